From an optimization exercise on the open Yosys and OpenROAD flow, aimed at small area, a short achievable clock period and few clock cycles; shortcuts taken in it are not production practice.
RTL that was checked went through simulation tests only; none was proved equivalent to the original.
The runs stand in the order in which they began. Some may have run side by side, so a run need not build on the results above it, and the first need not be the original design.
The series may have gaps, and a smaller design here may also do less where the tests do not look.
Function not checked in runs 3 to 5: the RTL went through the layout flow alone.
No activity file was given, so power comes from the tool's default toggle rates.

### flow/run.sh
#!/bin/bash
# synth_recipe.tcl (not shown) runs the flow's synth.tcl, then flattens the netlist and writes it again
# the make line also repeats each setting of config.mk as NAME=value (left out here)
make -C /OpenROAD-flow-scripts/flow DESIGN_CONFIG=/design/flow/config.mk WORK_HOME=/design/flow/orfs CLKGATE_MAP_FILE= SYNTH_SCRIPT=/design/flow/synth_recipe.tcl finish
### flow/config.mk
export PLATFORM = sky130hd
export DESIGN_NAME = triangle_raster_ctrl
export DESIGN_NICKNAME = triangle_raster_ctrl
export VERILOG_FILES = /design/flow/design.v
export SDC_FILE = /design/flow/constraint.sdc
export NUM_CORES = 4
export LEC_CHECK = 0
export CAP_MARGIN = 20
export CORE_MARGIN = 2
export CORE_UTILIZATION = 40
export SLEW_MARGIN = 20
### flow/constraint.sdc
create_clock -name core_clock -period 10.0 [get_ports {clk}]
set_input_delay 2.0000 -clock core_clock [delete_from_list [all_inputs] [get_ports {clk}]]
set_output_delay 2.0000 -clock core_clock [all_outputs]
set_load 0.01 [all_outputs]
### flow/design.v
module triangle_raster_ctrl #(
  parameter int unsigned COORD_W   = 12,
  parameter bit          INCLUSIVE = 1'b1
) (
  input  logic               clk,
  input  logic               rst,
  input  logic               start,
  input  logic [COORD_W-1:0] p1x,
  input  logic [COORD_W-1:0] p1y,
  input  logic [COORD_W-1:0] p2x,
  input  logic [COORD_W-1:0] p2y,
  input  logic [COORD_W-1:0] p3x,
  input  logic [COORD_W-1:0] p3y,
  output logic               busy,
  output logic               out_valid,
  input  logic               out_ready,
  output logic [COORD_W-1:0] out_x,
  output logic [COORD_W-1:0] out_y,
  output logic               done
);
  localparam int unsigned DW = COORD_W + 1;
  localparam int unsigned PW = 2 * COORD_W + 2;
  localparam int unsigned SW = 2 * COORD_W + 3;
  typedef logic [COORD_W-1:0] coord_t;
  typedef enum logic [2:0] {
    StIdle,
    StBbox,
    StEval0,
    StEval1,
    StEval2,
    StEmit,
    StDone
  } state_t;
  state_t       state_q, state_d;
  coord_t [2:0] vx_q, vx_d, vy_q, vy_d;
  coord_t       xmin_q, xmin_d, xmax_q, xmax_d, ymin_q, ymin_d, ymax_q, ymax_d;
  coord_t       x_q, x_d, y_q, y_d;
  coord_t       out_x_q, out_x_d, out_y_q, out_y_d;
  logic         acc_q, acc_d;
  function automatic coord_t min3(input coord_t a, input coord_t b, input coord_t c);
    coord_t m;
    m = (a < b) ? a : b;
    min3 = (c < m) ? c : m;
  endfunction
  function automatic coord_t max3(input coord_t a, input coord_t b, input coord_t c);
    coord_t m;
    m = (a > b) ? a : b;
    max3 = (c > m) ? c : m;
  endfunction
  coord_t ax, ay, bx, by;
  always_comb begin
    ax = vx_q[2];
    ay = vy_q[2];
    bx = vx_q[0];
    by = vy_q[0];
    if (state_q == StEval0) begin
      ax = vx_q[0];
      ay = vy_q[0];
      bx = vx_q[1];
      by = vy_q[1];
    end else if (state_q == StEval1) begin
      ax = vx_q[1];
      ay = vy_q[1];
      bx = vx_q[2];
      by = vy_q[2];
    end
  end
  logic signed [DW-1:0] dtx, day, dax, dty;
  logic signed [PW-1:0] prod_a, prod_b;
  logic signed [SW-1:0] s;
  logic                 pass;
  assign dtx    = $signed({1'b0, x_q}) - $signed({1'b0, bx});
  assign day    = $signed({1'b0, ay}) - $signed({1'b0, by});
  assign dax    = $signed({1'b0, ax}) - $signed({1'b0, bx});
  assign dty    = $signed({1'b0, y_q}) - $signed({1'b0, by});
  assign prod_a = PW'(dtx) * PW'(day);
  assign prod_b = PW'(dax) * PW'(dty);
  assign s      = SW'(prod_a) - SW'(prod_b);
  assign pass   = ~s[SW-1] & (INCLUSIVE | (|s));
  logic x_at_max, last;
  assign x_at_max = (x_q == xmax_q);
  assign last     = x_at_max && (y_q == ymax_q);
  always_comb begin
    state_d = state_q;
    vx_d    = vx_q;
    vy_d    = vy_q;
    xmin_d  = xmin_q;
    xmax_d  = xmax_q;
    ymin_d  = ymin_q;
    ymax_d  = ymax_q;
    x_d     = x_q;
    y_d     = y_q;
    out_x_d = out_x_q;
    out_y_d = out_y_q;
    acc_d   = acc_q;
    case (state_q)
      StIdle: begin
        if (start) begin
          vx_d    = {p3x, p2x, p1x};
          vy_d    = {p3y, p2y, p1y};
          state_d = StBbox;
        end
      end
      StBbox: begin
        xmin_d  = min3(vx_q[0], vx_q[1], vx_q[2]);
        xmax_d  = max3(vx_q[0], vx_q[1], vx_q[2]);
        ymin_d  = min3(vy_q[0], vy_q[1], vy_q[2]);
        ymax_d  = max3(vy_q[0], vy_q[1], vy_q[2]);
        x_d     = xmin_d;
        y_d     = ymin_d;
        state_d = StEval0;
      end
      StEval0: begin
        acc_d   = pass;
        state_d = StEval1;
      end
      StEval1: begin
        acc_d   = acc_q & pass;
        state_d = StEval2;
      end
      StEval2, StEmit: begin
        if (state_q == StEval2 && acc_q && pass) begin
          out_x_d = x_q;
          out_y_d = y_q;
          state_d = StEmit;
        end else if (state_q == StEval2 || out_ready) begin
          if (last) begin
            state_d = StDone;
          end else begin
            state_d = StEval0;
            if (!x_at_max) begin
              x_d = x_q + coord_t'(1);
            end else begin
              x_d = xmin_q;
              y_d = y_q + coord_t'(1);
            end
          end
        end
      end
      StDone:  state_d = StIdle;
      default: state_d = StIdle;
    endcase
  end
  always_ff @(posedge clk) begin
    if (rst) begin
      state_q <= StIdle;
      vx_q    <= '0;
      vy_q    <= '0;
      xmin_q  <= '0;
      xmax_q  <= '0;
      ymin_q  <= '0;
      ymax_q  <= '0;
      x_q     <= '0;
      y_q     <= '0;
      out_x_q <= '0;
      out_y_q <= '0;
      acc_q   <= 1'b0;
    end else begin
      state_q <= state_d;
      vx_q    <= vx_d;
      vy_q    <= vy_d;
      xmin_q  <= xmin_d;
      xmax_q  <= xmax_d;
      ymin_q  <= ymin_d;
      ymax_q  <= ymax_d;
      x_q     <= x_d;
      y_q     <= y_d;
      out_x_q <= out_x_d;
      out_y_q <= out_y_d;
      acc_q   <= acc_d;
    end
  end
  assign busy      = (state_q != StIdle);
  assign out_valid = (state_q == StEmit);
  assign done      = (state_q == StDone);
  assign out_x     = out_x_q;
  assign out_y     = out_y_q;
endmodule
==> results of run 1 <==
-- flip-flops by register name, indices dropped and copies added, names as in the netlist --
register  cells
state_q       3
out_x_q      12
ymax_q       12
acc_q         1
xmax_q       12
vx_q         36
out_y_q      12
y_q          12
xmin_q       12
vy_q         36
x_q          12
-- final timing paths --
check | from | end
worst min-delay path | xmin_q[6] | xmin_q[6]
worst max register to register | state_q[2] | out_x_q[4]
worst max-delay path | state_q[2] | out_x_q[4]
worst min register to register | xmin_q[6] | xmin_q[6]
-- layer usage --
metal | vias to the layer above | part of all wire | wire length [um]
li1 | 9807 | - | -
met1 | 10100 | 0.45 | 33300
met2 | 601 | 0.47 | 34300
met3 | 92 | 0.062 | 4530
met4 | 0 | 0.018 | 1290
met5 | - | 0 | 0
-- worst reg2reg max path, delay by kind of cell, from the launching register on --
kind | cells | cell delay (ns)
compound gates | 7 | 1.56
xor+xnor | 1 | 0.49
fa+ha+maj | 10 | 4.51
buf+inv | 6 | 0.63
flops | 1 | 0.31
mux | 1 | 0.19
simple gates | 9 | 1.71
-- metrics by stage --
stage | instance area (sq um) | cells | utilization
6_report | 29100 | 4004 | 0.461
3_5_place_dp | 28300 | 3971 | 0.449
3_3_place_gp | 28300 | 3971 | 0.449
5_1_grt | 29100 | 4004 | 0.461
4_1_cts | 28900 | 4003 | 0.458
2_1_floorplan | 25500 | 3001 | -
-- Yosys cell counts (all sizes together), types with 5 or more instances --
cell	count
fa	391
clkbuf	104
a211oi	17
nand2	355
a21o	30
o22ai	10
a221oi	6
inv	501
and3	8
o21a	15
a21oi	199
a31oi	7
nand4	20
and2	25
buf	28
or3	20
maj3	6
nor3	39
a21boi	5
or2	19
xor2	38
nand2b	83
mux2	14
o21ai	74
nor2b	31
o32ai	8
xnor2	67
o31ai	7
nor2	268
nand3	37
mux2i	131
o211ai	9
dfxtp	160
ha	229
nor4	6
-- cell families after synthesis --
family | synth area share
DFF | 0.126
buffers and inverters | 0.0962
AOI/OAI and AO/OA | 0.0980
muxes | 0.0578
and+or+nand+nor | 0.162
xor gates and xnor gates | 0.0387
adders and majority gates | 0.422
-- final cells by class --
type,count,area [sq um]
Sequential cell,160,3210
Tap cell,846,1060
Multi-Input combinational cell,2207,20000
Fill cell,6317,34000
Clock inverter,11,130
Timing Repair Buffer,258,2310
Inverter,502,1890
Clock buffer,20,457
-- timing repair --
item | in CTS | in global routing
endpoints found under the setup margin | 2 | 51
setup buffers | 1 | 1
pin swaps | 1 | 7
hold buffers | 0 | 0
gates resized for setup | 0 | 55
==> metrics.md, run 1 <==
| Metric | Value |
|---|---|
| Status | `complete, no violations` |
| GRT Total Usage | `0.227` |
| Commonest non-fill, non-tap cells in the layout | `inv_1, fa_1, nand2_1` |
| Die Height | `257 um` |
| Initial antenna violation count | `0` |
| Crit-path leading delay family | `adder cells` |
| Number of cell rows | `92` |
| Busiest grt layer | `met2` |
| Final worst setup slack | `0.454 ns` |
| HPWL Detailed | `60600 um` |
| Cells on worst reg2reg path | `34` |
| Critical Path AT | `9.85 ns` |
| F_max | `105 MHz` |
| ANT cells | `0` |
| Total grt overflow | `0` |
| Max-cap violations | `0` |
| Cells after Synth | `3001` |
| Hold Fails Final Rpt | `0` |
| WL/cell | `18.3 um` |
| Sink Count | `160` |
| Final critical-path share of the clock period | `0.955` |
| Worst Tran Pin Value | `1.10 ns` |
| CP Launch Type | `flop` |
| Die ar. | `65800 sq um` |
| Worst path bufs/invs | `6` |
| Io pins | `103` |
| Initial Util | `0.405` |
| Worst slew margin | `0.268` |
| Worst Hold Class | `flop to flop` |
| Clock latency (worst-skew pair) | `0.45 ns` |
| GPL Wtd Cong | `0.898` |
| Crit end category | `flop` |
| Synth area leader | `fa_1` |
| Vias | `20600` |
| Post-synth EDFFs | `0` |
| CP max-delay cell | `fa_1` |
| CP dominant cell by count | `fa_1` |
| Levels on crit path | `34` |
| Met2 track demand over resource | `0.371` |
| Number of global-route vias before repair | `20900` |
| WHS Path Cells | `2` |
| Syn Nets | `3697` |
| Main area contributors after synthesis | `fa_1, dfxtp_1, ha_1` |
| Top_reg_cell synth | `dfxtp_1` |
| Fraction of layout cells with a size suffix above 1 | `0.0921` |
| Die Wd | `257 um` |
| Mapped Avg Cell Area | `8.50 sq um` |
| CTS Buf Count | `17` |
| Critical path's largest stage delay | `0.61 ns` |
| Seq cells post-synth | `160` |
| Synthesis Warnings | `1` |
| Detail Route Antenna Nets | `0` |
| Worst-path clk slew | `0.06 ns` |
| Via/cell ratio | `5.14` |
| Met3 usage | `0.0378` |
| Distinct cells, synth | `80` |
| Setup TNS | `0 ns` |
| Sequential area share after synthesis | `0.126` |
| CTS max path bufs | `2` |
| CTS Root Buffer Type | `clkbuf_16` |
| Crit Path Category | `flop to flop` |
| Met1 Use GR | `0.314` |
| Setup violators final | `0` |
| Cell Area, Synth | `25500 sq um` |
| Slew Viols, Final | `0` |
| Post-synth ARST share | `0` |
| Starting DRT DRC Count | `1516` |
| Synth-to-layout area growth | `14.0%` |
| Synth top area share | `0.307` |
| Clock Skew | `0.0123 ns` |
| PortBufs | `102` |
| Final min period | `9.55 ns` |
| Most common cell after layout, fill and taps aside | `inv_1` |
| Required time worst endpoint | `10.30 ns` |
| Largest net degree at the start of global routing | `103` |
| DP Worst Slack | `0.0644 ns` |
| Final #Nets | `3842` |
| RSZ-0062 raised after global routing | `yes` |
| Htree depth | `4` |
| Final wirelength | `73500 um` |
| CTS tree | `built` |
| Reg-to-reg setup timing slack | `0.45 ns` |
| Hold slack | `0.458 ns` |
| DR pass1 iterations | `5` |
| CP Max Fanout | `16` |
| First-pass GRT wire length | `117000 um` |
| DRC viols | `0` |
| Core area | `63100 sq um` |
Testbench counts, summed over its fixed seeds: cycles 230,147.
Power of run 1 is not shown: default switching activity piles up to over one toggle a cycle in this logic, so the estimate is an artifact.
==> inputs of run 2 (changes only) <==
==> flow/design.v (replaced) <==
module triangle_raster_ctrl #(
  parameter int unsigned COORD_W   = 12,
  parameter bit          INCLUSIVE = 1'b1
) (
  input  logic               clk,
  input  logic               rst,
  input  logic               start,
  input  logic [COORD_W-1:0] p1x,
  input  logic [COORD_W-1:0] p1y,
  input  logic [COORD_W-1:0] p2x,
  input  logic [COORD_W-1:0] p2y,
  input  logic [COORD_W-1:0] p3x,
  input  logic [COORD_W-1:0] p3y,
  output logic               busy,
  output logic               out_valid,
  input  logic               out_ready,
  output logic [COORD_W-1:0] out_x,
  output logic [COORD_W-1:0] out_y,
  output logic               done
);
  localparam int unsigned DW = COORD_W + 1;       
  localparam int unsigned EW = 2 * COORD_W + 2;   
  typedef logic [COORD_W-1:0] coord_t;
  typedef logic [DW-1:0]      diff_t;
  typedef logic [EW-1:0]      edge_t;
  typedef enum logic [2:0] {
    StIdle,
    StSetup,
    StMul0,
    StMul,
    StFin,
    StSearch,
    StEmit,
    StNext
  } state_t;
  state_t       st_q;
  logic         done_q;
  diff_t  [2:0] dx_q, dy_q;
  edge_t  [2:0] e_q, r_q;
  coord_t       x_q, y_q, xs_q, ymax_q;
  logic   [3:0] cnt_q;
  logic   [1:0] tv_q;
  logic         flat_q;
  logic [2:0] inc, dec, flt;
  always_comb begin
    for (int k = 0; k < 3; k++) begin
      dec[k] = dy_q[k][DW-1];
      flt[k] = (dy_q[k] == '0);
      inc[k] = ~dec[k] & ~flt[k];
    end
  end
  function automatic logic [3:0] classify(input logic [2:0] neg, input logic [2:0] inc_i,
                                          input logic [2:0] dec_i, input logic [2:0] flt_i);
    logic ln, rn, zn;
    ln = |(neg & inc_i);
    rn = |(neg & dec_i);
    zn = |(neg & flt_i);
    classify = {~|neg, ln & ~rn & ~zn, rn & ~ln & ~zn, zn | (ln & rn)};
  endfunction
  function automatic edge_t sx(input diff_t d);
    sx = {{(EW-DW){d[DW-1]}}, d};
  endfunction
  edge_t [2:0] add_a, add_b, sum;
  logic        add_inv, split;
  logic [2:0]  cur_neg, nb_neg;
  logic [3:0]  cur_cls, nb_cls;
  logic        c_c, c_l, c_r, c_e, n_c, n_l;
  assign cur_neg = {e_q[2][EW-1], e_q[1][EW-1], e_q[0][EW-1]};
  assign cur_cls = classify(cur_neg, inc, dec, flt);
  assign {c_c, c_l, c_r, c_e} = cur_cls;
  logic bit0, bit1;
  assign bit0 = dx_q[0][cnt_q];
  assign bit1 = dx_q[1][cnt_q];
  always_comb begin
    split   = 1'b0;
    add_inv = 1'b0;
    for (int k = 0; k < 3; k++) begin
      add_a[k] = e_q[k];
      add_b[k] = sx(dy_q[k]);
    end
    case (st_q)
      StSetup: begin
        split   = 1'b1;
        add_inv = 1'b1;
        add_b[0] = e_q[1];
        add_b[1] = e_q[2];
        add_b[2] = e_q[0];
      end
      StMul0: begin
        add_a[0] = '0;
        add_a[1] = '0;
        add_b[0] = dx_q[0][DW-1] ? ~sx(dy_q[1]) : '0;
        add_b[1] = dx_q[1][DW-1] ? sx(dy_q[0]) : '0;
      end
      StMul: begin
        add_a[0] = {e_q[0][EW-2:0], 1'b0};
        add_a[1] = {e_q[1][EW-2:0], 1'b0};
        add_b[0] = bit0 ? sx(dy_q[1]) : '0;
        add_b[1] = bit1 ? ~sx(dy_q[0]) : '1;
      end
      StFin: begin
        add_b[1] = e_q[0];
      end
      StSearch: begin
        if (!c_l) add_inv = 1'b1;
      end
      StNext: begin
        add_inv = 1'b1;
        for (int k = 0; k < 3; k++) begin
          add_a[k] = r_q[k];
          add_b[k] = sx(dx_q[k]);
        end
      end
      default: ;
    endcase
  end
  logic cin0, cin1;
  always_comb begin
    cin0 = add_inv;
    cin1 = add_inv;
    if (st_q == StMul0) begin
      cin0 = dx_q[0][DW-1];
      cin1 = 1'b0;
    end else if (st_q == StMul) begin
      cin0 = 1'b0;
      cin1 = 1'b1;
    end
  end
  always_comb begin
    for (int k = 0; k < 3; k++) begin
      logic [DW:0]       lo;
      logic [EW-DW-1:0]  hi;
      edge_t             b;
      logic              ci;
      b  = (add_inv && st_q != StMul0 && st_q != StMul) ? ~add_b[k] : add_b[k];
      ci = (k == 0) ? cin0 : (k == 1) ? cin1 : add_inv;
      lo = {1'b0, add_a[k][DW-1:0]} + {1'b0, b[DW-1:0]} + {{DW{1'b0}}, ci};
      hi = add_a[k][EW-1:DW] + b[EW-1:DW] + {{(EW-DW-1){1'b0}}, split | lo[DW]};
      sum[k] = {hi, lo[DW-1:0]};
    end
  end
  assign nb_neg = {sum[2][EW-1], sum[1][EW-1], sum[0][EW-1]};
  assign nb_cls = classify(nb_neg, inc, dec, flt);
  assign n_c    = nb_cls[3];
  assign n_l    = nb_cls[2];
  logic   ax, bx, cx, ay, by, cy;
  logic   flat;
  coord_t vx0, vx1, vx2, vy0, vy1, vy2;
  coord_t xmin_s, xmax_s, ymin_s, ymax_s, xtop_s;
  logic [1:0] top_s;
  assign vx0 = e_q[0][EW-2 -: COORD_W];
  assign vx1 = e_q[1][EW-2 -: COORD_W];
  assign vx2 = e_q[2][EW-2 -: COORD_W];
  assign vy0 = e_q[0][COORD_W-1:0];
  assign vy1 = e_q[1][COORD_W-1:0];
  assign vy2 = e_q[2][COORD_W-1:0];
  assign ax  = sum[0][EW-1];
  assign bx  = sum[1][EW-1];
  assign cx  = sum[2][EW-1];
  assign ay  = sum[0][DW-1];
  assign by  = sum[1][DW-1];
  assign cy  = sum[2][DW-1];
  assign flat = ~ay & ~by & ~cy;
  always_comb begin
    xmin_s = vx0;
    if (bx & ~ax) xmin_s = vx1;
    else if (cx & ~bx) xmin_s = vx2;
    xmax_s = vx0;
    if (ax & ~bx) xmax_s = vx1;
    else if (bx & ~cx) xmax_s = vx2;
    ymin_s = vy0;
    top_s  = 2'd0;
    xtop_s = vx0;
    if (by & ~ay) begin
      ymin_s = vy1;
      top_s  = 2'd1;
      xtop_s = vx1;
    end else if (cy & ~by) begin
      ymin_s = vy2;
      top_s  = 2'd2;
      xtop_s = vx2;
    end
    ymax_s = vy0;
    if (ay & ~by) ymax_s = vy1;
    else if (by & ~cy) ymax_s = vy2;
  end
  logic [3:0] nstart;
  always_comb begin
    nstart = 4'd0;
    for (int i = 0; i < DW - 1; i++) begin
      if ((dx_q[0][i] != dx_q[0][DW-1]) || (dx_q[1][i] != dx_q[1][DW-1])) nstart = i[3:0] + 4'd1;
    end
  end
  logic x_end;
  logic last_row;
  logic taken;
  assign x_end    = flat_q && (x_q == dx_q[0][COORD_W-1:0]);
  assign last_row = (y_q == ymax_q);
  assign taken    = out_ready;
  always_ff @(posedge clk) begin
    if (rst) begin
      st_q   <= StIdle;
      done_q <= 1'b0;
    end else begin
      done_q <= 1'b0;
      case (st_q)
        StIdle: begin
          if (start && !done_q) begin
            st_q <= StSetup;
            e_q[0] <= {1'b0, p1x, 1'b0, p1y};
            e_q[1] <= {1'b0, p2x, 1'b0, p2y};
            e_q[2] <= {1'b0, p3x, 1'b0, p3y};
          end
        end
        StSetup: begin
          for (int k = 0; k < 3; k++) begin
            dx_q[k] <= sum[k][EW-1:DW];
            dy_q[k] <= sum[k][DW-1:0];
          end
          if (flat) begin
            dx_q[0] <= {1'b0, xmax_s};
            dy_q[0] <= {{(DW-1){1'b0}}, 1'b1};
          end
          x_q    <= flat ? xmin_s : xtop_s;
          y_q    <= ymin_s;
          ymax_q <= ymax_s;
          tv_q   <= top_s;
          flat_q <= flat;
          st_q   <= StMul0;
        end
        StMul0: begin
          e_q[0] <= sum[0];
          e_q[1] <= sum[1];
          cnt_q  <= nstart - 4'd1;
          st_q   <= (nstart == 4'd0) ? StFin : StMul;
        end
        StMul: begin
          e_q[0] <= sum[0];
          e_q[1] <= sum[1];
          cnt_q  <= cnt_q - 4'd1;
          if (cnt_q == 4'd0) st_q <= StFin;
        end
        StFin: begin
          e_q[0] <= (tv_q == 2'd2 && !flat_q) ? sum[1] : '0;
          e_q[1] <= (tv_q == 2'd0 && !flat_q) ? sum[1] : '0;
          e_q[2] <= (tv_q == 2'd1 && !flat_q) ? sum[1] : '0;
          if (sum[1][EW-1] && !flat_q) begin
            st_q   <= StIdle;
            done_q <= 1'b1;
          end else begin
            st_q <= StSearch;
          end
        end
        StSearch: begin
          if (c_e) begin
            if (last_row) begin
              st_q   <= StIdle;
              done_q <= 1'b1;
            end else st_q <= StNext;
          end else if (c_c) begin
            if (n_c) begin
              e_q <= sum;
              x_q <= x_q - 12'd1;
            end else begin
              r_q  <= e_q;
              xs_q <= x_q;
              st_q <= StEmit;
            end
          end else begin
            e_q <= sum;
            x_q <= c_l ? x_q + 12'd1 : x_q - 12'd1;
            if (c_l && n_c) begin
              r_q  <= sum;
              xs_q <= x_q + 12'd1;
              st_q <= StEmit;
            end else if (!(n_c || (c_l ? n_l : nb_cls[1]))) begin
              if (last_row) begin
                st_q   <= StIdle;
                done_q <= 1'b1;
              end else st_q <= StNext;
            end
          end
        end
        StEmit: begin
          if (taken) begin
            if (n_c && !x_end) begin
              e_q <= sum;
              x_q <= x_q + 12'd1;
            end else if (last_row) begin
              st_q   <= StIdle;
              done_q <= 1'b1;
            end else begin
              st_q <= StNext;
            end
          end
        end
        StNext: begin
          e_q  <= sum;
          r_q  <= sum;
          x_q  <= xs_q;
          y_q  <= y_q + 12'd1;
          st_q <= StSearch;
        end
        default: st_q <= StIdle;
      endcase
    end
  end
  assign busy      = (st_q != StIdle) || done_q;
  assign out_valid = (st_q == StEmit);
  assign done      = done_q;
  assign out_x     = x_q;
  assign out_y     = y_q;
endmodule
==> run 2 against run 1 <==
Still clean on timing, DRC and antenna. Global-route usage up 8.4 points. Final area down 14%. Core utilization up 0.18 points. Wire length up 21%. Count of clock-buffer cells in the layout up 32. Non-clock buffer count down 79. Largest cell class unchanged. Clock skew up 0.0024 ns.
==> metrics.md, run 2 <==
| Metric | Value |
|---|---|
| Status | `complete, no violations` |
| CTS max path bufs | `3` |
| Cells after Synth | `2467` |
| Starting DRT DRC Count | `2695` |
| Synthesis Warnings | `1` |
| Top_reg_cell synth | `edfxtp_1` |
| Crit end category | `flop` |
| Post-synth EDFFs | `289` |
| CP max-delay cell | `a21oi_4` |
| Hold-fix buffers at CTS | `0` |
| F_max | `108 MHz` |
| Synth area leader | `edfxtp_1` |
| Core area | `53800 sq um` |
| Hold Fails Final Rpt | `0` |
| Top cell types by occurrence after synthesis | `nand2_1, edfxtp_1, nor2_1, o21ai_0, clkbuf_1` |
| Die Height | `237 um` |
| Clock Skew | `0.0147 ns` |
| Number of cell rows | `85` |
| Mapped Avg Cell Area | `8.82 sq um` |
| Setup TNS | `0 ns` |
| Detail Route Antenna Nets | `0` |
| Reg-to-reg setup timing slack | `0.78 ns` |
| Max-cap violations | `0` |
| Capturing point of the worst reg2reg path | `e_q[59]` |
| PortBufs | `102` |
| CTS tree | `built` |
| CTS Buf Count | `37` |
| Initial antenna violation count | `1` |
| Resized Gates After CTS | `0` |
| Distinct cells, synth | `69` |
| Worst Hold Class | `flop to flop` |
| Io pins | `103` |
| Synth-to-layout area growth | `14.5%` |
| Crit path to | `e_q[59]` |
| Final wirelength | `89000 um` |
| CP Max Fanout | `26` |
| First-pass GRT wire length | `130000 um` |
| CP Launch Point | `dy_q[25]` |
| Most frequent cell after synthesis | `nand2_1` |
| Fraction of layout cells with a size suffix above 1 | `0.0687` |
| Worst Tran Pin Value | `1.22 ns` |
| Vias | `20700` |
| Post-synth ARST share | `0` |
| Cell Area, Synth | `21800 sq um` |
| Syn Nets | `2628` |
| Setup violators final | `0` |
| WL/cell | `27.6 um` |
| Clock latency (worst-skew pair) | `0.57 ns` |
| GRT Total Usage | `0.311` |
| DRC viols | `0` |
| Required time worst endpoint | `10.21 ns` |
| Final #Nets | `2669` |
| RSZ-0062 raised after global routing | `no` |
| Die Wd | `237 um` |
| Final critical-path share of the clock period | `0.922` |
| Post-CTS setup buffers | `0` |
| Total grt overflow | `0` |
| DR pass1 iterations | `7` |
| Worst slew margin | `0.185` |
| Slew Viols, Final | `0` |
| Hold_sp | `xs_q[4]` |
| Critical path's largest stage delay | `0.63 ns` |
| Htree depth | `2` |
| Largest net degree at the start of global routing | `80` |
| Number of global-route vias before repair | `19500` |
| Most common cell after layout, fill and taps aside | `nand2_1` |
| CTS Root Buffer Type | `clkbuf_16` |
| Main area contributors after synthesis | `edfxtp_1, nand2_1, xnor2_1` |
| RR Startpoint | `dy_q[25]` |
| CP Launch Type | `flop` |
| Seq cells post-synth | `293` |
| Initial Util | `0.404` |
| GPL Wtd Cong | `0.987` |
| Crit Path Category | `flop to flop` |
| Top flop regs | `e_q: 78 flops, r_q: 78 flops` |
| Sequential area share after synthesis | `0.403` |
| Synth top area share | `0.399` |
| Sink Count | `293` |
| Commonest non-fill, non-tap cells in the layout | `nand2_1, edfxtp_1, nor2_1` |
| Worst-path clk slew | `0.06 ns` |
| Cells on worst reg2reg path | `34` |
| Critical Path AT | `9.43 ns` |
| Via/cell ratio | `6.40` |
| HPWL Detailed | `64800 um` |
| Die ar. | `56300 sq um` |
| Final min period | `9.22 ns` |
[run 2: logic make-up (layout without fill, tap and decap cells)]
kind of cell,count (synthesis),after routing,synth area share
xor+xnor,201,201,0.0813
mux,74,74,0.0394
simple gates,874,874,0.172
flops,293,293,0.403
fa+ha+maj,85,85,0.0530
other cells,0,1,0
buf+inv,245,312,0.0438
compound gates,695,695,0.208
[run 2: worst min path at each step]
stage,slack [ns],end,depth (start not counted)
2_1_floorplan,0.54,x_q[4],2
3_3_place_gp,0.62,x_q[4],2
3_5_place_dp,0.63,x_q[4],2
4_1_cts,0.65,x_q[4],2
5_1_grt,0.66,x_q[4],2
6_report,0.66,x_q[4],2
[run 2: through the flow]
step	setup WS, ns	hold slack (ns)	util	cells	cell area (sq um)
after floorplan	0.140	0.537	-	2467	21800
after global placement	1.05	0.622	0.440	3164	23700
after detailed placement	0.968	0.628	0.440	3164	23700
after CTS	0.956	0.649	0.462	3229	24900
after global routing	0.000848	0.661	0.463	3230	24900
final	0.782	0.658	0.463	3231	24900
[run 2: area by class of cell]
cell class | count | area [sq um]
diodes | 1 | 2.50
fillers | 5199 | 28900
clock buffers | 52 | 1040
inverters | 68 | 255
well taps | 696 | 871
flip-flops and latches | 293 | 8760
clock inverters | 13 | 164
repair buffers | 179 | 1640
multi-input cells | 1929 | 12200
[run 2: critical path, delay by kind of cell (launching register included)]
family                     cells  cell delay (ns)
and+or+nand+nor               10             1.98
adders and majority gates      3             0.79
buffers and inverters          2             0.79
DFF                            1             0.59
AOI/OAI and AO/OA             17             4.15
xor gates and xnor gates       2             0.50
[run 2: layer usage]
layer,routed length (um),track usage,vias up,part of all wire
met5,0,0,-,0
met4,3630,0.122,0,0.041
met3,10600,0.0696,223,0.12
met2,39000,0.473,1294,0.44
met1,35800,0.430,10100,0.40
li1,-,-,9097,-
Testbench counts for the RTL of run 2, summed over its fixed seeds: cycles 31,997.
Power of run 2 is left out for the same reason.
==> inputs of run 3 (changes only) <==
==> flow/design.v (replaced) <==
module triangle_raster_ctrl #(
  parameter int unsigned COORD_W   = 12,
  parameter bit          INCLUSIVE = 1'b1
) (
  input  logic               clk,
  input  logic               rst,
  input  logic               start,
  input  logic [COORD_W-1:0] p1x,
  input  logic [COORD_W-1:0] p1y,
  input  logic [COORD_W-1:0] p2x,
  input  logic [COORD_W-1:0] p2y,
  input  logic [COORD_W-1:0] p3x,
  input  logic [COORD_W-1:0] p3y,
  output logic               busy,
  output logic               out_valid,
  input  logic               out_ready,
  output logic [COORD_W-1:0] out_x,
  output logic [COORD_W-1:0] out_y,
  output logic               done
);
  localparam int DW = 13;   
  localparam int EW = 26;   
  typedef logic [11:0]   coord_t;
  typedef logic [DW-1:0] diff_t;
  typedef logic [EW-1:0] edge_t;
  typedef enum logic [2:0] {
    StIdle,
    StSetup,
    StMul0,
    StMul,
    StFin,
    StSearch,
    StEmit,
    StNext
  } state_t;
  state_t       st_q;
  logic         done_q;
  diff_t  [2:0] dx_q, dy_q;
  edge_t  [2:0] e_q, r_q;
  coord_t       x_q, y_q, xs_q, ymax_q;
  logic   [3:0] cnt_q;
  logic   [1:0] tv_q;
  logic         flat_q;
  logic   [2:0] flt_q;
  logic         left_q;    
  logic         first_q;   
  function automatic edge_t sx(input diff_t d);
    sx = {{(EW-DW){d[DW-1]}}, d};
  endfunction
  function automatic edge_t padd(input edge_t a, input edge_t b, input logic ci,
                                 input logic split);
    edge_t g, p, gg, pp, gn, pn;
    g = a & b;
    p = a ^ b;
    gg = g;
    gg[0] = g[0] | (p[0] & ci);
    gg[DW-1] = gg[DW-1] | split;
    pp = p;
    for (int d = 1; d < EW; d = d * 2) begin
      gn = gg;
      pn = pp;
      for (int i = d; i < EW; i++) begin
        gn[i] = gg[i] | (pp[i] & gg[i-d]);
        pn[i] = pp[i] & pp[i-d];
      end
      gg = gn;
      pp = pn;
    end
    padd = p ^ {gg[EW-2:0], ci};
  endfunction
  logic [2:0] inc, dec;
  always_comb begin
    for (int k = 0; k < 3; k++) begin
      dec[k] = dy_q[k][DW-1];
      inc[k] = ~dec[k] & ~flt_q[k];
    end
  end
  function automatic logic [3:0] classify(input logic [2:0] neg, input logic [2:0] inc_i,
                                          input logic [2:0] dec_i, input logic [2:0] flt_i);
    logic ln, rn, zn;
    ln = |(neg & inc_i);
    rn = |(neg & dec_i);
    zn = |(neg & flt_i);
    classify = {~|neg, ln & ~rn & ~zn, rn & ~ln & ~zn, zn | (ln & rn)};
  endfunction
  edge_t [2:0] add_a, add_b, sum;
  logic  [2:0] cin;
  logic        split;
  logic [2:0]  cur_neg, nb_neg;
  logic [3:0]  cur_cls, nb_cls;
  logic        c_c, c_l, c_r, c_e, n_c, n_l, n_r;
  assign cur_neg = {e_q[2][EW-1], e_q[1][EW-1], e_q[0][EW-1]};
  assign cur_cls = classify(cur_neg, inc, dec, flt_q);
  assign {c_c, c_l, c_r, c_e} = cur_cls;
  logic bit0, bit1;
  assign bit0 = dx_q[0][cnt_q];
  assign bit1 = dx_q[1][cnt_q];
  always_comb begin
    split = 1'b0;
    for (int k = 0; k < 3; k++) begin
      add_a[k] = e_q[k];
      add_b[k] = sx(dy_q[k]);
      cin[k]   = 1'b0;
    end
    case (st_q)
      StSetup: begin
        split = 1'b1;
        for (int k = 0; k < 3; k++) begin
          add_b[k] = ~e_q[(k+1)%3];
          cin[k]   = 1'b1;
        end
      end
      StMul0: begin
        add_a[0] = '0;
        add_a[1] = '0;
        add_b[0] = dx_q[0][DW-1] ? ~sx(dy_q[1]) : '0;
        add_b[1] = dx_q[1][DW-1] ? sx(dy_q[0]) : '0;
        cin[0]   = dx_q[0][DW-1];
      end
      StMul: begin
        add_a[0] = {e_q[0][EW-2:0], 1'b0};
        add_a[1] = {e_q[1][EW-2:0], 1'b0};
        add_b[0] = bit0 ? sx(dy_q[1]) : '0;
        add_b[1] = bit1 ? ~sx(dy_q[0]) : '1;
        cin[1]   = 1'b1;
      end
      StFin: begin
        add_b[1] = e_q[0];
      end
      StSearch: begin
        for (int k = 0; k < 3; k++) begin
          add_b[k] = left_q ? ~sx(dy_q[k]) : sx(dy_q[k]);
          cin[k]   = left_q;
        end
      end
      StNext: begin
        for (int k = 0; k < 3; k++) begin
          add_a[k] = r_q[k];
          add_b[k] = ~sx(dx_q[k]);
          cin[k]   = 1'b1;
        end
      end
      default: ;
    endcase
  end
  always_comb begin
    for (int k = 0; k < 3; k++) sum[k] = padd(add_a[k], add_b[k], cin[k], split);
  end
  assign nb_neg = {sum[2][EW-1], sum[1][EW-1], sum[0][EW-1]};
  assign nb_cls = classify(nb_neg, inc, dec, flt_q);
  assign n_c    = nb_cls[3];
  assign n_l    = nb_cls[2];
  assign n_r    = nb_cls[1];
  logic   ax, bx, cx, ay, by, cy;
  logic   flat;
  coord_t vx0, vx1, vx2, vy0, vy1, vy2;
  coord_t xmin_s, xmax_s, ymin_s, ymax_s, xtop_s;
  logic [1:0] top_s;
  assign vx0 = e_q[0][EW-2 -: 12];
  assign vx1 = e_q[1][EW-2 -: 12];
  assign vx2 = e_q[2][EW-2 -: 12];
  assign vy0 = e_q[0][11:0];
  assign vy1 = e_q[1][11:0];
  assign vy2 = e_q[2][11:0];
  assign ax  = sum[0][EW-1];
  assign bx  = sum[1][EW-1];
  assign cx  = sum[2][EW-1];
  assign ay  = sum[0][DW-1];
  assign by  = sum[1][DW-1];
  assign cy  = sum[2][DW-1];
  assign flat = ~ay & ~by & ~cy;
  always_comb begin
    xmin_s = vx0;
    if (bx & ~ax) xmin_s = vx1;
    else if (cx & ~bx) xmin_s = vx2;
    xmax_s = vx0;
    if (ax & ~bx) xmax_s = vx1;
    else if (bx & ~cx) xmax_s = vx2;
    ymin_s = vy0;
    top_s  = 2'd0;
    xtop_s = vx0;
    if (by & ~ay) begin
      ymin_s = vy1;
      top_s  = 2'd1;
      xtop_s = vx1;
    end else if (cy & ~by) begin
      ymin_s = vy2;
      top_s  = 2'd2;
      xtop_s = vx2;
    end
    ymax_s = vy0;
    if (ay & ~by) ymax_s = vy1;
    else if (by & ~cy) ymax_s = vy2;
  end
  logic [3:0] nstart;
  always_comb begin
    nstart = 4'd0;
    for (int i = 0; i < DW - 1; i++) begin
      if ((dx_q[0][i] != dx_q[0][DW-1]) || (dx_q[1][i] != dx_q[1][DW-1])) nstart = i[3:0] + 4'd1;
    end
  end
  logic x_end, last_row;
  assign x_end    = flat_q && (x_q == dx_q[0][11:0]);
  assign last_row = (y_q == ymax_q);
  always_ff @(posedge clk) begin
    if (rst) begin
      st_q   <= StIdle;
      done_q <= 1'b0;
    end else begin
      done_q <= 1'b0;
      case (st_q)
        StIdle:  if (start && !done_q) st_q <= StSetup;
        StSetup: st_q <= StMul0;
        StMul0:  st_q <= (nstart == 4'd0) ? StFin : StMul;
        StMul:   if (cnt_q == 4'd0) st_q <= StFin;
        StFin: begin
          if (sum[1][EW-1] && !flat_q) begin
            st_q   <= StIdle;
            done_q <= 1'b1;
          end else begin
            st_q <= StSearch;
          end
        end
        StSearch: begin
          if (c_c ? !n_c : (c_l && n_c)) begin
            st_q <= StEmit;
          end else if (c_e || !(n_c || (c_l ? n_l : n_r))) begin
            if (last_row) begin
              st_q   <= StIdle;
              done_q <= 1'b1;
            end else st_q <= StNext;
          end
        end
        StEmit: begin
          if (out_ready && !(n_c && !x_end)) begin
            if (last_row) begin
              st_q   <= StIdle;
              done_q <= 1'b1;
            end else begin
              st_q <= StNext;
            end
          end
        end
        StNext:  st_q <= StSearch;
        default: st_q <= StIdle;
      endcase
    end
  end
  always_ff @(posedge clk) begin
    first_q <= 1'b0;
    left_q  <= ~n_l;
    case (st_q)
      StIdle: begin
        e_q[0] <= {1'b0, p1x, 1'b0, p1y};
        e_q[1] <= {1'b0, p2x, 1'b0, p2y};
        e_q[2] <= {1'b0, p3x, 1'b0, p3y};
      end
      StSetup: begin
        for (int k = 0; k < 3; k++) begin
          dx_q[k] <= sum[k][EW-1:DW];
          dy_q[k] <= sum[k][DW-1:0];
        end
        if (flat) begin
          dx_q[0] <= {1'b0, xmax_s};
          dy_q[0] <= 13'd1;
        end
        x_q    <= flat ? xmin_s : xtop_s;
        y_q    <= ymin_s;
        ymax_q <= ymax_s;
        tv_q   <= top_s;
        flat_q <= flat;
      end
      StMul0: begin
        e_q[0] <= sum[0];
        e_q[1] <= sum[1];
        cnt_q  <= nstart - 4'd1;
        for (int k = 0; k < 3; k++) flt_q[k] <= (dy_q[k] == '0);
      end
      StMul: begin
        e_q[0] <= sum[0];
        e_q[1] <= sum[1];
        cnt_q  <= cnt_q - 4'd1;
      end
      StFin: begin
        e_q[0] <= (tv_q == 2'd2 && !flat_q) ? sum[1] : '0;
        e_q[1] <= (tv_q == 2'd0 && !flat_q) ? sum[1] : '0;
        e_q[2] <= (tv_q == 2'd1 && !flat_q) ? sum[1] : '0;
        left_q <= 1'b1;
      end
      StSearch: begin
        if (c_c ? n_c : 1'b1) begin
          e_q <= sum;
          x_q <= left_q ? x_q - 12'd1 : x_q + 12'd1;
        end
        first_q <= c_c ? !n_c : (c_l && n_c);
      end
      StEmit: begin
        if (first_q) begin
          r_q  <= e_q;
          xs_q <= x_q;
        end
        if (out_ready) begin
          e_q <= sum;
          x_q <= x_q + 12'd1;
        end
      end
      StNext: begin
        e_q <= sum;
        r_q <= sum;
        x_q <= xs_q;
        y_q <= y_q + 12'd1;
      end
      default: ;
    endcase
  end
  assign busy      = (st_q != StIdle) || done_q;
  assign out_valid = (st_q == StEmit);
  assign done      = done_q;
  assign out_x     = x_q;
  assign out_y     = y_q;
endmodule
==> run 3 against run 2 <==
Still clean on timing, DRC and antenna. Count of clock-buffer cells in the layout shrank 3. Final cell count grew 4.9%. Worst setup slack gained 1.5 ns. Synthesized area grew 3.3%. Non-clock buffer count shrank 26. Worst hold slack lost 0.10 ns. Register-to-register slack gained 1.5 ns. Sequential cell count grew 5. Synthesized cell count grew 5.2%. Largest cell class unchanged.
==> metrics.md, run 3 <==
| Metric | Value |
|---|---|
| Top cell types by occurrence after synthesis | `nand2_1, edfxtp_1, a21oi_1, nor2_1, o21ai_0` |
| Die ar. | `58100 sq um` |
| HPWL Detailed | `73800 um` |
| Final critical-path share of the clock period | `0.770` |
| Hold-fix buffers at CTS | `0` |
| CTS tree | `built` |
| Starting DRT DRC Count | `3432` |
| Top flop regs | `e_q: 78 flops, r_q: 78 flops` |
| Met2 track demand over resource | `0.513` |
| WHS Path Cells | `2` |
| Sequential area share after synthesis | `0.396` |
| Via/cell ratio | `6.53` |
| DRC viols | `0` |
| Cells after Synth | `2595` |
| Resized Gates After CTS | `0` |
| Critical Path AT | `8.01 ns` |
| ANT cells | `0` |
| Worst-path clk slew | `0.06 ns` |
| Max-cap violations | `0` |
| Main area contributors after synthesis | `edfxtp_1, nand2_1, a21oi_1` |
| Status | `complete, no violations` |
| CTS Root Buffer Type | `clkbuf_16` |
| Largest net degree at the start of global routing | `85` |
| Number of cell rows | `86` |
| Busiest grt layer | `met2` |
| Synth area leader | `edfxtp_1` |
| Synth top area share | `0.390` |
| Setup violators final | `0` |
| Area of the multi-input gates | `12600 sq um` |
| CTS max path bufs | `3` |
| Slew Viols, Final | `0` |
| GRT Total Usage | `0.343` |
| F_max | `130 MHz` |
| Htree depth | `2` |
| Post-route non-filler standard cell count | `3389` |
| Die Wd | `241 um` |
| Fraction of layout cells with a size suffix above 1 | `0.0610` |
| Fillers | `5423` |
| Setup TNS | `0 ns` |
| Final min period | `7.70 ns` |
| Post-synth EDFFs | `292` |
| Critical path's largest stage delay | `0.90 ns` |
| Io pins | `103` |
| Worst Tran Pin Value | `1.32 ns` |
| Detail Route Antenna Nets | `0` |
| Crit Path Category | `flop to flop` |
| Vias | `22100` |
| Number of global-route vias before repair | `20500` |
| CTS Buf Count | `38` |
| Worst slew margin | `0.116` |
| Cells along the critical path | `clkinv_1 -> nor2_1 -> nand2_1 -> nor2_1 -> a21oi_1 -> o221ai_1 -> ha_1 -> a211oi_1 -> o21ai_1 -> a2111oi_0 -> or4_1 -> nand2_1 -> a21o_1 -> nor2_1 -> inv_1 -> nor2_2 -> nor2_1 -> a211oi_1 -> a21oi_1` |
| Hold Fails Final Rpt | `0` |
| Clock Skew | `0.0277 ns` |
| Reg-to-reg setup timing slack | `2.30 ns` |
| Final wirelength | `101000 um` |
| First-pass GRT wire length | `144000 um` |
| Synthesis Warnings | `1` |
| Clock latency (worst-skew pair) | `0.58 ns` |
| Cells on worst reg2reg path | `19` |
| CP Max Fanout | `53` |
| Core area | `55300 sq um` |
| Final #Nets | `2771` |
| CP max-delay cell | `nor2_1` |
| RSZ-0062 raised after global routing | `no` |
| DR pass1 iterations | `6` |
| CP dominant cell by count | `nor2_1` |
| Die Height | `241 um` |
| Initial antenna violation count | `5` |
| Cell Area, Synth | `22500 sq um` |
| Top_reg_cell synth | `edfxtp_1` |
| Seq cells post-synth | `298` |
| Total grt overflow | `0` |
| Distinct cells, synth | `85` |
| GPL Wtd Cong | `1.03` |
| Crit end category | `flop` |
| Required time worst endpoint | `10.31 ns` |
| Initial Util | `0.406` |
| Met1 Use GR | `0.477` |
| Met3 usage | `0.0930` |
| WL/cell | `29.7 um` |
| Post-CTS setup buffers | `0` |
| Sequential cell area | `8900 sq um` |
| Dpl cells | `3321` |
| Most frequent cell after synthesis | `nand2_1` |
| Synth-to-layout area growth | `13.6%` |
| Syn Nets | `2753` |
| PortBufs | `102` |
| Commonest non-fill, non-tap cells in the layout | `nand2_1, edfxtp_1, a21oi_1` |
| Sink Count | `298` |
| Mapped Avg Cell Area | `8.66 sq um` |
| Worst Hold Class | `flop to flop` |
| Most common cell after layout, fill and taps aside | `nand2_1` |
| CP Launch Type | `flop` |
| Post-synth ARST share | `0` |
[run 3: changes by cell type in the layout (fill, tap and decap cells not counted), moves of 19 or more]
cell / change
o221ai_1: +47
a211oi_1: +19
buf_4: -23
nor2_1: +66
o22ai_1: -39
nand2_1: -63
a221oi_1: -25
a21oi_1: +114
xnor2_1: -19
mux2i_1: -46
inv_1: +28
o21ai_0: +27
[run 3: path summary, 6_finish.rpt]
path	endpoint	start
worst min-delay path	r_q[38]	e_q[38]
worst max register to register	dx_q[9]	st_q[0]
worst max-delay path	dx_q[9]	st_q[0]
worst min register to register	r_q[38]	e_q[38]
[run 3: kinds of logic (layout without fill, tap and decap cells)]
kind of cell / count (synthesis) / after routing / share of synthesized area
simple gates: 849 / 849 / 0.162
mux: 32 / 32 / 0.0197
buf+inv: 271 / 317 / 0.0468
flops: 298 / 298 / 0.396
compound gates: 892 / 892 / 0.261
fa+ha+maj: 82 / 82 / 0.0477
xor+xnor: 171 / 171 / 0.0678
[run 3: layer usage]
metal	vias to the layer above	wire, um
met3	255	12500
met4	8	3950
met2	1444	42700
li1	9650	-
met1	10800	41500
met5	-	48
[run 3: cell type report]
| cell class | count | area share |
|---|---|---|
| Multi-Input combinational cell | 2026 | 0.495 |
| Sequential cell | 298 | 0.349 |
| Timing Repair Buffer | 153 | 0.0550 |
| Clock buffer | 49 | 0.0414 |
| Tap cell | 748 | 0.0367 |
| Inverter | 96 | 0.0143 |
| Clock inverter | 19 | 0.00931 |
[run 3: per-stage QoR]
step | cell area (sq um) | util | hold slack [ns] | setup WS (ns)
floorplan | 22500 | - | 0.504 | 1.13
global placement | 24200 | 0.438 | 0.537 | 2.75
detailed placement | 24200 | 0.438 | 0.548 | 2.59
CTS | 25500 | 0.461 | 0.553 | 2.55
global route | 25500 | 0.462 | 0.596 | 1.79
finish | 25500 | 0.462 | 0.554 | 2.30
[run 3: critical path: cells and delay by family (launching register included)]
| kind | cells | cell delay (ns) |
|---|---|---|
| buffers and inverters | 2 | 0.89 |
| AOI/OAI and AO/OA | 8 | 2.11 |
| adders and majority gates | 1 | 0.31 |
| DFF | 1 | 0.78 |
| and+or+nand+nor | 8 | 3.32 |
Power of run 3 is left out for the same reason.
==> inputs of run 4 (changes only) <==
--- a/flow/config.mk
+++ b/flow/config.mk
@@ -8,4 +8,5 @@
 export CAP_MARGIN = 20
 export CORE_MARGIN = 2
 export CORE_UTILIZATION = 40
+export SETUP_SLACK_MARGIN = 5
 export SLEW_MARGIN = 20
==> run 4 against run 3 <==
Largest cell class unchanged. Wire length grew 9.3%. Critical path depth did not move. Still clean on timing, DRC and antenna. Die area is the same. Highest routed layer unchanged. Worst hold slack better by 0.043 ns.
==> metrics.md, run 4 <==
| Metric | Value |
|---|---|
| Cells after Synth | `2595` |
| Top_reg_cell synth | `edfxtp_1` |
| Worst-path clk slew | `0.06 ns` |
| Sequential cell area | `8900 sq um` |
| Clock Skew | `0.0386 ns` |
| Fraction of layout cells with a size suffix above 1 | `0.210` |
| Met3 usage | `0.0997` |
| Final wirelength | `110000 um` |
| DRC viols | `0` |
| Final min period | `5.48 ns` |
| GPL Wtd Cong | `0.983` |
| Crit Path Category | `flop to flop` |
| CTS Buf Count | `39` |
| PortBufs | `102` |
| CP Max Fanout | `14` |
| Top cell types by occurrence after synthesis | `nand2_1, edfxtp_1, a21oi_1, nor2_1, o21ai_0` |
| Area of the multi-input gates | `14200 sq um` |
| Die ar. | `58100 sq um` |
| Starting DRT DRC Count | `4462` |
| Sink Count | `298` |
| CP Launch Point | `dx_q[14]` |
| Final #Nets | `2993` |
| GRT Total Usage | `0.364` |
| Capturing point of the worst reg2reg path | `done_q` |
| CTS max path bufs | `3` |
| Initial Util | `0.406` |
| Fillers | `5038` |
| Number of cell rows | `86` |
| HPWL Detailed | `72700 um` |
| Distinct cells, synth | `85` |
| Sequential area share after synthesis | `0.396` |
| Synth-to-layout area growth | `31.1%` |
| Io pins | `103` |
| Synth top area share | `0.390` |
| Post-synth EDFFs | `292` |
| Mapped Avg Cell Area | `8.66 sq um` |
| Largest net degree at the start of global routing | `72` |
| Synth area leader | `edfxtp_1` |
| Met2 track demand over resource | `0.528` |
| F_max | `182 MHz` |
| Slew Viols, Final | `0` |
| Required time worst endpoint | `10.43 ns` |
| Number of global-route vias before repair | `21700` |
| Hold Fails Final Rpt | `0` |
| Cells on worst reg2reg path | `19` |
| RR Startpoint | `dx_q[14]` |
| Detail Route Antenna Nets | `0` |
| Setup violators final | `0` |
| Met1 Use GR | `0.506` |
| CP Launch Type | `flop` |
| CTS Root Buffer Type | `clkbuf_16` |
| Setup TNS | `0 ns` |
| Hold endpoint | `x_q[9]` |
| Core area | `55300 sq um` |
| Cell Area, Synth | `22500 sq um` |
| RSZ-0062 raised after global routing | `yes` |
| Hold_sp | `xs_q[9]` |
| Max-cap violations | `0` |
| Synthesis Warnings | `1` |
| Top flop regs | `e_q: 78 flops, r_q: 78 flops` |
| WL/cell | `30.5 um` |
| Main area contributors after synthesis | `edfxtp_1, nand2_1, a21oi_1` |
| Htree depth | `2` |
| Reg-to-reg setup timing slack | `4.52 ns` |
| Status | `complete, no violations` |
| CTS tree | `built` |
| Vias | `24100` |
| Clock latency (worst-skew pair) | `0.60 ns` |
| Critical Path AT | `5.91 ns` |
| Worst slew margin | `0.186` |
| Busiest grt layer | `met2` |
| DR pass1 iterations | `6` |
| Worst Hold Class | `flop to flop` |
| WHS Path Cells | `2` |
| Seq cells post-synth | `298` |
| Post-synth ARST share | `0` |
| Via/cell ratio | `6.66` |
| Die Wd | `241 um` |
| Final critical-path share of the clock period | `0.548` |
| First-pass GRT wire length | `153000 um` |
| Crit end category | `flop` |
| Die Height | `241 um` |
| Most frequent cell after synthesis | `nand2_1` |
| Most common cell after layout, fill and taps aside | `nand2_1` |
| Syn Nets | `2753` |
| Initial antenna violation count | `5` |
| Commonest non-fill, non-tap cells in the layout | `nand2_1, edfxtp_1, nor2_1` |
| Total grt overflow | `0` |
| Worst Tran Pin Value | `1.21 ns` |
==> run 4: layout make-up <==
class / count / share of cell area
Multi-Input combinational cell: 2033 / 0.482
Clock buffer: 45 / 0.0339
Sequential cell: 298 / 0.302
Tap cell: 748 / 0.0318
Antenna cell: 3 / 0.000255
Timing Repair Buffer: 365 / 0.129
Clock inverter: 23 / 0.00569
Inverter: 96 / 0.0142
Timing Repair inverter: 2 / 0.000510
==> run 4: cells by family (layout without fill, tap and decap cells) <==
kind of cell,Yosys count,after routing,share of synthesized area
multiplexers,32,32,0.0197
AND/OR/NAND/NOR,849,856,0.162
buffers and inverters,271,531,0.0468
XOR/XNOR,171,171,0.0678
AO/OA/AOI/OAI,892,892,0.261
other,0,3,0
flip-flops,298,298,0.396
adder cells (fa/ha/maj),82,82,0.0477
==> run 4: what timing repair did <==
action	CTS	global route
cloned	14	11
endpoints found under the setup margin	364	207
resized for setup	213	211
pin swaps	56	115
setup buffers	132	70
hold buffers	0	0
==> run 4: critical path: stages (launching register included) <==
cell	delay, ns
edfxtp_1	0.54
mux4_2	0.50
mux2_2	0.31
nand4_1	0.10
and3_2	0.51
a21oi_1	0.13
ha_1	0.23
nand2b_1	0.29
o21bai_1	0.28
a211o_4	0.39
a21o_4	0.26
o41ai_4	0.21
buf_6	0.17
buf_6	0.11
xnor2_4	0.09
buf_6	0.18
and3_4	0.15
o41ai_2	0.31
a31oi_1	0.08
o41ai_2	0.43
==> run 4: worst max path at each step <==
stage                          to  slack (ns)  cells after the start
after detailed placement  dx_q[3]        2.86                     20
after global routing       done_q        4.46                     23
after CTS                  done_q        4.63                     23
final                      done_q        4.52                     19
after global placement    dx_q[3]        2.89                     20
after floorplan            e_q[0]        4.31                     18
==> run 4: stage by stage <==
stage | cell area, sq um | util | std cells | hold WS [ns] | setup WS (ns)
after floorplan | 22600 | - | 2595 | 0.504 | 4.31
after detailed placement | 24300 | 0.439 | 3315 | 0.537 | 2.86
final | 29500 | 0.533 | 3613 | 0.597 | 4.52
after global routing | 29500 | 0.533 | 3610 | 0.617 | 4.46
after CTS | 27800 | 0.502 | 3529 | 0.562 | 4.63
after global placement | 24300 | 0.439 | 3315 | 0.534 | 2.89
==> run 4: per-layer routing <==
metal  wire, um  vias to the layer above  part of all wire
met5          8                        -          0.000073
met4       6550                        2             0.060
met3      15600                      398              0.14
met2      45700                     1877              0.41
met1      42300                    11700              0.38
li1           -                    10100                 -
Power of run 4 is left out for the same reason.
==> inputs of run 5 (changes only) <==
==> flow/design.v (replaced) <==
module triangle_raster_ctrl #(
  parameter int unsigned COORD_W   = 12,
  parameter bit          INCLUSIVE = 1'b1
) (
  input  logic               clk,
  input  logic               rst,
  input  logic               start,
  input  logic [COORD_W-1:0] p1x,
  input  logic [COORD_W-1:0] p1y,
  input  logic [COORD_W-1:0] p2x,
  input  logic [COORD_W-1:0] p2y,
  input  logic [COORD_W-1:0] p3x,
  input  logic [COORD_W-1:0] p3y,
  output logic               busy,
  output logic               out_valid,
  input  logic               out_ready,
  output logic [COORD_W-1:0] out_x,
  output logic [COORD_W-1:0] out_y,
  output logic               done
);
  localparam int DW = 13;   
  localparam int EW = 26;   
  typedef logic [11:0]   coord_t;
  typedef logic [DW-1:0] diff_t;
  typedef logic [EW-1:0] edge_t;
  typedef enum logic [3:0] {
    StIdle,
    StSetup,
    StMul0,
    StMul,
    StFin,
    StSearch,
    StReady,
    StNext,
    StEnd
  } state_t;
  state_t       st_q;
  logic         done_q;
  logic         emit_q;    
  diff_t  [2:0] dx_q, dy_q;
  edge_t  [2:0] e_q, r_q;
  coord_t       x_q, y_q, xq_q, yq_q, ymax_q;
  logic   [3:0] cnt_q;
  logic   [1:0] tv_q;
  logic         flat_q;
  logic   [2:0] flt_q;
  logic         left_q;    
  function automatic edge_t sx(input diff_t d);
    sx = {{(EW-DW){d[DW-1]}}, d};
  endfunction
  function automatic edge_t padd(input edge_t a, input edge_t b, input logic ci,
                                 input logic split);
    edge_t g, p, gg, pp, gn, pn;
    g = a & b;
    p = a ^ b;
    gg = g;
    gg[0] = g[0] | (p[0] & ci);
    gg[DW-1] = gg[DW-1] | split;
    pp = p;
    for (int d = 1; d < EW; d = d * 2) begin
      gn = gg;
      pn = pp;
      for (int i = d; i < EW; i++) begin
        gn[i] = gg[i] | (pp[i] & gg[i-d]);
        pn[i] = pp[i] & pp[i-d];
      end
      gg = gn;
      pp = pn;
    end
    padd = p ^ {gg[EW-2:0], ci};
  endfunction
  logic [2:0] inc, dec;
  always_comb begin
    for (int k = 0; k < 3; k++) begin
      dec[k] = dy_q[k][DW-1];
      inc[k] = ~dec[k] & ~flt_q[k];
    end
  end
  function automatic logic [3:0] classify(input logic [2:0] neg, input logic [2:0] inc_i,
                                          input logic [2:0] dec_i, input logic [2:0] flt_i);
    logic ln, rn, zn;
    ln = |(neg & inc_i);
    rn = |(neg & dec_i);
    zn = |(neg & flt_i);
    classify = {~|neg, ln & ~rn & ~zn, rn & ~ln & ~zn, zn | (ln & rn)};
  endfunction
  edge_t [2:0] add_a, add_b, sum;
  logic  [2:0] cin;
  logic        split;
  logic [3:0]  cur_cls, nb_cls;
  logic        c_c, c_l, c_r, c_e, n_c, n_l, n_r;
  assign cur_cls = classify({r_q[2][EW-1], r_q[1][EW-1], r_q[0][EW-1]}, inc, dec, flt_q);
  assign {c_c, c_l, c_r, c_e} = cur_cls;
  logic bit0, bit1;
  assign bit0 = dx_q[0][cnt_q];
  assign bit1 = dx_q[1][cnt_q];
  always_comb begin
    split = 1'b0;
    for (int k = 0; k < 3; k++) begin
      add_a[k] = r_q[k];
      add_b[k] = ~sx(dx_q[k]);
      cin[k]   = 1'b1;
    end
    case (st_q)
      StSetup: begin
        split = 1'b1;
        for (int k = 0; k < 3; k++) add_b[k] = ~r_q[(k+1)%3];
      end
      StMul0: begin
        add_a[0] = '0;
        add_a[1] = '0;
        add_b[0] = dx_q[0][DW-1] ? ~sx(dy_q[1]) : '0;
        add_b[1] = dx_q[1][DW-1] ? sx(dy_q[0]) : '0;
        cin[0]   = dx_q[0][DW-1];
        cin[1]   = 1'b0;
      end
      StMul: begin
        add_a[0] = {r_q[0][EW-2:0], 1'b0};
        add_a[1] = {r_q[1][EW-2:0], 1'b0};
        add_b[0] = bit0 ? sx(dy_q[1]) : '0;
        add_b[1] = bit1 ? ~sx(dy_q[0]) : '1;
        cin[0]   = 1'b0;
      end
      StFin: begin
        add_b[1] = r_q[0];
        cin[1]   = 1'b0;
      end
      StSearch: begin
        for (int k = 0; k < 3; k++) begin
          add_b[k] = left_q ? ~sx(dy_q[k]) : sx(dy_q[k]);
          cin[k]   = left_q;
        end
      end
      default: ;
    endcase
  end
  always_comb begin
    for (int k = 0; k < 3; k++) sum[k] = padd(add_a[k], add_b[k], cin[k], split);
  end
  assign nb_cls = classify({sum[2][EW-1], sum[1][EW-1], sum[0][EW-1]}, inc, dec, flt_q);
  assign n_c    = nb_cls[3];
  assign n_l    = nb_cls[2];
  assign n_r    = nb_cls[1];
  edge_t [2:0] esum;
  logic        e_nc;
  always_comb begin
    for (int k = 0; k < 3; k++) esum[k] = padd(e_q[k], sx(dy_q[k]), 1'b0, 1'b0);
  end
  assign e_nc = ~(esum[0][EW-1] | esum[1][EW-1] | esum[2][EW-1]);
  logic   ax, bx, cx, ay, by, cy;
  logic   flat;
  coord_t vx0, vx1, vx2, vy0, vy1, vy2;
  coord_t xmin_s, xmax_s, ymin_s, ymax_s, xtop_s;
  logic [1:0] top_s;
  assign vx0 = r_q[0][EW-2 -: 12];
  assign vx1 = r_q[1][EW-2 -: 12];
  assign vx2 = r_q[2][EW-2 -: 12];
  assign vy0 = r_q[0][11:0];
  assign vy1 = r_q[1][11:0];
  assign vy2 = r_q[2][11:0];
  assign ax  = sum[0][EW-1];
  assign bx  = sum[1][EW-1];
  assign cx  = sum[2][EW-1];
  assign ay  = sum[0][DW-1];
  assign by  = sum[1][DW-1];
  assign cy  = sum[2][DW-1];
  assign flat = ~ay & ~by & ~cy;
  always_comb begin
    xmin_s = vx0;
    if (bx & ~ax) xmin_s = vx1;
    else if (cx & ~bx) xmin_s = vx2;
    xmax_s = vx0;
    if (ax & ~bx) xmax_s = vx1;
    else if (bx & ~cx) xmax_s = vx2;
    ymin_s = vy0;
    top_s  = 2'd0;
    xtop_s = vx0;
    if (by & ~ay) begin
      ymin_s = vy1;
      top_s  = 2'd1;
      xtop_s = vx1;
    end else if (cy & ~by) begin
      ymin_s = vy2;
      top_s  = 2'd2;
      xtop_s = vx2;
    end
    ymax_s = vy0;
    if (ay & ~by) ymax_s = vy1;
    else if (by & ~cy) ymax_s = vy2;
  end
  logic [3:0] nstart;
  always_comb begin
    nstart = 4'd0;
    for (int i = 0; i < DW - 1; i++) begin
      if ((dx_q[0][i] != dx_q[0][DW-1]) || (dx_q[1][i] != dx_q[1][DW-1])) nstart = i[3:0] + 4'd1;
    end
  end
  logic x_end, q_last, row_done, handoff, s_found, s_empty;
  assign x_end    = flat_q && (x_q == dx_q[0][11:0]);
  assign q_last   = (yq_q == ymax_q);
  assign row_done = !emit_q || (out_ready && !(e_nc && !x_end));
  assign handoff  = row_done && (st_q == StReady);
  assign s_found  = c_c ? !n_c : (c_l && n_c);
  assign s_empty  = c_e || !(n_c || (c_l ? n_l : n_r));
  always_ff @(posedge clk) begin
    if (rst) begin
      st_q   <= StIdle;
      done_q <= 1'b0;
      emit_q <= 1'b0;
    end else begin
      done_q <= 1'b0;
      case (st_q)
        StIdle:  if (start && !done_q) st_q <= StSetup;
        StSetup: st_q <= StMul0;
        StMul0:  st_q <= (nstart == 4'd0) ? StFin : StMul;
        StMul:   if (cnt_q == 4'd0) st_q <= StFin;
        StFin: begin
          if (sum[1][EW-1] && !flat_q) begin
            st_q   <= StIdle;
            done_q <= 1'b1;
          end else begin
            st_q <= StSearch;
          end
        end
        StSearch: begin
          if (s_found) st_q <= StReady;
          else if (s_empty) st_q <= q_last ? StEnd : StNext;
        end
        StReady: if (handoff) st_q <= q_last ? StEnd : StSearch;
        StNext:  st_q <= StSearch;
        StEnd: begin
          if (row_done) begin
            st_q   <= StIdle;
            done_q <= 1'b1;
          end
        end
        default: st_q <= StIdle;
      endcase
      if (row_done) emit_q <= handoff;
    end
  end
  always_ff @(posedge clk) begin
    left_q <= ~n_l;
    case (st_q)
      StIdle: begin
        r_q[0] <= {1'b0, p1x, 1'b0, p1y};
        r_q[1] <= {1'b0, p2x, 1'b0, p2y};
        r_q[2] <= {1'b0, p3x, 1'b0, p3y};
      end
      StSetup: begin
        for (int k = 0; k < 3; k++) begin
          dx_q[k] <= sum[k][EW-1:DW];
          dy_q[k] <= sum[k][DW-1:0];
        end
        if (flat) begin
          dx_q[0] <= {1'b0, xmax_s};
          dy_q[0] <= 13'd1;
        end
        xq_q   <= flat ? xmin_s : xtop_s;
        yq_q   <= ymin_s;
        ymax_q <= ymax_s;
        tv_q   <= top_s;
        flat_q <= flat;
      end
      StMul0: begin
        r_q[0] <= sum[0];
        r_q[1] <= sum[1];
        cnt_q  <= nstart - 4'd1;
        for (int k = 0; k < 3; k++) flt_q[k] <= (dy_q[k] == '0);
      end
      StMul: begin
        r_q[0] <= sum[0];
        r_q[1] <= sum[1];
        cnt_q  <= cnt_q - 4'd1;
      end
      StFin: begin
        r_q[0] <= (tv_q == 2'd2 && !flat_q) ? sum[1] : '0;
        r_q[1] <= (tv_q == 2'd0 && !flat_q) ? sum[1] : '0;
        r_q[2] <= (tv_q == 2'd1 && !flat_q) ? sum[1] : '0;
        left_q <= 1'b1;
      end
      StSearch: begin
        if (c_c ? n_c : 1'b1) begin
          r_q  <= sum;
          xq_q <= left_q ? xq_q - 12'd1 : xq_q + 12'd1;
        end
      end
      StNext: begin
        r_q  <= sum;
        yq_q <= yq_q + 12'd1;
      end
      StReady: begin
        if (handoff) begin
          r_q  <= sum;
          yq_q <= yq_q + 12'd1;
        end
      end
      default: ;
    endcase
    if (handoff) begin
      e_q <= r_q;
      x_q <= xq_q;
      y_q <= yq_q;
    end else if (emit_q && out_ready) begin
      e_q <= esum;
      x_q <= x_q + 12'd1;
    end
  end
  assign busy      = (st_q != StIdle) || done_q;
  assign out_valid = emit_q;
  assign done      = done_q;
  assign out_x     = x_q;
  assign out_y     = y_q;
endmodule
==> run 5 against run 4 <==
Still clean. Global-route usage is 3.5 points lower. Wire length is 2.4% higher. Clock skew is 0.017 ns lower. Sequential cell count is 13 higher. Core utilization is 3.7 points lower. Synthesized cell count is 11% higher. Count of clock-buffer cells in the layout is 2 higher. Final cell count is 8.6% higher. Sequential share of layout area is 0.46 points lower. First-iteration DRC count is 16% lower. Register-to-register slack better by 0.15 ns. Worst hold slack worse by 0.045 ns. Critical endpoint is now dx_q[9]. Highest routed layer unchanged.
==> metrics.md, run 5 <==
| Metric | Value |
|---|---|
| Worst Tran Pin Value | `1.23 ns` |
| Main area contributors after synthesis | `edfxtp_1, ha_1, nand2_1` |
| Initial antenna violation count | `2` |
| Cell Area, Synth | `25400 sq um` |
| Most common cell after layout, fill and taps aside | `nand2_1` |
| Largest net degree at the start of global routing | `144` |
| HPWL Detailed | `77700 um` |
| WL/cell | `28.7 um` |
| Starting DRT DRC Count | `3728` |
| Most frequent cell after synthesis | `nand2_1` |
| Max-cap violations | `0` |
| Slew Viols, Final | `0` |
| Io pins | `103` |
| Clock latency (worst-skew pair) | `0.58 ns` |
| GPL Wtd Cong | `0.999` |
| Fraction of layout cells with a size suffix above 1 | `0.150` |
| Syn Nets | `3118` |
| Synth top area share | `0.359` |
| RSZ-0062 raised after global routing | `yes` |
| Final wirelength | `113000 um` |
| Core area | `63000 sq um` |
| CP Launch Type | `flop` |
| Commonest non-fill, non-tap cells in the layout | `nand2_1, edfxtp_1, nor2_1` |
| Sink Count | `311` |
| Final critical-path share of the clock period | `0.534` |
| Worst slew margin | `0.176` |
| F_max | `187 MHz` |
| Setup TNS | `0 ns` |
| Final min period | `5.34 ns` |
| Initial Util | `0.404` |
| Via/cell ratio | `6.50` |
| Worst-path clk slew | `0.06 ns` |
| Top_reg_cell synth | `edfxtp_1` |
| Htree depth | `2` |
| GRT Total Usage | `0.330` |
| Worst Hold Class | `flop to flop` |
| DRC viols | `0` |
| Top flop regs | `e_q: 78 flops, r_q: 78 flops` |
| Die ar. | `65600 sq um` |
| Final #Nets | `3294` |
| Number of global-route vias before repair | `23800` |
| Post-synth ARST share | `0` |
| Top cell types by occurrence after synthesis | `nand2_1, edfxtp_1, nor2_1, a21oi_1, ha_1` |
| Total grt overflow | `0` |
| PortBufs | `102` |
| Fillers | `5758` |
| Crit Path Category | `flop to flop` |
| Die Height | `256 um` |
| Critical Path AT | `5.64 ns` |
| Required time worst endpoint | `10.30 ns` |
| CP Max Fanout | `10` |
| Crit end category | `flop` |
| Hold Fails Final Rpt | `0` |
| First-pass GRT wire length | `161000 um` |
| Detail Route Antenna Nets | `0` |
| Clock Skew | `0.0219 ns` |
| DR pass1 iterations | `11` |
| Hold-fix buffers at CTS | `0` |
| Distinct cells, synth | `91` |
| Synthesis Warnings | `1` |
| CTS Buf Count | `39` |
| Synth-to-layout area growth | `22.7%` |
| Cells after Synth | `2872` |
| Status | `complete, no violations` |
| Vias | `25500` |
| Die Wd | `256 um` |
| CTS tree | `built` |
| Synth area leader | `edfxtp_1` |
| Number of cell rows | `92` |
| Seq cells post-synth | `311` |
| CTS max path bufs | `3` |
| Post-synth EDFFs | `304` |
| CTS Root Buffer Type | `clkbuf_16` |
| Mapped Avg Cell Area | `8.86 sq um` |
| Setup violators final | `0` |
| Sequential area share after synthesis | `0.364` |
[run 5: changes by cell type after synthesis, sizes merged, moves of 25 or more]
cell | before | now
nor2 | 246 | 287
o221ai | 64 | 11
nand2 | 404 | 340
a21oi | 249 | 224
xor2 | 72 | 117
o21a | 24 | 62
inv | 94 | 61
ha | 76 | 160
nor3 | 29 | 72
nand3 | 48 | 106
[run 5: metrics by stage]
step                 util  area, sq um  worst slack (ns)  cells  hold WS [ns]
floorplan               -        25700              4.33   2872         0.491
global placement    0.436        27500              2.57   3711         0.549
detailed placement  0.436        27500              2.90   3711         0.542
CTS                 0.484        30500              4.81   3885         0.557
global route        0.496        31200              4.56   3918         0.573
finish              0.496        31200              4.67   3922         0.552
[run 5: cells by family after synthesis]
logic type	Yosys count	share of synthesized area
simple gates	997	0.179
compound gates	880	0.231
buf+inv	218	0.0336
mux	57	0.0233
flops	311	0.364
fa+ha+maj	170	0.0866
xor+xnor	239	0.0823
[run 5: what timing repair did]
item / 4_1_cts / 5_1_grt
setup buffers: 95 / 26
cloned: 14 / 7
endpoints found under the setup margin: 365 / 229
pin swaps: 35 / 57
resized for setup: 189 / 102
[run 5: final cells by class]
| class | instances | area, sq um | area share |
|---|---|---|---|
| Clock buffer | 47 | 1050 | 0.0336 |
| Timing Repair inverter | 3 | 23.8 | 0.000762 |
| Multi-Input combinational cell | 2349 | 16500 | 0.528 |
| Antenna cell | 4 | 10.0 | 0.000321 |
| Clock inverter | 18 | 153 | 0.00489 |
| Inverter | 62 | 283 | 0.00906 |
| Timing Repair Buffer | 282 | 2860 | 0.0916 |
| Sequential cell | 311 | 9290 | 0.298 |
| Tap cell | 846 | 1060 | 0.0339 |
[run 5: layer usage]
layer | wire length (um) | up-vias | global-route usage
met4 | 9520 | 2 | 0.228
met5 | 8 | - | 0
met2 | 46500 | 1733 | 0.483
met3 | 13700 | 479 | 0.0885
li1 | - | 11100 | -
met1 | 42900 | 12200 | 0.422
[run 5: worst paths after layout]
path	startpoint	to	slack [ns]	cells past startpoint
min reg2reg	yq_q[11]	y_q[11]	0.55	0
max	cnt_q[0]	dx_q[9]	4.67	24
max reg2reg	cnt_q[0]	dx_q[9]	4.67	24
min	yq_q[11]	y_q[11]	0.55	0
[run 5: worst max-delay path, cell delays in order (launching register included)]
cell	delay, ns
edfxtp_1	0.41
buf_12	0.17
buf_4	0.17
buf_4	0.14
mux2i_1	0.13
nand2_1	0.14
nand3_2	0.17
o21ai_4	0.33
a21oi_2	0.10
o41a_1	0.41
ha_1	0.31
nand2b_1	0.11
a21oi_2	0.08
o41a_1	0.55
o2111ai_2	0.31
nand2_2	0.13
xnor2_4	0.17
buf_6	0.17
buf_4	0.13
nor3_4	0.20
buf_12	0.16
mux2i_1	0.18
nand2_1	0.07
o211ai_1	0.15
o21ai_0	0.13
Power of run 5 is left out for the same reason.
==> inputs of run 6 (changes only) <==
--- a/flow/design.v
+++ b/flow/design.v
@@ -23,18 +23,10 @@
   typedef logic [11:0]   coord_t;
   typedef logic [DW-1:0] diff_t;
   typedef logic [EW-1:0] edge_t;
-  typedef enum logic [3:0] {
-    StIdle,
-    StSetup,
-    StMul0,
-    StMul,
-    StFin,
-    StSearch,
-    StReady,
-    StNext,
-    StEnd
-  } state_t;
-  state_t       st_q;
+  localparam int SIdle = 0, SSetup = 1, SMul0 = 2, SMul = 3, SFin = 4, SSearch = 5, SReady = 6,
+                 SNext = 7, SEnd = 8;
+  logic   [8:0] st_q, st_d;
+  logic         bit0_q, bit1_q;   
   logic         done_q;
   logic         emit_q;    
   diff_t  [2:0] dx_q, dy_q;
@@ -91,9 +83,6 @@
   logic        c_c, c_l, c_r, c_e, n_c, n_l, n_r;
   assign cur_cls = classify({r_q[2][EW-1], r_q[1][EW-1], r_q[0][EW-1]}, inc, dec, flt_q);
   assign {c_c, c_l, c_r, c_e} = cur_cls;
-  logic bit0, bit1;
-  assign bit0 = dx_q[0][cnt_q];
-  assign bit1 = dx_q[1][cnt_q];
   always_comb begin
     split = 1'b0;
     for (int k = 0; k < 3; k++) begin
@@ -101,12 +90,12 @@
       add_b[k] = ~sx(dx_q[k]);
       cin[k]   = 1'b1;
     end
-    case (st_q)
-      StSetup: begin
+    case (1'b1)
+      st_q[SSetup]: begin
         split = 1'b1;
         for (int k = 0; k < 3; k++) add_b[k] = ~r_q[(k+1)%3];
       end
-      StMul0: begin
+      st_q[SMul0]: begin
         add_a[0] = '0;
         add_a[1] = '0;
         add_b[0] = dx_q[0][DW-1] ? ~sx(dy_q[1]) : '0;
@@ -114,18 +103,18 @@
         cin[0]   = dx_q[0][DW-1];
         cin[1]   = 1'b0;
       end
-      StMul: begin
+      st_q[SMul]: begin
         add_a[0] = {r_q[0][EW-2:0], 1'b0};
         add_a[1] = {r_q[1][EW-2:0], 1'b0};
-        add_b[0] = bit0 ? sx(dy_q[1]) : '0;
-        add_b[1] = bit1 ? ~sx(dy_q[0]) : '1;
+        add_b[0] = bit0_q ? sx(dy_q[1]) : '0;
+        add_b[1] = bit1_q ? ~sx(dy_q[0]) : '1;
         cin[0]   = 1'b0;
       end
-      StFin: begin
+      st_q[SFin]: begin
         add_b[1] = r_q[0];
         cin[1]   = 1'b0;
       end
-      StSearch: begin
+      st_q[SSearch]: begin
         for (int k = 0; k < 3; k++) begin
           add_b[k] = left_q ? ~sx(dy_q[k]) : sx(dy_q[k]);
           cin[k]   = left_q;
@@ -199,55 +188,46 @@
   assign x_end    = flat_q && (x_q == dx_q[0][11:0]);
   assign q_last   = (yq_q == ymax_q);
   assign row_done = !emit_q || (out_ready && !(e_nc && !x_end));
-  assign handoff  = row_done && (st_q == StReady);
+  assign handoff  = row_done && st_q[SReady];
   assign s_found  = c_c ? !n_c : (c_l && n_c);
   assign s_empty  = c_e || !(n_c || (c_l ? n_l : n_r));
+  logic neg, idle_go;
+  assign neg     = sum[1][EW-1] && !flat_q;
+  assign idle_go = start && !done_q;
+  always_comb begin
+    st_d = '0;
+    st_d[SIdle]   = (st_q[SIdle] && !idle_go) || (st_q[SFin] && neg) || (st_q[SEnd] && row_done);
+    st_d[SSetup]  = st_q[SIdle] && idle_go;
+    st_d[SMul0]   = st_q[SSetup];
+    st_d[SMul]    = (st_q[SMul0] && nstart != 4'd0) || (st_q[SMul] && cnt_q != 4'd0);
+    st_d[SFin]    = (st_q[SMul0] && nstart == 4'd0) || (st_q[SMul] && cnt_q == 4'd0);
+    st_d[SSearch] = (st_q[SFin] && !neg) || (st_q[SSearch] && !s_found && !s_empty) ||
+                    (st_q[SReady] && handoff && !q_last) || st_q[SNext];
+    st_d[SReady]  = (st_q[SSearch] && s_found) || (st_q[SReady] && !handoff);
+    st_d[SNext]   = st_q[SSearch] && !s_found && s_empty && !q_last;
+    st_d[SEnd]    = (st_q[SSearch] && !s_found && s_empty && q_last) ||
+                    (st_q[SReady] && handoff && q_last) || (st_q[SEnd] && !row_done);
+  end
   always_ff @(posedge clk) begin
     if (rst) begin
-      st_q   <= StIdle;
+      st_q   <= 9'd1 << SIdle;
       done_q <= 1'b0;
       emit_q <= 1'b0;
     end else begin
-      done_q <= 1'b0;
-      case (st_q)
-        StIdle:  if (start && !done_q) st_q <= StSetup;
-        StSetup: st_q <= StMul0;
-        StMul0:  st_q <= (nstart == 4'd0) ? StFin : StMul;
-        StMul:   if (cnt_q == 4'd0) st_q <= StFin;
-        StFin: begin
-          if (sum[1][EW-1] && !flat_q) begin
-            st_q   <= StIdle;
-            done_q <= 1'b1;
-          end else begin
-            st_q <= StSearch;
-          end
-        end
-        StSearch: begin
-          if (s_found) st_q <= StReady;
-          else if (s_empty) st_q <= q_last ? StEnd : StNext;
-        end
-        StReady: if (handoff) st_q <= q_last ? StEnd : StSearch;
-        StNext:  st_q <= StSearch;
-        StEnd: begin
-          if (row_done) begin
-            st_q   <= StIdle;
-            done_q <= 1'b1;
-          end
-        end
-        default: st_q <= StIdle;
-      endcase
+      st_q   <= st_d;
+      done_q <= (st_q[SFin] && neg) || (st_q[SEnd] && row_done);
       if (row_done) emit_q <= handoff;
     end
   end
   always_ff @(posedge clk) begin
     left_q <= ~n_l;
-    case (st_q)
-      StIdle: begin
+    case (1'b1)
+      st_q[SIdle]: begin
         r_q[0] <= {1'b0, p1x, 1'b0, p1y};
         r_q[1] <= {1'b0, p2x, 1'b0, p2y};
         r_q[2] <= {1'b0, p3x, 1'b0, p3y};
       end
-      StSetup: begin
+      st_q[SSetup]: begin
         for (int k = 0; k < 3; k++) begin
           dx_q[k] <= sum[k][EW-1:DW];
           dy_q[k] <= sum[k][DW-1:0];
@@ -262,34 +242,38 @@
         tv_q   <= top_s;
         flat_q <= flat;
       end
-      StMul0: begin
+      st_q[SMul0]: begin
         r_q[0] <= sum[0];
         r_q[1] <= sum[1];
         cnt_q  <= nstart - 4'd1;
+        bit0_q <= dx_q[0][nstart - 4'd1];
+        bit1_q <= dx_q[1][nstart - 4'd1];
         for (int k = 0; k < 3; k++) flt_q[k] <= (dy_q[k] == '0);
       end
-      StMul: begin
+      st_q[SMul]: begin
         r_q[0] <= sum[0];
         r_q[1] <= sum[1];
         cnt_q  <= cnt_q - 4'd1;
+        bit0_q <= dx_q[0][cnt_q - 4'd1];
+        bit1_q <= dx_q[1][cnt_q - 4'd1];
       end
-      StFin: begin
+      st_q[SFin]: begin
         r_q[0] <= (tv_q == 2'd2 && !flat_q) ? sum[1] : '0;
         r_q[1] <= (tv_q == 2'd0 && !flat_q) ? sum[1] : '0;
         r_q[2] <= (tv_q == 2'd1 && !flat_q) ? sum[1] : '0;
         left_q <= 1'b1;
       end
-      StSearch: begin
+      st_q[SSearch]: begin
         if (c_c ? n_c : 1'b1) begin
           r_q  <= sum;
           xq_q <= left_q ? xq_q - 12'd1 : xq_q + 12'd1;
         end
       end
-      StNext: begin
+      st_q[SNext]: begin
         r_q  <= sum;
         yq_q <= yq_q + 12'd1;
       end
-      StReady: begin
+      st_q[SReady]: begin
         if (handoff) begin
           r_q  <= sum;
           yq_q <= yq_q + 12'd1;
@@ -306,7 +290,7 @@
       x_q <= x_q + 12'd1;
     end
   end
-  assign busy      = (st_q != StIdle) || done_q;
+  assign busy      = !st_q[SIdle] || done_q;
   assign out_valid = emit_q;
   assign done      = done_q;
   assign out_x     = x_q;
==> run 6 against run 5 <==
Via count rose by 1.3%. Sequential cell count grew 7. Worst hold slack improved by 0.030 ns. Synthesized cell count grew 4.4%. Wire length increased by 5.0%. Clock skew down 0.0029 ns. Final area shrank 0.25%. Highest routed layer is now met4.
==> metrics.md, run 6 <==
| Metric | Value |
|---|---|
| CTS Buf Count | `41` |
| First-pass GRT wire length | `167000 um` |
| Die Height | `260 um` |
| Met1 Use GR | `0.449` |
| CP Max Fanout | `8` |
| Most frequent cell after synthesis | `nand2_1` |
| Clock Skew | `0.0190 ns` |
| Crit-path leading delay family | `compound AO/OA/AOI/OAI gates` |
| Clock Power Share | `0.234` |
| Sequential area share after synthesis | `0.358` |
| Fin util | `0.482` |
| CP Launch Type | `flop` |
| WL/cell | `29.7 um` |
| Synthesis Warnings | `1` |
| Fraction of layout cells with a size suffix above 1 | `0.109` |
| Vias | `25800` |
| CTS Root Buffer Type | `clkbuf_16` |
| CP dominant cell by count | `nor2_1` |
| Area after DPL | `28000 sq um` |
| Met2 track demand over resource | `0.512` |
| CTS tree | `built` |
| Cell Area, Synth | `26200 sq um` |
| Slew Viols, Final | `0` |
| Worst Hold Class | `flop to flop` |
| Final worst setup slack | `5.04 ns` |
| Final #Nets | `3345` |
| Sw Pwr | `2.93 mW` |
| CP max-delay cell | `edfxtp_1` |
| Mapped Avg Cell Area | `8.74 sq um` |
| Worst Tran Pin Value | `1.24 ns` |
| Clock latency (worst-skew pair) | `0.59 ns` |
| Final wirelength | `118000 um` |
| Synth area leader | `edfxtp_1` |
| DP Worst Slack | `3.00 ns` |
| Top cell types by occurrence after synthesis | `nand2_1, edfxtp_1, a21oi_1, o21ai_0, nor2_1` |
| Status | `complete, no violations` |
| Leak | `11.9 nW` |
| Total grt overflow | `0` |
| DR pass1 iterations | `7` |
| Switching Share | `0.435` |
| Pint | `3.81 mW` |
| Sink Count | `318` |
| Post-route cell area | `31100 sq um` |
| Sequential share of power | `0.305` |
| Hold slack | `0.582 ns` |
| Critical Path AT | `5.48 ns` |
| Largest net degree at the start of global routing | `101` |
| Seq cells post-synth | `318` |
| Final min period | `4.96 ns` |
| Cells after Synth | `2998` |
| Met3 usage | `0.0862` |
| Core area | `64600 sq um` |
| GRT Total Usage | `0.339` |
| Main area contributors after synthesis | `edfxtp_1, ha_1, a21oi_1` |
| Crit end category | `flop` |
| Worst slew margin | `0.170` |
| Synth top area share | `0.344` |
| Die ar. | `67600 sq um` |
| Via/cell ratio | `6.47` |
| Top flop regs | `e_q: 78 flops, r_q: 78 flops` |
| Crit Path Category | `flop to flop` |
| Worst vdd ir | `0.148 mV` |
| Detail Route Antenna Nets | `0` |
| Die Wd | `260 um` |
| Number of cell rows | `93` |
| Htree depth | `2` |
| DRC viols | `0` |
| GPL Wtd Cong | `1.02` |
| Required time worst endpoint | `10.51 ns` |
| PortBufs | `102` |
| CTS max path bufs | `3` |
| Max-cap violations | `0` |
| Final critical-path share of the clock period | `0.496` |
| Setup TNS | `0 ns` |
| HPWL Detailed | `83000 um` |
| RSZ-0062 raised after global routing | `yes` |
| Cells along the critical path | `xor2_1 -> nor2_1 -> a211oi_2 -> o31a_1 -> ha_1 -> o21ai_0 -> nor2_1 -> o311ai_1 -> a21oi_1 -> o21ai_2 -> xnor2_4 -> nor4_4 -> nand3b_1 -> a31oi_4 -> buf_12 -> buf_4 -> mux2i_1` |
| Worst path bufs/invs | `2` |
| F_max | `201 MHz` |
| Setup violators final | `0` |
| Logic pwr share | `0.461` |
| Initial Util | `0.406` |
| Worst-path clk slew | `0.06 ns` |
| Pwr dens | `216 nW/um^2` |
| Busiest grt layer | `met2` |
| Io pins | `103` |
| Post-synth EDFFs | `300` |
| Hold Fails Final Rpt | `0` |
| Post-synth ARST share | `0` |
| Fillers | `6131` |
| Distinct cells, synth | `88` |
| Critical path's largest stage delay | `0.75 ns` |
| Most common cell after layout, fill and taps aside | `nand2_1` |
| Commonest non-fill, non-tap cells in the layout | `nand2_1, edfxtp_1, a21oi_1` |
| Synth-to-layout area growth | `18.9%` |
| Number of global-route vias before repair | `24200` |
| Top_reg_cell synth | `edfxtp_1` |
| Syn Nets | `3244` |
| Hold-fix buffers at CTS | `0` |
| Initial antenna violation count | `3` |
| Starting DRT DRC Count | `3363` |
## run 6: cell count changes after synthesis, sizes merged, moves of 15 or more
cell	delta
o21a	-36
a21oi	+69
a222oi	-16
nor2b	+65
a21o	+15
inv	+26
nand3	-63
nor3	-22
nand2	-19
a22oi	+43
clkbuf	+15
o21ai	+77
nor2	-37
## run 6: kinds of logic after synthesis
family,Yosys count,share of synthesized area
fa+ha+maj,170,0.0841
compound gates,1038,0.253
xor+xnor,245,0.0819
simple gates,906,0.160
flops,318,0.358
buf+inv,266,0.0397
mux,55,0.0240
## run 6: per-stage QoR
step | instances | power, mW
6_report | 3990 | 6.74
4_1_cts | 3943 | 6.45
5_1_grt | 3987 | 6.95
3_3_place_gp | 3816 | 4.66
2_1_floorplan | 2998 | 3.68
3_5_place_dp | 3816 | 4.68
## run 6: layer usage
metal  wire length [um]  up-vias
met4               7300        0
li1                   -    11400
met2              50600     1556
met5                  0        -
met3              13700      358
met1              46700    12500
## run 6: worst paths after layout
check / from / end / slack (ns) / depth (start not counted)
hold / removal: done_q / st_q[0] / 0.58 / 3
hold reg to reg: done_q / st_q[0] / 0.58 / 3
setup reg to reg: dy_q[4] / r_q[51] / 5.04 / 17
setup / recovery: dy_q[4] / r_q[51] / 5.04 / 17
## run 6: area by class of cell
type,count,area [sq um],share of cell area
sequential,318,9390,0.302
inverter,88,347,0.0111
timing repair buffer,225,2330,0.0748
multi-input combinational,2424,16600,0.533
clock inverter,27,308,0.00988
antenna,3,7.51,0.000241
clock buffer,49,1080,0.0346
timing repair inverter,1,7.51,0.000241
tap,855,1070,0.0344
## run 6: power by group through the flow
stage,clock network [mW],logic [mW],registers (mW)
finish,1.58,3.11,2.06
global route,1.63,3.29,2.03
CTS,1.58,2.85,2.02
detailed placement,0,2.62,2.06
global placement,0,2.60,2.06
floorplan,0,1.90,1.77
## run 6: tightest hold or removal path: cells and delay by family (launching register included)
| family | cells | cell delay [ns] |
|---|---|---|
| flip-flops | 1 | 0.33 |
| AND/OR/NAND/NOR | 2 | 0.17 |
| AO/OA/AOI/OAI | 1 | 0.06 |
## run 6: repair_timing
action / 4_1_cts / 5_1_grt
setup buffers: 41 / 38
pin swaps: 23 / 30
resized for setup: 102 / 79
gates cloned: 10 / 6
setup endpoints to repair: 226 / 268
Testbench counts for the RTL of run 6, summed over its fixed seeds: cycles 24,864.
==> inputs of run 7 (changes only) <==
--- a/flow/design.v
+++ b/flow/design.v
@@ -83,45 +83,32 @@
   logic        c_c, c_l, c_r, c_e, n_c, n_l, n_r;
   assign cur_cls = classify({r_q[2][EW-1], r_q[1][EW-1], r_q[0][EW-1]}, inc, dec, flt_q);
   assign {c_c, c_l, c_r, c_e} = cur_cls;
-  always_comb begin
-    split = 1'b0;
+  logic f_dx_q, f_set, f_m0, f_m, f_fin, f_s, f_ar;
+  assign f_set = st_q[SSetup];
+  assign f_m0  = st_q[SMul0];
+  assign f_m   = st_q[SMul];
+  assign f_fin = st_q[SFin];
+  assign f_s   = st_q[SSearch];
+  assign f_ar  = ~(f_m0 | f_m);
+  function automatic edge_t rep(input logic b);
+    rep = {EW{b}};
+  endfunction
+  assign split = f_set;
+  always_comb begin
     for (int k = 0; k < 3; k++) begin
-      add_a[k] = r_q[k];
-      add_b[k] = ~sx(dx_q[k]);
-      cin[k]   = 1'b1;
-    end
-    case (1'b1)
-      st_q[SSetup]: begin
-        split = 1'b1;
-        for (int k = 0; k < 3; k++) add_b[k] = ~r_q[(k+1)%3];
-      end
-      st_q[SMul0]: begin
-        add_a[0] = '0;
-        add_a[1] = '0;
-        add_b[0] = dx_q[0][DW-1] ? ~sx(dy_q[1]) : '0;
-        add_b[1] = dx_q[1][DW-1] ? sx(dy_q[0]) : '0;
-        cin[0]   = dx_q[0][DW-1];
-        cin[1]   = 1'b0;
-      end
-      st_q[SMul]: begin
-        add_a[0] = {r_q[0][EW-2:0], 1'b0};
-        add_a[1] = {r_q[1][EW-2:0], 1'b0};
-        add_b[0] = bit0_q ? sx(dy_q[1]) : '0;
-        add_b[1] = bit1_q ? ~sx(dy_q[0]) : '1;
-        cin[0]   = 1'b0;
-      end
-      st_q[SFin]: begin
-        add_b[1] = r_q[0];
-        cin[1]   = 1'b0;
-      end
-      st_q[SSearch]: begin
-        for (int k = 0; k < 3; k++) begin
-          add_b[k] = left_q ? ~sx(dy_q[k]) : sx(dy_q[k]);
-          cin[k]   = left_q;
-        end
-      end
-      default: ;
-    endcase
+      add_a[k] = rep(f_ar) & r_q[k];
+      add_b[k] = (rep(f_dx_q) & ~sx(dx_q[k])) | (rep(f_set) & ~r_q[(k+1)%3]) |
+                 (rep(f_s) & (sx(dy_q[k]) ^ rep(left_q)));
+      cin[k]   = f_dx_q | f_set | (f_s & left_q);
+    end
+    add_a[0] = add_a[0] | (rep(f_m) & {r_q[0][EW-2:0], 1'b0});
+    add_a[1] = add_a[1] | (rep(f_m) & {r_q[1][EW-2:0], 1'b0});
+    add_b[0] = add_b[0] | (rep(f_m0 & dx_q[0][DW-1]) & ~sx(dy_q[1])) |
+               (rep(f_m & bit0_q) & sx(dy_q[1]));
+    add_b[1] = add_b[1] | (rep(f_m0 & dx_q[1][DW-1]) & sx(dy_q[0])) |
+               (rep(f_m) & (bit1_q ? ~sx(dy_q[0]) : '1)) | (rep(f_fin) & r_q[0]);
+    cin[0]   = cin[0] | (f_m0 & dx_q[0][DW-1]);
+    cin[1]   = cin[1] | f_m;
   end
   always_comb begin
     for (int k = 0; k < 3; k++) sum[k] = padd(add_a[k], add_b[k], cin[k], split);
@@ -211,10 +198,12 @@
   always_ff @(posedge clk) begin
     if (rst) begin
       st_q   <= 9'd1 << SIdle;
+      f_dx_q <= 1'b0;
       done_q <= 1'b0;
       emit_q <= 1'b0;
     end else begin
       st_q   <= st_d;
+      f_dx_q <= st_d[SReady] | st_d[SNext];
       done_q <= (st_q[SFin] && neg) || (st_q[SEnd] && row_done);
       if (row_done) emit_q <= handoff;
     end
--- a/flow/config.mk
+++ b/flow/config.mk
@@ -7,6 +7,6 @@
 export LEC_CHECK = 0
 export CAP_MARGIN = 20
 export CORE_MARGIN = 2
-export CORE_UTILIZATION = 40
+export CORE_UTILIZATION = 60
 export SETUP_SLACK_MARGIN = 5
 export SLEW_MARGIN = 20
==> run 7 against run 6 <==
Core utilization rose by 21 points. Global-route usage rose by 11 points. Largest power group is now sequential cells. Synthesized cell count fell by 6.2%. Sequential cell count rose by 1. Worst setup slack got worse by 0.039 ns.
==> metrics.md, run 7 <==
| Metric | Value |
|---|---|
| PortBufs | `102` |
| CTS tree | `built` |
| Sequential area share after synthesis | `0.368` |
| Detail Route Antenna Nets | `0` |
| Worst path bufs/invs | `2` |
| Syn Nets | `3058` |
| Synthesis Warnings | `1` |
| Xor/xnor cell area share of the yosys netlist | `0.0845` |
| Post-synth EDFFs | `300` |
| F_max | `200 MHz` |
| Initial Util | `0.608` |
| Post-route non-filler standard cell count | `3470` |
| Vias | `25100` |
| Final critical-path share of the clock period | `0.500` |
| Distinct cells, synth | `90` |
| Main area contributors after synthesis | `edfxtp_1, ha_1, nand2_1` |
| Hold Fails Final Rpt | `0` |
| Sink Count | `319` |
| Critical Path AT | `5.27 ns` |
| CP Launch Type | `flop` |
| Via/cell ratio | `7.24` |
| First-pass GRT wire length | `146000 um` |
| Setup violators final | `0` |
| Commonest non-fill, non-tap cells in the layout | `nand2_1, edfxtp_1, o21ai_0` |
| RSZ-0062 raised after global routing | `yes` |
| Worst slew margin | `0.256` |
| Most frequent cell after synthesis | `nand2_1` |
| Required time worst endpoint | `10.27 ns` |
| Levels on crit path | `17` |
| Core area | `41900 sq um` |
| Most common cell after layout, fill and taps aside | `nand2_1` |
| Pwr dens | `164 nW/um^2` |
| Fraction of layout cells with a size suffix above 1 | `0.0888` |
| CP max-delay cell | `a221o_1` |
| GRT Total Usage | `0.446` |
| Max-cap violations | `0` |
| Number of global-route vias before repair | `23100` |
| CTS max path bufs | `3` |
| Cells after Synth | `2812` |
| Initial antenna violation count | `3` |
| Crit-path leading delay family | `compound AO/OA/AOI/OAI gates` |
| Clock Skew | `0.0283 ns` |
| Dpl cells | `3327` |
| Cells on worst reg2reg path | `17` |
| Largest net degree at the start of global routing | `103` |
| WL/cell | `29.3 um` |
| DR pass1 iterations | `10` |
| Die Wd | `210 um` |
| Slew Viols, Final | `0` |
| Hold-fix buffers at CTS | `0` |
| Synth area leader | `edfxtp_1` |
| Seq cells post-synth | `319` |
| Number of cell rows | `75` |
| Simple-Gate Fraction of Synth Area | `0.148` |
| HPWL Detailed | `71300 um` |
| Io pins | `103` |
| Cells along the critical path | `and2_4 -> a221o_1 -> or2_4 -> a221o_1 -> ha_4 -> a211o_1 -> a21o_1 -> a21o_1 -> a21oi_2 -> o21ai_4 -> a31o_4 -> xnor2_4 -> inv_4 -> or3_4 -> a221oi_4 -> buf_6 -> or2_4` |
| Final wirelength | `102000 um` |
| DRC viols | `0` |
| Critical path's largest stage delay | `0.46 ns` |
| Setup TNS | `0 ns` |
| Leak | `11.5 nW` |
| Top flop regs | `e_q: 78 flops, r_q: 78 flops` |
| Worst Hold Class | `flop to flop` |
| Crit Path Category | `flop to flop` |
| Final #Nets | `3146` |
| CP Max Fanout | `6` |
| CTS Root Buffer Type | `clkbuf_16` |
| Top_reg_cell synth | `edfxtp_1` |
| GPL Wtd Cong | `1.01` |
| WHS Path Cells | `0` |
| Clock latency (worst-skew pair) | `0.59 ns` |
| Compound-gate portion of the synthesized area | `0.259` |
| Post-synthesis mux area share | `0.0142` |
| Status | `complete, no violations` |
| Cell Area, Synth | `25500 sq um` |
| Main combinational cell family by area after synthesis | `compound AO/OA/AOI/OAI gates` |
| Mapped Avg Cell Area | `9.07 sq um` |
| Adder-Cell Fraction of Synth Area | `0.0864` |
| Final min period | `5.00 ns` |
| Worst Tran Pin Value | `1.11 ns` |
| Htree depth | `2` |
| Top cell types by occurrence after synthesis | `nand2_1, edfxtp_1, o21ai_0, nor2_1, a21oi_1` |
| Total grt overflow | `0` |
| Synth-to-layout area growth | `14.6%` |
| Crit end category | `flop` |
| Fillers | `3244` |
| CTS Buf Count | `39` |
| Die Height | `210 um` |
| Starting DRT DRC Count | `4280` |
| Die ar. | `44200 sq um` |
| Post-synth ARST share | `0` |
| Worst vdd ir | `0.142 mV` |
| Synth top area share | `0.353` |
| Worst-path clk slew | `0.06 ns` |
-- run 7: changes by cell type in the layout (fill, tap and decap cells not counted), moves of 24 or more --
cell,before,now
a21oi_1,285,165
nor2b_1,92,17
nor2_1,238,188
a22o_1,40,76
xnor2_1,128,104
-- run 7: timing repair --
item                                   4_1_cts  5_1_grt
pin swaps                                   11       17
resized for setup                           70       32
endpoints found under the hold margin        0        0
setup buffers                               21       36
cloned                                      11        2
setup endpoints to repair                  192      145
-- run 7: per-stage QoR --
step           area, sq um  hold WS (ns)  setup WS [ns]  utilization  power (mW)
2_1_floorplan        25600         0.424           4.88            -        2.63
5_1_grt              29200         0.569           4.97        0.697        4.89
4_1_cts              28700         0.545           4.99        0.685        4.63
3_3_place_gp         26900         0.528           3.51        0.641        3.10
3_5_place_dp         26900         0.529           3.35        0.641        3.13
6_report             29200         0.561           5.00        0.697        4.79
-- run 7: final timing paths --
kind / start / to / slack [ns]
hold reg to reg: yq_q[11] / y_q[11] / 0.56
hold / removal: yq_q[11] / y_q[11] / 0.56
setup reg to reg: dx_q[25] / r_q[42] / 5.00
setup / recovery: dx_q[25] / r_q[42] / 5.00
-- run 7: final cells by class --
type	count	area, sq um	share of cell area
clock inverters	22	249	0.00852
flip-flops and latches	319	9410	0.322
inverters	109	429	0.0147
well taps	539	674	0.0231
diodes	2	5.00	0.000171
multi-input cells	2241	15500	0.532
clock buffers	48	1020	0.0349
repair buffers	190	1910	0.0652
-- run 7: power by group --
part / switching [mW] / internal, mW / total [mW]
Combinational: 0.911 / 0.578 / 1.49
Clock: 0.605 / 0.856 / 1.46
Sequential: 0.243 / 1.60 / 1.84
-- run 7: kinds of logic (layout without fill, tap and decap cells) --
kind of cell,count (synthesis),in the layout
AO/OA/AOI/OAI,968,968
AND/OR/NAND/NOR,821,831
flip-flops,319,319
buffers and inverters,262,369
XOR/XNOR,243,243
adder cells (fa/ha/maj),170,170
multiplexers,29,29
other,0,2
-- run 7: per-layer routing --
layer | vias up | global-route usage | routed length (um)
met5 | - | 0 | 26
met1 | 11800 | 0.602 | 36800
met4 | 4 | 0.245 | 6600
met2 | 2039 | 0.642 | 41700
met3 | 453 | 0.137 | 16500
li1 | 10800 | - | -
-- run 7: worst reg2reg max path: stages (launching register included) --
cell and delay [ns]:
edfxtp_1 0.44, and2_4 0.21, a221o_1 0.46, or2_4 0.33, a221o_1 0.31, ha_4 0.22
a211o_1 0.25, a21o_1 0.16, a21o_1 0.18, a21oi_2 0.19, o21ai_4 0.11, a31o_4 0.25
xnor2_4 0.29, inv_4 0.10, or3_4 0.36, a221oi_4 0.35, buf_6 0.21, or2_4 0.26
Testbench counts for the RTL of run 7, summed over its fixed seeds: cycles 24,864.
==> inputs of run 8 (changes only) <==
==> flow/flow/run.sh (new file) <==
#!/bin/bash
# The standard layout, with timing repair aimed at a 4.5 ns period (the clock stays 10 ns)
set -euo pipefail
bash standard.sh SETUP_SLACK_MARGIN=5.5 finish > standard_flow.log 2>&1
==> flow/standard.sh (new file) <==
#!/bin/bash
# synth_recipe.tcl (not shown) runs the flow's synth.tcl, then flattens the netlist and writes it again
# the make line also repeats each setting of config.mk as NAME=value (left out here)
make -C /OpenROAD-flow-scripts/flow DESIGN_CONFIG=/design/flow/config.mk WORK_HOME=/design/flow/orfs CLKGATE_MAP_FILE= SYNTH_SCRIPT=/design/flow/synth_recipe.tcl "${@:-finish}"
--- a/flow/config.mk
+++ b/flow/config.mk
@@ -8,5 +8,4 @@
 export CAP_MARGIN = 20
 export CORE_MARGIN = 2
 export CORE_UTILIZATION = 60
-export SETUP_SLACK_MARGIN = 5
 export SLEW_MARGIN = 20
removed: flow/run.sh
==> run 8 against run 7 <==
Synthesized area did not move. Count of clock-buffer cells in the layout rose by 3. Non-clock buffer count rose by 66. Highest routed layer unchanged.
==> metrics.md, run 8 <==
| Metric | Value |
|---|---|
| Sequential area share after synthesis | `0.368` |
| CTS Buf Count | `39` |
| Adder-Cell Fraction of Synth Area | `0.0864` |
| Worst Tran Pin Value | `1.12 ns` |
| Top cell types by occurrence after synthesis | `nand2_1, edfxtp_1, o21ai_0, nor2_1, a21oi_1` |
| Clock Power Share | `0.291` |
| Top flop regs | `e_q: 78 flops, r_q: 78 flops` |
| CTS tree | `built` |
| Total grt overflow | `0` |
| Io pins | `103` |
| WL/cell | `29.6 um` |
| Required time worst endpoint | `10.27 ns` |
| RSZ-0062 raised after global routing | `yes` |
| Critical Path AT | `5.13 ns` |
| CTS max path bufs | `3` |
| Most frequent cell after synthesis | `nand2_1` |
| Met2 track demand over resource | `0.656` |
| Mapped Avg Cell Area | `9.07 sq um` |
| Cell Area, Synth | `25500 sq um` |
| Initial Util | `0.608` |
| Starting DRT DRC Count | `3964` |
| Via/cell ratio | `7.26` |
| Cells on worst reg2reg path | `15` |
| DP Worst Slack | `3.32 ns` |
| Cells after Synth | `2812` |
| Slew Viols, Final | `0` |
| Clock latency (worst-skew pair) | `0.59 ns` |
| Synthesis Warnings | `1` |
| Capturing point of the worst reg2reg path | `r_q[11]` |
| Status | `complete, no violations` |
| Initial antenna violation count | `1` |
| Main combinational cell family by area after synthesis | `compound AO/OA/AOI/OAI gates` |
| Worst-path clk slew | `0.06 ns` |
| Die Wd | `210 um` |
| Busiest grt layer | `met2` |
| Hold slack | `0.524 ns` |
| Die ar. | `44200 sq um` |
| CTS Root Buffer Type | `clkbuf_16` |
| Synth area leader | `edfxtp_1` |
| Die Height | `210 um` |
| Area after DPL | `26900 sq um` |
| Commonest non-fill, non-tap cells in the layout | `nand2_1, edfxtp_1, o21ai_0` |
| Seq cells post-synth | `319` |
| Final critical-path share of the clock period | `0.487` |
| Detail Route Antenna Nets | `0` |
| Hold_sp | `yq_q[11]` |
| Sequential share of power | `0.369` |
| WHS Path Cells | `0` |
| Final wirelength | `105000 um` |
| DR pass1 iterations | `10` |
| Setup TNS | `0 ns` |
| Final min period | `4.87 ns` |
| Synth top area share | `0.353` |
| Htree depth | `2` |
| Post-route cell area | `30700 sq um` |
| Hold Fails Final Rpt | `0` |
| Logic pwr share | `0.340` |
| Vias | `25700` |
| Number of global-route vias before repair | `23800` |
| HPWL Detailed | `71400 um` |
| First-pass GRT wire length | `149000 um` |
| Sink Count | `319` |
| GRT Total Usage | `0.456` |
| Hold endpoint | `y_q[11]` |
| Top_reg_cell synth | `edfxtp_1` |
| Crit Path Category | `flop to flop` |
| Crit end category | `flop` |
| Worst vdd ir | `0.150 mV` |
| Xor/xnor cell area share of the yosys netlist | `0.0845` |
| CP Launch Type | `flop` |
| Number of cell rows | `75` |
| Largest net degree at the start of global routing | `100` |
| Compound-gate portion of the synthesized area | `0.259` |
| Post-synthesis mux area share | `0.0142` |
| Reg-to-reg setup timing slack | `5.13 ns` |
| Simple-Gate Fraction of Synth Area | `0.148` |
| Fraction of layout cells with a size suffix above 1 | `0.139` |
| Distinct cells, synth | `90` |
| Met1 Use GR | `0.614` |
| Pint | `3.13 mW` |
| GPL Wtd Cong | `1.03` |
| F_max | `205 MHz` |
| Sw Pwr | `1.86 mW` |
| Syn Nets | `3058` |
| Synth-to-layout area growth | `20.4%` |
| Switching Share | `0.373` |
| Final #Nets | `3218` |
| Worst Hold Class | `flop to flop` |
| Leak | `12.1 nW` |
| Core area | `41900 sq um` |
| Clock Skew | `0.0234 ns` |
| Worst slew margin | `0.253` |
| CP Max Fanout | `7` |
| Main area contributors after synthesis | `edfxtp_1, ha_1, nand2_1` |
| RR Startpoint | `r_q[4]` |
| Met3 usage | `0.136` |
| Setup violators final | `0` |
| Final worst setup slack | `5.13 ns` |
| Post-synth EDFFs | `300` |
| PortBufs | `102` |
| Most common cell after layout, fill and taps aside | `nand2_1` |
| Post-synth ARST share | `0` |
| Max-cap violations | `0` |
| DRC viols | `0` |
| Pwr dens | `163 nW/um^2` |
==> run 8: changes by cell type in the layout (fill, tap and decap cells not counted), sizes merged, moves of 2 or more <==
| cell | change |
|---|---|
| clkbuf | +8 |
| clkinvlp | +2 |
| clkinv | +5 |
| inv | -4 |
| bufbuf | +2 |
| nor2 | +2 |
| nand2 | +2 |
| buf | +59 |
| bufinv | -3 |
==> run 8: stage by stage <==
step | util | total power [mW] | instances
2_1_floorplan | - | 2.64 | 2812
3_3_place_gp | 0.642 | 3.10 | 3329
3_5_place_dp | 0.642 | 3.13 | 3329
4_1_cts | 0.705 | 4.70 | 3481
5_1_grt | 0.732 | 5.09 | 3541
6_report | 0.732 | 4.99 | 3543
==> run 8: area by class of cell <==
class	instances	area [sq um]
multi-input cells	2245	16200
clock buffers	51	1100
inverters	109	459
flip-flops and latches	319	9410
diodes	2	5.00
repair inverters	2	13.8
repair buffers	256	2660
fillers	3055	11200
well taps	539	674
clock inverters	20	168
==> run 8: worst max-delay path: stages (launching register included) <==
cell	delay, ns
edfxtp_1	0.66
a22oi_1	0.25
o2111ai_1	0.28
ha_1	0.43
a21o_1	0.23
a221o_1	0.32
a21o_1	0.23
o221ai_4	0.27
o21ai_4	0.14
a31o_4	0.26
xnor2_4	0.21
inv_4	0.07
or3_4	0.37
a221oi_4	0.34
buf_6	0.23
or2_4	0.27
==> run 8: metal layers <==
metal / vias up / part of all wire
met2: 2218 / 0.41
met1: 12000 / 0.36
met3: 531 / 0.17
met5: - / 0.00022
li1: 10900 / -
met4: 2 / 0.069
==> run 8: worst max-delay path by stage <==
| stage | startpoint | to | slack [ns] | cells past startpoint |
|---|---|---|---|---|
| 2_1_floorplan | dy_q[12] | r_q[0] | 4.88 | 18 |
| 3_3_place_gp | dx_q[12] | r_q[31] | 3.50 | 14 |
| 3_5_place_dp | dx_q[12] | r_q[31] | 3.32 | 14 |
| 4_1_cts | dx_q[25] | r_q[49] | 5.32 | 17 |
| 5_1_grt | dy_q[25] | r_q[38] | 5.12 | 21 |
| 6_report | r_q[4] | r_q[11] | 5.13 | 15 |
==> run 8: cells by family after synthesis <==
family | count (synthesis)
AOI/OAI and AO/OA | 968
and+or+nand+nor | 821
DFF | 319
buffers and inverters | 262
xor gates and xnor gates | 243
adders and majority gates | 170
muxes | 29
==> run 8: timing repair <==
| item | 4_1_cts | 5_1_grt |
|---|---|---|
| hold buffers | 0 | 0 |
| gates cloned | 18 | 7 |
| pin swaps | 34 | 59 |
| setup buffers | 63 | 53 |
| setup endpoints to repair | 296 | 242 |
| gates resized for setup | 145 | 110 |
==> run 8: power groups by stage <==
| stage | clock (mW) | combinational (mW) | sequential (mW) |
|---|---|---|---|
| final | 1.45 | 1.70 | 1.84 |
| after detailed placement | 0 | 1.29 | 1.84 |
| after global routing | 1.49 | 1.78 | 1.82 |
| after CTS | 1.44 | 1.45 | 1.80 |
| after floorplan | 0 | 0.963 | 1.68 |
| after global placement | 0 | 1.26 | 1.84 |
==> inputs of run 9 (changes only) <==
==> flow/design.v (replaced) <==
module triangle_raster_ctrl #(
  parameter int unsigned COORD_W   = 12,
  parameter bit          INCLUSIVE = 1'b1
) (
  input  logic               clk,
  input  logic               rst,
  input  logic               start,
  input  logic [COORD_W-1:0] p1x,
  input  logic [COORD_W-1:0] p1y,
  input  logic [COORD_W-1:0] p2x,
  input  logic [COORD_W-1:0] p2y,
  input  logic [COORD_W-1:0] p3x,
  input  logic [COORD_W-1:0] p3y,
  output logic               busy,
  output logic               out_valid,
  input  logic               out_ready,
  output logic [COORD_W-1:0] out_x,
  output logic [COORD_W-1:0] out_y,
  output logic               done
);
  localparam int DW = 13;   
  localparam int EW = 26;   
  typedef logic [11:0]   coord_t;
  typedef logic [DW-1:0] diff_t;
  typedef logic [EW-1:0] edge_t;
  localparam int SIdle = 0, SSetup = 1, SMul0 = 2, SMul = 3, SFin = 4, SSearch = 5, SReady = 6,
                 SNext = 7, SEnd = 8;
  logic   [8:0] st_q, st_d;
  logic         run_q;            
  logic         bit0_q, bit1_q;   
  logic         done_q;
  logic         emit_q;           
  logic         more_q;           
  diff_t  [2:0] dx_q, dy_q;
  edge_t  [2:0] e_q, r_q;
  coord_t       x_q, y_q, xq_q, yq_q, ymax_q;
  logic   [3:0] cnt_q;
  logic   [1:0] tv_q;
  logic         flat_q;
  logic   [2:0] flt_q;
  logic         left_q;           
  function automatic edge_t sx(input diff_t d);
    sx = {{(EW-DW){d[DW-1]}}, d};
  endfunction
  function automatic edge_t rep(input logic b);
    rep = {EW{b}};
  endfunction
  function automatic edge_t padd(input edge_t a, input edge_t b, input logic ci,
                                 input logic split);
    edge_t g, p, gg, pp, gn, pn;
    g = a & b;
    p = a ^ b;
    gg = g;
    gg[0] = g[0] | (p[0] & ci);
    gg[DW-1] = gg[DW-1] | split;
    pp = p;
    for (int d = 1; d < EW; d = d * 2) begin
      gn = gg;
      pn = pp;
      for (int i = d; i < EW; i++) begin
        gn[i] = gg[i] | (pp[i] & gg[i-d]);
        pn[i] = pp[i] & pp[i-d];
      end
      gg = gn;
      pp = pn;
    end
    padd = p ^ {gg[EW-2:0], ci};
  endfunction
  logic [2:0] inc, dec;
  always_comb begin
    for (int k = 0; k < 3; k++) begin
      dec[k] = dy_q[k][DW-1];
      inc[k] = ~dec[k] & ~flt_q[k];
    end
  end
  function automatic logic [3:0] classify(input logic [2:0] neg, input logic [2:0] inc_i,
                                          input logic [2:0] dec_i, input logic [2:0] flt_i);
    logic ln, rn, zn;
    ln = |(neg & inc_i);
    rn = |(neg & dec_i);
    zn = |(neg & flt_i);
    classify = {~|neg, ln & ~rn & ~zn, rn & ~ln & ~zn, zn | (ln & rn)};
  endfunction
  edge_t [2:0] sum;
  logic [3:0]  cur_cls, nb_cls;
  logic        c_c, c_l, c_r, c_e, n_c, n_l, n_r;
  assign cur_cls = classify({r_q[2][EW-1], r_q[1][EW-1], r_q[0][EW-1]}, inc, dec, flt_q);
  assign {c_c, c_l, c_r, c_e} = cur_cls;
  always_comb begin
    for (int k = 0; k < 3; k++) begin
      sum[k] = padd(r_q[k], st_q[SSearch] ? (sx(dy_q[k]) ^ rep(left_q)) : ~sx(dx_q[k]),
                    st_q[SSearch] ? left_q : 1'b1, 1'b0);
    end
  end
  assign nb_cls = classify({sum[2][EW-1], sum[1][EW-1], sum[0][EW-1]}, inc, dec, flt_q);
  assign n_c    = nb_cls[3];
  assign n_l    = nb_cls[2];
  assign n_r    = nb_cls[1];
  logic        pre_ho;
  edge_t [2:0] ea, eb, esum;
  logic  [2:0] ecin;
  logic        f_set, f_m0, f_m, f_fin;
  assign f_set = st_q[SSetup];
  assign f_m0  = st_q[SMul0];
  assign f_m   = st_q[SMul];
  assign f_fin = st_q[SFin];
  always_comb begin
    for (int k = 0; k < 3; k++) begin
      ea[k]   = (rep(pre_ho) & r_q[k]) | (rep(~pre_ho & ~f_m0 & ~f_m) & e_q[k]);
      eb[k]   = (rep(run_q) & sx(dy_q[k])) | (rep(f_set) & ~e_q[(k+1)%3]);
      ecin[k] = f_set;
    end
    ea[0]   = ea[0] | (rep(f_m) & {e_q[0][EW-2:0], 1'b0});
    ea[1]   = ea[1] | (rep(f_m) & {e_q[1][EW-2:0], 1'b0});
    eb[0]   = eb[0] | (rep(f_m0 & dx_q[0][DW-1]) & ~sx(dy_q[1])) |
              (rep(f_m & bit0_q) & sx(dy_q[1]));
    eb[1]   = eb[1] | (rep(f_m0 & dx_q[1][DW-1]) & sx(dy_q[0])) |
              (rep(f_m) & (bit1_q ? ~sx(dy_q[0]) : '1)) | (rep(f_fin) & e_q[0]);
    ecin[0] = ecin[0] | (f_m0 & dx_q[0][DW-1]);
    ecin[1] = ecin[1] | f_m;
    for (int k = 0; k < 3; k++) esum[k] = padd(ea[k], eb[k], ecin[k], f_set);
  end
  logic   ax, bx, cx, ay, by, cy;
  logic   flat;
  coord_t vx0, vx1, vx2, vy0, vy1, vy2;
  coord_t xmax_s, ymin_s, ymax_s, xtop_s;
  logic [1:0] top_s;
  assign vx0 = e_q[0][EW-2 -: 12];
  assign vx1 = e_q[1][EW-2 -: 12];
  assign vx2 = e_q[2][EW-2 -: 12];
  assign vy0 = e_q[0][11:0];
  assign vy1 = e_q[1][11:0];
  assign vy2 = e_q[2][11:0];
  assign ax  = dx_q[0][DW-1];
  assign bx  = dx_q[1][DW-1];
  assign cx  = dx_q[2][DW-1];
  assign ay  = dy_q[0][DW-1];
  assign by  = dy_q[1][DW-1];
  assign cy  = dy_q[2][DW-1];
  assign flat = ~ay & ~by & ~cy;
  logic [2:0] dz;
  logic       ly0, ly1, ly2;
  always_comb begin
    for (int k = 0; k < 3; k++) dz[k] = (dy_q[k] == '0);
  end
  assign ly0 = ay | (dz[0] & ax);
  assign ly1 = by | (dz[1] & bx);
  assign ly2 = cy | (dz[2] & cx);
  always_comb begin
    xmax_s = vx0;
    if (ax & ~bx) xmax_s = vx1;
    else if (bx & ~cx) xmax_s = vx2;
    ymin_s = vy0;
    top_s  = 2'd0;
    xtop_s = vx0;
    if (ly1 & ~ly0) begin
      ymin_s = vy1;
      top_s  = 2'd1;
      xtop_s = vx1;
    end else if (ly2 & ~ly1) begin
      ymin_s = vy2;
      top_s  = 2'd2;
      xtop_s = vx2;
    end
    ymax_s = vy0;
    if (ay & ~by) ymax_s = vy1;
    else if (by & ~cy) ymax_s = vy2;
  end
  logic [3:0] nstart;
  always_comb begin
    nstart = 4'd0;
    for (int i = 0; i < DW - 1; i++) begin
      if ((dx_q[0][i] != dx_q[0][DW-1]) || (dx_q[1][i] != dx_q[1][DW-1])) nstart = i[3:0] + 4'd1;
    end
  end
  logic   q_last, row_done, handoff, take, s_found, s_empty;
  coord_t x_d;
  assign q_last   = (yq_q == ymax_q);
  assign pre_ho   = st_q[SReady] && !(emit_q && more_q);
  assign handoff  = pre_ho && (!emit_q || out_ready);
  assign take     = emit_q && out_ready;
  assign row_done = !emit_q || (out_ready && !more_q);
  assign x_d      = pre_ho ? xq_q : x_q + 12'd1;
  assign s_found  = c_c ? !n_c : (c_l && n_c);
  assign s_empty  = c_e || !(n_c || (c_l ? n_l : n_r));
  logic neg, idle_go;
  assign neg     = esum[1][EW-1] && !flat_q;
  assign idle_go = start && !done_q;
  always_comb begin
    st_d = '0;
    st_d[SIdle]   = (st_q[SIdle] && !idle_go) || (st_q[SFin] && neg) || (st_q[SEnd] && row_done);
    st_d[SSetup]  = st_q[SIdle] && idle_go;
    st_d[SMul0]   = st_q[SSetup];
    st_d[SMul]    = (st_q[SMul0] && nstart != 4'd0) || (st_q[SMul] && cnt_q != 4'd0);
    st_d[SFin]    = (st_q[SMul0] && nstart == 4'd0) || (st_q[SMul] && cnt_q == 4'd0);
    st_d[SSearch] = (st_q[SSearch] && !s_found && !s_empty) ||
                    (st_q[SReady] && handoff && !q_last) || st_q[SNext];
    st_d[SReady]  = (st_q[SFin] && !neg) || (st_q[SSearch] && s_found) ||
                    (st_q[SReady] && !handoff);
    st_d[SNext]   = st_q[SSearch] && !s_found && s_empty && !q_last;
    st_d[SEnd]    = (st_q[SSearch] && !s_found && s_empty && q_last) ||
                    (st_q[SReady] && handoff && q_last) || (st_q[SEnd] && !row_done);
  end
  always_ff @(posedge clk) begin
    if (rst) begin
      st_q   <= 9'd1 << SIdle;
      run_q  <= 1'b0;
      done_q <= 1'b0;
      emit_q <= 1'b0;
    end else begin
      st_q   <= st_d;
      run_q  <= st_d[SSearch] | st_d[SReady] | st_d[SNext] | st_d[SEnd];
      done_q <= (st_q[SFin] && neg) || (st_q[SEnd] && row_done);
      if (!emit_q || out_ready) emit_q <= handoff || (emit_q && more_q);
    end
  end
  always_ff @(posedge clk) begin
    left_q <= ~n_l;
    case (1'b1)
      st_q[SIdle]: begin
        e_q[0] <= {1'b0, p1x, 1'b0, p1y};
        e_q[1] <= {1'b0, p2x, 1'b0, p2y};
        e_q[2] <= {1'b0, p3x, 1'b0, p3y};
      end
      st_q[SSetup]: begin
        for (int k = 0; k < 3; k++) begin
          dx_q[k] <= esum[k][EW-1:DW];
          dy_q[k] <= esum[k][DW-1:0];
        end
      end
      st_q[SMul0]: begin
        e_q[0] <= esum[0];
        e_q[1] <= esum[1];
        cnt_q  <= nstart - 4'd1;
        bit0_q <= dx_q[0][nstart - 4'd1];
        bit1_q <= dx_q[1][nstart - 4'd1];
        for (int k = 0; k < 3; k++) flt_q[k] <= dz[k] && !(flat && k == 0);
        if (flat) begin
          dx_q[0] <= {1'b0, xmax_s};
          dy_q[0] <= 13'd1;
        end
        xq_q   <= xtop_s;
        yq_q   <= ymin_s;
        ymax_q <= ymax_s;
        tv_q   <= top_s;
        flat_q <= flat;
      end
      st_q[SMul]: begin
        e_q[0] <= esum[0];
        e_q[1] <= esum[1];
        cnt_q  <= cnt_q - 4'd1;
        bit0_q <= dx_q[0][cnt_q - 4'd1];
        bit1_q <= dx_q[1][cnt_q - 4'd1];
      end
      st_q[SFin]: begin
        r_q[0] <= (tv_q == 2'd2 && !flat_q) ? esum[1] : '0;
        r_q[1] <= (tv_q == 2'd0 && !flat_q) ? esum[1] : '0;
        r_q[2] <= (tv_q == 2'd1 && !flat_q) ? esum[1] : '0;
        left_q <= 1'b1;
      end
      st_q[SSearch]: begin
        if (c_c ? n_c : 1'b1) begin
          r_q  <= sum;
          xq_q <= left_q ? xq_q - 12'd1 : xq_q + 12'd1;
        end
      end
      st_q[SNext]: begin
        r_q  <= sum;
        yq_q <= yq_q + 12'd1;
      end
      st_q[SReady]: begin
        if (handoff) begin
          r_q  <= sum;
          yq_q <= yq_q + 12'd1;
        end
      end
      default: ;
    endcase
    if (handoff || take) begin
      e_q    <= esum;
      x_q    <= x_d;
      more_q <= ~(esum[0][EW-1] | esum[1][EW-1] | esum[2][EW-1]) &&
                !(flat_q && (x_d == dx_q[0][11:0]));
    end
    if (handoff) y_q <= yq_q;
  end
  assign busy      = !st_q[SIdle] || done_q;
  assign out_valid = emit_q;
  assign done      = done_q;
  assign out_x     = x_q;
  assign out_y     = y_q;
endmodule
==> flow/flow/run.sh (replaced) <==
#!/bin/bash
# The standard layout (standard synthesis, floorplan, placement, CTS, routing), with the
# timing repair aimed at a 4 ns period; the clock and constraints stay the design's 10 ns.
set -euo pipefail
bash standard.sh SETUP_SLACK_MARGIN=6 finish > standard_flow.log 2>&1
==> run 9 against run 8 <==
Still clean. Critical path depth rose by 3. Worst setup slack improved by 0.48 ns. First-iteration DRC count rose by 19%. Synthesized area rose by 1.7%. Core utilization rose by 4.9 points. Via count rose by 2.7%. Sequential cell count rose by 1. Sequential share of layout area fell by 2.3 points. Final cell count rose by 4.3%.
==> metrics.md, run 9 <==
| Metric | Value |
|---|---|
| Io pins | `103` |
| Adder-Cell Fraction of Synth Area | `0.0858` |
| Leak | `13.0 nW` |
| Crit path to | `r_q[60]` |
| Clock Skew | `0.0373 ns` |
| Synth area leader | `edfxtp_1` |
| Detail Route Antenna Nets | `0` |
| CP Launch Point | `left_q` |
| Number of cell rows | `76` |
| Status | `complete, no violations` |
| Main combinational cell family by area after synthesis | `compound AO/OA/AOI/OAI gates` |
| CP Max Fanout | `7` |
| Htree depth | `2` |
| Post-synth EDFFs | `307` |
| Xor/xnor cell area share of the yosys netlist | `0.0850` |
| Core area | `42900 sq um` |
| Required time worst endpoint | `10.29 ns` |
| Post-synth ARST share | `0` |
| F_max | `228 MHz` |
| WL/cell | `30.0 um` |
| Reg-to-reg setup timing slack | `5.61 ns` |
| Die Height | `212 um` |
| Simple-Gate Fraction of Synth Area | `0.155` |
| DRC viols | `0` |
| Post-route cell area | `33500 sq um` |
| GRT Total Usage | `0.475` |
| Synth top area share | `0.355` |
| Number of global-route vias before repair | `24600` |
| Setup violators final | `0` |
| Via/cell ratio | `7.16` |
| Largest net degree at the start of global routing | `70` |
| RR Startpoint | `left_q` |
| Total grt overflow | `0` |
| Initial Util | `0.605` |
| Crit end category | `flop` |
| Hold-fix buffers at CTS | `0` |
| Commonest non-fill, non-tap cells in the layout | `nand2_1, edfxtp_1, o21ai_0` |
| CTS Root Buffer Type | `clkbuf_16` |
| Hold Fails Final Rpt | `0` |
| Pwr dens | `137 nW/um^2` |
| Crit Path Category | `flop to flop` |
| Vias | `26400` |
| Worst Hold Class | `flop to flop` |
| Die ar. | `44900 sq um` |
| Top flop regs | `e_q: 78 flops, r_q: 78 flops` |
| Final critical-path share of the clock period | `0.439` |
| Sequential area share after synthesis | `0.365` |
| Mapped Avg Cell Area | `9.18 sq um` |
| Cell Area, Synth | `25900 sq um` |
| Final #Nets | `3323` |
| Fraction of layout cells with a size suffix above 1 | `0.206` |
| Worst vdd ir | `0.139 mV` |
| Initial antenna violation count | `8` |
| Synth-to-layout area growth | `29.2%` |
| GPL Wtd Cong | `0.960` |
| HPWL Detailed | `68100 um` |
| Slew Viols, Final | `0` |
| CP dominant cell by count | `buf_12` |
| Final wirelength | `111000 um` |
| Distinct cells, synth | `94` |
| DR pass1 iterations | `9` |
| Most common cell after layout, fill and taps aside | `nand2_1` |
| Setup TNS | `0 ns` |
| Worst-path clk slew | `0.07 ns` |
| Cells on worst reg2reg path | `18` |
| Post-synthesis mux area share | `0.0492` |
| Area after DPL | `27500 sq um` |
| Synthesis Warnings | `1` |
| Critical path's largest stage delay | `0.40 ns` |
| Worst Tran Pin Value | `1.08 ns` |
| Capturing point of the worst reg2reg path | `r_q[60]` |
| Most frequent cell after synthesis | `nand2_1` |
| CP Launch Type | `flop` |
| Die Wd | `212 um` |
| Worst slew margin | `0.279` |
| CP max-delay cell | `dfxtp_4` |
| CTS Buf Count | `39` |
| PortBufs | `102` |
| First-pass GRT wire length | `156000 um` |
| Syn Nets | `3072` |
| Critical Path AT | `4.68 ns` |
| Starting DRT DRC Count | `4711` |
| Seq cells post-synth | `320` |
| CTS max path bufs | `3` |
| Sink Count | `320` |
| Top cell types by occurrence after synthesis | `nand2_1, edfxtp_1, o21ai_0, a21oi_1, ha_1` |
| Max-cap violations | `0` |
| RSZ-0062 raised after global routing | `yes` |
| Top_reg_cell synth | `edfxtp_1` |
| Compound-gate portion of the synthesized area | `0.217` |
| Clock latency (worst-skew pair) | `0.61 ns` |
| Cells after Synth | `2826` |
| CTS tree | `built` |
| Final min period | `4.39 ns` |
| Cells along the critical path | `buf_12 -> buf_4 -> xnor2_2 -> mux2i_4 -> ha_1 -> a211oi_2 -> o21ai_2 -> a22oi_2 -> a31oi_4 -> a22o_2 -> or2_4 -> a211oi_4 -> nand2b_4 -> mux2_4 -> o211a_4 -> buf_12 -> buf_12 -> buf_16` |
| Fillers | `2776` |
| Main area contributors after synthesis | `edfxtp_1, ha_1, nand2_1` |
## run 9: changes by cell type in the layout (fill, tap and decap cells not counted), sizes merged, moves of 34 or more
cell   delta
nand2    +45
o22ai    +64
a22o     -75
a221o    +42
mux2i    +70
and3     +34
nor2     -66
xnor2    +34
a22oi    -63
buf      +99
## run 9: worst min-delay path by stage
stage                        start  cells after the start  endpoint  slack (ns)
after floorplan            st_q[8]                      2   st_q[0]        0.47
after global placement     st_q[8]                      2   st_q[0]        0.50
after detailed placement  yq_q[11]                      0   y_q[11]        0.52
after CTS                 yq_q[11]                      0   y_q[11]        0.52
after global routing      yq_q[11]                      0   y_q[11]        0.53
final                     yq_q[11]                      0   y_q[11]        0.53
## run 9: cell families after synthesis
family	Yosys count
muxes	117
DFF	320
AOI/OAI and AO/OA	844
adders and majority gates	170
and+or+nand+nor	857
xor gates and xnor gates	250
buffers and inverters	268
## run 9: layer usage
| metal | wire length [um] | vias to the layer above | track usage |
|---|---|---|---|
| met3 | 18600 | 558 | 0.189 |
| met4 | 6850 | 12 | 0.239 |
| met5 | 267 | - | 0.0311 |
| met2 | 46200 | 2243 | 0.690 |
| li1 | - | 11100 | - |
| met1 | 39000 | 12500 | 0.609 |
## run 9: critical path, delay by kind of cell (launching register included)
kind                     cells  cell delay [ns]
XOR/XNOR                     1             0.22
adder cells (fa/ha/maj)      1             0.33
multiplexers                 2             0.28
AO/OA/AOI/OAI                7             1.64
AND/OR/NAND/NOR              2             0.45
flip-flops                   1             0.40
buffers and inverters        5             0.74
## run 9: report_power, final
part	leakage, nW	switching (mW)	total (mW)	internal [mW]
combinational	9.40	0.805	1.39	0.580
clock	0.610	0.634	1.47	0.835
sequential	2.99	0.157	1.73	1.57
## run 9: timing repair
action / 4_1_cts / 5_1_grt
setup buffers: 130 / 62
cloned: 32 / 7
pin swaps: 90 / 68
resized for setup: 272 / 170
endpoints found under the setup margin: 283 / 220
## run 9: layout make-up
class / instances / area (sq um) / share of cell area
clock buffers: 46 / 1020 / 0.0305
repair inverters: 1 / 6.26 / 0.000187
multi-input cells: 2242 / 17300 / 0.515
flip-flops and latches: 320 / 9510 / 0.284
well taps: 585 / 732 / 0.0218
repair buffers: 360 / 4290 / 0.128
diodes: 4 / 10.0 / 0.000299
clock inverters: 24 / 229 / 0.00683
inverters: 113 / 448 / 0.0134
## run 9: through the flow
stage           util  power (mW)  hold WS [ns]  worst slack [ns]  std cells
2_1_floorplan      -        2.38         0.470              5.54       2826
3_3_place_gp   0.641        2.74         0.502              4.18       3390
3_5_place_dp   0.641        2.76         0.517              4.12       3390
4_1_cts        0.748        4.37         0.524              5.72       3622
5_1_grt        0.781        4.67         0.527              5.55       3691
6_report       0.781        4.58         0.529              5.61       3695
Testbench counts for the RTL of run 9, summed over its fixed seeds: cycles 24,451.
==> inputs of run 10 (changes only) <==
--- a/flow/design.v
+++ b/flow/design.v
@@ -33,7 +33,7 @@
   logic         more_q;           
   diff_t  [2:0] dx_q, dy_q;
   edge_t  [2:0] e_q, r_q;
-  coord_t       x_q, y_q, xq_q, yq_q, ymax_q;
+  coord_t       x_q, xq_q, yq_q, ymax_q;
   logic   [3:0] cnt_q;
   logic   [1:0] tv_q;
   logic         flat_q;
@@ -194,10 +194,10 @@
     st_d[SMul]    = (st_q[SMul0] && nstart != 4'd0) || (st_q[SMul] && cnt_q != 4'd0);
     st_d[SFin]    = (st_q[SMul0] && nstart == 4'd0) || (st_q[SMul] && cnt_q == 4'd0);
     st_d[SSearch] = (st_q[SSearch] && !s_found && !s_empty) ||
-                    (st_q[SReady] && handoff && !q_last) || st_q[SNext];
+                    (st_q[SReady] && handoff && !q_last) || (st_q[SNext] && !emit_q);
     st_d[SReady]  = (st_q[SFin] && !neg) || (st_q[SSearch] && s_found) ||
                     (st_q[SReady] && !handoff);
-    st_d[SNext]   = st_q[SSearch] && !s_found && s_empty && !q_last;
+    st_d[SNext]   = (st_q[SSearch] && !s_found && s_empty && !q_last) || (st_q[SNext] && emit_q);
     st_d[SEnd]    = (st_q[SSearch] && !s_found && s_empty && q_last) ||
                     (st_q[SReady] && handoff && q_last) || (st_q[SEnd] && !row_done);
   end
@@ -265,8 +265,10 @@
         end
       end
       st_q[SNext]: begin
-        r_q  <= sum;
-        yq_q <= yq_q + 12'd1;
+        if (!emit_q) begin
+          r_q  <= sum;
+          yq_q <= yq_q + 12'd1;
+        end
       end
       st_q[SReady]: begin
         if (handoff) begin
@@ -282,11 +284,10 @@
       more_q <= ~(esum[0][EW-1] | esum[1][EW-1] | esum[2][EW-1]) &&
                 !(flat_q && (x_d == dx_q[0][11:0]));
     end
-    if (handoff) y_q <= yq_q;
   end
   assign busy      = !st_q[SIdle] || done_q;
   assign out_valid = emit_q;
   assign done      = done_q;
   assign out_x     = x_q;
-  assign out_y     = y_q;
+  assign out_y     = yq_q - 12'd1;
 endmodule
==> run 10 against run 9 <==
Clock skew shrank 0.0034 ns. First-iteration DRC count shrank 9.1%. Sequential share of layout area shrank 1.1 points. Clock power shrank 3%. Critical endpoint is now r_q[76]. Combinational power grew 8%. Largest cell class unchanged. Final area shrank 0.17%. Still clean on timing, DRC and antenna. Non-clock buffer count grew 32. Via count grew 0.83%. Critical path type unchanged. Synthesized area shrank 1.7%. Wire length shrank 2.2%. Register-to-register slack lost 0.07 ns.
==> metrics.md, run 10 <==
| Metric | Value |
|---|---|
| Total grt overflow | `0` |
| Main area contributors after synthesis | `edfxtp_1, ha_1, nand2_1` |
| CTS tree | `built` |
| Synth-to-layout area growth | `31.2%` |
| Max-cap violations | `0` |
| Post-synthesis mux area share | `0.0486` |
| Crit Path Category | `flop to flop` |
| Compound-gate portion of the synthesized area | `0.215` |
| CTS Buf Count | `38` |
| Total power | `4.60 mW` |
| Synth area leader | `edfxtp_1` |
| Core area | `41900 sq um` |
| Die Height | `210 um` |
| DR pass1 iterations | `9` |
| Clock Power Share | `0.312` |
| WL/cell | `29.6 um` |
| Seq cells post-synth | `308` |
| Clock Skew | `0.0339 ns` |
| Pint | `3.00 mW` |
| Xor/xnor cell area share of the yosys netlist | `0.0875` |
| Simple-Gate Fraction of Synth Area | `0.163` |
| Top cell types by occurrence after synthesis | `nand2_1, edfxtp_1, o21ai_0, ha_1, nor2_1` |
| Final #Nets | `3346` |
| Post-route non-filler standard cell count | `3671` |
| GPL Wtd Cong | `1.03` |
| Adder-Cell Fraction of Synth Area | `0.0877` |
| Main combinational cell family by area after synthesis | `compound AO/OA/AOI/OAI gates` |
| CP Max Fanout | `6` |
| Mapped Avg Cell Area | `9.05 sq um` |
| Final critical-path share of the clock period | `0.446` |
| Logic pwr share | `0.325` |
| Top flop regs | `e_q: 78 flops, r_q: 78 flops` |
| Sequential share of power | `0.364` |
| Status | `complete, no violations` |
| DRC viols | `0` |
| GRT Total Usage | `0.455` |
| Via/cell ratio | `7.26` |
| Hold Fails Final Rpt | `0` |
| Most common cell after layout, fill and taps aside | `nand2_1` |
| Sw Pwr | `1.60 mW` |
| Synth top area share | `0.347` |
| Commonest non-fill, non-tap cells in the layout | `nand2_1, edfxtp_1, buf_4` |
| Cells after Synth | `2819` |
| Initial Util | `0.608` |
| Worst Hold Class | `flop to flop` |
| HPWL Detailed | `66200 um` |
| F_max | `224 MHz` |
| Final min period | `4.46 ns` |
| Sink Count | `308` |
| Vias | `26700` |
| Htree depth | `2` |
| Pwr dens | `138 nW/um^2` |
| Number of global-route vias before repair | `24000` |
| Required time worst endpoint | `10.27 ns` |
| Post-synth EDFFs | `295` |
| Post-synth ARST share | `0` |
| Crit end category | `flop` |
| Slew Viols, Final | `0` |
| Setup TNS | `0 ns` |
| Io pins | `103` |
| Hold-fix buffers at CTS | `0` |
| CP Launch Type | `flop` |
| Critical Path AT | `4.72 ns` |
| CTS Root Buffer Type | `clkbuf_16` |
| Most frequent cell after synthesis | `nand2_1` |
| Top_reg_cell synth | `edfxtp_1` |
| Worst Tran Pin Value | `1.16 ns` |
| Cell Area, Synth | `25500 sq um` |
| Worst-path clk slew | `0.06 ns` |
| Worst vdd ir | `0.144 mV` |
| Die ar. | `44200 sq um` |
| CTS max path bufs | `3` |
| Dpl cells | `3333` |
| Distinct cells, synth | `87` |
| First-pass GRT wire length | `149000 um` |
| Starting DRT DRC Count | `4281` |
| Leak | `13.1 nW` |
| Fin util | `0.798` |
| Switching Share | `0.348` |
| Worst slew margin | `0.218` |
| Syn Nets | `3066` |
| Fraction of layout cells with a size suffix above 1 | `0.226` |
| Synthesis Warnings | `1` |
| Sequential area share after synthesis | `0.358` |
| PortBufs | `102` |
| Initial antenna violation count | `10` |
| Largest net degree at the start of global routing | `70` |
| Die Wd | `210 um` |
| RSZ-0062 raised after global routing | `yes` |
| Detail Route Antenna Nets | `0` |
| Number of cell rows | `75` |
| Final wirelength | `109000 um` |
| Clock latency (worst-skew pair) | `0.58 ns` |
| Setup violators final | `0` |
run 10: final cells by class:
cell class              count  area (sq um)
diodes                      5          12.5
clock buffers              48          1010
clock inverters            20           229
fillers                  2617          8490
inverters                 111           443
multi-input cells        2247         17700
flip-flops and latches    308          9140
well taps                 539           674
repair buffers            392          4260
repair inverters            1          8.76
run 10: final timing paths:
kind              startpoint       to  slack [ns]  cells past startpoint
setup / recovery      more_q  r_q[76]        5.54                     17
hold / removal       st_q[7]  st_q[7]        0.61                      2
setup reg to reg      more_q  r_q[76]        5.54                     17
hold reg to reg      st_q[7]  st_q[7]        0.61                      2
run 10: kinds of logic after synthesis:
logic type               count (synthesis)
flip-flops                             308
buffers and inverters                  268
multiplexers                           112
AO/OA/AOI/OAI                          808
XOR/XNOR                               254
AND/OR/NAND/NOR                        898
adder cells (fa/ha/maj)                171
run 10: through the flow:
step                      cell area [sq um]  hold WS, ns  worst slack, ns
final                                 33500        0.612             5.54
after global routing                  33400        0.630             5.55
after CTS                             31300        0.576             5.76
after detailed placement              27100        0.571             4.12
after global placement                27100        0.523             4.21
after floorplan                       26000        0.513             5.73
run 10: power groups by stage:
| stage | clock [mW] | sequential, mW | combinational (mW) |
|---|---|---|---|
| 2_1_floorplan | 0 | 1.59 | 0.738 |
| 3_3_place_gp | 0 | 1.69 | 1.00 |
| 3_5_place_dp | 0 | 1.69 | 1.03 |
| 4_1_cts | 1.43 | 1.65 | 1.23 |
| 5_1_grt | 1.46 | 1.66 | 1.55 |
| 6_report | 1.43 | 1.67 | 1.50 |
run 10: per-layer routing:
| layer | vias up | routed length (um) | GRT usage |
|---|---|---|---|
| met1 | 12500 | 37800 | 0.588 |
| met5 | - | 128 | 0 |
| met4 | 16 | 7490 | 0.222 |
| met2 | 2372 | 45600 | 0.675 |
| met3 | 623 | 17500 | 0.168 |
| li1 | 11100 | - | - |
run 10: worst max-delay path: stages, from the launching register on:
cell and delay (ns):
edfxtp_1 0.53, nand2_2 0.17, nand2_8 0.10, buf_12 0.15, buf_12 0.13, clkbuf_16 0.14
and3_1 0.19, a221o_1 0.33, ha_4 0.28, a21o_1 0.25, nand2_1 0.12, nand2_1 0.15
nor4_4 0.38, o21ai_2 0.14, a311o_1 0.41, a21oi_4 0.20, xor2_4 0.35, o22ai_1 0.12
run 10: repair_timing:
action	in CTS	in global routing
setup endpoints to repair	326	256
setup buffers	139	98
resized for setup	274	235
gates cloned	20	8
pin swaps	105	117
Testbench counts for the RTL of run 10, summed over its fixed seeds: cycles 24,451.
==> inputs of run 11 (changes only) <==
--- a/flow/config.mk
+++ b/flow/config.mk
@@ -7,5 +7,5 @@
 export LEC_CHECK = 0
 export CAP_MARGIN = 20
 export CORE_MARGIN = 2
-export CORE_UTILIZATION = 60
+export CORE_UTILIZATION = 50
 export SLEW_MARGIN = 20
==> run 11 against run 10 <==
Highest routed layer unchanged. Non-clock buffer count grew 23. Critical endpoint is now r_q[54]. Synthesized cell count is the same. Largest cell class unchanged. Sequential share of layout area shrank 0.20 points.
==> metrics.md, run 11 <==
| Metric | Value |
|---|---|
| Status | `complete, no violations` |
| Setup violators final | `0` |
| Cells along the critical path | `buf_6 -> buf_12 -> buf_16 -> xnor2_1 -> mux2i_1 -> ha_1 -> nand3_1 -> nor2_2 -> a211oi_4 -> o31a_1 -> o31a_1 -> xor2_2 -> or3_4 -> a31oi_4 -> o211a_4 -> buf_4 -> buf_6 -> buf_12` |
| Detail Route Antenna Nets | `0` |
| Required time worst endpoint | `10.28 ns` |
| Setup TNS | `0 ns` |
| Die Height | `230 um` |
| Final min period | `4.28 ns` |
| Hold Fails Final Rpt | `0` |
| GPL Wtd Cong | `0.988` |
| Worst slew margin | `0.190` |
| Crit Path Category | `flop to flop` |
| Number of cell rows | `82` |
| CP Max Fanout | `12` |
| Total grt overflow | `0` |
| ANT cells | `0` |
| CTS Buf Count | `40` |
| Worst Hold Class | `flop to flop` |
| RSZ-0062 raised after global routing | `yes` |
| HPWL Detailed | `70900 um` |
| Critical path's largest stage delay | `0.40 ns` |
| Top_reg_cell synth | `edfxtp_1` |
| Sequential area share after synthesis | `0.358` |
| First-pass GRT wire length | `155000 um` |
| Largest net degree at the start of global routing | `56` |
| Synthesis Warnings | `1` |
| CTS Root Buffer Type | `clkbuf_16` |
| Total power | `4.64 mW` |
| Mapped Avg Cell Area | `9.05 sq um` |
| Cells after Synth | `2819` |
| Crit end category | `flop` |
| Starting DRT DRC Count | `3453` |
| Die Wd | `230 um` |
| Leak | `13.3 nW` |
| WL/cell | `28.6 um` |
| GRT Total Usage | `0.396` |
| Main area contributors after synthesis | `edfxtp_1, ha_1, nand2_1` |
| Via/cell ratio | `6.69` |
| Hold-fix buffers at CTS | `0` |
| Distinct cells, synth | `87` |
| Synth-to-layout area growth | `32.2%` |
| Reg-to-reg setup timing slack | `5.72 ns` |
| Cell Area, Synth | `25500 sq um` |
| Sink Count | `308` |
| CP max-delay cell | `or3_4` |
| Fraction of layout cells with a size suffix above 1 | `0.231` |
| Fillers | `4013` |
| Worst Tran Pin Value | `1.21 ns` |
| Slew Viols, Final | `0` |
| Fin util | `0.670` |
| DR pass1 iterations | `8` |
| Logic pwr share | `0.312` |
| Number of global-route vias before repair | `23700` |
| Max-cap violations | `0` |
| Sequential share of power | `0.360` |
| Switching Share | `0.345` |
| Core area | `50300 sq um` |
| Most common cell after layout, fill and taps aside | `nand2_1` |
| Htree depth | `2` |
| Die ar. | `52800 sq um` |
| CTS tree | `built` |
| Dpl cells | `3472` |
| Worst vdd ir | `0.107 mV` |
| Io pins | `103` |
| Clock Skew | `0.0136 ns` |
| Final wirelength | `110000 um` |
| Seq cells post-synth | `308` |
| Post-route non-filler standard cell count | `3826` |
| Most frequent cell after synthesis | `nand2_1` |
| Initial antenna violation count | `3` |
| Final #Nets | `3372` |
| Post-synth ARST share | `0` |
| CTS max path bufs | `3` |
| F_max | `234 MHz` |
| Clock latency (worst-skew pair) | `0.58 ns` |
| Critical Path AT | `4.56 ns` |
| DRC viols | `0` |
| Initial Util | `0.507` |
| CP Launch Type | `flop` |
| Vias | `25600` |
| Syn Nets | `3066` |
| Top flop regs | `e_q: 78 flops, r_q: 78 flops` |
| Pint | `3.04 mW` |
| Worst-path clk slew | `0.06 ns` |
| Final critical-path share of the clock period | `0.428` |
| Sw Pwr | `1.60 mW` |
| Top cell types by occurrence after synthesis | `nand2_1, edfxtp_1, o21ai_0, ha_1, nor2_1` |
| Post-synth EDFFs | `295` |
| Synth area leader | `edfxtp_1` |
| Commonest non-fill, non-tap cells in the layout | `nand2_1, edfxtp_1, buf_4` |
| Clock Power Share | `0.328` |
| PortBufs | `102` |
| Synth top area share | `0.347` |
| Pwr dens | `138 nW/um^2` |
[run 11: cell types whose count changed in the layout (fill, tap and decap cells not counted), sizes merged]
cell,change
inv,-1
a21oi,-1
buf,+24
bufbuf,+2
nor2b,+1
o211a,+2
clkbuf,-4
dlygate4sd2,+1
clkinv,-1
clkinvlp,+4
diode,-5
[run 11: cell type report]
class	count	area [sq um]	share of cell area
sequential	308	9140	0.271
clock inverter	23	265	0.00787
clock buffer	48	1070	0.0318
inverter	111	430	0.0128
timing repair buffer	415	4380	0.130
multi-input combinational	2249	17600	0.521
tap	672	841	0.0249
[run 11: final timing paths]
check | from | endpoint | cells after the start
worst max-delay path | left_q | r_q[54] | 18
worst min-delay path | done_q | st_q[1] | 2
worst max register to register | left_q | r_q[54] | 18
worst min register to register | done_q | st_q[1] | 2
[run 11: critical path: cells and delay by family, from the launching register on]
family	cells	cell delay, ns
AO/OA/AOI/OAI	5	1.21
buffers and inverters	6	0.78
AND/OR/NAND/NOR	3	0.66
XOR/XNOR	2	0.39
flip-flops	1	0.38
adder cells (fa/ha/maj)	1	0.38
multiplexers	1	0.14
[run 11: logic make-up after synthesis]
| group | count (synthesis) | synth area share |
|---|---|---|
| AOI/OAI and AO/OA | 808 | 0.215 |
| xor gates and xnor gates | 254 | 0.0875 |
| adders and majority gates | 171 | 0.0877 |
| buffers and inverters | 268 | 0.0406 |
| DFF | 308 | 0.358 |
| muxes | 112 | 0.0486 |
| and+or+nand+nor | 898 | 0.163 |
[run 11: metal layers]
| metal | track usage | wire [um] | vias to the layer above |
|---|---|---|---|
| li1 | - | - | 11100 |
| met1 | 0.542 | 41900 | 12400 |
| met2 | 0.588 | 47100 | 1711 |
| met3 | 0.108 | 15100 | 345 |
| met4 | 0.170 | 5490 | 2 |
| met5 | 0 | 13 | - |
[run 11: power by group through the flow]
stage / Clock [mW] / Combinational, mW / Sequential, mW
after floorplan: 0 / 0.738 / 1.59
after global placement: 0 / 1.03 / 1.69
after detailed placement: 0 / 1.04 / 1.69
after CTS: 1.53 / 1.25 / 1.66
after global routing: 1.57 / 1.52 / 1.67
final: 1.52 / 1.45 / 1.67
[run 11: repair_timing]
action | in CTS | in global routing
setup buffers | 143 | 112
resized for setup | 265 | 218
setup endpoints to repair | 332 | 215
pin swaps | 96 | 121
gates cloned | 22 | 6
[run 11: metrics by stage]
step / worst slack (ns) / instance area [sq um] / hold WS (ns)
2_1_floorplan: 5.73 / 26000 / 0.513
3_3_place_gp: 4.06 / 27400 / 0.529
3_5_place_dp: 3.92 / 27400 / 0.536
4_1_cts: 5.69 / 31700 / 0.553
5_1_grt: 5.64 / 33700 / 0.601
6_report: 5.72 / 33700 / 0.551

separate check: timing with driven ports:
In the flow no input, the clock included, has a driving cell. The finished layouts below were timed again as built, in two steps. Step 1 (the two cells are an assumption about what drives the block):
set clk [get_ports {clk}]
set_driving_cell -lib_cell sky130_fd_sc_hd__clkbuf_16 $clk
set_driving_cell -lib_cell sky130_fd_sc_hd__buf_2 [delete_from_list [all_inputs] $clk]
Step 2, shift: input delay + t, output delay - t, t = (earliest + latest rising clock arrival at the registers) / 2. This alone moves slack from input paths to output paths. Three values: ideal ports, drivers, drivers and shift; two values: the first two.
run	t, ns	slack for setup (ns)	worst hold slack (ns)	worst slew at a driven data input, ns
run 1	0.491	0.454 / 0.454 / 0.454	0.458 / 0.458 / 0.458	0.05
run 2	0.629	0.782 / 0.782 / 0.782	0.658 / 0.658 / 0.658	0.04
run 3	0.630	2.300 / 2.300 / 2.300	0.554 / 0.554 / 0.554	0.05
run 4	0.645	4.518 / 4.518 / 4.518	0.597 / 0.597 / 0.597	0.06
run 5	0.634	4.665 / 4.665 / 4.665	0.552 / 0.552 / 0.552	0.05
run 6	0.647	5.035 / 5.035 / 5.035	0.582 / 0.582 / 0.582	0.05
run 7	0.631	4.996 / 4.996 / 4.996	0.561 / 0.561 / 0.561	0.07
run 8	0.639	5.130 / 5.130 / 5.130	0.524 / 0.524 / 0.524	0.07
run 9	0.649	5.611 / 5.611 / 5.312	0.529 / 0.529 / 0.529	0.04
run 10	0.627	5.542 / 5.542 / 5.327	0.612 / 0.612 / 0.612	0.05
run 11	0.633	5.721 / 5.721 / 5.329	0.551 / 0.551 / 0.551	0.05
After both steps setup and hold are still met in every run listed. For run 11, which loses most, drivers alone change the setup slack by 0.000 ns; drivers and shift together by -0.392 ns.
